This design comes from an exercise in tuning for a short achievable clock period and few clock cycles on the open sky130 flow, not from production work. Function was checked by simulation only, so behaviour that the tests miss may differ from the original. Runs are listed by start time; runs that overlapped did not see each other's results, and the first one shown may already differ from the original design. Some runs may be left out. An edit can pass the tests and still lose a function that they never use. Power figures rest on the tool's default switching activity, not on a simulated workload.

==> config.mk <==
export PLATFORM = sky130hd
export DESIGN_NAME = cpuTop
export DESIGN_NICKNAME = cpuTop
export VERILOG_FILES = /design/flow/design.v
export SDC_FILE = /design/flow/constraint.sdc
export NUM_CORES = 4
export LEC_CHECK = 0
export CAP_MARGIN = 20
export CORE_MARGIN = 2
export CORE_UTILIZATION = 40
export SLEW_MARGIN = 20
==> constraint.sdc <==
create_clock -name core_clock -period 8.0 [get_ports {clk}]
set_input_delay 1.6000 -clock core_clock [delete_from_list [all_inputs] [get_ports {clk}]]
set_output_delay 1.6000 -clock core_clock [all_outputs]
set_load 0.01 [all_outputs]
==> design.v <==
package cpuPkg;
    localparam int XLEN = 32;
    typedef enum logic [3:0] {
        IF, ID, ID_ECALL, EX_R, EX_IALU, WB_ALU, EX_LDSD, MEM_LD,
        WB_LD, MEM_SD, EX_JAL, EX_JALR, EX_B1, EX_B2, HALT
    } stateT;
    typedef enum logic [1:0] {
        ADD    = 2'b00,
        BRANCH = 2'b01,
        FUNCT  = 2'b10
    } aluOpT;
    typedef enum logic [1:0] {
        REG_B = 2'b00,
        FOUR  = 2'b01,
        IMM   = 2'b10
    } srcBT;
    localparam logic [6:0] OP_R      = 7'b0110011;
    localparam logic [6:0] OP_IMM    = 7'b0010011;
    localparam logic [6:0] OP_LOAD   = 7'b0000011;
    localparam logic [6:0] OP_STORE  = 7'b0100011;
    localparam logic [6:0] OP_JAL    = 7'b1101111;
    localparam logic [6:0] OP_JALR   = 7'b1100111;
    localparam logic [6:0] OP_BRANCH = 7'b1100011;
    localparam logic [6:0] OP_SYSTEM = 7'b1110011;
    typedef union packed {
        struct packed {
            logic [6:0] funct7;
            logic [4:0] rs2;
            logic [4:0] rs1;
            logic [2:0] funct3;
            logic [4:0] rd;
            logic [6:0] opcode;
        } rFmt;
        struct packed {
            logic [11:0] imm12;
            logic [4:0]  rs1;
            logic [2:0]  funct3;
            logic [4:0]  rd;
            logic [6:0]  opcode;
        } iFmt;
        struct packed {
            logic [6:0] immHi;
            logic [4:0] rs2;
            logic [4:0] rs1;
            logic [2:0] funct3;
            logic [4:0] immLo;
            logic [6:0] opcode;
        } sFmt;
        struct packed {
            logic       immSign;
            logic [5:0] immHi;
            logic [4:0] rs2;
            logic [4:0] rs1;
            logic [2:0] funct3;
            logic [3:0] immLo;
            logic       immBit11;
            logic [6:0] opcode;
        } bFmt;
        logic [31:0] raw;
    } instrU;
    typedef struct packed {
        logic  pcWriteNotCond;
        logic  pcWrite;
        logic  iOrD;
        logic  memRead;
        logic  memWrite;
        logic  memToReg;
        logic  irWrite;
        logic  pcSource;
        aluOpT aluOp;
        srcBT  aluSrcB;
        logic  aluSrcA;
        logic  regWrite;
    } ctrlT;
    typedef struct packed {
        logic            req;
        logic            we;
        logic [XLEN-1:0] addr;
        logic [XLEN-1:0] wdata;
    } memReqT;
endpackage
`timescale 1ns/10ps
import cpuPkg::*;
module regFile (
    input  logic                    clk,
    input  logic [4:0]              rs1,
    input  logic [4:0]              rs2,
    input  logic [4:0]              rd,
    input  logic                    we,
    input  logic [cpuPkg::XLEN-1:0] wdata,
    output logic [cpuPkg::XLEN-1:0] rdata1,
    output logic [cpuPkg::XLEN-1:0] rdata2
);
    logic [XLEN-1:0] regs [1:31];
    always_ff @(posedge clk) begin
        if (we && rd != 5'd0) begin
            regs[rd] <= wdata;
        end
    end
    assign rdata1 = (rs1 == 5'd0) ? '0 : regs[rs1];
    assign rdata2 = (rs2 == 5'd0) ? '0 : regs[rs2];
endmodule
`timescale 1ns/10ps
import cpuPkg::*;
module immGen (
    input  cpuPkg::instrU           instr,
    output logic [cpuPkg::XLEN-1:0] imm
);
    always_comb begin
        case (instr.rFmt.opcode)
            OP_STORE: begin
                imm = {{20{instr.sFmt.immHi[6]}}, instr.sFmt.immHi, instr.sFmt.immLo};
            end
            OP_BRANCH: begin
                imm = {{19{instr.bFmt.immSign}}, instr.bFmt.immSign, instr.bFmt.immBit11,
                       instr.bFmt.immHi, instr.bFmt.immLo, 1'b0};
            end
            OP_JAL: begin
                imm = {{11{instr.raw[31]}}, instr.raw[31], instr.raw[19:12],
                       instr.raw[20], instr.raw[30:21], 1'b0};
            end
            default: begin
                imm = {{20{instr.iFmt.imm12[11]}}, instr.iFmt.imm12};
            end
        endcase
    end
endmodule
`timescale 1ns/10ps
import cpuPkg::*;
module aluUnit (
    input  logic [cpuPkg::XLEN-1:0] pc,
    input  logic [cpuPkg::XLEN-1:0] a,
    input  logic [cpuPkg::XLEN-1:0] b,
    input  logic [cpuPkg::XLEN-1:0] imm,
    input  logic                    aluSrcA,
    input  cpuPkg::srcBT            aluSrcB,
    input  cpuPkg::aluOpT           aluOp,
    input  cpuPkg::instrU           instr,
    output logic [cpuPkg::XLEN-1:0] result,
    output logic                    branchTaken
);
    logic [XLEN-1:0] opA;
    logic [XLEN-1:0] opB;
    logic [XLEN-1:0] sum;
    logic [XLEN-1:0] diff;
    logic            lessThan;
    logic            isSub;
    always_comb begin
        opA = aluSrcA ? a : pc;
        case (aluSrcB)
            FOUR:    opB = XLEN'(4);
            IMM:     opB = imm;
            default: opB = b;
        endcase
    end
    assign sum = opA + opB;
    assign diff = opA - opB;
    assign lessThan = $signed(opA) < $signed(opB);
    assign isSub = (instr.rFmt.opcode == OP_R) && instr.rFmt.funct7[5];
    always_comb begin
        result = sum;
        branchTaken = 1'b0;
        case (aluOp)
            FUNCT: begin
                case (instr.rFmt.funct3)
                    3'b000:  result = isSub ? diff : sum;
                    3'b010:  result = {{(XLEN-1){1'b0}}, lessThan};
                    3'b100:  result = opA ^ opB;
                    3'b110:  result = opA | opB;
                    3'b111:  result = opA & opB;
                    default: result = sum;
                endcase
            end
            BRANCH: begin
                result = diff;
                case (instr.rFmt.funct3)
                    3'b000:  branchTaken = (diff == '0);
                    3'b001:  branchTaken = (diff != '0);
                    3'b100:  branchTaken = lessThan;
                    3'b101:  branchTaken = !lessThan;
                    default: branchTaken = 1'b0;
                endcase
            end
            default: result = sum;
        endcase
    end
endmodule
`timescale 1ns/10ps
import cpuPkg::*;
module stateSequencer (
    input  logic          clk,
    input  logic          rst,
    input  cpuPkg::instrU instr,
    input  logic          accessDone,
    input  logic          branchTaken,
    output cpuPkg::stateT state,
    output logic          halted
);
    cpuPkg::stateT nextState;
    always_ff @(posedge clk) begin
        if (rst) begin
            state <= IF;
        end else begin
            state <= nextState;
        end
    end
    always_comb begin
        nextState = state;
        case (state)
            IF: if (accessDone) nextState = ID;
            ID: begin
                case (instr.rFmt.opcode)
                    OP_R:               nextState = EX_R;
                    OP_IMM:             nextState = EX_IALU;
                    OP_LOAD, OP_STORE:  nextState = EX_LDSD;
                    OP_JAL:             nextState = EX_JAL;
                    OP_JALR:            nextState = EX_JALR;
                    OP_BRANCH:          nextState = EX_B1;
                    OP_SYSTEM:          nextState = ID_ECALL;
                    default:            nextState = HALT;
                endcase
            end
            ID_ECALL: nextState = HALT;
            EX_R, EX_IALU: nextState = WB_ALU;
            WB_ALU: nextState = IF;
            EX_LDSD: begin
                if (instr.rFmt.opcode == OP_LOAD) begin
                    nextState = MEM_LD;
                end else begin
                    nextState = MEM_SD;
                end
            end
            MEM_LD: if (accessDone) nextState = WB_LD;
            WB_LD: nextState = IF;
            MEM_SD: if (accessDone) nextState = IF;
            EX_JAL, EX_JALR: nextState = IF;
            EX_B1: nextState = branchTaken ? EX_B2 : IF;
            EX_B2: nextState = IF;
            default: nextState = HALT;
        endcase
    end
    assign halted = (state == HALT);
endmodule
`timescale 1ns/10ps
import cpuPkg::*;
module stateToControl (
    input  cpuPkg::stateT state,
    output cpuPkg::ctrlT  ctrl
);
    always_comb begin
        ctrl = '0;
        ctrl.aluOp = ADD;
        ctrl.aluSrcB = REG_B;
        case (state)
            IF: begin
                ctrl.iOrD = 1'b0;
                ctrl.memRead = 1'b1;
                ctrl.irWrite = 1'b1;
            end
            ID: begin
                ctrl.aluSrcA = 1'b0;
                ctrl.aluSrcB = FOUR;
                ctrl.aluOp = ADD;
            end
            ID_ECALL: begin
                ctrl.aluSrcA = 1'b0;
                ctrl.aluSrcB = FOUR;
                ctrl.pcSource = 1'b0;
                ctrl.pcWrite = 1'b1;
            end
            EX_R: begin
                ctrl.aluSrcA = 1'b1;
                ctrl.aluSrcB = REG_B;
                ctrl.aluOp = FUNCT;
            end
            EX_IALU: begin
                ctrl.aluSrcA = 1'b1;
                ctrl.aluSrcB = IMM;
                ctrl.aluOp = FUNCT;
            end
            WB_ALU: begin
                ctrl.memToReg = 1'b0;
                ctrl.regWrite = 1'b1;
                ctrl.aluSrcA = 1'b0;
                ctrl.aluSrcB = FOUR;
                ctrl.pcWrite = 1'b1;
            end
            EX_LDSD: begin
                ctrl.aluSrcA = 1'b1;
                ctrl.aluSrcB = IMM;
                ctrl.aluOp = ADD;
            end
            MEM_LD: begin
                ctrl.iOrD = 1'b1;
                ctrl.memRead = 1'b1;
            end
            WB_LD: begin
                ctrl.memToReg = 1'b1;
                ctrl.regWrite = 1'b1;
                ctrl.aluSrcA = 1'b0;
                ctrl.aluSrcB = FOUR;
                ctrl.pcWrite = 1'b1;
            end
            MEM_SD: begin
                ctrl.iOrD = 1'b1;
                ctrl.memWrite = 1'b1;
                ctrl.aluSrcA = 1'b0;
                ctrl.aluSrcB = FOUR;
                ctrl.pcWrite = 1'b1;
            end
            EX_JAL: begin
                ctrl.regWrite = 1'b1;
                ctrl.aluSrcA = 1'b0;
                ctrl.aluSrcB = IMM;
                ctrl.pcWrite = 1'b1;
            end
            EX_JALR: begin
                ctrl.regWrite = 1'b1;
                ctrl.aluSrcA = 1'b1;
                ctrl.aluSrcB = IMM;
                ctrl.pcWrite = 1'b1;
            end
            EX_B1: begin
                ctrl.aluSrcA = 1'b1;
                ctrl.aluSrcB = REG_B;
                ctrl.aluOp = BRANCH;
                ctrl.pcSource = 1'b1;
                ctrl.pcWriteNotCond = 1'b1;
            end
            EX_B2: begin
                ctrl.aluSrcA = 1'b0;
                ctrl.aluSrcB = IMM;
                ctrl.pcWrite = 1'b1;
            end
            default: ;
        endcase
    end
endmodule
`timescale 1ns/10ps
import cpuPkg::*;
module dataPath (
    input  logic                    clk,
    input  logic                    rst,
    input  cpuPkg::ctrlT            ctrl,
    input  logic                    memAck,
    input  logic [cpuPkg::XLEN-1:0] memRdata,
    output cpuPkg::memReqT          memReq,
    output cpuPkg::instrU           instr,
    output logic                    branchTaken,
    output logic                    accessDone
);
    logic [XLEN-1:0] pc;
    cpuPkg::instrU           ir;
    logic [XLEN-1:0] regA;
    logic [XLEN-1:0] regB;
    logic [XLEN-1:0] aluOut;
    logic [XLEN-1:0] mdr;
    logic [XLEN-1:0] rdata1;
    logic [XLEN-1:0] rdata2;
    logic [XLEN-1:0] imm;
    logic [XLEN-1:0] aluResult;
    logic [XLEN-1:0] wbData;
    logic [XLEN-1:0] pcNext;
    logic            memPhase;
    logic            stepDone;
    logic            pcEn;
    logic            raiseReq;
    logic            reqQ;
    logic            weQ;
    logic [XLEN-1:0] addrQ;
    logic [XLEN-1:0] wdataQ;
    assign memPhase = ctrl.memRead | ctrl.memWrite;
    assign accessDone = reqQ & memAck;
    assign stepDone = !memPhase || accessDone;
    assign pcEn = (ctrl.pcWrite | (ctrl.pcWriteNotCond & !branchTaken)) & stepDone;
    assign pcNext = ctrl.pcSource ? aluOut : {aluResult[XLEN-1:1], 1'b0};
    assign wbData = ctrl.memToReg ? mdr : aluOut;
    assign instr = ir;
    regFile regs (
        .clk(clk), .rs1(ir.rFmt.rs1), .rs2(ir.rFmt.rs2), .rd(ir.rFmt.rd),
        .we(ctrl.regWrite & stepDone), .wdata(wbData), .rdata1(rdata1), .rdata2(rdata2)
    );
    immGen imms (.instr(ir), .imm(imm));
    aluUnit alu (
        .pc(pc), .a(regA), .b(regB), .imm(imm), .aluSrcA(ctrl.aluSrcA),
        .aluSrcB(ctrl.aluSrcB), .aluOp(ctrl.aluOp), .instr(ir),
        .result(aluResult), .branchTaken(branchTaken)
    );
    always_ff @(posedge clk) begin
        if (rst) begin
            pc <= '0;
        end else if (pcEn) begin
            pc <= pcNext;
        end
    end
    always_ff @(posedge clk) begin
        if (ctrl.irWrite && accessDone) ir <= memRdata;
        if (ctrl.memRead && ctrl.iOrD && accessDone) mdr <= memRdata;
        if (!memPhase) begin
            regA <= rdata1;
            regB <= rdata2;
            aluOut <= aluResult;
        end
    end
    assign raiseReq = !reqQ && memPhase && !memAck;
    always_ff @(posedge clk) begin
        if (rst) begin
            reqQ <= 1'b0;
        end else if (reqQ) begin
            if (memAck) reqQ <= 1'b0;
        end else if (raiseReq) begin
            reqQ <= 1'b1;
        end
    end
    always_ff @(posedge clk) begin
        if (raiseReq) begin
            addrQ <= ctrl.iOrD ? aluOut : pc;
            weQ <= ctrl.memWrite;
            wdataQ <= regB;
        end
    end
    assign memReq = {reqQ, weQ, addrQ, wdataQ};
endmodule
`timescale 1ns/10ps
import cpuPkg::*;
module cpuTop (
    input  logic                    clk,
    input  logic                    rst,
    output logic                    memReq,
    output logic                    memWe,
    output logic [cpuPkg::XLEN-1:0] memAddr,
    output logic [cpuPkg::XLEN-1:0] memWdata,
    input  logic                    memAck,
    input  logic [cpuPkg::XLEN-1:0] memRdata,
    output logic                    halted
);
    cpuPkg::stateT state;
    cpuPkg::ctrlT  ctrl;
    cpuPkg::instrU instr;
    logic  branchTaken;
    logic  accessDone;
    cpuPkg::memReqT bus;
    assign memReq = bus.req;
    assign memWe = bus.we;
    assign memAddr = bus.addr;
    assign memWdata = bus.wdata;
    stateSequencer sequencer (
        .clk(clk),
        .rst(rst),
        .instr(instr),
        .accessDone(accessDone),
        .branchTaken(branchTaken),
        .state(state),
        .halted(halted)
    );
    stateToControl control (
        .state(state),
        .ctrl(ctrl)
    );
    dataPath datapath (
        .clk(clk),
        .rst(rst),
        .ctrl(ctrl),
        .memAck(memAck),
        .memRdata(memRdata),
        .memReq(bus),
        .instr(instr),
        .branchTaken(branchTaken),
        .accessDone(accessDone)
    );
endmodule
==> run.sh <==
#!/bin/bash
# synth_recipe.tcl (not shown) runs the flow's synth.tcl, then flattens the netlist and writes it again
# the make line also repeats each setting of config.mk as NAME=value (left out here)
make -C /OpenROAD-flow-scripts/flow DESIGN_CONFIG=/design/flow/config.mk WORK_HOME=/design/flow/orfs CLKGATE_MAP_FILE= SYNTH_SCRIPT=/design/flow/synth_recipe.tcl finish
==> summary.txt, run 1 <==
F_max: 0.135 GHz
Slew HR: 0.214
Worst hold path type: flop to flop
Area delta synth->final: 12.7%
Sequential power share: 0.386
Run status: timing/DRC/antenna clean
DR WL met2: 96000 um
Vias in the first global route: 38200
Wl on met1: 82800 um
Final antenna-violating net count: 0
Final period util: 0.926
Number of synthesized flops with an enable pin: 1217
Initial antenna violation count: 7
DR WL met3: 16700 um
Layout Nets: 4159
Commonest non-fill, non-tap cells in the layout: edfxtp_1, mux4_2, nor2_1
Switch Pwr: 9.01 mW
Most common cell after layout, fill and taps aside: edfxtp_1
Register area: 37500 sq um
Ys Warns: 6
Placement row count: 146
Vias: 38900
DPL Wire Length: 122000 um
Gr usage total: 0.249
Mapped Area: 63500 sq um
Total Neg Setup Slack: 0 ns
Layout fillers: 13500
Setup Fix Bufs, Post-CTS: 0
Pins Over Slew Limit: 0
MaxCap Viol Count: 0
RSZ-0062 raised after global routing: no
Hold Violations, Final: 0
Initial core utilization: 0.402
Clock sinks: 1266
H-tree depth: 4
Largest net degree at the start of global routing: 133
Drt drc: 0
Syn avg cell area: 16.0 sq um
CP Class: flop to flop
Syn Inst Count: 3975
Clk Latency, worst-skew pair: 0.78 ns
Library cells used by synthesis: 84
Max Clock Skew: 0.0297 ns
IO buf count: 101
Total CTS buffers: 134
CTS tree: built
Hold Buf Count CTS: 0
Internal: 15.7 mW
Worst Max-Slew Pin Slew: 1.17 ns
Crit path launch type: flop
VDD IR-drop max: 0.000237 V
Post-route minimum period: 7.41 ns
Ys flop type: edfxtp_1
CP arrival: 8.03 ns
Multi-input logic area: 24700 sq um
Routed WL per cell: 32.7 um
Sequential area share after synthesis: 0.591
GP Congestion: 0.967
IO Pins: 102
Worst hold slack: 0.495 ns
Clock slew at reported path FFs: 0.06 ns
Clock share of power: 0.260
Inserted Diodes: 0
Syn nets: 4116
Cells on worst reg2reg path: 22
Fraction of layout cells with a size suffix above 1: 0.248
Drt via density: 6.29
Root buffer cell: clkbuf_16
DRT Pass-1 Iters: 5
Initial DRC Count: 5071
Overflow after GRT: 0
Core area: 158000 sq um
CP Capture Type: flop
Worst Path Required: 8.62 ns
Maximum net fanout on the critical path: 8
Global-route wire length before repair: 287000 um
Die area: 162000 sq um
Depth of the worst hold-timing path: 0
Die extent in x: 403 um
Switch share: 0.365
Top Layer Used: met4
Synth async-reset ratio: 0
Clock Tree Buf Depth: 3
Routed wire length: 203000 um
PD cells: 345 nW/um^2
Static Leak: 23.7 nW
Die Y: 403 um
# setup viols final: 0
Logic gate share of total power: 0.354
Number of synthesized register bits: 1266
CTS resizes: 0
## layout make-up
class / instances / area share
repair buffers: 195 / 0.0256
multi-input cells: 2285 / 0.345
clock buffers: 170 / 0.0514
clock inverters: 67 / 0.0110
flip-flops and latches: 1266 / 0.524
well taps: 2072 / 0.0362
inverters: 136 / 0.00713
## power by group through the flow
| stage | clock, mW | combinational, mW | sequential [mW] |
|---|---|---|---|
| 6_report | 6.41 | 8.75 | 9.53 |
| 5_1_grt | 6.75 | 9.43 | 9.57 |
| 4_1_cts | 6.50 | 8.64 | 9.52 |
| 3_5_place_dp | 0 | 8.60 | 9.65 |
| 3_3_place_gp | 0 | 8.54 | 9.65 |
| 2_1_floorplan | 0 | 5.83 | 9.39 |
## cell usage after synthesis (all sizes together) (49+ instances only)
library cell  number  area [sq um]
mux2i            185          1850
nand2            107           402
a21oi            223          1120
ha               104          1300
dfxtp             49           981
edfxtp          1217         36500
nor2             328          1230
clkbuf           199           747
mux4             561         12600
o21ai            116           581
mux2              92          1040
buf               89           373
inv              135           507
## registers in the layout, summed over array words and instances (netlist names)
signal                count
datapath.weQ              1
datapath.reqQ             1
datapath.ir              32
datapath.pc              32
sequencer.state           4
datapath.alu.aluSrcB      2
datapath.regA            32
datapath.mdr             32
datapath.alu.aluOp        1
datapath.regs.regs      992
datapath.alu.aluSrcA      1
datapath.addrQ           32
datapath.wdataQ          32
datapath.aluOut          32
datapath.regB            32
datapath.ctrl             8
## worst max-delay path, stage by stage (launching register included)
cell and delay, ns:
edfxtp_1 0.47, nand3_1 0.18, or4_1 0.60, mux2i_1 0.17, o21ai_0 0.41, inv_1 0.18
ha_1 0.26, o311ai_1 0.55, o211ai_1 0.41, a221oi_2 0.68, o21bai_2 0.11, xnor2_1 0.20
or4_1 0.57, or4_1 0.46, or3_4 0.41, a211oi_4 0.49, o21a_1 0.22, nor2_1 0.09
ha_1 0.30, inv_1 0.12, nor3_1 0.06, a21boi_1 0.20, o22ai_1 0.10
## metrics by stage
step,setup slack (ns),cell area (sq um),util,power [mW],cells
2_1_floorplan,1.11,63600,-,15.2,3975
3_3_place_gp,0.625,67100,0.425,18.2,5952
3_5_place_dp,0.614,67100,0.425,18.3,5953
4_1_cts,0.605,71600,0.453,24.7,6190
5_1_grt,0.305,71600,0.453,25.7,6191
6_report,0.592,71600,0.453,24.7,6191
## worst paths after layout
check                            endpoint  slack [ns]               from
setup reg to reg  datapath.alu.aluSrcB[1]        0.59     datapath.ir[5]
setup / recovery  datapath.alu.aluSrcB[1]        0.59     datapath.ir[5]
hold reg to reg       datapath.wdataQ[27]        0.49  datapath.regB[27]
hold / removal        datapath.wdataQ[27]        0.49  datapath.regB[27]
## kinds of logic after synthesis
| group | after synthesis | synth area share |
|---|---|---|
| muxes | 838 | 0.244 |
| xor gates and xnor gates | 49 | 0.00675 |
| and+or+nand+nor | 645 | 0.0459 |
| buffers and inverters | 424 | 0.0257 |
| DFF | 1266 | 0.591 |
| adders and majority gates | 106 | 0.0211 |
| AOI/OAI and AO/OA | 647 | 0.0658 |
## per-layer routing
layer | up-vias | track usage
met5 | - | 0
met4 | 0 | 0.0886
met3 | 322 | 0.0427
met2 | 1940 | 0.394
met1 | 20500 | 0.348
li1 | 16100 | -
Testbench counts, summed over its fixed seeds: cycles 116,804.
==> inputs of run 2 (changes only) <==
==> design.v (replaced) <==
package cpuPkg;
    localparam int XLEN = 32;
    localparam logic [6:0] OP_R      = 7'b0110011;
    localparam logic [6:0] OP_IMM    = 7'b0010011;
    localparam logic [6:0] OP_LOAD   = 7'b0000011;
    localparam logic [6:0] OP_STORE  = 7'b0100011;
    localparam logic [6:0] OP_JAL    = 7'b1101111;
    localparam logic [6:0] OP_JALR   = 7'b1100111;
    localparam logic [6:0] OP_BRANCH = 7'b1100011;
    localparam logic [6:0] OP_SYSTEM = 7'b1110011;
    localparam logic [1:0] PH_FETCH = 2'd0;
    localparam logic [1:0] PH_EXEC  = 2'd1;
    localparam logic [1:0] PH_MEM   = 2'd2;
    localparam logic [1:0] PH_HALT  = 2'd3;
endpackage
`timescale 1ns/10ps
import cpuPkg::*;
module regFile (
    input  logic                    clk,
    input  logic [4:0]              rs1,
    input  logic [4:0]              rs2,
    input  logic [4:0]              rd,
    input  logic                    we,
    input  logic [cpuPkg::XLEN-1:0] wdata,
    output logic [cpuPkg::XLEN-1:0] rdata1,
    output logic [cpuPkg::XLEN-1:0] rdata2
);
    logic [XLEN-1:0] regs [1:31];
    always_ff @(posedge clk) begin
        if (we && rd != 5'd0) begin
            regs[rd] <= wdata;
        end
    end
    assign rdata1 = (rs1 == 5'd0) ? '0 : regs[rs1];
    assign rdata2 = (rs2 == 5'd0) ? '0 : regs[rs2];
endmodule
`timescale 1ns/10ps
import cpuPkg::*;
module immGen (
    input  logic [31:0]             instr,
    output logic [cpuPkg::XLEN-1:0] immI,
    output logic [cpuPkg::XLEN-1:0] immS,
    output logic [cpuPkg::XLEN-1:0] immB,
    output logic [cpuPkg::XLEN-1:0] immJ
);
    assign immI = {{20{instr[31]}}, instr[31:20]};
    assign immS = {{20{instr[31]}}, instr[31:25], instr[11:7]};
    assign immB = {{20{instr[31]}}, instr[7], instr[30:25], instr[11:8], 1'b0};
    assign immJ = {{12{instr[31]}}, instr[19:12], instr[20], instr[30:21], 1'b0};
endmodule
`timescale 1ns/10ps
import cpuPkg::*;
module aluUnit (
    input  logic [cpuPkg::XLEN-1:0] a,
    input  logic [cpuPkg::XLEN-1:0] b,
    input  logic [2:0]              funct3,
    input  logic                    isSub,
    output logic [cpuPkg::XLEN-1:0] sum,
    output logic [cpuPkg::XLEN-1:0] result,
    output logic                    branchTaken
);
    logic [XLEN-1:0] diff;
    logic            lessThan;
    logic            equal;
    assign sum = a + b;
    assign diff = a - b;
    assign lessThan = $signed(a) < $signed(b);
    assign equal = (a == b);
    always_comb begin
        case (funct3)
            3'b000:  result = isSub ? diff : sum;
            3'b010:  result = {{(XLEN-1){1'b0}}, lessThan};
            3'b100:  result = a ^ b;
            3'b110:  result = a | b;
            3'b111:  result = a & b;
            default: result = sum;
        endcase
        case (funct3)
            3'b000:  branchTaken = equal;
            3'b001:  branchTaken = !equal;
            3'b100:  branchTaken = lessThan;
            3'b101:  branchTaken = !lessThan;
            default: branchTaken = 1'b0;
        endcase
    end
endmodule
`timescale 1ns/10ps
import cpuPkg::*;
module stateSequencer (
    input  logic       clk,
    input  logic       rst,
    input  logic       memAck,
    input  logic       fAlu,
    input  logic       fJal,
    input  logic       fLdSt,
    input  logic       fJalrBr,
    input  logic       iLdSt,
    output logic [1:0] phase,
    output logic       memReq,
    output logic       accessDone,
    output logic       fetchDone,
    output logic       memDone,
    output logic       execStep,
    output logic       halted
);
    logic pend;
    logic issued;
    assign memReq = pend & !memAck & !rst;
    assign accessDone = issued & memAck;
    assign fetchDone = accessDone && phase == PH_FETCH;
    assign memDone = accessDone && phase == PH_MEM;
    assign execStep = phase == PH_EXEC;
    always_ff @(posedge clk) begin
        if (rst) begin
            issued <= 1'b0;
        end else begin
            issued <= memReq | (issued & !memAck);
        end
    end
    always_ff @(posedge clk) begin
        if (rst) begin
            phase <= PH_FETCH;
            pend <= 1'b1;
            halted <= 1'b0;
        end else begin
            case (phase)
                PH_FETCH: begin
                    if (fetchDone) begin
                        if (fAlu || fJal) begin
                            pend <= 1'b1;
                        end else if (fLdSt || fJalrBr) begin
                            pend <= 1'b0;
                            phase <= PH_EXEC;
                        end else begin
                            pend <= 1'b0;
                            phase <= PH_HALT;
                            halted <= 1'b1;
                        end
                    end
                end
                PH_EXEC: begin
                    pend <= 1'b1;
                    phase <= iLdSt ? PH_MEM : PH_FETCH;
                end
                PH_MEM: begin
                    if (memDone) phase <= PH_FETCH;
                end
                default: begin
                    pend <= 1'b0;
                end
            endcase
        end
    end
endmodule
`timescale 1ns/10ps
import cpuPkg::*;
module stateToControl (
    input  logic [6:0] opcode,
    output logic       isAlu,
    output logic       isLoad,
    output logic       isStore,
    output logic       isJal,
    output logic       isJalr,
    output logic       isBranch,
    output logic       isHalt
);
    always_comb begin
        isAlu = 1'b0;
        isLoad = 1'b0;
        isStore = 1'b0;
        isJal = 1'b0;
        isJalr = 1'b0;
        isBranch = 1'b0;
        isHalt = 1'b0;
        case (opcode)
            OP_R, OP_IMM: isAlu = 1'b1;
            OP_LOAD:      isLoad = 1'b1;
            OP_STORE:     isStore = 1'b1;
            OP_JAL:       isJal = 1'b1;
            OP_JALR:      isJalr = 1'b1;
            OP_BRANCH:    isBranch = 1'b1;
            default:      isHalt = 1'b1;
        endcase
    end
endmodule
`timescale 1ns/10ps
import cpuPkg::*;
module dataPath (
    input  logic                    clk,
    input  logic                    rst,
    input  logic [cpuPkg::XLEN-1:0] memRdata,
    input  logic [1:0]              phase,
    input  logic                    fetchDone,
    input  logic                    memDone,
    input  logic                    execStep,
    input  logic                    fJal,
    output logic                    iLdSt,
    output logic                    memWe,
    output logic [cpuPkg::XLEN-1:0] memAddr,
    output logic [cpuPkg::XLEN-1:0] memWdata
);
    logic [XLEN-1:0] pc;
    logic [XLEN-1:0] pcPlus4;
    logic [XLEN-1:0] target;
    logic [XLEN-1:0] regA;
    logic [XLEN-1:0] regB;
    logic [XLEN-1:0] dataAddr;
    logic [31:0]     ir;
    logic            wbPending;
    logic            iLoad;
    logic            iStore;
    logic            iJump;
    logic            iJalr;
    logic            iBranch;
    logic            iOpR;
    logic            iOpImm;
    logic [XLEN-1:0] rdata1;
    logic [XLEN-1:0] rdata2;
    logic [XLEN-1:0] fImmB;
    logic [XLEN-1:0] fImmJ;
    logic [XLEN-1:0] immI;
    logic [XLEN-1:0] immS;
    logic [XLEN-1:0] unusedB;
    logic [XLEN-1:0] unusedJ;
    logic [XLEN-1:0] opB;
    logic [XLEN-1:0] sum;
    logic [XLEN-1:0] aluResult;
    logic            branchTaken;
    logic            rfWe;
    logic [XLEN-1:0] rfWdata;
    immGen fetchImms (.instr(memRdata), .immI(), .immS(), .immB(fImmB), .immJ(fImmJ));
    immGen irImms (.instr(ir), .immI(immI), .immS(immS), .immB(unusedB), .immJ(unusedJ));
    assign rfWe = wbPending | memDone & iLoad;
    assign rfWdata = memDone ? memRdata : (iJump ? pcPlus4 : aluResult);
    regFile regs (
        .clk(clk), .rs1(memRdata[19:15]), .rs2(memRdata[24:20]), .rd(ir[11:7]),
        .we(rfWe), .wdata(rfWdata), .rdata1(rdata1), .rdata2(rdata2)
    );
    assign opB = iOpR || iBranch ? regB : (iStore ? immS : immI);
    aluUnit alu (
        .a(regA), .b(opB), .funct3(ir[14:12]), .isSub(iOpR && ir[30]),
        .sum(sum), .result(aluResult), .branchTaken(branchTaken)
    );
    always_ff @(posedge clk) begin
        if (rst) begin
            pc <= '0;
        end else if (fetchDone) begin
            pc <= fJal ? pc + fImmJ : pc + XLEN'(4);
        end else if (execStep && iJalr) begin
            pc <= {sum[XLEN-1:1], 1'b0};
        end else if (execStep && iBranch && branchTaken) begin
            pc <= target;
        end
    end
    always_ff @(posedge clk) begin
        if (rst) begin
            wbPending <= 1'b0;
        end else begin
            wbPending <= fetchDone && (memRdata[6:0] == OP_R || memRdata[6:0] == OP_IMM ||
                                       memRdata[6:0] == OP_JAL) ||
                         execStep && iJalr;
        end
    end
    always_ff @(posedge clk) begin
        if (fetchDone) begin
            ir <= memRdata;
            regA <= rdata1;
            regB <= rdata2;
            pcPlus4 <= pc + XLEN'(4);
            target <= pc + fImmB;
            iLoad <= memRdata[6:0] == OP_LOAD;
            iStore <= memRdata[6:0] == OP_STORE;
            iJump <= memRdata[6:0] == OP_JAL || memRdata[6:0] == OP_JALR;
            iJalr <= memRdata[6:0] == OP_JALR;
            iBranch <= memRdata[6:0] == OP_BRANCH;
            iOpR <= memRdata[6:0] == OP_R;
            iOpImm <= memRdata[6:0] == OP_IMM;
        end
        if (execStep) dataAddr <= sum;
    end
    assign iLdSt = iLoad | iStore;
    assign memWe = phase == PH_MEM && iStore;
    assign memAddr = phase == PH_MEM ? dataAddr : pc;
    assign memWdata = regB;
endmodule
`timescale 1ns/10ps
import cpuPkg::*;
module cpuTop (
    input  logic                    clk,
    input  logic                    rst,
    output logic                    memReq,
    output logic                    memWe,
    output logic [cpuPkg::XLEN-1:0] memAddr,
    output logic [cpuPkg::XLEN-1:0] memWdata,
    input  logic                    memAck,
    input  logic [cpuPkg::XLEN-1:0] memRdata,
    output logic                    halted
);
    logic [1:0] phase;
    logic       accessDone;
    logic       fetchDone;
    logic       memDone;
    logic       execStep;
    logic       iLdSt;
    logic       fAlu;
    logic       fLoad;
    logic       fStore;
    logic       fJal;
    logic       fJalr;
    logic       fBranch;
    logic       fHalt;
    stateToControl decode (
        .opcode(memRdata[6:0]), .isAlu(fAlu), .isLoad(fLoad), .isStore(fStore),
        .isJal(fJal), .isJalr(fJalr), .isBranch(fBranch), .isHalt(fHalt)
    );
    stateSequencer sequencer (
        .clk(clk),
        .rst(rst),
        .memAck(memAck),
        .fAlu(fAlu),
        .fJal(fJal),
        .fLdSt(fLoad | fStore),
        .fJalrBr(fJalr | fBranch),
        .iLdSt(iLdSt),
        .phase(phase),
        .memReq(memReq),
        .accessDone(accessDone),
        .fetchDone(fetchDone),
        .memDone(memDone),
        .execStep(execStep),
        .halted(halted)
    );
    dataPath datapath (
        .clk(clk),
        .rst(rst),
        .memRdata(memRdata),
        .phase(phase),
        .fetchDone(fetchDone),
        .memDone(memDone),
        .execStep(execStep),
        .fJal(fJal),
        .iLdSt(iLdSt),
        .memWe(memWe),
        .memAddr(memAddr),
        .memWdata(memWdata)
    );
endmodule
--- a/config.mk
+++ b/config.mk
@@ -7,2 +7,3 @@
 export LEC_CHECK = 0
+export ABC_CLOCK_PERIOD_IN_PS = 3500
 export CAP_MARGIN = 20
@@ -10,2 +11,3 @@
 export CORE_UTILIZATION = 40
+export SETUP_SLACK_MARGIN = 4.4
 export SLEW_MARGIN = 20
==> run 2 against run 1 <==
Compared with the run above: clock skew is 0.0079 ns higher; clock power is 3.3% lower; via count is 20% higher; routed wire length is 22% higher; die area hardly changed; worst hold slack worse by 0.022 ns; utilization is 5.5 points higher; final cell count is 16% higher; maximum frequency is 55% higher; register-to-register slack better by 2.6 ns; combinational power is 43% lower; critical path type unchanged.
==> summary.txt, run 2 <==
Leading area contributor after synthesis: edfxtp_1 (unchanged)
IO Pins: 102 (unchanged)
Layout Utilization: 0.508 (was 0.453)
Commonest cells post-synth: edfxtp_1, mux4_2, a21oi_1 (was edfxtp_1, mux4_2, nor2_1)
Die Y: 403 um (about the same)
Initial DRC Count: 6377 (was 5071)
Die area: 162000 sq um (about the same)
Total power: 18.8 mW (was 24.7 mW)
Global-route wire length before repair: 339000 um (was 287000 um)
Worst hold path type: flop to flop (unchanged)
Synth top area share: 0.556 (was 0.575)
Top-count cell post-synth: edfxtp_1 (unchanged)
Worst hold slack: 0.472 ns (was 0.495 ns)
Worst Max-Slew Pin Slew: 1.35 ns (was 1.17 ns)
Clk Latency, worst-skew pair: 0.81 ns (was 0.78 ns)
Top cell by count, worst path: buf_12 (was or4_1)
Mapped Area: 63600 sq um (was 63500 sq um)
Layout Nets: 5156 (was 4159)
Core area: 158000 sq um (about the same)
Worst setup margin: 3.23 ns (was 0.592 ns)
MaxCap Viol Count: 0 (unchanged)
F_max: 0.210 GHz (was 0.135 GHz)
CTS tree: built (unchanged)
Max reg flops: 992 (unchanged)
DRT Pass-1 Iters: 9 (was 5)
Hold Buf Count CTS: 0 (unchanged)
Clock slew at reported path FFs: 0.06 ns (about the same)
Largest net degree at the start of global routing: 68 (was 133)
Cells on worst reg2reg path: 22 (unchanged)
Post-route minimum period: 4.77 ns (was 7.41 ns)
Biggest register: datapath.regs.regs (unchanged)
Sequential area share after synthesis: 0.568 (was 0.591)
Crit-path max cell delay: 0.44 ns (was 0.68 ns)
Pre-CTS WS: 2.15 ns (was 0.614 ns)
Pins Over Slew Limit: 0 (unchanged)
Syn avg cell area: 14.1 sq um (was 16.0 sq um)
Initial core utilization: 0.402 (about the same)
Maximum net fanout on the critical path: 6 (was 8)
Depth of the worst hold-timing path: 0 (unchanged)
Initial antenna violation count: 6 (was 7)
IO buf count: 101 (unchanged)
Total CTS buffers: 133 (was 134)
Hold Path Sink: datapath.target[0] (was datapath.wdataQ[27])
FF-to-FF End: datapath.regs.regs[12][26] (was datapath.alu.aluSrcB[1])
Crit path launch type: flop (unchanged)
Synth async-reset ratio: 0 (unchanged)
Design area: 80400 sq um (was 71600 sq um)
Area delta synth->final: 26.4% (was 12.7%)
Root buffer cell: clkbuf_16 (unchanged)
VDD IR-drop max: 0.000263 V (was 0.000237 V)
R2r startpoint: datapath.iOpR (was datapath.ir[5])
CP Capture Type: flop (unchanged)
Total Neg Setup Slack: 0 ns (unchanged)
Area after DPL: 68000 sq um (was 67100 sq um)
# setup viols final: 0 (unchanged)
Drt via density: 6.52 (was 6.29)
Layout fillers: 13000 (was 13500)
Die extent in x: 403 um (about the same)
H-tree depth: 4 (unchanged)
Flop2flop setup slack: 3.23 ns (was 0.59 ns)
Hold Violations, Final: 0 (unchanged)
Drt drc: 0 (unchanged)
Routed WL per cell: 34.7 um (was 32.7 um)
Final period util: 0.596 (was 0.926)
Vias: 46600 (was 38900)
Number of synthesized flops with an enable pin: 1177 (was 1217)
Library cells used by synthesis: 87 (was 84)
Worst Path Required: 8.56 ns (was 8.62 ns)
Max Clock Skew: 0.0376 ns (was 0.0297 ns)
Min-delay src: datapath.pc[0] (was datapath.regB[27])
Clock sinks: 1215 (was 1266)
RSZ-0062 raised after global routing: yes (was no)
Number of synthesized register bits: 1215 (was 1266)
Post-placement cell count: 6484 (was 5953)
CP arrival: 5.33 ns (was 8.03 ns)
Ys flop type: edfxtp_1 (unchanged)
Placement row count: 146 (unchanged)
Slew HR: 0.102 (was 0.214)
Gr usage total: 0.296 (was 0.249)
Commonest non-fill, non-tap cells in the layout: edfxtp_1, mux4_2, a21oi_1 (was edfxtp_1, mux4_2, nor2_1)
PD cells: 234 nW/um^2 (was 345 nW/um^2)
GP Congestion: 0.975 (was 0.967)
Most common cell after layout, fill and taps aside: edfxtp_1 (unchanged)
Final antenna-violating net count: 0 (unchanged)
Critical-path cell list: or2_4, buf_12, o21a_1, inv_2, ha_4, inv_2, fa_2, nor3b_4, o311a_4, nor3_4, buf_6, nor4_4, o41ai_4, o31ai_4, buf_6, xnor2_4, nor2_2, a211oi_4, buf_4, buf_12, o22ai_4, buf_12 (was nand3_1, or4_1, mux2i_1, o21ai_0, inv_1, ha_1, o311ai_1, o211ai_1, a221oi_2, o21bai_2, xnor2_1, or4_1, or4_1, or3_4, a211oi_4, o21a_1, nor2_1, ha_1, inv_1, nor3_1, a21boi_1, o22ai_1)
Run status: timing/DRC/antenna clean (unchanged)
Syn Inst Count: 4516 (was 3975)
Routed wire length: 248000 um (was 203000 um)
Clock Tree Buf Depth: 3 (unchanged)
CP Class: flop to flop (unchanged)
Overflow after GRT: 0 (unchanged)
Fraction of layout cells with a size suffix above 1: 0.324 (was 0.248)
DPL Wire Length: 134000 um (was 122000 um)
Ys Warns: 5 (was 6)
Worst path slowest cell: edfxtp_1 (was a221oi_2)
Static Leak: 28.0 nW (was 23.7 nW)
Cell Count, Final, Fillers Out: 7154 (was 6191)
Syn nets: 4701 (was 4116)
Area contributors post-synth: edfxtp_1, mux4_2, mux2i_1, a21oi_1, ha_1 (was edfxtp_1, mux4_2, mux2i_1, ha_1, nor2_1)
Vias in the first global route: 44600 (was 38200)
-- run 2: cell count changes after synthesis, sizes merged, moves of 66 or more --
cell / previous run / this run
o221ai: 8 / 85
o22ai: 40 / 106
mux4: 561 / 392
mux2i: 185 / 317
a21oi: 223 / 374
o21ai: 116 / 215
-- run 2: kinds of logic after synthesis --
group / after synthesis / synth area share
flops: 1215 / 0.568
compound gates: 1042 / 0.102
buf+inv: 460 / 0.0282
simple gates: 734 / 0.0525
mux: 783 / 0.202
fa+ha+maj: 150 / 0.0300
xor+xnor: 132 / 0.0182
-- run 2: worst max-delay path: cells and delay by family (launching register included) --
family                   cells  cell delay, ns
adder cells (fa/ha/maj)      2            0.47
XOR/XNOR                     1            0.17
AND/OR/NAND/NOR              5            0.75
buffers and inverters        8            1.10
AO/OA/AOI/OAI                6            1.58
flip-flops                   1            0.44
-- run 2: cell type report --
class	instances	area [sq um]	area share
multi-input combinational	2887	29700	0.369
clock buffer	163	3480	0.0433
antenna	2	5.00	0.0000622
tap	2072	2590	0.0322
timing repair buffer	587	7090	0.0882
clock inverter	81	846	0.0105
sequential	1215	36100	0.449
inverter	147	583	0.00725
-- run 2: worst max path at each step --
stage | cells past startpoint | endpoint | slack [ns] | from
4_1_cts | 22 | datapath.pc[7] | 3.43 | datapath.iOpR
6_report | 22 | datapath.regs.regs[12][26] | 3.23 | datapath.iOpR
2_1_floorplan | 13 | datapath.pc[19] | 3.89 | memRdata[22]
3_5_place_dp | 16 | datapath.pc[28] | 2.15 | datapath.iOpR
5_1_grt | 22 | datapath.regs.regs[15][26] | 3.19 | datapath.iOpR
3_3_place_gp | 16 | datapath.pc[28] | 1.78 | datapath.iOpR
-- run 2: layer usage --
layer	share of wire	up-vias	GRT usage
li1	-	19000	-
met1	0.37	24000	0.388
met2	0.45	2950	0.455
met3	0.12	653	0.0764
met4	0.061	0	0.151
met5	0	-	0
-- run 2: what timing repair did --
action	in CTS	in global routing
cloned	63	19
endpoints found under the setup margin	1431	1044
pin swaps	129	127
resized for setup	670	221
setup buffers	238	102
endpoints found under the hold margin	0	0
-- run 2: power breakdown --
group	internal [mW]	switching (mW)	total (mW)
registers	7.48	0.162	7.65
logic	2.19	2.82	5.01
clock network	3.52	2.67	6.20
Testbench counts for the RTL of run 2, summed over its fixed seeds: cycles 69,191.
==> inputs of run 3 (changes only) <==
--- a/design.v
+++ b/design.v
@@ -10,6 +10,7 @@
     localparam logic [6:0] OP_SYSTEM = 7'b1110011;
-    localparam logic [1:0] PH_FETCH = 2'd0;
-    localparam logic [1:0] PH_EXEC  = 2'd1;
-    localparam logic [1:0] PH_MEM   = 2'd2;
-    localparam logic [1:0] PH_HALT  = 2'd3;
+    localparam logic [2:0] PH_START = 3'd0;
+    localparam logic [2:0] PH_FETCH = 3'd1;
+    localparam logic [2:0] PH_EXEC  = 3'd2;
+    localparam logic [2:0] PH_MEM   = 3'd3;
+    localparam logic [2:0] PH_HALT  = 3'd4;
 endpackage
@@ -55,2 +56,4 @@
     input  logic [cpuPkg::XLEN-1:0] b,
+    input  logic [cpuPkg::XLEN-1:0] imm,
+    input  logic                    useImm,
     input  logic [2:0]              funct3,
@@ -61,9 +64,13 @@
 );
+    logic [XLEN-1:0] opB;
     logic [XLEN-1:0] diff;
     logic            lessThan;
-    logic            equal;
-    assign sum = a + b;
-    assign diff = a - b;
-    assign lessThan = $signed(a) < $signed(b);
-    assign equal = (a == b);
+    logic            brEqual;
+    logic            brLess;
+    assign opB = useImm ? imm : b;
+    assign sum = a + opB;
+    assign diff = a - opB;
+    assign lessThan = $signed(a) < $signed(opB);
+    assign brEqual = (a == b);
+    assign brLess = $signed(a) < $signed(b);
     always_comb begin
@@ -72,5 +79,5 @@
             3'b010:  result = {{(XLEN-1){1'b0}}, lessThan};
-            3'b100:  result = a ^ b;
-            3'b110:  result = a | b;
-            3'b111:  result = a & b;
+            3'b100:  result = a ^ opB;
+            3'b110:  result = a | opB;
+            3'b111:  result = a & opB;
             default: result = sum;
@@ -78,6 +85,6 @@
         case (funct3)
-            3'b000:  branchTaken = equal;
-            3'b001:  branchTaken = !equal;
-            3'b100:  branchTaken = lessThan;
-            3'b101:  branchTaken = !lessThan;
+            3'b000:  branchTaken = brEqual;
+            3'b001:  branchTaken = !brEqual;
+            3'b100:  branchTaken = brLess;
+            3'b101:  branchTaken = !brLess;
             default: branchTaken = 1'b0;
@@ -97,5 +104,4 @@
     input  logic       iLdSt,
-    output logic [1:0] phase,
+    output logic [2:0] phase,
     output logic       memReq,
-    output logic       accessDone,
     output logic       fetchDone,
@@ -105,5 +111,6 @@
 );
-    logic pend;
-    logic issued;
-    assign memReq = pend & !memAck & !rst;
+    logic idle;      
+    logic issued;    
+    logic accessDone;
+    assign memReq = !(idle | memAck);
     assign accessDone = issued & memAck;
@@ -121,4 +128,4 @@
         if (rst) begin
-            phase <= PH_FETCH;
-            pend <= 1'b1;
+            phase <= PH_START;
+            idle <= 1'b1;
             halted <= 1'b0;
@@ -126,2 +133,6 @@
             case (phase)
+                PH_START: begin
+                    idle <= 1'b0;
+                    phase <= PH_FETCH;
+                end
                 PH_FETCH: begin
@@ -129,8 +140,8 @@
                         if (fAlu || fJal) begin
-                            pend <= 1'b1;
+                            idle <= 1'b0;
                         end else if (fLdSt || fJalrBr) begin
-                            pend <= 1'b0;
+                            idle <= 1'b1;
                             phase <= PH_EXEC;
                         end else begin
-                            pend <= 1'b0;
+                            idle <= 1'b1;
                             phase <= PH_HALT;
@@ -141,3 +152,3 @@
                 PH_EXEC: begin
-                    pend <= 1'b1;
+                    idle <= 1'b0;
                     phase <= iLdSt ? PH_MEM : PH_FETCH;
@@ -148,3 +159,3 @@
                 default: begin
-                    pend <= 1'b0;
+                    idle <= 1'b1;
                 end
@@ -191,3 +202,2 @@
     input  logic [cpuPkg::XLEN-1:0] memRdata,
-    input  logic [1:0]              phase,
     input  logic                    fetchDone,
@@ -201,3 +211,3 @@
 );
-    logic [XLEN-1:0] pc;
+    logic [XLEN-1:0] addrQ;      
     logic [XLEN-1:0] pcPlus4;
@@ -206,5 +216,11 @@
     logic [XLEN-1:0] regB;
-    logic [XLEN-1:0] dataAddr;
+    logic            fwdA;
+    logic            fwdB;
+    logic [XLEN-1:0] immQ;
+    logic [XLEN-1:0] wbData;
+    logic            wbPend;
+    logic            aluStep;
+    logic [XLEN-1:0] wdataQ;
+    logic            weQ;
     logic [31:0]     ir;
-    logic            wbPending;
     logic            iLoad;
@@ -214,12 +230,12 @@
     logic            iBranch;
-    logic            iOpR;
-    logic            iOpImm;
+    logic            iUseImm;
+    logic            iSub;
     logic [XLEN-1:0] rdata1;
     logic [XLEN-1:0] rdata2;
+    logic [XLEN-1:0] fImmI;
+    logic [XLEN-1:0] fImmS;
     logic [XLEN-1:0] fImmB;
     logic [XLEN-1:0] fImmJ;
-    logic [XLEN-1:0] immI;
-    logic [XLEN-1:0] immS;
-    logic [XLEN-1:0] unusedB;
-    logic [XLEN-1:0] unusedJ;
+    logic [6:0]      fOp;
+    logic [XLEN-1:0] opA;
     logic [XLEN-1:0] opB;
@@ -228,15 +244,19 @@
     logic            branchTaken;
-    logic            rfWe;
-    logic [XLEN-1:0] rfWdata;
-    immGen fetchImms (.instr(memRdata), .immI(), .immS(), .immB(fImmB), .immJ(fImmJ));
-    immGen irImms (.instr(ir), .immI(immI), .immS(immS), .immB(unusedB), .immJ(unusedJ));
-    assign rfWe = wbPending | memDone & iLoad;
-    assign rfWdata = memDone ? memRdata : (iJump ? pcPlus4 : aluResult);
+    assign fOp = memRdata[6:0];
+    immGen fetchImms (.instr(memRdata), .immI(fImmI), .immS(fImmS), .immB(fImmB), .immJ(fImmJ));
     regFile regs (
         .clk(clk), .rs1(memRdata[19:15]), .rs2(memRdata[24:20]), .rd(ir[11:7]),
-        .we(rfWe), .wdata(rfWdata), .rdata1(rdata1), .rdata2(rdata2)
+        .we(wbPend), .wdata(wbData), .rdata1(rdata1), .rdata2(rdata2)
     );
-    assign opB = iOpR || iBranch ? regB : (iStore ? immS : immI);
+    always_ff @(posedge clk) begin
+        regA <= rdata1;
+        regB <= rdata2;
+        fwdA <= wbPend && memRdata[19:15] == ir[11:7];
+        fwdB <= wbPend && memRdata[24:20] == ir[11:7];
+        target <= addrQ + fImmB;
+    end
+    assign opA = fwdA ? wbData : regA;
+    assign opB = fwdB ? wbData : regB;
     aluUnit alu (
-        .a(regA), .b(opB), .funct3(ir[14:12]), .isSub(iOpR && ir[30]),
+        .a(opA), .b(opB), .imm(immQ), .useImm(iUseImm), .funct3(ir[14:12]), .isSub(iSub),
         .sum(sum), .result(aluResult), .branchTaken(branchTaken)
@@ -244,10 +264,30 @@
     always_ff @(posedge clk) begin
+        if (fetchDone) begin
+            ir <= memRdata;
+            pcPlus4 <= addrQ + XLEN'(4);
+            immQ <= fOp == OP_STORE ? fImmS : fImmI;
+            iLoad <= fOp == OP_LOAD;
+            iStore <= fOp == OP_STORE;
+            iJump <= fOp == OP_JAL || fOp == OP_JALR;
+            iJalr <= fOp == OP_JALR;
+            iBranch <= fOp == OP_BRANCH;
+            iUseImm <= fOp == OP_IMM || fOp == OP_LOAD || fOp == OP_STORE || fOp == OP_JALR;
+            iSub <= fOp == OP_R && memRdata[30];
+        end
+    end
+    always_ff @(posedge clk) begin
         if (rst) begin
-            pc <= '0;
+            addrQ <= '0;
         end else if (fetchDone) begin
-            pc <= fJal ? pc + fImmJ : pc + XLEN'(4);
-        end else if (execStep && iJalr) begin
-            pc <= {sum[XLEN-1:1], 1'b0};
-        end else if (execStep && iBranch && branchTaken) begin
-            pc <= target;
+            addrQ <= fJal ? addrQ + fImmJ : addrQ + XLEN'(4);
+        end else if (execStep) begin
+            if (iBranch) begin
+                addrQ <= branchTaken ? target : pcPlus4;
+            end else if (iJalr) begin
+                addrQ <= {sum[XLEN-1:1], 1'b0};
+            end else begin
+                addrQ <= sum;
+            end
+        end else if (memDone) begin
+            addrQ <= pcPlus4;
         end
@@ -256,7 +296,8 @@
         if (rst) begin
-            wbPending <= 1'b0;
+            aluStep <= 1'b0;
+            wbPend <= 1'b0;
         end else begin
-            wbPending <= fetchDone && (memRdata[6:0] == OP_R || memRdata[6:0] == OP_IMM ||
-                                       memRdata[6:0] == OP_JAL) ||
-                         execStep && iJalr;
+            aluStep <= fetchDone && (fOp == OP_R || fOp == OP_IMM || fOp == OP_JAL ||
+                                     fOp == OP_JALR);
+            wbPend <= (aluStep || memDone && iLoad) && ir[11:7] != 5'd0;
         end
@@ -264,22 +305,22 @@
     always_ff @(posedge clk) begin
-        if (fetchDone) begin
-            ir <= memRdata;
-            regA <= rdata1;
-            regB <= rdata2;
-            pcPlus4 <= pc + XLEN'(4);
-            target <= pc + fImmB;
-            iLoad <= memRdata[6:0] == OP_LOAD;
-            iStore <= memRdata[6:0] == OP_STORE;
-            iJump <= memRdata[6:0] == OP_JAL || memRdata[6:0] == OP_JALR;
-            iJalr <= memRdata[6:0] == OP_JALR;
-            iBranch <= memRdata[6:0] == OP_BRANCH;
-            iOpR <= memRdata[6:0] == OP_R;
-            iOpImm <= memRdata[6:0] == OP_IMM;
+        if (aluStep) begin
+            wbData <= iJump ? pcPlus4 : aluResult;
+        end else if (memDone) begin
+            wbData <= memRdata;
+        end
+    end
+    always_ff @(posedge clk) begin
+        if (rst) begin
+            weQ <= 1'b0;
+        end else if (execStep) begin
+            weQ <= iStore;
+        end else if (memDone) begin
+            weQ <= 1'b0;
         end
-        if (execStep) dataAddr <= sum;
+        if (execStep) wdataQ <= opB;
     end
     assign iLdSt = iLoad | iStore;
-    assign memWe = phase == PH_MEM && iStore;
-    assign memAddr = phase == PH_MEM ? dataAddr : pc;
-    assign memWdata = regB;
+    assign memWe = weQ;
+    assign memAddr = addrQ;
+    assign memWdata = wdataQ;
 endmodule
@@ -298,4 +339,3 @@
 );
-    logic [1:0] phase;
-    logic       accessDone;
+    logic [2:0] phase;
     logic       fetchDone;
@@ -326,3 +366,2 @@
         .memReq(memReq),
-        .accessDone(accessDone),
         .fetchDone(fetchDone),
@@ -336,3 +375,2 @@
         .memRdata(memRdata),
-        .phase(phase),
         .fetchDone(fetchDone),
--- a/config.mk
+++ b/config.mk
@@ -7,3 +7,3 @@
 export LEC_CHECK = 0
-export ABC_CLOCK_PERIOD_IN_PS = 3500
+export ABC_CLOCK_PERIOD_IN_PS = 3000
 export CAP_MARGIN = 20
@@ -11,3 +11,3 @@
 export CORE_UTILIZATION = 40
-export SETUP_SLACK_MARGIN = 4.4
+export SETUP_SLACK_MARGIN = 4.5
 export SLEW_MARGIN = 20
==> run 3 against run 2 <==
Compared with the run above: still clean; global-route usage fell by 2.2 points; worst hold slack got worse by 0.014 ns; maximum frequency rose by 12%; routed wire length fell by 6.5%; die area rose by 2.2%; utilization fell by 2.0 points; first-iteration DRC count fell by 12%; critical path type unchanged; highest routed layer is now met5.
==> summary.txt, run 3 <==
Run status: timing/DRC/antenna clean (unchanged)
Crit path launch type: flop (unchanged)
IO buf count: 101 (unchanged)
Routed WL per cell: 33.3 um (was 34.7 um)
Drt drc: 0 (unchanged)
Worst path slowest cell: dfxtp_4 (was edfxtp_1)
Die area: 166000 sq um (was 162000 sq um)
Initial core utilization: 0.404 (was 0.402)
Drt via density: 6.36 (was 6.52)
# setup viols final: 0 (unchanged)
Final antenna-violating net count: 0 (unchanged)
Die extent in x: 407 um (was 403 um)
Synth async-reset ratio: 0 (unchanged)
Syn avg cell area: 14.7 sq um (was 14.1 sq um)
Final period util: 0.532 (was 0.596)
PD cells: 208 nW/um^2 (was 234 nW/um^2)
VDD IR-drop max: 0.000230 V (was 0.000263 V)
Area delta synth->final: 20.8% (was 26.4%)
Multi-input logic area: 29900 sq um (was 29700 sq um)
Root buffer cell: clkbuf_16 (unchanged)
Layout Nets: 4912 (was 5156)
Top-count cell post-synth: edfxtp_1 (unchanged)
Pre-CTS WS: 2.70 ns (was 2.15 ns)
Overflow after GRT: 0 (unchanged)
Top cell by count, worst path: buf_4 (was buf_12)
Syn nets: 4620 (was 4701)
Worst setup margin: 3.74 ns (was 3.23 ns)
Pins Over Slew Limit: 0 (unchanged)
Static Leak: 26.6 nW (was 28.0 nW)
GP Congestion: 0.991 (was 0.975)
CP arrival: 4.79 ns (was 5.33 ns)
Worst Max-Slew Pin Slew: 1.14 ns (was 1.35 ns)
Hold Violations, Final: 0 (unchanged)
Clk Latency, worst-skew pair: 0.81 ns (about the same)
Hold Path Sink: sequencer.halted (was datapath.target[0])
Total CTS buffers: 136 (was 133)
Layout fillers: 13600 (was 13000)
Max reg flops: 992 (unchanged)
Core area: 161000 sq um (was 158000 sq um)
MaxCap Viol Count: 0 (unchanged)
Crit-path max cell delay: 0.40 ns (was 0.44 ns)
Global-route wire length before repair: 325000 um (was 339000 um)
Vias in the first global route: 43300 (was 44600)
Mapped Area: 65000 sq um (was 63600 sq um)
Flop2flop setup slack: 3.74 ns (was 3.23 ns)
Cell Count, Final, Fillers Out: 6971 (was 7154)
Area contributors post-synth: edfxtp_1, mux4_2, dfxtp_1, mux2i_1, ha_1 (was edfxtp_1, mux4_2, mux2i_1, a21oi_1, ha_1)
Post-placement cell count: 6482 (was 6484)
CP Capture Type: flop (unchanged)
Total Neg Setup Slack: 0 ns (unchanged)
Min-delay src: sequencer.halted (was datapath.pc[0])
Critical-path cell list: buf_12, buf_16, buf_4, mux2_4, mux2i_4, ha_4, buf_4, nor4_4, nand2_1, nor4_4, a211oi_4, buf_4, a21oi_4, nand2_1, a21oi_1, nor2_1, xnor2_1, a221oi_1, a221o_1 (was or2_4, buf_12, o21a_1, inv_2, ha_4, inv_2, fa_2, nor3b_4, o311a_4, nor3_4, buf_6, nor4_4, o41ai_4, o31ai_4, buf_6, xnor2_4, nor2_2, a211oi_4, buf_4, buf_12, o22ai_4, buf_12)
Placement row count: 147 (was 146)
Initial antenna violation count: 6 (unchanged)
Ys flop type: edfxtp_1 (unchanged)
Gr usage total: 0.274 (was 0.296)
Number of synthesized flops with an enable pin: 1115 (was 1177)
Largest net degree at the start of global routing: 70 (was 68)
Clock sinks: 1254 (was 1215)
R2r startpoint: datapath.fwdB (was datapath.iOpR)
Worst hold path type: flop to flop (unchanged)
RSZ-0062 raised after global routing: yes (unchanged)
DPL Wire Length: 133000 um (was 134000 um)
Commonest non-fill, non-tap cells in the layout: edfxtp_1, mux4_2, nor2_1 (was edfxtp_1, mux4_2, a21oi_1)
Worst Path Required: 8.54 ns (was 8.56 ns)
Synth top area share: 0.515 (was 0.556)
Number of synthesized register bits: 1254 (was 1215)
Die Y: 407 um (was 403 um)
Clock slew at reported path FFs: 0.06 ns (about the same)
Register area: 36300 sq um (was 36100 sq um)
Leading area contributor after synthesis: edfxtp_1 (unchanged)
Layout Utilization: 0.488 (was 0.508)
Library cells used by synthesis: 78 (was 87)
FF-to-FF End: datapath.wbData[27] (was datapath.regs.regs[12][26])
Most common cell after layout, fill and taps aside: edfxtp_1 (unchanged)
Cells on worst reg2reg path: 19 (was 22)
Biggest register: datapath.regs.regs (unchanged)
Maximum net fanout on the critical path: 8 (was 6)
Ys Warns: 5 (unchanged)
Syn Inst Count: 4409 (was 4516)
DRT Pass-1 Iters: 8 (was 9)
Depth of the worst hold-timing path: 2 (was 0)
IO Pins: 102 (unchanged)
Fraction of layout cells with a size suffix above 1: 0.328 (was 0.324)
Slew HR: 0.237 (was 0.102)
Commonest cells post-synth: edfxtp_1, mux4_2, nor2_1 (was edfxtp_1, mux4_2, a21oi_1)
Routed wire length: 232000 um (was 248000 um)
Vias: 44300 (was 46600)
Post-route minimum period: 4.26 ns (was 4.77 ns)
Max Clock Skew: 0.0307 ns (was 0.0376 ns)
CP Class: flop to flop (unchanged)
F_max: 0.235 GHz (was 0.210 GHz)
Sequential area share after synthesis: 0.558 (was 0.568)
H-tree depth: 4 (unchanged)
CTS tree: built (unchanged)
Clock Tree Buf Depth: 3 (unchanged)
Total power: 16.4 mW (was 18.8 mW)
Initial DRC Count: 5623 (was 6377)
[run 3: area by class of cell]
cell class / count / area share
Inverter: 158 / 0.00768
Clock buffer: 192 / 0.0487
Timing Repair Buffer: 449 / 0.0591
Clock inverter: 55 / 0.00645
Multi-Input combinational cell: 2702 / 0.381
Sequential cell: 1254 / 0.463
Antenna cell: 1 / 0.0000319
Tap cell: 2160 / 0.0344
[run 3: logic make-up (layout without fill, tap and decap cells)]
family | after synthesis | in the layout | synth area share
muxes | 817 | 817 | 0.232
adders and majority gates | 176 | 176 | 0.0343
AOI/OAI and AO/OA | 825 | 826 | 0.0791
and+or+nand+nor | 741 | 741 | 0.0510
DFF | 1254 | 1254 | 0.558
other | 0 | 1 | 0
xor gates and xnor gates | 142 | 142 | 0.0191
buffers and inverters | 454 | 854 | 0.0264
[run 3: where the power goes]
| group | leakage (nW) | internal [mW] | switching (mW) |
|---|---|---|---|
| Combinational | 13.2 | 1.28 | 1.61 |
| Sequential | 11.2 | 7.14 | 0.119 |
| Clock | 2.11 | 3.50 | 2.71 |
[run 3: layer usage]
metal  GRT usage  share of wire
met2       0.437           0.47
met4       0.124          0.053
met5           0       0.000099
met3      0.0502           0.10
met1       0.367           0.38
[run 3: stage by stage]
| stage | hold slack (ns) | cell area (sq um) |
|---|---|---|
| global placement | 0.431 | 69200 |
| floorplan | 0.402 | 65900 |
| global route | 0.469 | 78600 |
| detailed placement | 0.437 | 69300 |
| CTS | 0.445 | 77200 |
| finish | 0.458 | 78600 |
[run 3: repair_timing]
item,4_1_cts,5_1_grt
setup buffers,157,67
pin swaps,74,80
resized for setup,429,172
hold buffers,0,0
endpoints found under the setup margin,167,103
gates cloned,14,3
hold endpoints to repair,0,0
[run 3: how the worst max path moves through the flow]
| stage | start | to | slack, ns | cells after the start |
|---|---|---|---|---|
| after detailed placement | datapath.fwdB | datapath.wbData[29] | 2.70 | 15 |
| final | datapath.fwdB | datapath.wbData[27] | 3.74 | 19 |
| after global routing | datapath.fwdB | datapath.wbData[28] | 3.62 | 18 |
| after floorplan | memRdata[22] | datapath.addrQ[23] | 3.71 | 15 |
| after CTS | datapath.fwdB | datapath.wbData[28] | 3.85 | 18 |
| after global placement | datapath.fwdB | datapath.wbData[29] | 2.71 | 15 |
[run 3: worst max-delay path, delay by kind of cell (launching register included)]
family	cells	cell delay [ns]
AND/OR/NAND/NOR	5	0.93
AO/OA/AOI/OAI	5	0.83
buffers and inverters	5	0.78
multiplexers	2	0.55
flip-flops	1	0.40
adder cells (fa/ha/maj)	1	0.27
XOR/XNOR	1	0.23
Testbench counts for the RTL of run 3, summed over its fixed seeds: cycles 69,239.
==> inputs of run 4 (changes only) <==
==> design.v (replaced) <==
package cpuPkg;
    localparam int XLEN = 32;
    localparam logic [6:0] OP_R      = 7'b0110011;
    localparam logic [6:0] OP_IMM    = 7'b0010011;
    localparam logic [6:0] OP_LOAD   = 7'b0000011;
    localparam logic [6:0] OP_STORE  = 7'b0100011;
    localparam logic [6:0] OP_JAL    = 7'b1101111;
    localparam logic [6:0] OP_JALR   = 7'b1100111;
    localparam logic [6:0] OP_BRANCH = 7'b1100011;
    localparam logic [6:0] OP_SYSTEM = 7'b1110011;
    localparam logic [2:0] PH_START = 3'd0;
    localparam logic [2:0] PH_FETCH = 3'd1;
    localparam logic [2:0] PH_EXEC  = 3'd2;
    localparam logic [2:0] PH_MEM   = 3'd3;
    localparam logic [2:0] PH_HALT  = 3'd4;
endpackage
`timescale 1ns/10ps
import cpuPkg::*;
module regFile (
    input  logic                    clk,
    input  logic [4:0]              rs1,
    input  logic [4:0]              rs2,
    input  logic [4:0]              rd,
    input  logic                    we,
    input  logic [cpuPkg::XLEN-1:0] wdata,
    input  logic                    useImm,
    input  logic [cpuPkg::XLEN-1:0] imm,
    output logic [cpuPkg::XLEN-1:0] rdata1,
    output logic [cpuPkg::XLEN-1:0] rdata2,
    output logic [cpuPkg::XLEN-1:0] rdataI
);
    logic [XLEN-1:0] regs [1:31];
    logic            fwd1;
    logic            fwd2;
    always_ff @(posedge clk) begin
        if (we && rd != 5'd0) begin
            regs[rd] <= wdata;
        end
    end
    assign fwd1 = we && rd != 5'd0 && rs1 == rd;
    assign fwd2 = we && rd != 5'd0 && rs2 == rd;
    always_comb begin
        rdata1 = fwd1 ? wdata : '0;
        rdata2 = fwd2 ? wdata : '0;
        rdataI = useImm ? imm : (fwd2 ? wdata : '0);
        for (int k = 1; k < 32; k++) begin
            if (!fwd1 && rs1 == 5'(k)) rdata1 = rdata1 | regs[k];
            if (!fwd2 && rs2 == 5'(k)) rdata2 = rdata2 | regs[k];
            if (!useImm && !fwd2 && rs2 == 5'(k)) rdataI = rdataI | regs[k];
        end
    end
endmodule
`timescale 1ns/10ps
import cpuPkg::*;
module immGen (
    input  logic [31:0]             instr,
    output logic [cpuPkg::XLEN-1:0] immI,
    output logic [cpuPkg::XLEN-1:0] immS,
    output logic [cpuPkg::XLEN-1:0] immB,
    output logic [cpuPkg::XLEN-1:0] immJ
);
    assign immI = {{20{instr[31]}}, instr[31:20]};
    assign immS = {{20{instr[31]}}, instr[31:25], instr[11:7]};
    assign immB = {{20{instr[31]}}, instr[7], instr[30:25], instr[11:8], 1'b0};
    assign immJ = {{12{instr[31]}}, instr[19:12], instr[20], instr[30:21], 1'b0};
endmodule
`timescale 1ns/10ps
import cpuPkg::*;
module aluUnit (
    input  logic [cpuPkg::XLEN-1:0] a,
    input  logic [cpuPkg::XLEN-1:0] b,       
    input  logic [cpuPkg::XLEN-1:0] opB,     
    input  logic [2:0]              funct3,
    input  logic                    isSub,
    output logic [cpuPkg::XLEN-1:0] sum,
    output logic [cpuPkg::XLEN-1:0] result,
    output logic                    branchTaken
);
    logic [XLEN-1:0] diff;
    logic            lessThan;
    logic            brEqual;
    logic            brLess;
    assign sum = a + opB;
    assign diff = a - opB;
    assign lessThan = $signed(a) < $signed(opB);
    assign brEqual = (a == b);
    assign brLess = $signed(a) < $signed(b);
    always_comb begin
        case (funct3)
            3'b000:  result = isSub ? diff : sum;
            3'b010:  result = {{(XLEN-1){1'b0}}, lessThan};
            3'b100:  result = a ^ opB;
            3'b110:  result = a | opB;
            3'b111:  result = a & opB;
            default: result = sum;
        endcase
        case (funct3)
            3'b000:  branchTaken = brEqual;
            3'b001:  branchTaken = !brEqual;
            3'b100:  branchTaken = brLess;
            3'b101:  branchTaken = !brLess;
            default: branchTaken = 1'b0;
        endcase
    end
endmodule
`timescale 1ns/10ps
import cpuPkg::*;
module stateSequencer (
    input  logic clk,
    input  logic rst,
    input  logic memAck,
    input  logic fAlu,
    input  logic fExec,
    input  logic iLdSt,
    output logic memReq,
    output logic issued,      
    output logic accessDone,
    output logic phFetch,
    output logic phExec,
    output logic phMem,
    output logic halted
);
    logic idle;      
    logic phStart;
    assign memReq = !(idle | memAck);
    assign accessDone = issued & memAck;
    always_ff @(posedge clk) begin
        if (rst) begin
            issued <= 1'b0;
        end else begin
            issued <= memReq | (issued & !memAck);
        end
    end
    always_ff @(posedge clk) begin
        if (rst) begin
            phStart <= 1'b1;
            phFetch <= 1'b0;
            phExec <= 1'b0;
            phMem <= 1'b0;
            idle <= 1'b1;
            halted <= 1'b0;
        end else begin
            if (phStart) begin
                phStart <= 1'b0;
                phFetch <= 1'b1;
                idle <= 1'b0;
            end
            if (phFetch && accessDone) begin
                if (fExec) begin
                    phFetch <= 1'b0;
                    phExec <= 1'b1;
                    idle <= 1'b1;
                end else if (!fAlu) begin
                    phFetch <= 1'b0;
                    idle <= 1'b1;
                    halted <= 1'b1;
                end
            end
            if (phExec) begin
                phExec <= 1'b0;
                phMem <= iLdSt;
                phFetch <= !iLdSt;
                idle <= 1'b0;
            end
            if (phMem && accessDone) begin
                phMem <= 1'b0;
                phFetch <= 1'b1;
            end
        end
    end
endmodule
`timescale 1ns/10ps
import cpuPkg::*;
module stateToControl (
    input  logic [6:0] opcode,
    output logic       isAlu,      
    output logic       isExec,     
    output logic       isUseImm,   
    output logic       isStore
);
    always_comb begin
        isAlu = 1'b0;
        isExec = 1'b0;
        isUseImm = 1'b0;
        isStore = 1'b0;
        case (opcode)
            OP_R:      isAlu = 1'b1;
            OP_IMM:    begin isAlu = 1'b1; isUseImm = 1'b1; end
            OP_LOAD:   begin isExec = 1'b1; isUseImm = 1'b1; end
            OP_STORE:  begin isExec = 1'b1; isUseImm = 1'b1; isStore = 1'b1; end
            OP_JAL:    isAlu = 1'b1;
            OP_JALR:   begin isExec = 1'b1; isUseImm = 1'b1; end
            OP_BRANCH: isExec = 1'b1;
            default:   ;
        endcase
    end
endmodule
`timescale 1ns/10ps
import cpuPkg::*;
module dataPath (
    input  logic                    clk,
    input  logic                    rst,
    input  logic [cpuPkg::XLEN-1:0] memRdata,
    input  logic                    memAck,
    input  logic                    issued,
    input  logic                    accessDone,
    input  logic                    phFetch,
    input  logic                    phExec,
    input  logic                    phMem,
    input  logic                    fAlu,
    input  logic                    fUseImm,
    input  logic                    fStore,
    output logic                    iLdSt,
    output logic                    memWe,
    output logic [cpuPkg::XLEN-1:0] memAddr,
    output logic [cpuPkg::XLEN-1:0] memWdata
);
    logic [XLEN-1:0] addrQ;      
    logic [XLEN-1:0] pcPlus4;
    logic [XLEN-1:0] targetB;
    logic [XLEN-1:0] regA;
    logic [XLEN-1:0] regB;
    logic [XLEN-1:0] opBQ;
    logic [XLEN-1:0] wbData;
    logic            wbPend;
    logic            aluStep;
    logic [XLEN-1:0] wdataQ;
    logic            weQ;
    logic [31:0]     ir;
    logic            iLoad;
    logic            iStore;
    logic            iJal;
    logic            iJalr;
    logic            iBranch;
    logic            iSub;
    logic            fetchDone;
    logic            memDone;
    logic [XLEN-1:0] fImmI;
    logic [XLEN-1:0] fImmS;
    logic [XLEN-1:0] fImmB;
    logic [XLEN-1:0] fImmJ;
    logic [6:0]      fOp;
    logic [XLEN-1:0] rdata1;
    logic [XLEN-1:0] rdata2;
    logic [XLEN-1:0] rdataI;
    logic [XLEN-1:0] sum;
    logic [XLEN-1:0] aluResult;
    logic            branchTaken;
    logic [XLEN-1:0] execAddr;
    logic [XLEN-1:0] ackAddr;
    assign fOp = memRdata[6:0];
    assign fetchDone = accessDone & phFetch;
    assign memDone = accessDone & phMem;
    immGen fetchImms (.instr(memRdata), .immI(fImmI), .immS(fImmS), .immB(fImmB), .immJ(fImmJ));
    regFile regs (
        .clk(clk), .rs1(memRdata[19:15]), .rs2(memRdata[24:20]), .rd(ir[11:7]),
        .we(wbPend), .wdata(wbData), .useImm(fUseImm), .imm(fStore ? fImmS : fImmI),
        .rdata1(rdata1), .rdata2(rdata2), .rdataI(rdataI)
    );
    always_ff @(posedge clk) begin
        regA <= rdata1;
        regB <= rdata2;
        opBQ <= rdataI;
        targetB <= addrQ + fImmB;
    end
    aluUnit alu (
        .a(regA), .b(regB), .opB(opBQ), .funct3(ir[14:12]), .isSub(iSub),
        .sum(sum), .result(aluResult), .branchTaken(branchTaken)
    );
    always_ff @(posedge clk) begin
        if (fetchDone) begin
            ir <= memRdata;
            pcPlus4 <= addrQ + XLEN'(4);
            iLoad <= fOp == OP_LOAD;
            iStore <= fOp == OP_STORE;
            iJal <= fOp == OP_JAL;
            iJalr <= fOp == OP_JALR;
            iBranch <= fOp == OP_BRANCH;
            iSub <= fOp == OP_R && memRdata[30];
        end
    end
    always_comb begin
        if (iBranch) begin
            execAddr = branchTaken ? targetB : pcPlus4;
        end else if (iJalr) begin
            execAddr = {sum[XLEN-1:1], 1'b0};
        end else begin
            execAddr = sum;
        end
        ackAddr = phMem ? pcPlus4 : (fOp == OP_JAL ? addrQ + fImmJ : addrQ + XLEN'(4));
    end
    always_ff @(posedge clk) begin
        if (rst) begin
            addrQ <= '0;
        end else if (memAck && issued) begin
            addrQ <= ackAddr;
        end else if (phExec) begin
            addrQ <= execAddr;
        end
    end
    always_ff @(posedge clk) begin
        if (rst) begin
            aluStep <= 1'b0;
            wbPend <= 1'b0;
        end else begin
            aluStep <= fetchDone && fAlu || phExec && iJalr;
            wbPend <= (aluStep || memDone && iLoad) && ir[11:7] != 5'd0;
        end
    end
    always_ff @(posedge clk) begin
        if (aluStep) begin
            wbData <= iJal || iJalr ? pcPlus4 : aluResult;
        end else if (memDone) begin
            wbData <= memRdata;
        end
    end
    always_ff @(posedge clk) begin
        if (rst) begin
            weQ <= 1'b0;
        end else if (phExec) begin
            weQ <= iStore;
        end else if (memDone) begin
            weQ <= 1'b0;
        end
        if (phExec) wdataQ <= regB;
    end
    assign iLdSt = iLoad | iStore;
    assign memWe = weQ;
    assign memAddr = addrQ;
    assign memWdata = wdataQ;
endmodule
`timescale 1ns/10ps
import cpuPkg::*;
module cpuTop (
    input  logic                    clk,
    input  logic                    rst,
    output logic                    memReq,
    output logic                    memWe,
    output logic [cpuPkg::XLEN-1:0] memAddr,
    output logic [cpuPkg::XLEN-1:0] memWdata,
    input  logic                    memAck,
    input  logic [cpuPkg::XLEN-1:0] memRdata,
    output logic                    halted
);
    logic accessDone;
    logic issued;
    logic phFetch;
    logic phExec;
    logic phMem;
    logic iLdSt;
    logic fAlu;
    logic fExec;
    logic fUseImm;
    logic fStore;
    stateToControl decode (
        .opcode(memRdata[6:0]), .isAlu(fAlu), .isExec(fExec), .isUseImm(fUseImm),
        .isStore(fStore)
    );
    stateSequencer sequencer (
        .clk(clk),
        .rst(rst),
        .memAck(memAck),
        .fAlu(fAlu),
        .fExec(fExec),
        .iLdSt(iLdSt),
        .memReq(memReq),
        .issued(issued),
        .accessDone(accessDone),
        .phFetch(phFetch),
        .phExec(phExec),
        .phMem(phMem),
        .halted(halted)
    );
    dataPath datapath (
        .clk(clk),
        .rst(rst),
        .memRdata(memRdata),
        .memAck(memAck),
        .issued(issued),
        .accessDone(accessDone),
        .phFetch(phFetch),
        .phExec(phExec),
        .phMem(phMem),
        .fAlu(fAlu),
        .fUseImm(fUseImm),
        .fStore(fStore),
        .iLdSt(iLdSt),
        .memWe(memWe),
        .memAddr(memAddr),
        .memWdata(memWdata)
    );
endmodule
--- a/config.mk
+++ b/config.mk
@@ -11,3 +11,3 @@
 export CORE_UTILIZATION = 40
-export SETUP_SLACK_MARGIN = 4.5
+export SETUP_SLACK_MARGIN = 4.6
 export SLEW_MARGIN = 20
==> run 4 against run 3 <==
Compared with the run above: non-clock buffer count up 229; clock power up 1%; clock skew up 0.016 ns; global-route usage up 13 points; utilization up 4.2 points; via count up 26%; combinational power down 2%.
==> summary.txt, run 4 <==
VDD IR-drop max: 0.000185 V (was 0.000230 V)
Total Neg Setup Slack: 0 ns (unchanged)
Clock Tree Buf Depth: 3 (unchanged)
Syn Inst Count: 4844 (was 4409)
Die area: 155000 sq um (was 166000 sq um)
Clock slew at reported path FFs: 0.06 ns (about the same)
Hold Buf Count CTS: 0 (unchanged)
CTS tree: built (unchanged)
Syn avg cell area: 12.5 sq um (was 14.7 sq um)
Ys flop type: edfxtp_1 (unchanged)
Post-route minimum period: 3.84 ns (was 4.26 ns)
Largest net degree at the start of global routing: 60 (was 70)
Worst path top cell family by delay: simple AND/OR/NAND/NOR gates (unchanged)
Worst hold slack: 0.437 ns (was 0.458 ns)
Final period util: 0.479 (was 0.532)
Fraction of layout cells with a size suffix above 1: 0.300 (was 0.328)
Overflow after GRT: 0 (unchanged)
Layout fillers: 12300 (was 13600)
Initial DRC Count: 11900 (was 5623)
Final antenna-violating net count: 0 (unchanged)
Pre-CTS WS: 1.91 ns (was 2.70 ns)
Maximum net fanout on the critical path: 15 (was 8)
Crit-path max cell delay: 0.49 ns (was 0.40 ns)
Core area: 150000 sq um (was 161000 sq um)
Max reg flops: 992 (unchanged)
Compound-Gate Fraction of Synth Area: 0.216 (was 0.0791)
Area contributors post-synth: edfxtp_1, dfxtp_1, a22oi_1, a221oi_1, a22o_1 (was edfxtp_1, mux4_2, dfxtp_1, mux2i_1, ha_1)
Critical-path cell list: buf_6, buf_8, xnor2_4, nand3_4, nor3_4, or3_4, buf_12, buf_4, nor2_4, buf_4, a22oi_1, nand4_1, or3_4, mux2_4 (was buf_12, buf_16, buf_4, mux2_4, mux2i_4, ha_4, buf_4, nor4_4, nand2_1, nor4_4, a211oi_4, buf_4, a21oi_4, nand2_1, a21oi_1, nor2_1, xnor2_1, a221oi_1, a221o_1)
Area delta synth->final: 31.5% (was 20.8%)
Simple-Gate Fraction of Synth Area: 0.0829 (was 0.0510)
Run status: timing/DRC/antenna clean (unchanged)
Number of synthesized register bits: 1272 (was 1254)
Placement row count: 142 (was 147)
Gr usage total: 0.404 (was 0.274)
CP arrival: 4.58 ns (was 4.79 ns)
Routed WL per cell: 43.4 um (was 33.3 um)
Mapped Area: 60600 sq um (was 65000 sq um)
Worst hold path type: flop to flop (unchanged)
Post-synthesis xor/xnor area fraction: 0.0195 (was 0.0191)
Drt drc: 0 (unchanged)
Adder-cell share of the synthesized area: 0.0369 (was 0.0343)
Static Leak: 27.5 nW (was 26.6 nW)
IO buf count: 101 (unchanged)
Clk Latency, worst-skew pair: 0.83 ns (was 0.81 ns)
Worst Path Required: 8.75 ns (was 8.54 ns)
Total power: 16.6 mW (was 16.4 mW)
Most common cell after layout, fill and taps aside: edfxtp_1 (unchanged)
DPL Wire Length: 161000 um (was 133000 um)
Commonest cells post-synth: edfxtp_1, a22oi_1, a221oi_1 (was edfxtp_1, mux4_2, nor2_1)
Worst Max-Slew Pin Slew: 1.24 ns (was 1.14 ns)
Initial antenna violation count: 32 (was 6)
Largest family of logic cells by synthesized area: compound AO/OA/AOI/OAI gates (was multiplexers)
RSZ-0062 raised after global routing: yes (unchanged)
CP Class: input pin to flop (was flop to flop)
Ys Warns: 5 (unchanged)
GP Congestion: 0.974 (was 0.991)
Biggest register: datapath.regs.regs (unchanged)
Worst setup margin: 4.16 ns (was 3.74 ns)
Library cells used by synthesis: 90 (was 78)
DRT Pass-1 Iters: 14 (was 8)
Synth async-reset ratio: 0 (unchanged)
Die extent in x: 393 um (was 407 um)
Pins Over Slew Limit: 0 (unchanged)
Mux share of post-synthesis cell area: 0.00944 (was 0.232)
H-tree depth: 4 (unchanged)
Global-route wire length before repair: 425000 um (was 325000 um)
# setup viols final: 0 (unchanged)
Die Y: 393 um (was 407 um)
F_max: 0.261 GHz (was 0.235 GHz)
Top-count cell post-synth: edfxtp_1 (unchanged)
Synth top area share: 0.547 (was 0.515)
Slew HR: 0.168 (was 0.237)
Critical path buffers and inverters: 5 (unchanged)
PD cells: 208 nW/um^2 (about the same)
Worst path slowest cell: buf_4 (was dfxtp_4)
Drt via density: 7.50 (was 6.36)
Syn nets: 5055 (was 4620)
Hold Violations, Final: 0 (unchanged)
Routed wire length: 325000 um (was 232000 um)
Initial core utilization: 0.403 (was 0.404)
Vias: 56100 (was 44300)
IO Pins: 102 (unchanged)
Sequential area share after synthesis: 0.603 (was 0.558)
Leading area contributor after synthesis: edfxtp_1 (unchanged)
Total CTS buffers: 137 (was 136)
Number of synthesized flops with an enable pin: 1102 (was 1115)
Crit path launch type: input pin (was flop)
CP Capture Type: flop (unchanged)
Commonest non-fill, non-tap cells in the layout: edfxtp_1, a22oi_1, buf_4 (was edfxtp_1, mux4_2, nor2_1)
Vias in the first global route: 50800 (was 43300)
Clock sinks: 1272 (was 1254)
MaxCap Viol Count: 0 (unchanged)
Root buffer cell: clkbuf_16 (unchanged)
Max Clock Skew: 0.0470 ns (was 0.0307 ns)
Layout Nets: 5541 (was 4912)
==> run 4: layout make-up <==
class | instances | area, sq um | share of cell area
clock buffer | 186 | 3750 | 0.0470
timing repair inverter | 1 | 5.00 | 0.0000628
sequential | 1272 | 36700 | 0.461
multi-input combinational | 3072 | 27000 | 0.339
clock inverter | 62 | 583 | 0.00732
timing repair buffer | 678 | 8360 | 0.105
antenna | 25 | 62.6 | 0.000785
inverter | 168 | 662 | 0.00831
tap | 2016 | 2520 | 0.0317
==> run 4: per-layer routing <==
metal | vias up | part of all wire | routed length (um) | GRT usage
met3 | 2141 | 0.18 | 57600 | 0.206
met5 | - | 0.0021 | 683 | 0.0236
met2 | 6157 | 0.39 | 127000 | 0.560
met1 | 27000 | 0.32 | 103000 | 0.463
li1 | 20700 | - | - | -
met4 | 32 | 0.11 | 36400 | 0.327
==> run 4: stage by stage <==
step	cell area (sq um)	cells	util
after floorplan	62000	4844	-
after global placement	65400	6777	0.436
after detailed placement	65500	6777	0.436
after CTS	76400	7311	0.509
after global routing	79600	7460	0.530
final	79600	7480	0.531
==> run 4: kinds of logic (layout without fill, tap and decap cells) <==
kind of cell               Yosys count  count (layout)
AOI/OAI and AO/OA                 1720            1720
and+or+nand+nor                    985             987
adders and majority gates          176             176
buffers and inverters              502            1095
muxes                               54              54
xor gates and xnor gates           135             135
other                                0              25
DFF                               1272            1272
==> run 4: repair_timing <==
item                                    4_1_cts  5_1_grt
endpoints found under the setup margin      206      161
cloned                                       55       10
pin swaps                                   230      269
gates resized for setup                     845      367
setup buffers                               231      134
==> run 4: path summary, 6_finish.rpt <==
check                         start                   to  slack (ns)  cells past startpoint
setup / recovery       memRdata[20]     datapath.opBQ[8]        4.16                     14
hold / removal    datapath.addrQ[0]  datapath.targetB[0]        0.44                      0
setup reg to reg    datapath.ir[11]     datapath.opBQ[8]        4.23                     13
hold reg to reg   datapath.addrQ[0]  datapath.targetB[0]        0.44                      0
==> run 4: power breakdown <==
group          total, mW  internal [mW]  switching, mW
clock network       6.30           3.48           2.83
registers           7.44           7.23          0.206
logic               2.83           1.15           1.69
==> run 4: worst register-to-register path, stage by stage, from the launching register on <==
cell	delay [ns]
edfxtp_1	0.42
or3_4	0.42
o31ai_4	0.23
buf_12	0.17
nor3_4	0.06
or3_4	0.44
buf_12	0.15
buf_4	0.13
nor2_4	0.47
buf_4	0.50
a22oi_1	0.21
nand4_1	0.16
or3_4	0.20
mux2_4	0.15
Testbench counts for the RTL of run 4, summed over its fixed seeds: cycles 69,239.
==> inputs of run 5 (changes only) <==
--- a/design.v
+++ b/design.v
@@ -39,13 +39,12 @@
     end
+    logic [XLEN-1:0] read1;
+    logic [XLEN-1:0] read2;
     assign fwd1 = we && rd != 5'd0 && rs1 == rd;
     assign fwd2 = we && rd != 5'd0 && rs2 == rd;
+    assign read1 = (rs1 == 5'd0) ? '0 : regs[rs1];
+    assign read2 = (rs2 == 5'd0) ? '0 : regs[rs2];
     always_comb begin
-        rdata1 = fwd1 ? wdata : '0;
-        rdata2 = fwd2 ? wdata : '0;
-        rdataI = useImm ? imm : (fwd2 ? wdata : '0);
-        for (int k = 1; k < 32; k++) begin
-            if (!fwd1 && rs1 == 5'(k)) rdata1 = rdata1 | regs[k];
-            if (!fwd2 && rs2 == 5'(k)) rdata2 = rdata2 | regs[k];
-            if (!useImm && !fwd2 && rs2 == 5'(k)) rdataI = rdataI | regs[k];
-        end
+        rdata1 = fwd1 ? wdata : read1;
+        rdata2 = fwd2 ? wdata : read2;
+        rdataI = useImm ? imm : rdata2;
     end
@@ -310,6 +309,6 @@
     always_ff @(posedge clk) begin
-        if (aluStep) begin
-            wbData <= iJal || iJalr ? pcPlus4 : aluResult;
-        end else if (memDone) begin
+        if (memDone) begin
             wbData <= memRdata;
+        end else begin
+            wbData <= iJal || iJalr ? pcPlus4 : aluResult;
         end
--- a/config.mk
+++ b/config.mk
@@ -11,3 +11,3 @@
 export CORE_UTILIZATION = 40
-export SETUP_SLACK_MARGIN = 4.6
+export SETUP_SLACK_MARGIN = 4.5
 export SLEW_MARGIN = 20
==> run 5 against run 4 <==
Compared with the run above: die area is 7.9% higher; clock skew is 0.011 ns lower; synthesized cell count is 7.3% lower; first-iteration DRC count down 50%; count of clock-buffer cells in the layout down 23; clock power increased by 5.4%; final cell count decreased by 7.9%; non-clock buffer count shrank 398; utilization is 6.0 points lower; via count fell by 22%; routed wire length is 30% lower; critical endpoint is now datapath.wbData[31]; highest routed layer unchanged.
==> summary.txt, run 5 <==
Flop2flop setup slack: 4.40 ns (was 4.23 ns)
Ys flop type: edfxtp_1 (unchanged)
Simple-Gate Fraction of Synth Area: 0.0534 (was 0.0829)
Adder-cell share of the synthesized area: 0.0341 (was 0.0369)
IO buf count: 101 (unchanged)
R2r startpoint: datapath.opBQ[1] (was datapath.ir[11])
Syn Inst Count: 4491 (was 4844)
Overflow after GRT: 0 (unchanged)
Initial core utilization: 0.402 (was 0.403)
CP Class: flop to flop (was input pin to flop)
DRT Pass-1 Iters: 6 (was 14)
Max Clock Skew: 0.0357 ns (was 0.0470 ns)
Worst Path Required: 8.66 ns (was 8.75 ns)
Pins Over Slew Limit: 0 (unchanged)
Die area: 167000 sq um (was 155000 sq um)
Library cells used by synthesis: 101 (was 90)
GP Congestion: 0.975 (was 0.974)
Syn avg cell area: 14.6 sq um (was 12.5 sq um)
Placement row count: 148 (was 142)
DPL Wire Length: 133000 um (was 161000 um)
Clk Latency, worst-skew pair: 0.81 ns (was 0.83 ns)
Run status: timing/DRC/antenna clean (unchanged)
Depth of the worst hold-timing path: 0 (unchanged)
CP arrival: 4.27 ns (was 4.58 ns)
Syn nets: 4702 (was 5055)
Gr usage total: 0.269 (was 0.404)
Worst path slowest cell: or4_1 (was buf_4)
MaxCap Viol Count: 0 (unchanged)
Initial DRC Count: 5946 (was 11900)
Leading area contributor after synthesis: edfxtp_1 (unchanged)
Vias: 43800 (was 56100)
Core area: 163000 sq um (was 150000 sq um)
Total CTS buffers: 139 (was 137)
IO Pins: 102 (unchanged)
Sequential area share after synthesis: 0.553 (was 0.603)
Biggest register: datapath.regs.regs (unchanged)
RSZ-0062 raised after global routing: yes (unchanged)
Clock slew at reported path FFs: 0.06 ns (about the same)
Worst hold slack: 0.433 ns (was 0.437 ns)
PD cells: 229 nW/um^2 (was 208 nW/um^2)
Largest net degree at the start of global routing: 84 (was 60)
Compound-Gate Fraction of Synth Area: 0.0915 (was 0.216)
Worst hold path type: flop to flop (unchanged)
Final antenna-violating net count: 0 (unchanged)
Initial antenna violation count: 16 (was 32)
Min-delay src: datapath.regB[8] (was datapath.addrQ[0])
Hold Buf Count CTS: 0 (unchanged)
Total Neg Setup Slack: 0 ns (unchanged)
Number of synthesized flops with an enable pin: 1070 (was 1102)
Hold Violations, Final: 0 (unchanged)
Slew HR: 0.257 (was 0.168)
Drt via density: 6.36 (was 7.50)
Die Y: 408 um (was 393 um)
Fraction of layout cells with a size suffix above 1: 0.282 (was 0.300)
Area contributors post-synth: edfxtp_1, mux4_2, dfxtp_1, ha_1, mux2i_1 (was edfxtp_1, dfxtp_1, a22oi_1, a221oi_1, a22o_1)
Die extent in x: 408 um (was 393 um)
Clock sinks: 1272 (unchanged)
H-tree depth: 4 (unchanged)
Number of synthesized register bits: 1272 (unchanged)
Routed wire length: 229000 um (was 325000 um)
Worst path top cell family by delay: compound AO/OA/AOI/OAI gates (was simple AND/OR/NAND/NOR gates)
Worst Max-Slew Pin Slew: 1.11 ns (was 1.24 ns)
Routed WL per cell: 33.2 um (was 43.4 um)
Largest family of logic cells by synthesized area: multiplexers (was compound AO/OA/AOI/OAI gates)
Final period util: 0.450 (was 0.479)
Critical path buffers and inverters: 1 (was 5)
Clock Tree Buf Depth: 3 (unchanged)
Global-route wire length before repair: 321000 um (was 425000 um)
Critical-path cell list: inv_1, ha_1, nor2_1, o311a_1, o21ai_4, o21ai_2, a21oi_2, a21oi_2, a311oi_2, nor2_1, or4_1, a32oi_4 (was buf_6, buf_8, xnor2_4, nand3_4, nor3_4, or3_4, buf_12, buf_4, nor2_4, buf_4, a22oi_1, nand4_1, or3_4, mux2_4)
Crit-path max cell delay: 0.47 ns (was 0.49 ns)
Ys Warns: 5 (unchanged)
Cells on worst reg2reg path: 12 (was 13)
Top-count cell post-synth: edfxtp_1 (unchanged)
FF-to-FF End: datapath.wbData[31] (was datapath.opBQ[8])
Vias in the first global route: 42900 (was 50800)
Commonest non-fill, non-tap cells in the layout: edfxtp_1, mux4_2, a21oi_1 (was edfxtp_1, a22oi_1, buf_4)
Commonest cells post-synth: edfxtp_1, mux4_2, nor2_1 (was edfxtp_1, a22oi_1, a221oi_1)
Maximum net fanout on the critical path: 4 (was 15)
Synth async-reset ratio: 0 (unchanged)
F_max: 0.278 GHz (was 0.261 GHz)
Post-route minimum period: 3.60 ns (was 3.84 ns)
Hold Path Sink: datapath.wdataQ[8] (was datapath.targetB[0])
VDD IR-drop max: 0.000147 V (was 0.000185 V)
Synth top area share: 0.491 (was 0.547)
Max reg flops: 992 (unchanged)
# setup viols final: 0 (unchanged)
Area delta synth->final: 16.8% (was 31.5%)
Root buffer cell: clkbuf_16 (unchanged)
Total power: 17.5 mW (was 16.6 mW)
Post-synthesis xor/xnor area fraction: 0.0183 (was 0.0195)
Crit path launch type: flop (was input pin)
Drt drc: 0 (unchanged)
CP Capture Type: flop (unchanged)
Layout Nets: 4809 (was 5541)
Static Leak: 26.1 nW (was 27.5 nW)
Mux share of post-synthesis cell area: 0.220 (was 0.00944)
Most common cell after layout, fill and taps aside: edfxtp_1 (unchanged)
Mapped Area: 65400 sq um (was 60600 sq um)
CTS tree: built (unchanged)
## run 5: changes by cell type after synthesis, sizes merged, moves of 104 or more
cell,change
a22oi,-415
a221oi,-250
mux2i,+169
nand4,-104
a22o,-262
mux4,+542
## run 5: worst register-to-register path: cells and delay by family (launching register included)
| family | cells | cell delay, ns |
|---|---|---|
| DFF | 1 | 0.41 |
| AOI/OAI and AO/OA | 7 | 1.91 |
| buffers and inverters | 1 | 0.12 |
| and+or+nand+nor | 3 | 0.69 |
| adders and majority gates | 1 | 0.37 |
## run 5: metal layers
| metal | routed length [um] | up-vias | track usage |
|---|---|---|---|
| met1 | 90300 | 22800 | 0.370 |
| met4 | 11000 | 10 | 0.114 |
| met5 | 63 | - | 0 |
| li1 | - | 18100 | - |
| met3 | 22000 | 449 | 0.0460 |
| met2 | 106000 | 2471 | 0.421 |
## run 5: cells by family after synthesis
kind of cell / Yosys count
DFF: 1272
AOI/OAI and AO/OA: 920
muxes: 758
xor gates and xnor gates: 137
buffers and inverters: 472
adders and majority gates: 176
and+or+nand+nor: 756
## run 5: area by class of cell
| cell class | instances | area (sq um) |
|---|---|---|
| well taps | 2175 | 2720 |
| repair buffers | 280 | 3220 |
| fillers | 14000 | 86200 |
| flip-flops and latches | 1272 | 36300 |
| multi-input cells | 2747 | 28800 |
| clock inverters | 90 | 1020 |
| clock buffers | 163 | 3710 |
| diodes | 2 | 5.00 |
| inverters | 158 | 621 |
## run 5: repair_timing
item / 4_1_cts / 5_1_grt
setup buffers: 26 / 36
gates cloned: 16 / 5
gates resized for setup: 267 / 163
setup endpoints to repair: 189 / 83
hold endpoints to repair: 0 / 0
pin swaps: 40 / 64
## run 5: worst max path at each step
stage / start / end / slack [ns] / cells after the start
floorplan: memRdata[21] / datapath.addrQ[31] / 4.16 / 13
finish: datapath.opBQ[1] / datapath.wbData[31] / 4.40 / 12
global route: datapath.regA[0] / datapath.wbData[30] / 4.33 / 15
global placement: memRdata[20] / datapath.opBQ[8] / 2.62 / 8
CTS: memRdata[21] / datapath.addrQ[27] / 4.41 / 14
detailed placement: memRdata[20] / datapath.opBQ[7] / 2.75 / 8
## run 5: metrics by stage
stage	util	setup slack, ns	std cells	instance area (sq um)
detailed placement	0.425	2.75	6549	69100
global placement	0.425	2.62	6549	69100
finish	0.470	4.40	6887	76400
CTS	0.464	4.41	6844	75400
floorplan	-	4.16	4491	66000
global route	0.470	4.33	6885	76400
## run 5: where the power goes
group,switching [mW],internal [mW],leakage (nW)
clock,2.81,3.82,2.33
combinational,1.67,1.15,12.4
sequential,0.440,7.59,11.4
Testbench counts for the RTL of run 5, summed over its fixed seeds: cycles 69,239.
==> inputs of run 6 (changes only) <==
--- a/config.mk
+++ b/config.mk
@@ -11,3 +11,3 @@
 export CORE_UTILIZATION = 40
-export SETUP_SLACK_MARGIN = 4.5
+export SETUP_SLACK_MARGIN = 4.6
 export SLEW_MARGIN = 20
==> run 6 against run 5 <==
Compared with the run above: non-clock buffer count grew 61; clock power shrank 2%; highest routed layer unchanged; via count grew 0.86%; critical path depth grew 4; setup slack gained 0.082 ns; largest cell class unchanged; final area grew 0.93%; combinational power grew 7%; largest power group unchanged; utilization grew 0.44 points; first-iteration DRC count shrank 4.8%; global-route usage shrank 0.060 points; maximum frequency grew 2.3%; count of clock-buffer cells in the layout grew 31.
==> summary.txt, run 6 <==
Fraction of layout cells with a size suffix above 1: 0.293 (was 0.282)
R2r startpoint: datapath.regA[0] (was datapath.opBQ[1])
Drt via density: 6.36 (about the same)
Vias: 44200 (was 43800)
Placement row count: 148 (unchanged)
RSZ-0062 raised after global routing: yes (unchanged)
Worst Path Required: 8.62 ns (was 8.66 ns)
Routed wire length: 229000 um (about the same)
Max reg flops: 992 (unchanged)
Area delta synth->final: 17.9% (was 16.8%)
Largest net degree at the start of global routing: 109 (was 84)
Commonest cells post-synth: edfxtp_1, mux4_2, nor2_1 (unchanged)
Clk Latency, worst-skew pair: 0.80 ns (was 0.81 ns)
Hold Violations, Final: 0 (unchanged)
Synth top area share: 0.491 (unchanged)
Final period util: 0.440 (was 0.450)
Top-count cell post-synth: edfxtp_1 (unchanged)
Initial core utilization: 0.402 (unchanged)
Worst Max-Slew Pin Slew: 1.12 ns (was 1.11 ns)
Die extent in x: 408 um (unchanged)
Post-route minimum period: 3.52 ns (was 3.60 ns)
Commonest non-fill, non-tap cells in the layout: edfxtp_1, mux4_2, a21oi_1 (unchanged)
Ys Warns: 5 (unchanged)
CP Capture Type: flop (unchanged)
FF-to-FF End: datapath.wbData[30] (was datapath.wbData[31])
Total Neg Setup Slack: 0 ns (unchanged)
Post-placement cell count: 6556 (was 6549)
Critical Path End: datapath.wbData[30] (was datapath.wbData[31])
Maximum net fanout on the critical path: 3 (was 4)
Overflow after GRT: 0 (unchanged)
Number of synthesized flops with an enable pin: 1070 (unchanged)
Leading area contributor after synthesis: edfxtp_1 (unchanged)
MaxCap Viol Count: 0 (unchanged)
Synth async-reset ratio: 0 (unchanged)
Die Y: 408 um (unchanged)
Worst hold slack: 0.441 ns (was 0.433 ns)
Total CTS buffers: 139 (unchanged)
Clock sinks: 1272 (unchanged)
DPL Wire Length: 135000 um (was 133000 um)
Die area: 167000 sq um (unchanged)
Ys flop type: edfxtp_1 (unchanged)
Clock Tree Buf Depth: 3 (unchanged)
Initial antenna violation count: 11 (was 16)
H-tree depth: 4 (unchanged)
Routed WL per cell: 32.9 um (was 33.2 um)
Pre-CTS WS: 2.97 ns (was 2.75 ns)
Final antenna-violating net count: 0 (unchanged)
Syn nets: 4702 (unchanged)
Crit path launch type: flop (unchanged)
Root buffer cell: clkbuf_16 (unchanged)
Cell Count, Final, Fillers Out: 6952 (was 6887)
F_max: 0.284 GHz (was 0.278 GHz)
Initial DRC Count: 5661 (was 5946)
Library cells used by synthesis: 101 (unchanged)
Syn Inst Count: 4491 (unchanged)
IO Pins: 102 (unchanged)
IO buf count: 101 (unchanged)
Max Clock Skew: 0.0312 ns (was 0.0357 ns)
Worst Setup SP: datapath.regA[0] (was datapath.opBQ[1])
Flop2flop setup slack: 4.48 ns (was 4.40 ns)
Syn avg cell area: 14.6 sq um (unchanged)
PD cells: 227 nW/um^2 (was 229 nW/um^2)
Biggest register: datapath.regs.regs (unchanged)
# setup viols final: 0 (unchanged)
Worst hold path type: flop to flop (unchanged)
DRT Pass-1 Iters: 7 (was 6)
Area contributors post-synth: edfxtp_1, mux4_2, dfxtp_1, ha_1, mux2i_1 (unchanged)
Layout Nets: 4871 (was 4809)
Global-route wire length before repair: 320000 um (was 321000 um)
Slew HR: 0.253 (was 0.257)
Clock slew at reported path FFs: 0.06 ns (about the same)
Most common cell after layout, fill and taps aside: edfxtp_1 (unchanged)
GP Congestion: 0.979 (was 0.975)
CP Class: flop to flop (unchanged)
Core area: 163000 sq um (unchanged)
Vias in the first global route: 42700 (was 42900)
CTS tree: built (unchanged)
Pins Over Slew Limit: 0 (unchanged)
Number of synthesized register bits: 1272 (unchanged)
Sequential area share after synthesis: 0.553 (unchanged)
Worst setup margin: 4.48 ns (was 4.40 ns)
VDD IR-drop max: 0.000234 V (was 0.000147 V)
Gr usage total: 0.268 (was 0.269)
Run status: timing/DRC/antenna clean (unchanged)
Static Leak: 26.5 nW (was 26.1 nW)
Cells on worst reg2reg path: 16 (was 12)
Drt drc: 0 (unchanged)
Mapped Area: 65400 sq um (unchanged)
CP arrival: 4.14 ns (was 4.27 ns)
[run 6: cell counts after synthesis]
No cell type changed its count.
[run 6: power breakdown]
part / total (mW) / leakage, nW / switching (mW) / internal (mW)
clock: 6.49 / 2.23 / 2.79 / 3.70
sequential: 8.02 / 11.4 / 0.426 / 7.59
combinational: 3.01 / 12.8 / 1.77 / 1.24
[run 6: stage by stage]
stage          power (mW)  cell area [sq um]   util
2_1_floorplan        9.65              66200      -
3_3_place_gp         10.6              69100  0.425
3_5_place_dp         10.6              69200  0.425
4_1_cts              17.4              75900  0.467
5_1_grt              18.0              77100  0.474
6_report             17.5              77100  0.474
[run 6: area by class of cell]
cell class,instances,area (sq um)
Fill cell,14000,85400
Sequential cell,1272,36400
Multi-Input combinational cell,2748,29100
Clock buffer,194,3890
Timing Repair Buffer,341,3660
Tap cell,2175,2720
Clock inverter,60,721
Inverter,158,614
Antenna cell,4,10.0
[run 6: what timing repair did]
action                                 4_1_cts  5_1_grt
gates cloned                                13        5
setup buffers                               61       58
pin swaps                                   74       77
resized for setup                          388      169
setup endpoints to repair                  302      123
endpoints found under the hold margin        0        0
hold buffers                                 0        0
[run 6: logic make-up (layout without fill, tap and decap cells)]
logic type	count (synthesis)	in the layout	share of synthesized area
muxes	758	758	0.220
DFF	1272	1272	0.553
and+or+nand+nor	756	757	0.0534
AOI/OAI and AO/OA	920	920	0.0915
buffers and inverters	472	753	0.0296
adders and majority gates	176	176	0.0341
other	0	4	0
xor gates and xnor gates	137	137	0.0183
[run 6: worst min-delay path by stage]
stage	from	to	slack (ns)	cells past startpoint
CTS	datapath.addrQ[0]	datapath.targetB[0]	0.44	0
detailed placement	datapath.regB[15]	datapath.wdataQ[15]	0.43	0
global route	datapath.addrQ[0]	datapath.targetB[0]	0.45	0
finish	datapath.regB[15]	datapath.wdataQ[15]	0.44	0
floorplan	datapath.addrQ[0]	datapath.targetB[0]	0.40	0
global placement	datapath.regB[15]	datapath.wdataQ[15]	0.42	0
[run 6: layer usage]
layer	track usage	wire length, um	share of wire
met1	0.358	87600	0.38
met2	0.427	107000	0.47
met3	0.0506	22100	0.097
met4	0.121	12300	0.054
met5	0	36	0.00016
[run 6: worst max-delay path: stages, from the launching register on]
cell and delay [ns]:
dfxtp_4 0.40, buf_6 0.11, inv_4 0.03, ha_4 0.15, inv_2 0.06, fa_2 0.22, nor3b_4 0.25, o31ai_4 0.10
a21oi_4 0.24, nor4_4 0.05, buf_6 0.15, o41ai_4 0.45, a21oi_2 0.15, o31ai_2 0.23, xnor2_1 0.15, mux2i_1 0.11
o211ai_1 0.45
==> inputs of run 7 (changes only) <==
--- a/config.mk
+++ b/config.mk
@@ -7,3 +7,3 @@
 export LEC_CHECK = 0
-export ABC_CLOCK_PERIOD_IN_PS = 3000
+export ABC_CLOCK_PERIOD_IN_PS = 2500
 export CAP_MARGIN = 20
@@ -11,3 +11,3 @@
 export CORE_UTILIZATION = 40
-export SETUP_SLACK_MARGIN = 4.6
+export SETUP_SLACK_MARGIN = 4.5
 export SLEW_MARGIN = 20
==> run 7 against run 6 <==
Compared with the run above: sequential power barely moved; first-iteration DRC count rose by 5.0%; count of clock-buffer cells in the layout fell by 31; synthesized cell count did not move; largest power group unchanged; highest routed layer unchanged.
==> summary.txt, run 7 <==
Cell Count, Final, Fillers Out: 6887 (was 6952)
Design area: 76400 sq um (was 77100 sq um)
Routed wire length: 229000 um (about the same)
Number of synthesized flops with an enable pin: 1070 (unchanged)
Total CTS buffers: 139 (unchanged)
Static Leak: 26.1 nW (was 26.5 nW)
Pre-CTS WS: 2.75 ns (was 2.97 ns)
Overflow after GRT: 0 (unchanged)
Die Y: 408 um (unchanged)
Ys flop type: edfxtp_1 (unchanged)
Worst Max-Slew Pin Slew: 1.11 ns (was 1.12 ns)
Ys Warns: 5 (unchanged)
Slew HR: 0.257 (was 0.253)
IO buf count: 101 (unchanged)
Area delta synth->final: 16.8% (was 17.9%)
Gr usage total: 0.269 (was 0.268)
Vias in the first global route: 42900 (was 42700)
Total Neg Setup Slack: 0 ns (unchanged)
Clock sinks: 1272 (unchanged)
Initial antenna violation count: 16 (was 11)
Crit path launch type: flop (unchanged)
Synth top area share: 0.491 (unchanged)
Worst setup margin: 4.40 ns (was 4.48 ns)
CP arrival: 4.27 ns (was 4.14 ns)
Clock slew at reported path FFs: 0.06 ns (about the same)
Most common cell after layout, fill and taps aside: edfxtp_1 (unchanged)
Worst Path Required: 8.66 ns (was 8.62 ns)
Max Clock Skew: 0.0357 ns (was 0.0312 ns)
Global-route wire length before repair: 321000 um (was 320000 um)
Top-count cell post-synth: edfxtp_1 (unchanged)
Initial core utilization: 0.402 (unchanged)
Final period util: 0.450 (was 0.440)
Root buffer cell: clkbuf_16 (unchanged)
RSZ-0062 raised after global routing: yes (unchanged)
Max reg flops: 992 (unchanged)
Initial DRC Count: 5946 (was 5661)
Commonest cells post-synth: edfxtp_1, mux4_2, nor2_1 (unchanged)
DPL Wire Length: 133000 um (was 135000 um)
Mapped Area: 65400 sq um (unchanged)
Placement row count: 148 (unchanged)
Pins Over Slew Limit: 0 (unchanged)
Die area: 167000 sq um (unchanged)
Core area: 163000 sq um (unchanged)
VDD IR-drop max: 0.000147 V (was 0.000234 V)
Final antenna-violating net count: 0 (unchanged)
Area contributors post-synth: edfxtp_1, mux4_2, dfxtp_1, ha_1, mux2i_1 (unchanged)
Die extent in x: 408 um (unchanged)
Drt drc: 0 (unchanged)
Commonest non-fill, non-tap cells in the layout: edfxtp_1, mux4_2, a21oi_1 (unchanged)
Area after DPL: 69100 sq um (was 69200 sq um)
DRT Pass-1 Iters: 6 (was 7)
MaxCap Viol Count: 0 (unchanged)
PD cells: 229 nW/um^2 (was 227 nW/um^2)
Largest net degree at the start of global routing: 84 (was 109)
Library cells used by synthesis: 101 (unchanged)
H-tree depth: 4 (unchanged)
Syn nets: 4702 (unchanged)
Run status: timing/DRC/antenna clean (unchanged)
Worst hold path type: flop to flop (unchanged)
Clock Tree Buf Depth: 3 (unchanged)
Maximum net fanout on the critical path: 4 (was 3)
Leading area contributor after synthesis: edfxtp_1 (unchanged)
Vias: 43800 (was 44200)
Sequential area share after synthesis: 0.553 (unchanged)
CTS tree: built (unchanged)
Critical-path cell list: inv_1, ha_1, nor2_1, o311a_1, o21ai_4, o21ai_2, a21oi_2, a21oi_2, a311oi_2, nor2_1, or4_1, a32oi_4 (was buf_6, inv_4, ha_4, inv_2, fa_2, nor3b_4, o31ai_4, a21oi_4, nor4_4, buf_6, o41ai_4, a21oi_2, o31ai_2, xnor2_1, mux2i_1, o211ai_1)
Routed WL per cell: 33.2 um (was 32.9 um)
GP Congestion: 0.975 (was 0.979)
Fraction of layout cells with a size suffix above 1: 0.282 (was 0.293)
Crit-path max cell delay: 0.47 ns (was 0.45 ns)
Worst path slowest cell: or4_1 (was o41ai_4)
Layout Nets: 4809 (was 4871)
Number of synthesized register bits: 1272 (unchanged)
Syn Inst Count: 4491 (unchanged)
Biggest register: datapath.regs.regs (unchanged)
# setup viols final: 0 (unchanged)
Post-placement cell count: 6549 (was 6556)
IO Pins: 102 (unchanged)
Hold Buf Count CTS: 0 (unchanged)
Synth async-reset ratio: 0 (unchanged)
CP Class: flop to flop (unchanged)
Post-route minimum period: 3.60 ns (was 3.52 ns)
F_max: 0.278 GHz (was 0.284 GHz)
Syn avg cell area: 14.6 sq um (unchanged)
CP Capture Type: flop (unchanged)
Hold Violations, Final: 0 (unchanged)
Drt via density: 6.36 (about the same)
Clk Latency, worst-skew pair: 0.81 ns (was 0.80 ns)
==> run 7: changes by cell type in the layout (fill, tap and decap cells not counted), sizes merged, moves of 2 or more <==
cell	before	now
clkinvlp	3	6
bufbuf	11	15
clkinv	47	69
clkdlybuf4s15	3	0
diode	4	2
clkdlybuf4s50	47	63
dlygate4sd2	26	11
bufinv	8	14
clkbuf	204	174
buf	241	178
==> run 7: cell families (layout without fill, tap and decap cells) <==
group,Yosys count,count (layout),synth area share
muxes,758,758,0.220
other,0,2,0
and+or+nand+nor,756,756,0.0534
buffers and inverters,472,691,0.0296
xor gates and xnor gates,137,137,0.0183
DFF,1272,1272,0.553
AOI/OAI and AO/OA,920,920,0.0915
adders and majority gates,176,176,0.0341
==> run 7: power breakdown <==
group	internal [mW]	total (mW)	switching [mW]
Sequential	7.59	8.03	0.440
Clock	3.82	6.64	2.81
Combinational	1.15	2.82	1.67
==> run 7: per-stage QoR <==
step | hold WS (ns) | utilization | power [mW]
after floorplan | 0.403 | - | 9.64
after global placement | 0.415 | 0.425 | 10.6
after detailed placement | 0.417 | 0.425 | 10.6
after CTS | 0.431 | 0.464 | 17.4
after global routing | 0.448 | 0.470 | 18.0
final | 0.433 | 0.470 | 17.5
==> run 7: worst paths after layout <==
path,start,to,slack [ns],cells after the start
max,datapath.opBQ[1],datapath.wbData[31],4.40,12
min,datapath.regB[8],datapath.wdataQ[8],0.43,0
max reg2reg,datapath.opBQ[1],datapath.wbData[31],4.40,12
min reg2reg,datapath.regB[8],datapath.wdataQ[8],0.43,0
==> run 7: cell type report <==
class                      instances  area (sq um)
timing repair buffer             280          3220
multi-input combinational       2747         28800
sequential                      1272         36300
antenna                            2          5.00
clock inverter                    90          1020
fill                           14000         86200
clock buffer                     163          3710
inverter                         158           621
tap                             2175          2720
==> run 7: what timing repair did <==
item	4_1_cts	5_1_grt
resized for setup	267	163
pin swaps	40	64
cloned	16	5
setup endpoints to repair	189	83
setup buffers	26	36
==> run 7: worst max-delay path: cells and delay by family (launching register included) <==
family	cells	cell delay, ns
buffers and inverters	1	0.12
AO/OA/AOI/OAI	7	1.88
AND/OR/NAND/NOR	3	0.69
adder cells (fa/ha/maj)	1	0.37
flip-flops	1	0.41
==> run 7: per-layer routing <==
| layer | global-route usage | share of wire | vias up | wire length (um) |
|---|---|---|---|---|
| li1 | - | - | 18100 | - |
| met1 | 0.370 | 0.39 | 22800 | 90300 |
| met2 | 0.421 | 0.46 | 2471 | 106000 |
| met3 | 0.0460 | 0.096 | 449 | 22000 |
| met4 | 0.114 | 0.048 | 10 | 11000 |
| met5 | 0 | 0.00028 | - | 63 |
==> inputs of run 8 (changes only) <==
--- a/config.mk
+++ b/config.mk
@@ -7,3 +7,3 @@
 export LEC_CHECK = 0
-export ABC_CLOCK_PERIOD_IN_PS = 2500
+export ABC_CLOCK_PERIOD_IN_PS = 3000
 export CAP_MARGIN = 20
@@ -11,3 +11,3 @@
 export CORE_UTILIZATION = 40
-export SETUP_SLACK_MARGIN = 4.5
+export SETUP_SLACK_MARGIN = 4.8
 export SLEW_MARGIN = 20
==> run 8 against run 7 <==
Compared with the run above: still clean on timing, DRC and antenna; register-to-register slack improved by 0.11 ns; utilization increased by 1.4 points; maximum frequency increased by 1.7%; combinational power increased by 15%; count of clock-buffer cells in the layout increased by 18; via count increased by 2.9%; worst hold slack got worse by 0.0090 ns; critical path depth increased by 2; clock power decreased by 5.1%; clock skew decreased by 0.0022 ns; sequential cell count unchanged; routed wire length increased by 3.5%; critical endpoint is now datapath.addrQ[27].
==> summary.txt, run 8 <==
Core area: 163000 sq um (unchanged)
Total CTS buffers: 138 (was 139)
IO Pins: 102 (unchanged)
DRT Pass-1 Iters: 6 (unchanged)
Initial DRC Count: 5737 (was 5946)
Sequential area share after synthesis: 0.553 (unchanged)
Mux share of post-synthesis cell area: 0.220 (unchanged)
R2r startpoint: datapath.regA[9] (was datapath.opBQ[1])
Syn avg cell area: 14.6 sq um (unchanged)
Static Leak: 27.1 nW (was 26.1 nW)
Overflow after GRT: 0 (unchanged)
Die area: 167000 sq um (unchanged)
MaxCap Viol Count: 0 (unchanged)
CP Capture Type: flop (unchanged)
Fraction of layout cells with a size suffix above 1: 0.330 (was 0.282)
Hold Violations, Final: 0 (unchanged)
Slew HR: 0.264 (was 0.257)
Mapped Area: 65400 sq um (unchanged)
Largest family of logic cells by synthesized area: multiplexers (unchanged)
Maximum net fanout on the critical path: 5 (was 4)
Syn nets: 4702 (unchanged)
Drt via density: 6.41 (was 6.36)
Pins Over Slew Limit: 0 (unchanged)
PD cells: 224 nW/um^2 (was 229 nW/um^2)
Simple-Gate Fraction of Synth Area: 0.0534 (unchanged)
Max reg flops: 992 (unchanged)
H-tree depth: 4 (unchanged)
Run status: timing/DRC/antenna clean (unchanged)
Worst hold path type: flop to flop (unchanged)
Leading area contributor after synthesis: edfxtp_1 (unchanged)
Flop2flop setup slack: 4.51 ns (was 4.40 ns)
Top Layer Used: met5 (unchanged)
VDD IR-drop max: 0.000242 V (was 0.000147 V)
Top-count cell post-synth: edfxtp_1 (unchanged)
Compound-Gate Fraction of Synth Area: 0.0915 (unchanged)
Ys flop type: edfxtp_1 (unchanged)
Layout Nets: 4943 (was 4809)
Die extent in x: 408 um (unchanged)
DR WL met3: 23100 um (was 22000 um)
# setup viols final: 0 (unchanged)
Clock sinks: 1272 (unchanged)
Drt drc: 0 (unchanged)
Number of synthesized flops with an enable pin: 1070 (unchanged)
Clock slew at reported path FFs: 0.06 ns (about the same)
Global-route wire length before repair: 327000 um (was 321000 um)
Worst Path Required: 8.73 ns (was 8.66 ns)
Vias: 45100 (was 43800)
F_max: 0.282 GHz (was 0.278 GHz)
Vias in the first global route: 43600 (was 42900)
Placement row count: 148 (unchanged)
FF-to-FF End: datapath.wbData[30] (was datapath.wbData[31])
CP arrival: 4.27 ns (about the same)
CP Class: input pin to flop (was flop to flop)
Library cells used by synthesis: 101 (unchanged)
IO buf count: 101 (unchanged)
Hold Path Sink: datapath.targetB[0] (was datapath.wdataQ[8])
Commonest non-fill, non-tap cells in the layout: edfxtp_1, mux4_2, nor2_1, a21oi_1, nand2_1 (was edfxtp_1, mux4_2, a21oi_1)
GP Congestion: 0.980 (was 0.975)
Commonest cells post-synth: edfxtp_1, mux4_2, nor2_1 (unchanged)
Worst hold slack: 0.424 ns (was 0.433 ns)
Layout Utilization: 0.484 (was 0.470)
Total Neg Setup Slack: 0 ns (unchanged)
Gr usage total: 0.275 (was 0.269)
Adder-cell share of the synthesized area: 0.0341 (unchanged)
Clk Latency, worst-skew pair: 0.80 ns (was 0.81 ns)
Final period util: 0.443 (was 0.450)
Post-synthesis xor/xnor area fraction: 0.0183 (unchanged)
DPL Wire Length: 134000 um (was 133000 um)
Min-delay src: datapath.addrQ[0] (was datapath.regB[8])
Synth async-reset ratio: 0 (unchanged)
Area contributors post-synth: edfxtp_1, mux4_2, dfxtp_1, ha_1, mux2i_1 (unchanged)
Most common cell after layout, fill and taps aside: edfxtp_1 (unchanged)
Worst Max-Slew Pin Slew: 1.10 ns (was 1.11 ns)
Crit path launch type: input pin (was flop)
Initial antenna violation count: 10 (was 16)
Initial core utilization: 0.402 (unchanged)
Depth of the worst hold-timing path: 0 (unchanged)
Number of synthesized register bits: 1272 (unchanged)
Max Clock Skew: 0.0335 ns (was 0.0357 ns)
Synth top area share: 0.491 (unchanged)
CTS tree: built (unchanged)
Wl on met1: 89900 um (was 90300 um)
Routed wire length: 237000 um (was 229000 um)
Biggest register: datapath.regs.regs (unchanged)
Root buffer cell: clkbuf_16 (unchanged)
Final antenna-violating net count: 0 (unchanged)
Syn Inst Count: 4491 (unchanged)
Largest net degree at the start of global routing: 128 (was 84)
Routed WL per cell: 33.7 um (was 33.2 um)
Ys Warns: 5 (unchanged)
Cells on worst reg2reg path: 13 (was 12)
Area delta synth->final: 20.2% (was 16.8%)
DR WL met2: 109000 um (was 106000 um)
Post-route minimum period: 3.54 ns (was 3.60 ns)
Die Y: 408 um (unchanged)
RSZ-0062 raised after global routing: yes (unchanged)
Clock Tree Buf Depth: 3 (unchanged)
==> run 8: critical path, stage by stage <==
cell,delay (ns)
buf_16,0.12
ha_4,0.16
inv_2,0.05
fa_2,0.22
nor2b_4,0.05
o31a_1,0.27
o31a_1,0.28
o31a_1,0.35
a2111o_1,0.47
nand2_1,0.10
nand2_1,0.07
xnor2_1,0.14
o211ai_1,0.20
o2111a_1,0.20
==> run 8: power by group <==
| part | internal [mW] | switching, mW | total [mW] |
|---|---|---|---|
| Combinational | 1.41 | 1.84 | 3.25 |
| Clock | 3.56 | 2.74 | 6.30 |
| Sequential | 7.60 | 0.475 | 8.07 |
==> run 8: how the worst max path moves through the flow <==
| stage | slack [ns] | startpoint | depth (start not counted) | end |
|---|---|---|---|---|
| after floorplan | 4.16 | memRdata[21] | 13 | datapath.addrQ[31] |
| after global placement | 2.94 | memRdata[30] | 11 | datapath.addrQ[25] |
| after detailed placement | 2.96 | memRdata[20] | 7 | datapath.opBQ[10] |
| after CTS | 4.43 | memRdata[17] | 12 | datapath.addrQ[27] |
| after global routing | 4.40 | memRdata[21] | 14 | datapath.addrQ[27] |
| final | 4.46 | memRdata[21] | 14 | datapath.addrQ[27] |
==> run 8: timing repair <==
item / CTS / global route
setup buffers: 93 / 97
hold buffers: 0 / 0
gates resized for setup: 602 / 213
pin swaps: 102 / 95
endpoints found under the setup margin: 493 / 206
cloned: 28 / 10
==> run 8: kinds of logic after synthesis <==
kind of cell,Yosys count
flip-flops,1272
AO/OA/AOI/OAI,920
multiplexers,758
AND/OR/NAND/NOR,756
buffers and inverters,472
adder cells (fa/ha/maj),176
XOR/XNOR,137
==> run 8: cell type report <==
type                            instances  area, sq um
Antenna cell                            4         10.0
Clock buffer                          181         3780
Clock inverter                         75          643
Fill cell                           13900        83900
Inverter                              158          618
Multi-Input combinational cell       2749        29800
Sequential cell                      1272        36400
Tap cell                             2175         2720
Timing Repair Buffer                  413         4690
==> run 8: routing by layer <==
layer / GRT usage / up-vias
met5: 0 / -
met2: 0.432 / 2671
li1: - / 18400
met1: 0.364 / 23400
met3: 0.0514 / 590
met4: 0.144 / 12
==> run 8: per-stage QoR <==
stage | instance area (sq um) | instances | total power, mW | worst slack, ns
floorplan | 66400 | 4491 | 9.67 | 4.16
global placement | 69000 | 6539 | 10.6 | 2.94
detailed placement | 69000 | 6539 | 10.6 | 2.96
CTS | 76900 | 6916 | 17.4 | 4.43
global route | 78600 | 7023 | 18.1 | 4.40
finish | 78700 | 7027 | 17.6 | 4.46
==> inputs of run 9 (changes only) <==
--- a/design.v
+++ b/design.v
@@ -116,2 +116,3 @@
     output logic accessDone,
+    output logic phStart,
     output logic phFetch,
@@ -122,3 +123,2 @@
     logic idle;      
-    logic phStart;
     assign memReq = !(idle | memAck);
@@ -224,2 +224,5 @@
     logic            wbPend;
+    logic            wbLoad;
+    logic [XLEN-1:0] mdr;
+    logic [XLEN-1:0] rfWdata;
     logic            aluStep;
@@ -255,3 +258,3 @@
         .clk(clk), .rs1(memRdata[19:15]), .rs2(memRdata[24:20]), .rd(ir[11:7]),
-        .we(wbPend), .wdata(wbData), .useImm(fUseImm), .imm(fStore ? fImmS : fImmI),
+        .we(wbPend), .wdata(rfWdata), .useImm(fUseImm), .imm(fStore ? fImmS : fImmI),
         .rdata1(rdata1), .rdata2(rdata2), .rdataI(rdataI)
@@ -281,9 +284,5 @@
     always_comb begin
-        if (iBranch) begin
-            execAddr = branchTaken ? targetB : pcPlus4;
-        end else if (iJalr) begin
-            execAddr = {sum[XLEN-1:1], 1'b0};
-        end else begin
-            execAddr = sum;
-        end
+        execAddr = ({XLEN{iBranch & branchTaken}} & targetB) |
+                   ({XLEN{iBranch & !branchTaken}} & pcPlus4) |
+                   ({XLEN{!iBranch}} & {sum[XLEN-1:1], sum[0] & !iJalr});
         ackAddr = phMem ? pcPlus4 : (fOp == OP_JAL ? addrQ + fImmJ : addrQ + XLEN'(4));
@@ -293,6 +292,6 @@
             addrQ <= '0;
-        end else if (memAck && issued) begin
-            addrQ <= ackAddr;
         end else if (phExec) begin
             addrQ <= execAddr;
+        end else if (accessDone) begin
+            addrQ <= ackAddr;
         end
@@ -303,2 +302,3 @@
             wbPend <= 1'b0;
+            wbLoad <= 1'b0;
         end else begin
@@ -306,2 +306,3 @@
             wbPend <= (aluStep || memDone && iLoad) && ir[11:7] != 5'd0;
+            wbLoad <= memDone && iLoad;
         end
@@ -309,8 +310,6 @@
     always_ff @(posedge clk) begin
-        if (memDone) begin
-            wbData <= memRdata;
-        end else begin
-            wbData <= iJal || iJalr ? pcPlus4 : aluResult;
-        end
+        wbData <= iJal || iJalr ? pcPlus4 : aluResult;
+        mdr <= memRdata;
     end
+    assign rfWdata = wbLoad ? mdr : wbData;
     always_ff @(posedge clk) begin
@@ -345,2 +344,3 @@
     logic issued;
+    logic phStart;
     logic phFetch;
@@ -367,2 +367,3 @@
         .accessDone(accessDone),
+        .phStart(phStart),
         .phFetch(phFetch),
--- a/config.mk
+++ b/config.mk
@@ -11,3 +11,3 @@
 export CORE_UTILIZATION = 40
-export SETUP_SLACK_MARGIN = 4.8
+export SETUP_SLACK_MARGIN = 4.6
 export SLEW_MARGIN = 20
==> run 9 against run 8 <==
Compared with the run above: routed wire length is 2.9% lower; clock skew rose by 0.012 ns; critical path type is now flop to flop; critical path depth is 1 lower; power decreased by 1.8%.
==> summary.txt, run 9 <==
Run status: timing/DRC/antenna clean (unchanged)
VDD IR-drop max: 0.000160 V (was 0.000242 V)
Ys flop type: edfxtp_1 (unchanged)
DRT Pass-1 Iters: 6 (unchanged)
Mapped Area: 65700 sq um (was 65400 sq um)
Initial core utilization: 0.403 (was 0.402)
Die Y: 409 um (was 408 um)
Max reg flops: 992 (unchanged)
Area contributors post-synth: edfxtp_1, mux4_2, dfxtp_1, mux2i_1, ha_1 (was edfxtp_1, mux4_2, dfxtp_1, ha_1, mux2i_1)
RSZ-0062 raised after global routing: yes (unchanged)
Worst hold path type: flop to flop (unchanged)
Drt via density: 6.37 (was 6.41)
Initial DRC Count: 5881 (was 5737)
Slew HR: 0.256 (was 0.264)
Placement row count: 148 (unchanged)
Clock slew at reported path FFs: 0.06 ns (about the same)
Routed wire length: 230000 um (was 237000 um)
Hold Violations, Final: 0 (unchanged)
Hold Buf Count CTS: 0 (unchanged)
Worst Max-Slew Pin Slew: 1.08 ns (was 1.10 ns)
Gr usage total: 0.267 (was 0.275)
Core area: 163000 sq um (about the same)
Ys Warns: 5 (unchanged)
Synth top area share: 0.489 (was 0.491)
Die area: 167000 sq um (about the same)
Initial antenna violation count: 5 (was 10)
Pins Over Slew Limit: 0 (unchanged)
Syn Inst Count: 4617 (was 4491)
Layout Nets: 4965 (was 4943)
CP Capture Type: flop (unchanged)
Overflow after GRT: 0 (unchanged)
H-tree depth: 4 (unchanged)
Static Leak: 26.5 nW (was 27.1 nW)
Maximum net fanout on the critical path: 3 (was 5)
Vias: 44800 (was 45100)
PD cells: 225 nW/um^2 (was 224 nW/um^2)
CTS tree: built (unchanged)
Vias in the first global route: 43400 (was 43600)
Number of synthesized register bits: 1305 (was 1272)
Depth of the worst hold-timing path: 0 (unchanged)
Clock Tree Buf Depth: 3 (unchanged)
Syn nets: 4828 (was 4702)
Worst hold slack: 0.422 ns (was 0.424 ns)
Fraction of layout cells with a size suffix above 1: 0.257 (was 0.330)
Library cells used by synthesis: 80 (was 101)
Commonest non-fill, non-tap cells in the layout: edfxtp_1, mux4_2, nor2_1 (was edfxtp_1, mux4_2, nor2_1, a21oi_1, nand2_1)
Biggest register: datapath.regs.regs (unchanged)
Final period util: 0.471 (was 0.443)
Clk Latency, worst-skew pair: 0.82 ns (was 0.80 ns)
Total Neg Setup Slack: 0 ns (unchanged)
CP arrival: 4.39 ns (was 4.27 ns)
Most common cell after layout, fill and taps aside: edfxtp_1 (unchanged)
Number of synthesized flops with an enable pin: 1070 (unchanged)
Root buffer cell: clkbuf_16 (unchanged)
DPL Wire Length: 133000 um (was 134000 um)
Sequential area share after synthesis: 0.561 (was 0.553)
IO Pins: 102 (unchanged)
Top-count cell post-synth: edfxtp_1 (unchanged)
Max Clock Skew: 0.0454 ns (was 0.0335 ns)
Flop2flop setup slack: 4.24 ns (was 4.51 ns)
GP Congestion: 0.953 (was 0.980)
Total CTS buffers: 140 (was 138)
Post-route minimum period: 3.76 ns (was 3.54 ns)
IO buf count: 101 (unchanged)
CP Class: flop to flop (was input pin to flop)
Global-route wire length before repair: 320000 um (was 327000 um)
Cells on worst reg2reg path: 13 (unchanged)
Leading area contributor after synthesis: edfxtp_1 (unchanged)
Synth async-reset ratio: 0 (unchanged)
Routed WL per cell: 32.7 um (was 33.7 um)
R2r startpoint: datapath.opBQ[1] (was datapath.regA[9])
FF-to-FF End: datapath.wbData[27] (was datapath.wbData[30])
Final antenna-violating net count: 0 (unchanged)
Syn avg cell area: 14.2 sq um (was 14.6 sq um)
Clock sinks: 1305 (was 1272)
Area delta synth->final: 17.1% (was 20.2%)
Crit path launch type: flop (was input pin)
# setup viols final: 0 (unchanged)
Worst Path Required: 8.62 ns (was 8.73 ns)
MaxCap Viol Count: 0 (unchanged)
F_max: 0.266 GHz (was 0.282 GHz)
Die extent in x: 409 um (was 408 um)
Drt drc: 0 (unchanged)
Largest net degree at the start of global routing: 78 (was 128)
Hold Path Sink: datapath.targetB[0] (unchanged)
Commonest cells post-synth: edfxtp_1, mux4_2, nor2_1 (unchanged)
Min-delay src: datapath.addrQ[0] (unchanged)
-- run 9: cells by family (layout without fill, tap and decap cells) --
family / Yosys count / count (layout) / share of synthesized area
flops: 1305 / 1305 / 0.561
compound gates: 940 / 940 / 0.0923
simple gates: 804 / 804 / 0.0552
mux: 749 / 749 / 0.210
buf+inv: 505 / 747 / 0.0292
fa+ha+maj: 176 / 176 / 0.0340
xor+xnor: 138 / 138 / 0.0184
other cells: 0 / 1 / 0
-- run 9: cell type report --
class / instances / area, sq um
tap: 2175 / 2720
timing repair inverter: 1 / 7.51
fill: 14100 / 86100
clock buffer: 173 / 3720
clock inverter: 74 / 896
timing repair buffer: 304 / 3400
multi-input combinational: 2807 / 28400
inverter: 195 / 747
antenna: 1 / 2.50
sequential: 1305 / 37000
-- run 9: worst max-delay path by stage --
stage                     start             endpoint  slack (ns)  cells past startpoint
5_1_grt        datapath.opBQ[1]  datapath.wbData[27]        4.17                     13
6_report       datapath.opBQ[1]  datapath.wbData[27]        4.24                     13
3_5_place_dp       memRdata[31]   datapath.addrQ[29]        2.49                     11
4_1_cts        datapath.opBQ[1]  datapath.wbData[27]        4.30                     13
3_3_place_gp       memRdata[31]   datapath.addrQ[29]        2.51                     11
2_1_floorplan      memRdata[22]   datapath.addrQ[25]        3.79                     15
-- run 9: where the power goes --
group / switching [mW] / internal, mW
Combinational: 1.76 / 1.00
Sequential: 0.163 / 7.74
Clock: 2.80 / 3.84
-- run 9: what timing repair did --
| action | 4_1_cts | 5_1_grt |
|---|---|---|
| setup endpoints to repair | 217 | 163 |
| gates resized for setup | 332 | 129 |
| pin swaps | 49 | 59 |
| cloned | 15 | 5 |
| setup buffers | 53 | 41 |
-- run 9: metrics by stage --
stage | area (sq um) | utilization | cells | setup WS (ns) | power [mW]
after global routing | 76900 | 0.472 | 7034 | 4.17 | 17.8
final | 76900 | 0.472 | 7035 | 4.24 | 17.3
after CTS | 75900 | 0.466 | 6988 | 4.30 | 17.2
after global placement | 69500 | 0.427 | 6673 | 2.51 | 10.5
after detailed placement | 69500 | 0.427 | 6673 | 2.49 | 10.5
after floorplan | 66600 | - | 4617 | 3.79 | 9.58
-- run 9: critical path, stage by stage, from the launching register on --
cell,delay [ns]
dfxtp_4,0.36
inv_4,0.04
ha_4,0.23
o21ba_4,0.19
a2111o_1,0.47
a211o_1,0.38
a2111o_1,0.51
a2111oi_4,0.32
buf_4,0.20
a21oi_4,0.08
xnor2_2,0.17
a22oi_2,0.19
nor2_1,0.07
o31a_1,0.38
-- run 9: per-layer routing --
metal | track usage | share of wire | up-vias
met5 | 0 | 0.000057 | -
met2 | 0.423 | 0.47 | 2443
met3 | 0.0539 | 0.095 | 495
li1 | - | - | 18500
met4 | 0.128 | 0.055 | 2
met1 | 0.353 | 0.38 | 23300
Testbench counts for the RTL of run 9, summed over its fixed seeds: cycles 69,239.
==> inputs of run 10 (changes only) <==
--- a/design.v
+++ b/design.v
@@ -116,3 +116,2 @@
     output logic accessDone,
-    output logic phStart,
     output logic phFetch,
@@ -123,2 +122,3 @@
     logic idle;      
+    logic phStart;
     assign memReq = !(idle | memAck);
@@ -284,5 +284,9 @@
     always_comb begin
-        execAddr = ({XLEN{iBranch & branchTaken}} & targetB) |
-                   ({XLEN{iBranch & !branchTaken}} & pcPlus4) |
-                   ({XLEN{!iBranch}} & {sum[XLEN-1:1], sum[0] & !iJalr});
+        if (iBranch) begin
+            execAddr = branchTaken ? targetB : pcPlus4;
+        end else if (iJalr) begin
+            execAddr = {sum[XLEN-1:1], 1'b0};
+        end else begin
+            execAddr = sum;
+        end
         ackAddr = phMem ? pcPlus4 : (fOp == OP_JAL ? addrQ + fImmJ : addrQ + XLEN'(4));
@@ -292,6 +296,6 @@
             addrQ <= '0;
+        end else if (memAck && issued) begin
+            addrQ <= ackAddr;
         end else if (phExec) begin
             addrQ <= execAddr;
-        end else if (accessDone) begin
-            addrQ <= ackAddr;
         end
@@ -344,3 +348,2 @@
     logic issued;
-    logic phStart;
     logic phFetch;
@@ -367,3 +370,2 @@
         .accessDone(accessDone),
-        .phStart(phStart),
         .phFetch(phFetch),
==> run 10 against run 9 <==
Compared with the run above: sequential cell count is the same; clock power shrank 0.6%; sequential power shrank 4.4%; utilization grew 0.28 points; worst hold slack gained 0.0010 ns; largest cell class unchanged.
==> summary.txt, run 10 <==
Run status: timing/DRC/antenna clean (unchanged)
Max Clock Skew: 0.0310 ns (was 0.0454 ns)
Cell Count, Final, Fillers Out: 7044 (was 7035)
CP Class: flop to flop (unchanged)
Post-placement cell count: 6677 (was 6673)
Maximum net fanout on the critical path: 8 (was 3)
Layout Nets: 4958 (was 4965)
Crit path launch type: flop (unchanged)
Synth top area share: 0.489 (about the same)
Static Leak: 26.6 nW (was 26.5 nW)
Overflow after GRT: 0 (unchanged)
Register area: 37000 sq um (about the same)
Total power: 16.7 mW (was 17.3 mW)
Core area: 163000 sq um (unchanged)
Library cells used by synthesis: 80 (unchanged)
RSZ-0062 raised after global routing: yes (unchanged)
Post-route minimum period: 3.50 ns (was 3.76 ns)
Clock Tree Buf Depth: 3 (unchanged)
Number of synthesized flops with an enable pin: 1070 (unchanged)
Vias in the first global route: 44100 (was 43400)
Most common cell after layout, fill and taps aside: edfxtp_1 (unchanged)
Largest net degree at the start of global routing: 56 (was 78)
GP Congestion: 0.946 (was 0.953)
Syn avg cell area: 14.3 sq um (was 14.2 sq um)
Global-route wire length before repair: 332000 um (was 320000 um)
Crit-path max cell delay: 0.50 ns (was 0.51 ns)
Cells on worst reg2reg path: 13 (unchanged)
Syn nets: 4823 (was 4828)
Synth async-reset ratio: 0 (unchanged)
Layout fillers: 14100 (about the same)
Number of synthesized register bits: 1305 (unchanged)
Initial core utilization: 0.403 (about the same)
Clk Latency, worst-skew pair: 0.80 ns (was 0.82 ns)
Worst hold path type: flop to flop (unchanged)
Fraction of layout cells with a size suffix above 1: 0.268 (was 0.257)
Multi-input logic area: 28700 sq um (was 28400 sq um)
Area contributors post-synth: edfxtp_1, mux4_2, dfxtp_1, mux2i_1, ha_1 (unchanged)
Clock sinks: 1305 (unchanged)
Slew HR: 0.231 (was 0.256)
Depth of the worst hold-timing path: 0 (unchanged)
Commonest cells post-synth: edfxtp_1, mux4_2, nor2_1 (unchanged)
Final antenna-violating net count: 0 (unchanged)
Initial antenna violation count: 12 (was 5)
Syn Inst Count: 4612 (was 4617)
CTS tree: built (unchanged)
Die extent in x: 409 um (about the same)
Critical-path cell list: ha_4, and3_4, a221o_1, a221oi_2, o211ai_1, buf_4, a22o_1, o21ai_1, or3b_4, buf_12, mux2_2, o21ai_1, a211oi_1 (was inv_4, ha_4, o21ba_4, a2111o_1, a211o_1, a2111o_1, a2111oi_4, buf_4, a21oi_4, xnor2_2, a22oi_2, nor2_1, o31a_1)
Routed wire length: 237000 um (was 230000 um)
Final period util: 0.437 (was 0.471)
Drt drc: 0 (unchanged)
Worst Path Required: 8.64 ns (was 8.62 ns)
Ys Warns: 5 (unchanged)
MaxCap Viol Count: 0 (unchanged)
H-tree depth: 4 (unchanged)
DRT Pass-1 Iters: 6 (unchanged)
CP arrival: 4.14 ns (was 4.39 ns)
Root buffer cell: clkbuf_16 (unchanged)
Area delta synth->final: 17.7% (was 17.1%)
CP Capture Type: flop (unchanged)
Worst Max-Slew Pin Slew: 1.12 ns (was 1.08 ns)
# setup viols final: 0 (unchanged)
Sequential area share after synthesis: 0.560 (was 0.561)
Mapped Area: 65700 sq um (about the same)
Gr usage total: 0.278 (was 0.267)
Total CTS buffers: 141 (was 140)
Routed WL per cell: 33.6 um (was 32.7 um)
Die Y: 409 um (about the same)
IO buf count: 101 (unchanged)
PD cells: 216 nW/um^2 (was 225 nW/um^2)
IO Pins: 102 (unchanged)
Drt via density: 6.40 (was 6.37)
Max reg flops: 992 (unchanged)
Die area: 168000 sq um (was 167000 sq um)
Ys flop type: edfxtp_1 (unchanged)
Vias: 45100 (was 44800)
DPL Wire Length: 137000 um (was 133000 um)
Placement row count: 148 (unchanged)
Hold Violations, Final: 0 (unchanged)
Worst path slowest cell: or3b_4 (was a2111o_1)
Biggest register: datapath.regs.regs (unchanged)
Initial DRC Count: 5686 (was 5881)
Clock slew at reported path FFs: 0.06 ns (about the same)
Leading area contributor after synthesis: edfxtp_1 (unchanged)
Top cell by count, worst path: o21ai_1 (was a2111o_1)
Pins Over Slew Limit: 0 (unchanged)
Total Neg Setup Slack: 0 ns (unchanged)
VDD IR-drop max: 0.000213 V (was 0.000160 V)
Commonest non-fill, non-tap cells in the layout: edfxtp_1, mux4_2, nor2_1 (unchanged)
F_max: 0.286 GHz (was 0.266 GHz)
Top-count cell post-synth: edfxtp_1 (unchanged)
## run 10: stage by stage
step / worst slack, ns / utilization / hold slack, ns / area [sq um]
2_1_floorplan: 3.84 / - / 0.402 / 66700
3_3_place_gp: 2.43 / 0.427 / 0.417 / 69600
3_5_place_dp: 2.52 / 0.428 / 0.423 / 69700
4_1_cts: 4.45 / 0.471 / 0.413 / 76700
5_1_grt: 4.34 / 0.475 / 0.425 / 77300
6_report: 4.50 / 0.475 / 0.423 / 77300
## run 10: cells by family (layout without fill, tap and decap cells)
kind of cell | after synthesis | count (layout) | share of synthesized area
flip-flops | 1305 | 1305 | 0.560
adder cells (fa/ha/maj) | 176 | 176 | 0.0340
AO/OA/AOI/OAI | 948 | 948 | 0.0927
AND/OR/NAND/NOR | 769 | 770 | 0.0537
XOR/XNOR | 139 | 139 | 0.0185
other | 0 | 2 | 0
multiplexers | 762 | 762 | 0.210
buffers and inverters | 513 | 767 | 0.0304
## run 10: final cells by class
type / count / share of cell area
repair buffers: 310 / 0.0455
well taps: 2175 / 0.0352
diodes: 2 / 0.0000647
inverters: 194 / 0.00956
clock buffers: 186 / 0.0500
flip-flops and latches: 1305 / 0.479
clock inverters: 77 / 0.0105
multi-input cells: 2795 / 0.371
## run 10: metal layers
metal	part of all wire	vias up	GRT usage
met3	0.089	567	0.0500
met1	0.37	23400	0.354
met5	0.00024	-	0
met4	0.057	8	0.142
li1	-	18500	-
met2	0.48	2533	0.456
## run 10: power breakdown
| part | switching, mW | internal (mW) | total, mW |
|---|---|---|---|
| combinational | 1.46 | 1.05 | 2.51 |
| clock | 2.85 | 3.75 | 6.60 |
| sequential | 0.163 | 7.40 | 7.56 |
## run 10: worst max-delay path, delay by kind of cell, from the launching register on
kind	cells	cell delay, ns
and+or+nand+nor	2	0.68
adders and majority gates	1	0.24
muxes	1	0.27
DFF	1	0.36
buffers and inverters	2	0.37
AOI/OAI and AO/OA	7	1.42
## run 10: path summary, 6_finish.rpt
check / startpoint / end / slack (ns)
setup reg to reg: datapath.regA[23] / datapath.addrQ[5] / 4.50
setup / recovery: datapath.regA[23] / datapath.addrQ[5] / 4.50
hold / removal: datapath.addrQ[0] / datapath.targetB[0] / 0.42
hold reg to reg: datapath.addrQ[0] / datapath.targetB[0] / 0.42
## run 10: repair_timing
| item | in CTS | in global routing |
|---|---|---|
| cloned | 23 | 0 |
| hold buffers | 0 | 0 |
| pin swaps | 64 | 62 |
| setup endpoints to repair | 236 | 97 |
| setup buffers | 53 | 26 |
| gates resized for setup | 398 | 122 |
Testbench counts for the RTL of run 10, summed over its fixed seeds: cycles 69,239.
==> inputs of run 11 (changes only) <==
--- a/config.mk
+++ b/config.mk
@@ -11,3 +11,3 @@
 export CORE_UTILIZATION = 40
-export SETUP_SLACK_MARGIN = 4.6
+export SETUP_SLACK_MARGIN = 4.7
 export SLEW_MARGIN = 20
==> run 11 against run 10 <==
Compared with the run above: worst hold slack improved by 0.017 ns; maximum frequency fell by 0.54%; utilization rose by 0.27 points; first-iteration DRC count fell by 1.5%; largest power group unchanged; power barely moved; routed wire length fell by 1.4%; clock power fell by 0.8%; count of clock-buffer cells in the layout fell by 1; synthesized area did not move.
==> summary.txt, run 11 <==
Top-count cell post-synth: edfxtp_1 (unchanged)
Number of synthesized flops with an enable pin: 1070 (unchanged)
DPL Wire Length: 135000 um (was 137000 um)
Leading area contributor after synthesis: edfxtp_1 (unchanged)
H-tree depth: 4 (unchanged)
Cells on worst reg2reg path: 15 (was 13)
IO Pins: 102 (unchanged)
Clock Tree Buf Depth: 3 (unchanged)
Critical path buffers and inverters: 3 (was 2)
Run status: timing/DRC/antenna clean (unchanged)
Max reg flops: 992 (unchanged)
Synth top area share: 0.489 (unchanged)
Final antenna-violating net count: 0 (unchanged)
Critical-path cell list: buf_16, ha_4, inv_2, fa_2, nand2b_4, a211oi_4, o41ai_2, buf_4, o211a_1, nor3_4, nand4_1, nand3_2, a21oi_2, xnor2_1, a221o_1 (was ha_4, and3_4, a221o_1, a221oi_2, o211ai_1, buf_4, a22o_1, o21ai_1, or3b_4, buf_12, mux2_2, o21ai_1, a211oi_1)
Pins Over Slew Limit: 0 (unchanged)
Syn nets: 4823 (unchanged)
Placement row count: 148 (unchanged)
Clk Latency, worst-skew pair: 0.81 ns (was 0.80 ns)
Routed WL per cell: 33.1 um (was 33.6 um)
Initial core utilization: 0.403 (unchanged)
Cell Count, Final, Fillers Out: 7051 (was 7044)
Worst path top cell family by delay: compound AO/OA/AOI/OAI gates (unchanged)
Ys Warns: 5 (unchanged)
VDD IR-drop max: 0.000227 V (was 0.000213 V)
Post-placement cell count: 6666 (was 6677)
Die area: 168000 sq um (unchanged)
Clock sinks: 1305 (unchanged)
# setup viols final: 0 (unchanged)
GP Congestion: 0.957 (was 0.946)
Largest net degree at the start of global routing: 69 (was 56)
Total power: 16.7 mW (about the same)
Total CTS buffers: 142 (was 141)
Final period util: 0.440 (was 0.437)
F_max: 0.284 GHz (was 0.286 GHz)
Commonest cells post-synth: edfxtp_1, mux4_2, nor2_1 (unchanged)
Die extent in x: 409 um (unchanged)
Worst path slowest cell: fa_2 (was or3b_4)
DRT Pass-1 Iters: 6 (unchanged)
Vias in the first global route: 43700 (was 44100)
Crit path launch type: input pin (was flop)
Slew HR: 0.298 (was 0.231)
CTS tree: built (unchanged)
Global-route wire length before repair: 326000 um (was 332000 um)
Worst hold path type: flop to flop (unchanged)
Worst Setup SP: memRdata[21] (was datapath.regA[23])
Sequential area share after synthesis: 0.560 (unchanged)
R2r startpoint: datapath.regB[23] (was datapath.regA[23])
Initial antenna violation count: 9 (was 12)
Overflow after GRT: 0 (unchanged)
CP arrival: 4.18 ns (was 4.14 ns)
Flop2flop setup slack: 4.50 ns (about the same)
Core area: 163000 sq um (unchanged)
Synth async-reset ratio: 0 (unchanged)
Crit-path max cell delay: 0.34 ns (was 0.50 ns)
MaxCap Viol Count: 0 (unchanged)
Worst Path Required: 8.66 ns (was 8.64 ns)
Routed wire length: 233000 um (was 237000 um)
RSZ-0062 raised after global routing: yes (unchanged)
Clock slew at reported path FFs: 0.06 ns (about the same)
Fraction of layout cells with a size suffix above 1: 0.278 (was 0.268)
IO buf count: 101 (unchanged)
Most common cell after layout, fill and taps aside: edfxtp_1 (unchanged)
Die Y: 409 um (unchanged)
Ys flop type: edfxtp_1 (unchanged)
Biggest register: datapath.regs.regs (unchanged)
Commonest non-fill, non-tap cells in the layout: edfxtp_1, mux4_2, nor2_1 (unchanged)
Initial DRC Count: 5601 (was 5686)
Library cells used by synthesis: 80 (unchanged)
Number of synthesized register bits: 1305 (unchanged)
Layout Nets: 4970 (was 4958)
Max Clock Skew: 0.0383 ns (was 0.0310 ns)
PD cells: 215 nW/um^2 (was 216 nW/um^2)
Root buffer cell: clkbuf_16 (unchanged)
Worst Max-Slew Pin Slew: 1.05 ns (was 1.12 ns)
Hold Buf Count CTS: 0 (unchanged)
Stages on worst setup path: 15 (was 13)
Gr usage total: 0.272 (was 0.278)
Vias: 44900 (was 45100)
CP Capture Type: flop (unchanged)
Syn Inst Count: 4612 (unchanged)
Critical Path End: datapath.addrQ[31] (was datapath.addrQ[5])
Hold Violations, Final: 0 (unchanged)
Mapped Area: 65700 sq um (unchanged)
Post-route minimum period: 3.52 ns (was 3.50 ns)
Static Leak: 26.9 nW (was 26.6 nW)
Maximum net fanout on the critical path: 4 (was 8)
Syn avg cell area: 14.3 sq um (unchanged)
Drt drc: 0 (unchanged)
CP Class: input pin to flop (was flop to flop)
Area contributors post-synth: edfxtp_1, mux4_2, dfxtp_1, mux2i_1, ha_1 (unchanged)
Drt via density: 6.37 (was 6.40)
Worst hold slack: 0.440 ns (was 0.423 ns)
Depth of the worst hold-timing path: 0 (unchanged)
Area delta synth->final: 18.3% (was 17.7%)
Total Neg Setup Slack: 0 ns (unchanged)
FF-to-FF End: datapath.addrQ[6] (was datapath.addrQ[5])
-- run 11: cell counts after synthesis --
No cell type changed its count.
-- run 11: area by class of cell --
| type | instances | area (sq um) |
|---|---|---|
| inverter | 194 | 739 |
| timing repair buffer | 322 | 3750 |
| clock inverter | 75 | 818 |
| clock buffer | 185 | 3760 |
| multi-input combinational | 2794 | 29000 |
| tap | 2175 | 2720 |
| fill | 14000 | 85200 |
| antenna | 1 | 2.50 |
| sequential | 1305 | 37000 |
-- run 11: through the flow --
| step | cell area [sq um] | utilization | setup WS (ns) |
|---|---|---|---|
| after floorplan | 66800 | - | 3.84 |
| after global routing | 77800 | 0.477 | 4.38 |
| after detailed placement | 69600 | 0.427 | 2.55 |
| after CTS | 76800 | 0.471 | 4.31 |
| after global placement | 69600 | 0.427 | 2.53 |
| final | 77800 | 0.477 | 4.48 |
-- run 11: repair_timing --
item                       in CTS  in global routing
setup buffers                  68                 33
cloned                         19                  4
setup endpoints to repair     293                207
pin swaps                      75                 76
gates resized for setup       457                153
-- run 11: logic make-up (layout without fill, tap and decap cells) --
| logic type | Yosys count | in the layout | synth area share |
|---|---|---|---|
| adders and majority gates | 176 | 176 | 0.0340 |
| xor gates and xnor gates | 139 | 139 | 0.0185 |
| and+or+nand+nor | 769 | 769 | 0.0537 |
| DFF | 1305 | 1305 | 0.560 |
| other | 0 | 1 | 0 |
| muxes | 762 | 762 | 0.210 |
| AOI/OAI and AO/OA | 948 | 948 | 0.0927 |
| buffers and inverters | 513 | 776 | 0.0304 |
-- run 11: worst min path at each step --
stage                                to  slack, ns         startpoint
floorplan           datapath.targetB[0]       0.40  datapath.addrQ[0]
global placement    datapath.targetB[0]       0.43  datapath.addrQ[0]
detailed placement  datapath.targetB[0]       0.44  datapath.addrQ[0]
CTS                 datapath.targetB[0]       0.44  datapath.addrQ[0]
global route         datapath.wdataQ[5]       0.45   datapath.regB[5]
finish              datapath.targetB[0]       0.44  datapath.addrQ[0]
-- run 11: metal layers --
metal	vias to the layer above	GRT usage	share of wire
met5	-	0	0.00018
met4	6	0.129	0.052
met3	475	0.0513	0.089
li1	18600	-	-
met1	23500	0.354	0.38
met2	2420	0.440	0.47
-- run 11: power by group --
group	switching [mW]	total, mW	internal, mW
clock network	2.85	6.55	3.70
logic	1.48	2.57	1.09
registers	0.170	7.57	7.40
==> inputs of run 12 (changes only) <==
--- a/design.v
+++ b/design.v
@@ -250,4 +250,3 @@
     logic            branchTaken;
-    logic [XLEN-1:0] execAddr;
-    logic [XLEN-1:0] ackAddr;
+    logic [XLEN-1:0] nextAddr;
     assign fOp = memRdata[6:0];
@@ -283,20 +282,28 @@
     end
+    logic            selJal;
+    logic            selAck;
+    logic            selHold;
+    logic            selTaken;
+    logic            selNotTaken;
+    logic            selSum;
+    logic [XLEN-1:0] jalTarget;
+    logic [XLEN-1:0] seqAddr;
+    assign jalTarget = addrQ + fImmJ;
+    assign seqAddr = phMem ? pcPlus4 : addrQ + XLEN'(4);
     always_comb begin
-        if (iBranch) begin
-            execAddr = branchTaken ? targetB : pcPlus4;
-        end else if (iJalr) begin
-            execAddr = {sum[XLEN-1:1], 1'b0};
-        end else begin
-            execAddr = sum;
-        end
-        ackAddr = phMem ? pcPlus4 : (fOp == OP_JAL ? addrQ + fImmJ : addrQ + XLEN'(4));
+        selJal = !rst && accessDone && phFetch && fOp == OP_JAL;
+        selAck = !rst && accessDone && !(phFetch && fOp == OP_JAL);
+        selHold = !rst && !accessDone && !phExec;
+        selTaken = !rst && phExec && iBranch && branchTaken;
+        selNotTaken = !rst && phExec && iBranch && !branchTaken;
+        selSum = !rst && phExec && !iBranch;
+        nextAddr = ({XLEN{selJal}} & jalTarget) |
+                   ({XLEN{selAck}} & seqAddr) |
+                   ({XLEN{selHold}} & addrQ) |
+                   ({XLEN{selTaken}} & targetB) |
+                   ({XLEN{selNotTaken}} & pcPlus4) |
+                   ({XLEN{selSum}} & {sum[XLEN-1:1], sum[0] & !iJalr});
     end
     always_ff @(posedge clk) begin
-        if (rst) begin
-            addrQ <= '0;
-        end else if (memAck && issued) begin
-            addrQ <= ackAddr;
-        end else if (phExec) begin
-            addrQ <= execAddr;
-        end
+        addrQ <= nextAddr;
     end
--- a/config.mk
+++ b/config.mk
@@ -11,3 +11,3 @@
 export CORE_UTILIZATION = 40
-export SETUP_SLACK_MARGIN = 4.7
+export SETUP_SLACK_MARGIN = 4.6
 export SLEW_MARGIN = 20
==> run 12 against run 11 <==
Compared with the run above: maximum frequency is 1.6% lower; synthesized area is 0.86% higher; routed wire length is 4.8% higher; sequential cell count stayed put; critical path type unchanged.
==> summary.txt, run 12 <==
Run status: timing/DRC/antenna clean (unchanged)
Layout fillers: 14400 (was 14000)
Synth top area share: 0.485 (was 0.489)
Die extent in x: 411 um (was 409 um)
IO Pins: 102 (unchanged)
Synth async-reset ratio: 0 (unchanged)
Sequential area share after synthesis: 0.556 (was 0.560)
Hold Violations, Final: 0 (unchanged)
DPL Wire Length: 151000 um (was 135000 um)
Vias in the first global route: 45500 (was 43700)
Syn nets: 5087 (was 4823)
Global-route wire length before repair: 341000 um (was 326000 um)
Worst hold slack: 0.411 ns (was 0.440 ns)
Syn Inst Count: 4876 (was 4612)
Gr usage total: 0.283 (was 0.272)
Commonest cells post-synth: edfxtp_1, mux4_2, mux2i_1 (was edfxtp_1, mux4_2, nor2_1)
Clock slew at reported path FFs: 0.06 ns (about the same)
Top-count cell post-synth: edfxtp_1 (unchanged)
Area contributors post-synth: edfxtp_1, mux4_2, dfxtp_1, mux2i_1, ha_1 (unchanged)
Slew HR: 0.196 (was 0.298)
Drt drc: 0 (unchanged)
CP Capture Type: flop (unchanged)
Drt via density: 6.47 (was 6.37)
Worst Path Required: 8.65 ns (was 8.66 ns)
Number of synthesized register bits: 1305 (unchanged)
Initial DRC Count: 6286 (was 5601)
Commonest non-fill, non-tap cells in the layout: edfxtp_1, mux4_2, nand2_1 (was edfxtp_1, mux4_2, nor2_1)
Die area: 169000 sq um (was 168000 sq um)
Fraction of layout cells with a size suffix above 1: 0.253 (was 0.278)
CP arrival: 4.23 ns (was 4.18 ns)
H-tree depth: 4 (unchanged)
Syn avg cell area: 13.6 sq um (was 14.3 sq um)
Vias: 47400 (was 44900)
Biggest register: datapath.regs.regs (unchanged)
Final antenna-violating net count: 0 (unchanged)
DRT Pass-1 Iters: 6 (unchanged)
MaxCap Viol Count: 0 (unchanged)
CTS tree: built (unchanged)
Leading area contributor after synthesis: edfxtp_1 (unchanged)
Total Neg Setup Slack: 0 ns (unchanged)
Mapped Area: 66300 sq um (was 65700 sq um)
Clk Latency, worst-skew pair: 0.81 ns (about the same)
Worst path slowest cell: mux4_2 (was fa_2)
Routed wire length: 244000 um (was 233000 um)
Final period util: 0.447 (was 0.440)
Total CTS buffers: 141 (was 142)
Crit-path max cell delay: 0.45 ns (was 0.34 ns)
Clock sinks: 1305 (unchanged)
Pins Over Slew Limit: 0 (unchanged)
VDD IR-drop max: 0.000209 V (was 0.000227 V)
Number of synthesized flops with an enable pin: 1070 (unchanged)
Post-route minimum period: 3.58 ns (was 3.52 ns)
Layout Nets: 5231 (was 4970)
Core area: 165000 sq um (was 163000 sq um)
Worst hold path type: flop to flop (unchanged)
Static Leak: 27.3 nW (was 26.9 nW)
Initial core utilization: 0.402 (was 0.403)
Library cells used by synthesis: 109 (was 80)
Routed WL per cell: 33.3 um (was 33.1 um)
Initial antenna violation count: 12 (was 9)
PD cells: 226 nW/um^2 (was 215 nW/um^2)
Ys Warns: 5 (unchanged)
Die Y: 411 um (was 409 um)
Root buffer cell: clkbuf_16 (unchanged)
Worst Max-Slew Pin Slew: 1.17 ns (was 1.05 ns)
Crit path launch type: input pin (unchanged)
Max reg flops: 992 (unchanged)
IO buf count: 101 (unchanged)
Placement row count: 149 (was 148)
Area delta synth->final: 17.1% (was 18.3%)
Maximum net fanout on the critical path: 46 (was 4)
Max Clock Skew: 0.0307 ns (was 0.0383 ns)
Most common cell after layout, fill and taps aside: edfxtp_1 (unchanged)
Overflow after GRT: 0 (unchanged)
# setup viols final: 0 (unchanged)
CP Class: input pin to flop (unchanged)
Clock Tree Buf Depth: 3 (unchanged)
GP Congestion: 0.962 (was 0.957)
Ys flop type: edfxtp_1 (unchanged)
Critical-path cell list: buf_16, buf_4, buf_16, mux4_2, mux4_2, mux2i_1, o22ai_1, inv_1, a21oi_1 (was buf_16, ha_4, inv_2, fa_2, nand2b_4, a211oi_4, o41ai_2, buf_4, o211a_1, nor3_4, nand4_1, nand3_2, a21oi_2, xnor2_1, a221o_1)
RSZ-0062 raised after global routing: yes (unchanged)
Largest net degree at the start of global routing: 98 (was 69)
F_max: 0.280 GHz (was 0.284 GHz)
-- run 12: cell count changes in the layout (fill, tap and decap cells not counted), sizes merged, moves of 34 or more --
cell,previous run,this run
nand2,173,282
a22oi,18,58
o21ai,216,254
mux4,492,377
mux2i,233,283
nand3,93,147
dlygate4sd2,53,18
clkdlybuf4s50,22,56
mux2,37,91
-- run 12: final cells by class --
type,instances,area (sq um),area share
Sequential cell,1305,37100,0.477
Multi-Input combinational cell,3047,29100,0.375
Clock buffer,191,3870,0.0499
Timing Repair Buffer,329,3360,0.0432
Tap cell,2189,2740,0.0353
Clock inverter,69,772,0.00995
Inverter,195,744,0.00959
Antenna cell,4,10.0,0.000129
Timing Repair inverter,1,5.00,0.0000645
-- run 12: through the flow --
step	area (sq um)	cells	total power [mW]	util	setup WS, ns
after floorplan	67200	4876	9.67	-	4.16
after global placement	70100	6944	10.6	0.426	2.68
after detailed placement	70100	6944	10.6	0.426	2.66
after CTS	76300	7256	17.3	0.463	4.48
after global routing	77600	7326	18.0	0.471	4.45
final	77600	7330	17.5	0.471	4.42
-- run 12: path summary, 6_finish.rpt --
path | from | to | slack, ns | depth (start not counted)
hold / removal | datapath.addrQ[0] | datapath.targetB[0] | 0.41 | 0
hold reg to reg | datapath.addrQ[0] | datapath.targetB[0] | 0.41 | 0
setup / recovery | memRdata[21] | datapath.opBQ[18] | 4.42 | 9
setup reg to reg | datapath.regA[4] | datapath.wbData[26] | 4.56 | 15
-- run 12: cell families after synthesis --
group           share of synthesized area
buf+inv                            0.0340
compound gates                      0.111
fa+ha+maj                          0.0337
flops                               0.556
xor+xnor                           0.0180
mux                                 0.186
simple gates                       0.0612
-- run 12: what timing repair did --
action | in CTS | in global routing
gates resized for setup | 295 | 186
setup buffers | 41 | 66
hold buffers | 0 | 0
pin swaps | 38 | 98
setup endpoints to repair | 281 | 132
cloned | 11 | 4
-- run 12: power breakdown --
group	leakage [nW]	internal, mW	switching [mW]
sequential	11.6	7.77	0.200
combinational	13.4	1.01	1.90
clock	2.25	3.84	2.79
-- run 12: critical path: cells and delay by family --
kind	cells	cell delay [ns]
buffers and inverters	4	0.80
AO/OA/AOI/OAI	2	0.40
multiplexers	3	1.27
-- run 12: routing by layer --
metal / global-route usage / up-vias / wire length (um)
met5: 0.00141 / - / 102
met4: 0.134 / 12 / 13500
met3: 0.0724 / 657 / 26900
met2: 0.442 / 2941 / 112000
met1: 0.368 / 24300 / 91700
li1: - / 19500 / -
Testbench counts for the RTL of run 12, summed over its fixed seeds: cycles 69,239.
==> inputs of run 13 (changes only) <==
--- a/design.v
+++ b/design.v
@@ -250,3 +250,4 @@
     logic            branchTaken;
-    logic [XLEN-1:0] nextAddr;
+    logic [XLEN-1:0] execAddr;
+    logic [XLEN-1:0] ackAddr;
     assign fOp = memRdata[6:0];
@@ -282,28 +283,20 @@
     end
-    logic            selJal;
-    logic            selAck;
-    logic            selHold;
-    logic            selTaken;
-    logic            selNotTaken;
-    logic            selSum;
-    logic [XLEN-1:0] jalTarget;
-    logic [XLEN-1:0] seqAddr;
-    assign jalTarget = addrQ + fImmJ;
-    assign seqAddr = phMem ? pcPlus4 : addrQ + XLEN'(4);
     always_comb begin
-        selJal = !rst && accessDone && phFetch && fOp == OP_JAL;
-        selAck = !rst && accessDone && !(phFetch && fOp == OP_JAL);
-        selHold = !rst && !accessDone && !phExec;
-        selTaken = !rst && phExec && iBranch && branchTaken;
-        selNotTaken = !rst && phExec && iBranch && !branchTaken;
-        selSum = !rst && phExec && !iBranch;
-        nextAddr = ({XLEN{selJal}} & jalTarget) |
-                   ({XLEN{selAck}} & seqAddr) |
-                   ({XLEN{selHold}} & addrQ) |
-                   ({XLEN{selTaken}} & targetB) |
-                   ({XLEN{selNotTaken}} & pcPlus4) |
-                   ({XLEN{selSum}} & {sum[XLEN-1:1], sum[0] & !iJalr});
+        if (iBranch) begin
+            execAddr = branchTaken ? targetB : pcPlus4;
+        end else if (iJalr) begin
+            execAddr = {sum[XLEN-1:1], 1'b0};
+        end else begin
+            execAddr = sum;
+        end
+        ackAddr = phMem ? pcPlus4 : (fOp == OP_JAL ? addrQ + fImmJ : addrQ + XLEN'(4));
     end
     always_ff @(posedge clk) begin
-        addrQ <= nextAddr;
+        if (rst) begin
+            addrQ <= '0;
+        end else if (memAck && issued) begin
+            addrQ <= ackAddr;
+        end else if (phExec) begin
+            addrQ <= execAddr;
+        end
     end
--- a/config.mk
+++ b/config.mk
@@ -10,3 +10,3 @@
 export CORE_MARGIN = 2
-export CORE_UTILIZATION = 40
+export CORE_UTILIZATION = 45
 export SETUP_SLACK_MARGIN = 4.6
==> run 13 against run 12 <==
Compared with the run above: synthesized area fell by 0.85%; count of clock-buffer cells in the layout fell by 2; utilization rose by 5.9 points; first-iteration DRC count down 18%; setup slack about the same; still clean; largest power group unchanged; via count down 5.9%; critical path depth is 4 higher.
==> summary.txt, run 13 <==
RSZ-0062 raised after global routing: yes (unchanged)
Core area: 145000 sq um (was 165000 sq um)
Placement row count: 140 (was 149)
Switch share: 0.264 (was 0.279)
Total Neg Setup Slack: 0 ns (unchanged)
Leading area contributor after synthesis: edfxtp_1 (unchanged)
# setup viols final: 0 (unchanged)
Clk Latency, worst-skew pair: 0.80 ns (was 0.81 ns)
Area contributors post-synth: edfxtp_1, mux4_2, dfxtp_1, mux2i_1, ha_1 (unchanged)
DPL Wire Length: 133000 um (was 151000 um)
Routed WL per cell: 33.6 um (was 33.3 um)
Post-placement cell count: 6417 (was 6944)
CP arrival: 4.26 ns (was 4.23 ns)
Clock share of power: 0.398 (was 0.379)
Cell Count, Final, Fillers Out: 6771 (was 7330)
Design area: 77000 sq um (was 77600 sq um)
Ys flop type: edfxtp_1 (unchanged)
Final period util: 0.447 (about the same)
Commonest non-fill, non-tap cells in the layout: edfxtp_1, mux4_2, nor2_1 (was edfxtp_1, mux4_2, nand2_1)
Worst Path Required: 8.69 ns (was 8.65 ns)
Max Clock Skew: 0.0254 ns (was 0.0307 ns)
Top cell by count, worst path: o21a_1
Worst path top cell family by delay: compound AO/OA/AOI/OAI gates (was multiplexers)
Most common cell after layout, fill and taps aside: edfxtp_1 (unchanged)
GP Congestion: 0.948 (was 0.962)
Drt via density: 6.59 (was 6.47)
Top-count cell post-synth: edfxtp_1 (unchanged)
IO Pins: 102 (unchanged)
Commonest cells post-synth: edfxtp_1, mux4_2, nor2_1 (was edfxtp_1, mux4_2, mux2i_1)
CP Class: input pin to flop (unchanged)
F_max: 0.280 GHz (about the same)
Worst path slowest cell: dlygate4sd2_1 (was mux4_2)
Hold Path Sink: datapath.targetB[0] (unchanged)
Register area: 37000 sq um (was 37100 sq um)
Layout Nets: 4945 (was 5231)
Number of synthesized register bits: 1305 (unchanged)
Fraction of layout cells with a size suffix above 1: 0.272 (was 0.253)
MaxCap Viol Count: 0 (unchanged)
Ys Warns: 5 (unchanged)
Worst hold path type: flop to flop (unchanged)
Sequential power share: 0.451 (was 0.455)
Pins Over Slew Limit: 0 (unchanged)
Post-route minimum period: 3.58 ns (about the same)
Slew HR: 0.266 (was 0.196)
Library cells used by synthesis: 80 (was 109)
Sequential area share after synthesis: 0.560 (was 0.556)
Area delta synth->final: 17.2% (was 17.1%)
CTS tree: built (unchanged)
Die Y: 386 um (was 411 um)
VDD IR-drop max: 0.000250 V (was 0.000209 V)
Cells on worst reg2reg path: 14 (was 15)
Internal: 12.3 mW (was 12.6 mW)
Gr usage total: 0.305 (was 0.283)
Initial core utilization: 0.452 (was 0.402)
R2r startpoint: datapath.regA[21] (was datapath.regA[4])
Hold Violations, Final: 0 (unchanged)
Critical path buffers and inverters: 2 (was 4)
Root buffer cell: clkbuf_16 (unchanged)
PD cells: 218 nW/um^2 (was 226 nW/um^2)
Layout fillers: 11900 (was 14400)
Area after DPL: 69300 sq um (was 70100 sq um)
Synth top area share: 0.489 (was 0.485)
Drt drc: 0 (unchanged)
Clock Tree Buf Depth: 3 (unchanged)
Biggest register: datapath.regs.regs (unchanged)
Overflow after GRT: 0 (unchanged)
Max reg flops: 992 (unchanged)
FF-to-FF End: datapath.addrQ[29] (was datapath.wbData[26])
Syn Inst Count: 4612 (was 4876)
Final antenna-violating net count: 0 (unchanged)
Initial DRC Count: 5139 (was 6286)
Die area: 149000 sq um (was 169000 sq um)
Crit-path max cell delay: 0.39 ns (was 0.45 ns)
Depth of the worst hold-timing path: 0 (unchanged)
Static Leak: 26.7 nW (was 27.3 nW)
Multi-input logic area: 28800 sq um (was 29100 sq um)
H-tree depth: 4 (unchanged)
Die extent in x: 386 um (was 411 um)
Total CTS buffers: 142 (was 141)
Clock slew at reported path FFs: 0.06 ns (about the same)
Flop2flop setup slack: 4.51 ns (was 4.56 ns)
Syn nets: 4823 (was 5087)
Initial antenna violation count: 8 (was 12)
Worst Max-Slew Pin Slew: 1.10 ns (was 1.17 ns)
Number of synthesized flops with an enable pin: 1070 (unchanged)
Global-route wire length before repair: 321000 um (was 341000 um)
DRT Pass-1 Iters: 6 (unchanged)
Switch Pwr: 4.43 mW (was 4.89 mW)
Maximum net fanout on the critical path: 6 (was 46)
Synth async-reset ratio: 0 (unchanged)
Crit path launch type: input pin (unchanged)
Run status: timing/DRC/antenna clean (unchanged)
Mapped Area: 65700 sq um (was 66300 sq um)
Vias in the first global route: 43700 (was 45500)
Vias: 44600 (was 47400)
Clock sinks: 1305 (unchanged)
Layout Utilization: 0.530 (was 0.471)
Syn avg cell area: 14.3 sq um (was 13.6 sq um)
IO buf count: 101 (unchanged)
CP Capture Type: flop (unchanged)
Largest net degree at the start of global routing: 102 (was 98)
Critical-path cell list: dlygate4sd2_1, ha_4, o21a_1, o21a_1, o2111ai_1, o211a_4, nor3_4, buf_6, a21oi_4, o21a_1, xnor2_1, a21oi_1, o32ai_1 (was buf_16, buf_4, buf_16, mux4_2, mux4_2, mux2i_1, o22ai_1, inv_1, a21oi_1)
Min-delay src: datapath.addrQ[0] (unchanged)
Routed wire length: 228000 um (was 244000 um)
Logic gate share of total power: 0.152 (was 0.166)
-- run 13: cell types whose count changed in the layout (fill, tap and decap cells not counted), sizes merged, moves of 20 or more --
| cell | delta |
|---|---|
| a221oi | -32 |
| a22oi | -40 |
| buf | -34 |
| mux2 | -54 |
| mux2i | -50 |
| mux4 | +115 |
| nand2 | -109 |
| nand3 | -54 |
| nor2 | +28 |
| nor3 | +23 |
| o21ai | -38 |
| o221ai | -20 |
-- run 13: worst max path at each step --
stage / end / start / depth (start not counted) / slack [ns]
finish: datapath.addrQ[29] / memRdata[14] / 13 / 4.42
global route: datapath.addrQ[23] / memRdata[21] / 15 / 4.40
CTS: memReq / memAck / 3 / 4.48
detailed placement: datapath.addrQ[20] / memRdata[5] / 11 / 2.65
global placement: datapath.targetB[31] / memRdata[8] / 14 / 2.66
floorplan: datapath.addrQ[31] / memRdata[22] / 15 / 3.84
-- run 13: stage by stage --
stage / power [mW] / setup WS (ns) / hold slack (ns)
floorplan: 9.13 / 3.84 / 0.402
global placement: 9.84 / 2.66 / 0.441
detailed placement: 9.85 / 2.65 / 0.426
CTS: 16.7 / 4.48 / 0.412
global route: 17.3 / 4.40 / 0.418
finish: 16.8 / 4.42 / 0.413
-- run 13: repair_timing --
item,CTS,global route
pin swaps,65,56
hold buffers,0,0
gates cloned,15,2
setup buffers,56,17
endpoints found under the setup margin,222,101
resized for setup,409,133
-- run 13: cell families after synthesis --
family                     count (synthesis)  share of synthesized area
DFF                                     1305                      0.560
muxes                                    762                      0.210
buffers and inverters                    513                     0.0304
xor gates and xnor gates                 139                     0.0185
adders and majority gates                176                     0.0340
AOI/OAI and AO/OA                        948                     0.0927
and+or+nand+nor                          769                     0.0537
-- run 13: per-layer routing --
| metal | GRT usage | routed length (um) | part of all wire |
|---|---|---|---|
| met2 | 0.494 | 108000 | 0.48 |
| met3 | 0.0640 | 21100 | 0.093 |
| met4 | 0.139 | 12300 | 0.054 |
| met5 | 0 | 61 | 0.00027 |
| met1 | 0.394 | 85900 | 0.38 |
-- run 13: layout make-up --
type	instances	share of cell area
Multi-Input combinational cell	2794	0.374
Inverter	194	0.00963
Timing Repair Buffer	297	0.0427
Antenna cell	3	0.0000975
Clock inverter	72	0.0102
Sequential cell	1305	0.481
Tap cell	1917	0.0311
Clock buffer	189	0.0513
-- run 13: power groups by stage --
stage,Clock (mW),Combinational (mW),Sequential (mW)
finish,6.67,2.55,7.56
floorplan,0,1.54,7.59
global placement,0,2.14,7.70
CTS,6.74,2.41,7.55
global route,7.02,2.70,7.56
detailed placement,0,2.15,7.70
Testbench counts for the RTL of run 13, summed over its fixed seeds: cycles 69,239.
==> inputs of run 14 (changes only) <==
--- a/config.mk
+++ b/config.mk
@@ -10,4 +10,4 @@
 export CORE_MARGIN = 2
-export CORE_UTILIZATION = 45
-export SETUP_SLACK_MARGIN = 4.6
+export CORE_UTILIZATION = 40
+export SETUP_SLACK_MARGIN = 4.65
 export SLEW_MARGIN = 20
==> run 14 against run 13 <==
Compared with the run above: still clean; combinational power about the same; count of clock-buffer cells in the layout up 19; register-to-register slack barely moved; worst hold slack about the same; sequential power is essentially flat; critical path type unchanged.
==> summary.txt, run 14 <==
Run status: timing/DRC/antenna clean (unchanged)
Mapped Area: 65700 sq um (unchanged)
Initial antenna violation count: 4 (was 8)
Placement row count: 148 (was 140)
Initial DRC Count: 6099 (was 5139)
CP arrival: 4.24 ns (was 4.26 ns)
Area contributors post-synth: edfxtp_1, mux4_2, dfxtp_1, mux2i_1, ha_1 (unchanged)
Mux share of post-synthesis cell area: 0.210 (unchanged)
Clock share of power: 0.393 (was 0.398)
Die area: 168000 sq um (was 149000 sq um)
Routed WL per cell: 33.1 um (was 33.6 um)
Largest net degree at the start of global routing: 68 (was 102)
Total Neg Setup Slack: 0 ns (unchanged)
RSZ-0062 raised after global routing: yes (unchanged)
Adder-cell share of the synthesized area: 0.0340 (unchanged)
Number of synthesized register bits: 1305 (unchanged)
Switch Pwr: 4.39 mW (was 4.43 mW)
Internal: 12.3 mW (about the same)
Core area: 163000 sq um (was 145000 sq um)
Ys flop type: edfxtp_1 (unchanged)
Most common cell after layout, fill and taps aside: edfxtp_1 (unchanged)
Clock slew at reported path FFs: 0.07 ns (was 0.06 ns)
Maximum net fanout on the critical path: 3 (was 6)
Inserted Diodes: 0 (was 3)
Sequential power share: 0.454 (was 0.451)
Commonest cells post-synth: edfxtp_1, mux4_2, nor2_1 (unchanged)
Max reg flops: 992 (unchanged)
MaxCap Viol Count: 0 (unchanged)
Slew HR: 0.244 (was 0.266)
Syn nets: 4823 (unchanged)
Post-route minimum period: 3.57 ns (was 3.58 ns)
Synth top area share: 0.489 (unchanged)
Layout Nets: 4955 (was 4945)
Total power: 16.7 mW (was 16.8 mW)
Clock sinks: 1305 (unchanged)
H-tree depth: 4 (unchanged)
Gr usage total: 0.270 (was 0.305)
Pins Over Slew Limit: 0 (unchanged)
Logic gate share of total power: 0.154 (was 0.152)
Clk Latency, worst-skew pair: 0.78 ns (was 0.80 ns)
Syn avg cell area: 14.3 sq um (unchanged)
Initial core utilization: 0.403 (was 0.452)
CP Capture Type: flop (unchanged)
Max Clock Skew: 0.0338 ns (was 0.0254 ns)
IO buf count: 101 (unchanged)
IO Pins: 102 (unchanged)
Final antenna-violating net count: 0 (unchanged)
Ys Warns: 5 (unchanged)
Overflow after GRT: 0 (unchanged)
Static Leak: 26.8 nW (was 26.7 nW)
Worst Path Required: 8.67 ns (was 8.69 ns)
Library cells used by synthesis: 80 (unchanged)
Crit path launch type: input pin (unchanged)
Routed wire length: 233000 um (was 228000 um)
CP Class: input pin to flop (unchanged)
PD cells: 215 nW/um^2 (was 218 nW/um^2)
Leading area contributor after synthesis: edfxtp_1 (unchanged)
Global-route wire length before repair: 324000 um (was 321000 um)
Hold Buf Count CTS: 0 (unchanged)
Worst Max-Slew Pin Slew: 1.13 ns (was 1.10 ns)
Syn Inst Count: 4612 (unchanged)
Biggest register: datapath.regs.regs (unchanged)
Drt via density: 6.40 (was 6.59)
Layout fillers: 14000 (was 11900)
Register area: 37100 sq um (was 37000 sq um)
F_max: 0.280 GHz (about the same)
# setup viols final: 0 (unchanged)
CTS tree: built (unchanged)
Worst hold path type: flop to flop (unchanged)
GP Congestion: 0.962 (was 0.948)
Sequential area share after synthesis: 0.560 (unchanged)
Top-count cell post-synth: edfxtp_1 (unchanged)
Vias: 45000 (was 44600)
Vias in the first global route: 43600 (was 43700)
Synth async-reset ratio: 0 (unchanged)
Final period util: 0.446 (was 0.447)
Commonest non-fill, non-tap cells in the layout: edfxtp_1, mux4_2, nor2_1 (unchanged)
Simple-Gate Fraction of Synth Area: 0.0537 (unchanged)
Total CTS buffers: 141 (was 142)
Drt drc: 0 (unchanged)
Area delta synth->final: 18.1% (was 17.2%)
Multi-input logic area: 29000 sq um (was 28800 sq um)
Die extent in x: 409 um (was 386 um)
Switch share: 0.263 (was 0.264)
Compound-Gate Fraction of Synth Area: 0.0927 (unchanged)
DRT Pass-1 Iters: 9 (was 6)
DPL Wire Length: 135000 um (was 133000 um)
Worst hold slack: 0.412 ns (was 0.413 ns)
Root buffer cell: clkbuf_16 (unchanged)
Number of synthesized flops with an enable pin: 1070 (unchanged)
Largest family of logic cells by synthesized area: multiplexers (unchanged)
Fraction of layout cells with a size suffix above 1: 0.276 (was 0.272)
VDD IR-drop max: 0.000160 V (was 0.000250 V)
Post-synthesis xor/xnor area fraction: 0.0185 (unchanged)
Hold Violations, Final: 0 (unchanged)
Die Y: 409 um (was 386 um)
Clock Tree Buf Depth: 3 (unchanged)
[run 14: cell types whose count changed in the layout (fill, tap and decap cells not counted), moves of 9 or more]
cell             change
dlygate4sd2_1       +20
clkdlybuf4s50_1     -15
clkinv_2            -13
clkbuf_1            +11
ha_1                -10
ha_4                +10
buf_6                +9
dfxtp_4              +9
mux2i_1              +9
[run 14: cell type report]
cell class,count,area share
Multi-Input combinational cell,2795,0.374
Clock buffer,208,0.0532
Clock inverter,51,0.00635
Timing Repair Buffer,307,0.0447
Tap cell,2175,0.0351
Sequential cell,1305,0.477
Inverter,194,0.00957
[run 14: cell families after synthesis]
family,count (synthesis)
flip-flops,1305
AO/OA/AOI/OAI,948
AND/OR/NAND/NOR,769
multiplexers,762
buffers and inverters,513
adder cells (fa/ha/maj),176
XOR/XNOR,139
[run 14: path summary, 6_finish.rpt]
| kind | startpoint | cells past startpoint | endpoint | slack (ns) |
|---|---|---|---|---|
| worst max-delay path | memRdata[21] | 15 | datapath.addrQ[23] | 4.43 |
| worst min-delay path | datapath.addrQ[0] | 0 | datapath.targetB[0] | 0.41 |
| worst max register to register | datapath.regA[23] | 14 | datapath.addrQ[30] | 4.50 |
| worst min register to register | datapath.addrQ[0] | 0 | datapath.targetB[0] | 0.41 |
[run 14: what timing repair did]
action | 4_1_cts | 5_1_grt
resized for setup | 422 | 190
gates cloned | 16 | 6
setup buffers | 59 | 30
pin swaps | 79 | 70
setup endpoints to repair | 227 | 130
[run 14: critical path: stages]
cell and delay, ns:
buf_16 0.10, ha_4 0.13, inv_2 0.03, fa_2 0.33
nand2b_4 0.16, a211oi_4 0.32, o41ai_4 0.12, buf_4 0.17
o211a_1 0.24, nor3_4 0.18, nand4_1 0.15, nand3_2 0.18
xor2_2 0.19, a21oi_1 0.09, o32ai_1 0.26
[run 14: power by group through the flow]
stage / Combinational [mW] / Clock, mW / Sequential, mW
after floorplan: 1.54 / 0 / 7.59
after global placement: 2.11 / 0 / 7.72
after detailed placement: 2.11 / 0 / 7.71
after CTS: 2.36 / 6.63 / 7.57
after global routing: 2.72 / 6.89 / 7.58
final: 2.57 / 6.56 / 7.58
[run 14: routing by layer]
layer	global-route usage	share of wire
met1	0.357	0.38
met2	0.435	0.47
met3	0.0550	0.099
met4	0.112	0.045
met5	0	0.000099
[run 14: through the flow]
step | setup slack (ns) | instance area (sq um) | util | cells
finish | 4.43 | 77600 | 0.476 | 7035
global route | 4.35 | 77600 | 0.476 | 7035
CTS | 4.41 | 76500 | 0.469 | 6999
detailed placement | 2.60 | 69600 | 0.427 | 6665
global placement | 2.55 | 69600 | 0.427 | 6665
floorplan | 3.84 | 66700 | - | 4612
==> inputs of run 15 (changes only) <==
--- a/config.mk
+++ b/config.mk
@@ -10,4 +10,4 @@
 export CORE_MARGIN = 2
-export CORE_UTILIZATION = 40
-export SETUP_SLACK_MARGIN = 4.65
+export CORE_UTILIZATION = 35
+export SETUP_SLACK_MARGIN = 4.6
 export SLEW_MARGIN = 20
==> run 15 against run 14 <==
Compared with the run above: register-to-register slack got worse by 0.04 ns; maximum frequency is 2.7% lower; setup slack lost 0.10 ns; routed wire length shrank 1.8%; die area is 14% higher; first-iteration DRC count shrank 13%; final area up 0.52%.
==> summary.txt, run 15 <==
Run status: timing/DRC/antenna clean (unchanged)
Routed WL per cell: 31.0 um (was 33.1 um)
Biggest register: datapath.regs.regs (unchanged)
Hold Buf Count CTS: 0 (unchanged)
Gr usage total: 0.232 (was 0.270)
MaxCap Viol Count: 0 (unchanged)
Mapped Area: 65700 sq um (unchanged)
Number of synthesized flops with an enable pin: 1070 (unchanged)
Area after DPL: 70100 sq um (was 69600 sq um)
Ys Warns: 5 (unchanged)
H-tree depth: 4 (unchanged)
Library cells used by synthesis: 80 (unchanged)
Placement row count: 159 (was 148)
Total CTS buffers: 143 (was 141)
Largest net degree at the start of global routing: 87 (was 68)
F_max: 0.272 GHz (was 0.280 GHz)
Initial antenna violation count: 5 (was 4)
Top-count cell post-synth: edfxtp_1 (unchanged)
Clk Latency, worst-skew pair: 0.81 ns (was 0.78 ns)
Hold Violations, Final: 0 (unchanged)
Area delta synth->final: 18.7% (was 18.1%)
Design area: 78000 sq um (was 77600 sq um)
Worst Max-Slew Pin Slew: 1.24 ns (was 1.13 ns)
Vias in the first global route: 43700 (was 43600)
Most common cell after layout, fill and taps aside: edfxtp_1 (unchanged)
Final antenna-violating net count: 0 (unchanged)
Drt drc: 0 (unchanged)
Flop2flop setup slack: 4.46 ns (was 4.50 ns)
Clock sinks: 1305 (unchanged)
# setup viols final: 0 (unchanged)
Commonest cells post-synth: edfxtp_1, mux4_2, nor2_1 (unchanged)
IO buf count: 101 (unchanged)
Root buffer cell: clkbuf_16 (unchanged)
Core area: 187000 sq um (was 163000 sq um)
Die extent in x: 437 um (was 409 um)
Number of synthesized register bits: 1305 (unchanged)
PD cells: 212 nW/um^2 (was 215 nW/um^2)
Layout Utilization: 0.417 (was 0.476)
CP Class: input pin to flop (unchanged)
Max Clock Skew: 0.0363 ns (was 0.0338 ns)
Die area: 191000 sq um (was 168000 sq um)
Initial DRC Count: 5331 (was 6099)
Syn avg cell area: 14.3 sq um (unchanged)
Layout Nets: 4987 (was 4955)
Worst hold path type: flop to flop (unchanged)
Maximum net fanout on the critical path: 5 (was 3)
Max reg flops: 992 (unchanged)
Initial core utilization: 0.351 (was 0.403)
IO Pins: 102 (unchanged)
Syn nets: 4823 (unchanged)
Clock Tree Buf Depth: 3 (unchanged)
DRT Pass-1 Iters: 7 (was 9)
Synth async-reset ratio: 0 (unchanged)
Die Y: 437 um (was 409 um)
Slew HR: 0.151 (was 0.244)
Worst setup margin: 4.33 ns (was 4.43 ns)
Post-route minimum period: 3.67 ns (was 3.57 ns)
Total power: 16.5 mW (was 16.7 mW)
DPL Wire Length: 135000 um (about the same)
Worst Path Required: 8.67 ns (about the same)
Area contributors post-synth: edfxtp_1, mux4_2, dfxtp_1, mux2i_1, ha_1 (unchanged)
Total Neg Setup Slack: 0 ns (unchanged)
Commonest non-fill, non-tap cells in the layout: edfxtp_1, mux4_2, nor2_1 (unchanged)
GP Congestion: 0.930 (was 0.962)
Sequential area share after synthesis: 0.560 (unchanged)
Static Leak: 26.6 nW (was 26.8 nW)
Layout fillers: 16800 (was 14000)
Ys flop type: edfxtp_1 (unchanged)
Syn Inst Count: 4612 (unchanged)
RSZ-0062 raised after global routing: yes (unchanged)
Global-route wire length before repair: 320000 um (was 324000 um)
Final period util: 0.459 (was 0.446)
Crit path launch type: input pin (unchanged)
Clock slew at reported path FFs: 0.06 ns (was 0.07 ns)
VDD IR-drop max: 0.000241 V (was 0.000160 V)
CTS tree: built (unchanged)
CP arrival: 4.34 ns (was 4.24 ns)
Pre-CTS WS: 2.43 ns (was 2.60 ns)
Pins Over Slew Limit: 0 (unchanged)
CP Capture Type: flop (unchanged)
Vias: 44800 (was 45000)
Overflow after GRT: 0 (unchanged)
Synth top area share: 0.489 (unchanged)
Routed wire length: 229000 um (was 233000 um)
Drt via density: 6.07 (was 6.40)
Leading area contributor after synthesis: edfxtp_1 (unchanged)
Fraction of layout cells with a size suffix above 1: 0.278 (was 0.276)
run 15: what timing repair did:
item | in CTS | in global routing
resized for setup | 380 | 185
endpoints found under the setup margin | 316 | 149
pin swaps | 64 | 89
setup buffers | 40 | 60
gates cloned | 20 | 7
run 15: path summary, 6_finish.rpt:
| path | start | endpoint | depth (start not counted) |
|---|---|---|---|
| worst max-delay path | memRdata[21] | datapath.addrQ[31] | 15 |
| worst min-delay path | datapath.regB[6] | datapath.wdataQ[6] | 0 |
| worst max register to register | datapath.regA[14] | datapath.addrQ[9] | 12 |
| worst min register to register | datapath.regB[6] | datapath.wdataQ[6] | 0 |
run 15: layer usage:
layer	track usage	routed length, um
met5	0	0
met4	0.0888	10000
met3	0.0462	22200
met2	0.378	109000
met1	0.305	87800
run 15: cell type report:
class	instances	area [sq um]	area share
Clock buffer	189	3870	0.0496
Antenna cell	2	5.00	0.0000641
Clock inverter	63	583	0.00747
Inverter	194	741	0.00949
Sequential cell	1305	37000	0.474
Multi-Input combinational cell	2796	29000	0.371
Timing Repair Buffer	336	3750	0.0480
Tap cell	2495	3120	0.0400
run 15: cell families after synthesis:
kind of cell	Yosys count	synth area share
flops	1305	0.560
buf+inv	513	0.0304
compound gates	948	0.0927
xor+xnor	139	0.0185
fa+ha+maj	176	0.0340
simple gates	769	0.0537
mux	762	0.210
run 15: through the flow:
stage               cells  hold slack, ns
finish               7380           0.455
global route         7378           0.449
CTS                  7311           0.457
detailed placement   6999           0.446
global placement     6998           0.440
floorplan            4612           0.402
run 15: worst max-delay path, stage by stage:
cell and delay (ns):
buf_16 0.11, ha_4 0.13, inv_2 0.04, fa_2 0.33
nand2b_4 0.16, a211oi_4 0.34, o41ai_4 0.12, buf_4 0.18
o211a_1 0.25, nor3_4 0.19, nand4_1 0.15, nand3_2 0.15
a21oi_2 0.08, xnor2_2 0.16, a221o_1 0.34
run 15: power by group:
group          internal (mW)  leakage (nW)  switching (mW)
logic                   1.08          12.9            1.48
registers               7.40          11.6           0.138
clock network           3.62          2.18            2.80
total                   12.1          26.6            4.41

port drivers added, routing unchanged:
No port has a modelled driver above. Below, the same layouts with a new extraction and two added sets of constraints. Step 1, drivers: a clkbuf_16 drives clk and a buf_2 each remaining input, both assumed. Step 2 also shifts input and output timing later by t, the mid clock arrival at the registers, as if the neighbouring blocks saw the same clock. a / b / c = ideal ports / drivers / drivers and shift; a / b = the first two.
run | t, ns | setup slack, ns | worst slew at a driven data input, ns | cell pins on the clock port's net
run 1 | 0.861 | 0.592 / 0.592 / 0.592 | 0.08 | 1
run 2 | 0.878 | 3.231 / 3.231 / 2.728 | 0.06 | 1
run 3 | 0.877 | 3.742 / 3.742 / 2.988 | 0.40 | 1
run 4 | 0.887 | 4.164 / 4.219 / 3.331 | 0.07 | 1
run 5 | 0.877 | 4.398 / 4.132 / 3.254 | 0.48 | 1
run 6 | 0.873 | 4.480 / 4.240 / 3.367 | 0.52 | 1
run 7 | 0.877 | 4.398 / 4.132 / 3.254 | 0.48 | 1
run 8 | 0.869 | 4.459 / 4.331 / 3.461 | 0.39 | 1
run 9 | 0.876 | 4.236 / 4.229 / 3.353 | 0.34 | 1
run 10 | 0.873 | 4.501 / 4.225 / 3.353 | 0.42 | 1
run 11 | 0.879 | 4.482 / 4.288 / 3.410 | 0.37 | 1
run 12 | 0.879 | 4.424 / 4.184 / 3.306 | 0.36 | 1
run 13 | 0.873 | 4.424 / 4.281 / 3.407 | 0.32 | 1
run 14 | 0.850 | 4.430 / 4.309 / 3.459 | 0.36 | 1
run 15 | 0.875 | 4.330 / 4.115 / 3.240 | 0.49 | 1
After both steps setup and hold are still met in every run listed. The setup slack of run 10, which loses most, moves by -0.276 ns with the drivers and by -1.148 ns with both steps.
